This is an optimization exercise on Yosys and OpenROAD, whose aim is small area, not a production implementation.
The RTL was checked by simulation tests, not by an equivalence proof against the original design.
The runs stand in the order in which they began. Some may have run side by side, so a run need not build on the results above it, and the first need not be the original design.
Not every run is shown, and edits may drop behaviour that the tests do not exercise.
The clock cells of runs 10 and 11 come from the design's own scripts or RTL, not from TritonCTS.
No driver is modelled on the clock port, so clock power and skew are understated where the tree is cut down; a real chip needs a root buffer or a tree.
Power and IR drop assume default switching activity.

## flow/design.v

```verilog
`default_nettype none
package platform_pkg;
    typedef enum logic [3:0] {
        tile_empty   = 4'd0,
        tile_spike   = 4'd1,
        tile_gate_1  = 4'd2,
        tile_gate_2  = 4'd3,
        tile_gate_3  = 4'd4,
        tile_plate_1 = 4'd5,
        tile_plate_2 = 4'd6,
        tile_plate_3 = 4'd7,
        tile_exit    = 4'd8,
        tile_wall    = 4'd9
    } tile_t;
    typedef logic [9:0] coord_t;
    typedef logic [2:0] frame_t;
    typedef enum logic {
        anim_idle = 1'b0,
        anim_walk = 1'b1
    } anim_mode_t;
    typedef struct packed {
        logic left;
        logic right;
        logic jump;
    } player_ctrl_t;
    typedef struct packed {
        coord_t x;
        coord_t y;
        logic   face_left;
        logic   jumping;
        logic   on_ground;
    } player_state_t;
    typedef struct packed {
        logic       wall_l;
        logic       wall_r;
        logic       ceiling;
        logic       floor;
        logic [3:0] floor_row;
    } contact_t;
    localparam int     MAP_COLS    = 20;
    localparam int     MAP_ROWS    = 15;
    localparam coord_t TILE_SIZE   = 10'd32;
    localparam coord_t STEP_PX     = 10'd5;
    localparam coord_t JUMP_HEIGHT = 10'd64;
    localparam coord_t FLOOR_Y     = 10'd416;
    localparam coord_t CEILING_Y   = 10'd10;
    localparam coord_t SCREEN_W    = 10'd640;
    localparam coord_t FOOT_INSET  = 10'd4;
    localparam coord_t PROBE_GAP   = 10'd5;
    localparam coord_t P0_START_X = 10'd32;
    localparam coord_t P0_START_Y = 10'd320;
    localparam coord_t P1_START_X = 10'd32;
    localparam coord_t P1_START_Y = 10'd416;
    localparam int FRAME_TICKS = 4000;
    localparam int SPIKE_TICKS = 25000;
    localparam int WALK_FRAMES = 6;
    localparam int IDLE_FRAMES = 4;
    localparam logic [MAP_COLS*4-1:0] MAP_ROW_09 = {{7{tile_empty}}, tile_gate_1,
        {4{tile_empty}}, tile_gate_2, {4{tile_empty}}, tile_gate_3, tile_empty, tile_exit};
    localparam logic [MAP_COLS*4-1:0] MAP_ROW_10 = {{5{tile_empty}}, tile_spike, tile_empty,
        tile_gate_1, {4{tile_empty}}, tile_gate_2, {4{tile_empty}}, tile_gate_3, tile_empty,
        tile_exit};
    localparam logic [MAP_COLS*4-1:0] MAP_ROW_11 = {{2{tile_wall}}, {3{tile_plate_1}},
        {15{tile_wall}}};
    localparam logic [MAP_COLS*4-1:0] MAP_ROW_13 = {{2{tile_empty}}, tile_spike, tile_empty,
        tile_gate_1, {10{tile_empty}}, {5{tile_plate_3}}};
    localparam logic [MAP_COLS*4-1:0] MAP_ROW_14 = {{5{tile_wall}}, {5{tile_plate_1}},
        {5{tile_plate_2}}, {5{tile_wall}}};
    localparam logic [MAP_COLS*4-1:0] MAP_ROW_OPEN = {20{tile_empty}};
    localparam logic [MAP_COLS*4-1:0] MAP_ROW_LEDGE_R = {{10{tile_empty}}, {10{tile_wall}}};
    localparam logic [MAP_COLS*4-1:0] MAP_ROW_LEDGE_L = {{10{tile_wall}}, {10{tile_empty}}};
    localparam logic [MAP_ROWS*MAP_COLS*4-1:0] MAP_ROWS_INIT = {
        MAP_ROW_OPEN, MAP_ROW_LEDGE_R, MAP_ROW_OPEN, MAP_ROW_LEDGE_L, MAP_ROW_OPEN,
        MAP_ROW_LEDGE_L, MAP_ROW_OPEN, MAP_ROW_LEDGE_L, MAP_ROW_OPEN, MAP_ROW_09,
        MAP_ROW_10, MAP_ROW_11, MAP_ROW_OPEN, MAP_ROW_13, MAP_ROW_14
    };
endpackage
`default_nettype wire
`timescale 1ns/1ps
`default_nettype none
module world_map (
    input  platform_pkg::player_state_t state_p0,
    input  platform_pkg::player_state_t state_p1,
    output platform_pkg::contact_t      contact_p0,
    output platform_pkg::contact_t      contact_p1,
    output logic [2:0]                  gate_open
);
    logic [7:0]    foot_tile_l;
    function automatic logic [3:0] map_tile(input logic [4:0] row, input logic [4:0] col);
        if (row >= platform_pkg::MAP_ROWS || col >= platform_pkg::MAP_COLS) begin
            map_tile = platform_pkg::tile_empty;
        end else begin
            map_tile = platform_pkg::MAP_ROWS_INIT[((platform_pkg::MAP_ROWS - 1 - row[3:0]) * platform_pkg::MAP_COLS +
                                      (platform_pkg::MAP_COLS - 1 - col)) * 4 +: 4];
        end
    endfunction
    function automatic logic blocks(input logic [3:0] t, input logic [2:0] open);
        if (t >= platform_pkg::tile_plate_1) begin
            blocks = 1'b1;
        end else if (t >= platform_pkg::tile_gate_1 && t <= platform_pkg::tile_gate_3) begin
            blocks = !open[2'(t - platform_pkg::tile_gate_1)];
        end else begin
            blocks = 1'b0;
        end
    endfunction
    for (genvar p = 0; p < 2; p++) begin : g_probe
        logic [9:0] st_x;
        logic [9:0] st_y;
        logic [7:0] ct;
        logic [3:0] foot_tile_l_p;
        logic [3:0] foot_tile_r_p;
        logic [9:0] foot_l;
        logic [9:0] foot_r;
        logic [9:0] below_y;
        logic [9:0] above_y;
        logic [9:0] side_l;
        logic [9:0] side_r;
        logic [9:0] top_y;
        logic [9:0] mid_y;
        logic [3:0] side_l_top;
        logic [3:0] side_l_mid;
        logic [3:0] side_r_top;
        logic [3:0] side_r_mid;
        logic [3:0] ceil_l;
        logic [3:0] ceil_r;
        assign foot_l  = st_x + platform_pkg::FOOT_INSET;
        assign foot_r  = st_x + platform_pkg::TILE_SIZE - platform_pkg::FOOT_INSET - 10'd1;
        assign below_y = st_y + platform_pkg::TILE_SIZE;
        assign above_y = st_y - 10'd1;
        assign side_l  = st_x - platform_pkg::PROBE_GAP;
        assign side_r  = st_x + platform_pkg::TILE_SIZE - 10'd1 + platform_pkg::PROBE_GAP;
        assign top_y   = st_y + platform_pkg::FOOT_INSET;
        assign mid_y   = st_y + (platform_pkg::TILE_SIZE >> 1);
        assign foot_tile_l_p = (below_y[9:5] < platform_pkg::MAP_ROWS) ?
                               map_tile(below_y[9:5], foot_l[9:5]) : platform_pkg::tile_wall;
        assign foot_tile_r_p = (below_y[9:5] < platform_pkg::MAP_ROWS) ?
                               map_tile(below_y[9:5], foot_r[9:5]) : platform_pkg::tile_wall;
        assign side_l_top = (st_x < platform_pkg::PROBE_GAP) ? platform_pkg::tile_wall :
                            map_tile(top_y[9:5], side_l[9:5]);
        assign side_l_mid = (st_x < platform_pkg::PROBE_GAP) ? platform_pkg::tile_wall :
                            map_tile(mid_y[9:5], side_l[9:5]);
        assign side_r_top = map_tile(top_y[9:5], side_r[9:5]);
        assign side_r_mid = map_tile(mid_y[9:5], side_r[9:5]);
        assign ceil_l = (st_y == '0) ? platform_pkg::tile_empty : map_tile(above_y[9:5], foot_l[9:5]);
        assign ceil_r = (st_y == '0) ? platform_pkg::tile_empty : map_tile(above_y[9:5], foot_r[9:5]);
        assign ct[7]   = blocks(side_l_top, gate_open) | blocks(side_l_mid, gate_open);
        assign ct[6]   = blocks(side_r_top, gate_open) | blocks(side_r_mid, gate_open);
        assign ct[5]   = blocks(ceil_l, gate_open) | blocks(ceil_r, gate_open);
        assign ct[4]   = blocks(foot_tile_l_p, gate_open) | blocks(foot_tile_r_p, gate_open);
        assign ct[3:0] = below_y[8:5];
        assign foot_tile_l[p*4 +: 4] = foot_tile_l_p;
        if (p == 0) begin : g_p0
            assign st_x       = state_p0.x;
            assign st_y       = state_p0.y;
            assign contact_p0 = ct;
        end else begin : g_p1
            assign st_x       = state_p1.x;
            assign st_y       = state_p1.y;
            assign contact_p1 = ct;
        end
    end
    always_comb begin
        for (int g = 0; g < 3; g++) begin
            gate_open[g] = (foot_tile_l[3:0] == 4'(int'(platform_pkg::tile_plate_1) + g)) ||
                           (foot_tile_l[7:4] == 4'(int'(platform_pkg::tile_plate_1) + g));
        end
    end
endmodule
`default_nettype wire
`timescale 1ns/1ps
`default_nettype none
module player_motion #(
    parameter platform_pkg::coord_t START_X = platform_pkg::P0_START_X,
    parameter platform_pkg::coord_t START_Y = platform_pkg::P0_START_Y
) (
    input  logic                        clk_25MHz,
    input  logic                        rst,
    input  logic                        step,
    input  platform_pkg::player_ctrl_t  ctrl,
    input  platform_pkg::contact_t      contact,
    output platform_pkg::player_state_t state
);
    localparam platform_pkg::coord_t RIGHT_LIMIT = platform_pkg::SCREEN_W - platform_pkg::TILE_SIZE - platform_pkg::STEP_PX;
    platform_pkg::coord_t jump_start;
    platform_pkg::coord_t land_y;
    logic   jump_go;
    logic   jump_done;
    assign land_y = platform_pkg::coord_t'({1'b0, contact.floor_row, 5'd0}) - platform_pkg::TILE_SIZE;
    assign jump_go = ctrl.jump && state.on_ground && !state.jumping;
    assign jump_done = contact.ceiling ||
                       (state.y + platform_pkg::JUMP_HEIGHT <= jump_start) ||
                       (state.y <= platform_pkg::CEILING_Y);
    always_ff @(posedge clk_25MHz or posedge rst) begin
        if (rst) begin
            state.x         <= START_X;
            state.y         <= START_Y;
            state.face_left <= 1'b0;
            state.jumping   <= 1'b0;
            state.on_ground <= 1'b1;
        end else if (step) begin
            if (ctrl.left && state.x >= platform_pkg::STEP_PX && !contact.wall_l) begin
                state.x         <= state.x - platform_pkg::STEP_PX;
                state.face_left <= 1'b1;
            end else if (ctrl.right && state.x < RIGHT_LIMIT && !contact.wall_r) begin
                state.x         <= state.x + platform_pkg::STEP_PX;
                state.face_left <= 1'b0;
            end
            if (state.jumping) begin
                if (jump_done) begin
                    state.jumping <= 1'b0;
                end else begin
                    state.y <= state.y - platform_pkg::STEP_PX;
                end
            end else if (contact.floor || state.y >= platform_pkg::FLOOR_Y) begin
                state.on_ground <= 1'b1;
                state.y         <= (state.y >= platform_pkg::FLOOR_Y) ? platform_pkg::FLOOR_Y : land_y;
            end else begin
                state.on_ground <= 1'b0;
                state.y         <= state.y + platform_pkg::STEP_PX;
            end
            if (jump_go) begin
                state.jumping   <= 1'b1;
                state.on_ground <= 1'b0;
            end
        end
    end
    always_ff @(posedge clk_25MHz or posedge rst) begin
        if (rst) begin
            jump_start <= START_Y;
        end else if (step && jump_go) begin
            jump_start <= state.y;
        end
    end
endmodule
`default_nettype wire
`timescale 1ns/1ps
`default_nettype none
module sprite_animator #(
    parameter int FRAME_PERIOD = platform_pkg::FRAME_TICKS
) (
    input  logic                 clk_25MHz,
    input  logic                 rst,
    input  logic                 moving,
    output platform_pkg::frame_t frame
);
    localparam int CNT_W = $clog2(FRAME_PERIOD + 1);
    platform_pkg::anim_mode_t       mode;
    logic [CNT_W-1:0] tick_cnt;
    platform_pkg::frame_t           last_frame;
    assign last_frame = (mode == platform_pkg::anim_walk) ? platform_pkg::frame_t'(platform_pkg::WALK_FRAMES - 1) :
                                              platform_pkg::frame_t'(platform_pkg::IDLE_FRAMES - 1);
    always_ff @(posedge clk_25MHz or posedge rst) begin
        if (rst) begin
            mode     <= platform_pkg::anim_idle;
            tick_cnt <= '0;
            frame    <= '0;
        end else if ((mode == platform_pkg::anim_walk) != moving) begin
            mode     <= moving ? platform_pkg::anim_walk : platform_pkg::anim_idle;
            tick_cnt <= '0;
            frame    <= '0;
        end else if (tick_cnt == CNT_W'(FRAME_PERIOD)) begin
            tick_cnt <= '0;
            frame    <= (frame == last_frame) ? platform_pkg::frame_t'(0) : frame + 3'd1;
        end else begin
            tick_cnt <= tick_cnt + 1'b1;
        end
    end
endmodule
`default_nettype wire
`timescale 1ns/1ps
`default_nettype none
module spike_timer #(
    parameter int PHASE_PERIOD = platform_pkg::SPIKE_TICKS
) (
    input  logic clk_25MHz,
    input  logic rst,
    output logic spike_on
);
    localparam int CNT_W = $clog2(PHASE_PERIOD + 1);
    logic [CNT_W-1:0] tick_cnt;
    logic [1:0]       phase;
    assign spike_on = phase[1];
    always_ff @(posedge clk_25MHz or posedge rst) begin
        if (rst) begin
            tick_cnt <= '0;
            phase    <= 2'd0;
        end else if (tick_cnt == CNT_W'(PHASE_PERIOD)) begin
            tick_cnt <= '0;
            phase    <= phase + 2'd1;
        end else begin
            tick_cnt <= tick_cnt + 1'b1;
        end
    end
endmodule
`default_nettype wire
`timescale 1ns/1ps
`default_nettype none
module platform_core #(
    parameter int FRAME_PERIOD = platform_pkg::FRAME_TICKS,
    parameter int PHASE_PERIOD = platform_pkg::SPIKE_TICKS
) (
    input  logic                        clk_25MHz,
    input  logic                        rst,
    input  logic                        step,
    input  platform_pkg::player_ctrl_t  ctrl_p0,
    input  platform_pkg::player_ctrl_t  ctrl_p1,
    output platform_pkg::player_state_t state_p0,
    output platform_pkg::player_state_t state_p1,
    output platform_pkg::frame_t        frame_p0,
    output platform_pkg::frame_t        frame_p1,
    output logic [2:0]                  gate_open,
    output logic                        spike_on
);
    platform_pkg::contact_t contact_p0;
    platform_pkg::contact_t contact_p1;
    world_map map0 (
        .state_p0   (state_p0),
        .state_p1   (state_p1),
        .contact_p0 (contact_p0),
        .contact_p1 (contact_p1),
        .gate_open  (gate_open)
    );
    player_motion #(
        .START_X (platform_pkg::P0_START_X),
        .START_Y (platform_pkg::P0_START_Y)
    ) player_p0 (
        .clk_25MHz (clk_25MHz),
        .rst       (rst),
        .step      (step),
        .ctrl      (ctrl_p0),
        .contact   (contact_p0),
        .state     (state_p0)
    );
    player_motion #(
        .START_X (platform_pkg::P1_START_X),
        .START_Y (platform_pkg::P1_START_Y)
    ) player_p1 (
        .clk_25MHz (clk_25MHz),
        .rst       (rst),
        .step      (step),
        .ctrl      (ctrl_p1),
        .contact   (contact_p1),
        .state     (state_p1)
    );
    sprite_animator #(
        .FRAME_PERIOD (FRAME_PERIOD)
    ) anim_p0 (
        .clk_25MHz (clk_25MHz),
        .rst       (rst),
        .moving    (ctrl_p0.left | ctrl_p0.right),
        .frame     (frame_p0)
    );
    sprite_animator #(
        .FRAME_PERIOD (FRAME_PERIOD)
    ) anim_p1 (
        .clk_25MHz (clk_25MHz),
        .rst       (rst),
        .moving    (ctrl_p1.left | ctrl_p1.right),
        .frame     (frame_p1)
    );
    spike_timer #(
        .PHASE_PERIOD (PHASE_PERIOD)
    ) spikes0 (
        .clk_25MHz (clk_25MHz),
        .rst       (rst),
        .spike_on  (spike_on)
    );
endmodule
`default_nettype wire
`timescale 1ns/1ps
`default_nettype none
module platform_top (
    input  logic        clk_25MHz,
    input  logic        rst,
    input  logic        step,
    input  logic [2:0]  ctrl_p0,
    input  logic [2:0]  ctrl_p1,
    output logic [22:0] state_p0,
    output logic [22:0] state_p1,
    output logic [2:0]  frame_p0,
    output logic [2:0]  frame_p1,
    output logic [2:0]  gate_open,
    output logic        spike_on
);
    platform_core core0 (
        .clk_25MHz (clk_25MHz),
        .rst       (rst),
        .step      (step),
        .ctrl_p0   (ctrl_p0),
        .ctrl_p1   (ctrl_p1),
        .state_p0  (state_p0),
        .state_p1  (state_p1),
        .frame_p0  (frame_p0),
        .frame_p1  (frame_p1),
        .gate_open (gate_open),
        .spike_on  (spike_on)
    );
endmodule
`default_nettype wire
```

## flow/run.sh

```bash
#!/bin/bash
# synth_recipe.tcl (not shown) runs the flow's synth.tcl, then flattens the netlist and writes it again
# the make line also repeats each setting of config.mk as NAME=value (left out here)
make -C /OpenROAD-flow-scripts/flow DESIGN_CONFIG=/design/flow/config.mk WORK_HOME=/design/flow/orfs CLKGATE_MAP_FILE= SYNTH_SCRIPT=/design/flow/synth_recipe.tcl finish
```

## flow/config.mk

```make
export PLATFORM = sky130hd
export DESIGN_NAME = platform_top
export DESIGN_NICKNAME = platform_top
export VERILOG_FILES = /design/flow/design.v
export SDC_FILE = /design/flow/constraint.sdc
export NUM_CORES = 4
export LEC_CHECK = 0
export CAP_MARGIN = 20
export CORE_MARGIN = 2
export CORE_UTILIZATION = 40
export SLEW_MARGIN = 20
```

## flow/constraint.sdc

```tcl
create_clock -name core_clock -period 11.0 [get_ports {clk_25MHz}]
set_input_delay 2.2000 -clock core_clock [delete_from_list [all_inputs] [get_ports {clk_25MHz}]]
set_output_delay 2.2000 -clock core_clock [all_outputs]
set_load 0.01 [all_outputs]
```

==> notes.md, run 1 <==
std cell rows=94; max-capacitance violation count=0; number of endpoints failing setup at the final stage=0; number of antenna violations at the first check in global routing=0; total buffers and inverters traversed by the critical path=5; flop and latch count out of synthesis=approximately 120; post-layout instance count excluding filler cells=4,493; number of sinks handled by clock tree synthesis=115; crit start category=flop; standard cell core area=66,000 sq um; number of buffers between clock root and the deepest sink=2; largest net degree at the start of global routing=68; routed vias/inst=6.38; all-layer global routing usage=25.2%; max-slew violations=0; vias post-DR=28,600; Clock Latency Late Sink=about 0.5 ns; TritonCTS clock tree=done; count of boundary I/O pins=between 60 and 70; data arrival time of the critical path=7.57 ns; number of DRC violations after detailed routing=0; effective utilization at floorplan=between 40% and 50%; worst hold-check path type=flop to flop; Worst Tran Pin Value=1.22 ns; EDFF count, synth=0; number of port buffers=64; Die W=roughly 260 um; async set or reset register ratio after synthesis=100%; classification of the worst setup path=flop to primary output; clock period minus worst slack=9.77 ns; detailed placement HPWL=69,200 um; cell count after placement=4,461; RSZ-0062 raised after global routing=no; count of inserted antenna diode cells=0; clock-pin slew on the worst setup and hold paths=0.07 ns; CTS hold repair buffers=0; result of the run=finished clean; Final Hold Violating Endpoints=0; fraction of synthesized cell area taken by the top area cell type=between 10% and 20%; most numerous cell in the Yosys netlist=sky130_fd_sc_hd__nand2_1; number of synthesis warnings=5; cell types with the largest area share after synthesis=sky130_fd_sc_hd__ha_1 13%, sky130_fd_sc_hd__dfrtp_1 9.5%, sky130_fd_sc_hd__xnor2_1 6.8%; root buf cell=sky130_fd_sc_hd__clkbuf_16; level count of the clock H-tree=4; delay of the slowest critical-path stage=around 0.82 ns; number of global-route vias before repair=25,600; Layout Area Growth over Synthesis=6.67%; Total Routed Length=90,300 um; WL/cell=20.1 um; timing-limited maximum frequency=0.102 GHz; Max Fanout on Critical Path=23; clock skew after layout=0.0248 ns; first-pass GRT wire length=143,000 um; post-layout net count=about 4,000; share of post-route cells with drive strength above 1=5.07%; drt pass-1 iters=6; fraction of the yosys area taken by sequential cells=10.8%; crit end category=primary output; primary flip-flop cell chosen by synthesis mapping=sky130_fd_sc_hd__dfrtp_1; Starting DRT DRC Count=2,976; Detail Route Antenna Nets=0; height of the die=262 um; GRT overflow=0; library cells used by synthesis=108; number of buffers added for setup after CTS=0; post_cts resized=0; routability-driven placement congestion ratio=around 0.95; Max transition margin=17.4%; Final Cycle Share=about nine tenths; cell count after synthesis=3,708; cell-by-cell trace of the critical path=inv_1 > ha_1 > a31oi_1 > xor2_1 > ha_1 > ha_1 > inv_1 > fa_1 > inv_1 > ha_1 > a21o_1 > a221oi_1 > o21ai_0 > xnor2_1 > nand4b_1 > nor2_1 > nand2_1 > nor3_2 > nor2_1 > inv_1 > clkdlybuf4s50_1; die outline area=68,800 sq um; TritonCTS Buffers=17; worst-path cell with the longest stage delay=sky130_fd_sc_hd__dfstp_2; syn_area_per_cell=7.20 sq um; setup TNS=0 ns; cell types with the highest counts after synthesis=306 x sky130_fd_sc_hd__nand2_1, 304 x sky130_fd_sc_hd__nor2_1, 275 x sky130_fd_sc_hd__ha_1, 254 x sky130_fd_sc_hd__a21oi_1, 239 x sky130_fd_sc_hd__o21ai_0; required time at the worst-slack endpoint=8.80 ns; combined area of all synthesized cells=roughly 27,000 sq um; fill cell total of the finished layout=between 6,000 and 7,000; largest area contributor in the synthesized netlist=sky130_fd_sc_hd__ha_1; Crit path max-delay family=adder cells
## state kept, by name, indices dropped and copies added (netlist names)
register	cells
core0.anim_p0.frame	3
core0.anim_p0.mode	1
core0.anim_p0.tick_cnt	12
core0.anim_p1.frame	3
core0.anim_p1.mode	1
core0.anim_p1.tick_cnt	12
core0.player_p0.jump_start	10
core0.player_p0.state	23
core0.player_p1.jump_start	10
core0.player_p1.state	23
core0.spikes0.phase	2
core0.spikes0.tick_cnt	15
## per-stage QoR
step	hold slack, ns	setup slack [ns]	util [%]	instance area, sq um
6_report	0.464	1.23	43.2	28500
5_1_grt	0.487	0.720	43.2	28500
4_1_cts	0.470	1.24	43.2	28500
3_5_place_dp	0.461	1.81	42.2	27900
3_3_place_gp	0.455	1.97	42.2	27900
2_1_floorplan	0.441	3.20	-	26700
## area by class of cell
cell class              instances  area, sq um  share of cell area (%)
flip-flops and latches        115         2900                    10.2
well taps                     864         1080                    3.80
clock inverters                12          176                   0.619
clock buffers                  20          457                    1.60
multi-input cells            3225        22400                    78.6
inverters                     159          602                    2.11
repair buffers                 98          896                    3.15
## final timing paths
kind                            depth (start not counted)                     start                          to  slack, ns
worst max-delay path                                   21  core0.player_p1.state[8]                gate_open[1]       1.23
worst min-delay path                                    1    core0.spikes0.phase[0]      core0.spikes0.phase[0]       0.46
worst max register to register                         25  core0.player_p1.state[8]   core0.player_p1.state[20]       2.48
worst min register to register                          1    core0.spikes0.phase[0]      core0.spikes0.phase[0]       0.46
max in group asynchronous                               3                       rst  core0.anim_p0.tick_cnt[10]       7.63
min in group asynchronous                               2                       rst      core0.spikes0.phase[1]       2.18
## layout by cell type (no fill, tap or decap), types with 39 or more instances in the layout
master,instances
sky130_fd_sc_hd__a21o_1,58
sky130_fd_sc_hd__nor2_1,304
sky130_fd_sc_hd__nand2_1,306
sky130_fd_sc_hd__nand4_1,66
sky130_fd_sc_hd__nand2b_1,40
sky130_fd_sc_hd__o211ai_1,56
sky130_fd_sc_hd__xor2_1,115
sky130_fd_sc_hd__o21ai_0,239
sky130_fd_sc_hd__ha_1,275
sky130_fd_sc_hd__nor4_1,60
sky130_fd_sc_hd__inv_1,150
sky130_fd_sc_hd__o31ai_1,39
sky130_fd_sc_hd__dfrtp_1,101
sky130_fd_sc_hd__xnor2_1,206
sky130_fd_sc_hd__a21oi_1,254
sky130_fd_sc_hd__nor3_1,107
sky130_fd_sc_hd__or3_1,44
sky130_fd_sc_hd__and3_1,43
sky130_fd_sc_hd__a211oi_1,73
sky130_fd_sc_hd__nand3_1,169
sky130_fd_sc_hd__clkdlybuf4s50_1,64
sky130_fd_sc_hd__a31oi_1,70
## cell families (layout without fill, tap and decap cells)
family                   after synthesis  in the layout  share of synthesized area, %
multiplexers                          44             44                          1.72
AND/OR/NAND/NOR                     1348           1348                          25.6
adder cells (fa/ha/maj)              299            299                          14.7
XOR/XNOR                             328            328                          11.1
AO/OA/AOI/OAI                       1206           1206                          30.7
flip-flops                           115            115                          10.8
buffers and inverters                368            289                          5.38
## per-layer routing
layer	share of wire (%)	routed length [um]	vias to the layer above	global-route usage, %
met1	45	41000	13500	35.0
met4	2.9	2660	0	8.12
met5	0	0	-	0
met3	7.5	6750	153	3.75
li1	-	-	13800	-
met2	44	39800	1180	39.8
Power of run 1 is not shown: default switching activity piles up to over one toggle a cycle in this logic, so the estimate is an artifact.
==> run 2, diff against run 1 <==
==> flow/design.v (replaced) <==
`default_nettype none
package platform_pkg;
    typedef struct packed {
        logic left;
        logic right;
        logic jump;
    } player_ctrl_t;
    typedef logic [2:0] frame_t;
    localparam logic [9:0] P0_START_X = 10'd32;
    localparam logic [9:0] P0_START_Y = 10'd320;
    localparam logic [9:0] P1_START_X = 10'd32;
    localparam logic [9:0] P1_START_Y = 10'd416;
    localparam int FRAME_TICKS = 4000;
    localparam int SPIKE_TICKS = 25000;
endpackage
`default_nettype wire
`timescale 1ns/1ps
`default_nettype none
module world_map (
    input  logic [9:0] x,
    input  logic [8:0] y,
    input  logic [2:0] open,
    output logic       wall_l,
    output logic       wall_r,
    output logic       ceiling,
    output logic       floor,
    output logic [2:0] on_plate      
);
    logic [4:0] C;
    logic [3:0] R;
    logic       xa, xb, ya, ym, y0;
    assign C  = x[9:5];
    assign R  = y[8:5];
    assign xa = &x[4:2];                           
    assign xb = |x[4:3] | (x[2] & |x[1:0]);        
    assign ya = &y[4:2];                           
    assign ym = y[4];                              
    assign y0 = ~|y[4:0];                          
    function automatic logic is(input logic [4:0] v, input int k);
        is = (v == 5'(k));
    endfunction
    logic hA, hB, hG, hH;
    assign hA = (C >= 5'd10) || (is(C, 9) && xb);
    assign hB = (C <= 5'd8) || (is(C, 9) && !xa);
    assign hG = (((is(C, 7) && !xa) || (is(C, 6) && xb)) && !open[0]) ||
                (((is(C, 12) && !xa) || (is(C, 11) && xb)) && !open[1]) ||
                (((is(C, 17) && !xa) || (is(C, 16) && xb)) && !open[2]) ||
                (is(C, 18) && xb);
    assign hH = (((is(C, 4) && !xa) || (is(C, 3) && xb)) && !open[0]) ||
                (C >= 5'd15) || (is(C, 14) && xb);
    assign floor = (R == 4'd0 && hA) ||
                   ((R == 4'd2 || R == 4'd4 || R == 4'd6) && hB) ||
                   ((R == 4'd8 || R == 4'd9) && hG) ||
                   (R == 4'd12 && hH) ||
                   (R == 4'd10 || R >= 4'd13);
    assign ceiling = ((R == 4'd1 || (R == 4'd2 && y0)) && hA) ||
                     ((R == 4'd3 || R == 4'd5 || R == 4'd7 ||
                       ((R == 4'd4 || R == 4'd6 || R == 4'd8) && y0)) && hB) ||
                     ((R == 4'd10 || (R == 4'd9 && !y0)) && hG) ||
                     (R == 4'd11 || (R == 4'd12 && y0));
    logic wA, wB, wG, wH;
    assign wA = (R == 4'd1 && !ya) || (R == 4'd0 && ym);
    assign wB = ((R == 4'd3 || R == 4'd5 || R == 4'd7) && !ya) ||
                ((R == 4'd2 || R == 4'd4 || R == 4'd6) && ym);
    assign wG = ((R == 4'd9 || R == 4'd10) && !ya) || ((R == 4'd8 || R == 4'd9) && ym);
    assign wH = (R == 4'd13 && !ya) || (R == 4'd12 && ym);
    logic lA, lB, lG, lH;
    assign lA = (C >= 5'd11) || (is(C, 10) && xb);
    assign lB = (C <= 5'd9) || (is(C, 10) && !xb);
    assign lG = (((is(C, 7) && xb) || (is(C, 8) && !xb)) && !open[0]) ||
                (((is(C, 12) && xb) || (is(C, 13) && !xb)) && !open[1]) ||
                (((is(C, 17) && xb) || (is(C, 18) && !xb)) && !open[2]);
    assign lH = (((is(C, 4) && xb) || (is(C, 5) && !xb)) && !open[0]) ||
                (C >= 5'd16) || (is(C, 15) && xb);
    assign wall_l = (C == 5'd0 && !xb) ||
                    (wA && lA) || (wB && lB) || (wG && lG) || (wH && lH);
    logic rA, rB, rG, rH;
    assign rA = (C >= 5'd9) || (is(C, 8) && xa);
    assign rB = (C <= 5'd7) || (is(C, 8) && !xa);
    assign rG = (((is(C, 6) && !xa) || (is(C, 5) && xa)) && !open[0]) ||
                (((is(C, 11) && !xa) || (is(C, 10) && xa)) && !open[1]) ||
                (((is(C, 16) && !xa) || (is(C, 15) && xa)) && !open[2]) ||
                (is(C, 18) && !xa) || (is(C, 17) && xa);
    assign rH = (((is(C, 3) && !xa) || (is(C, 2) && xa)) && !open[0]) ||
                (C >= 5'd14) || (is(C, 13) && xa);
    assign wall_r = (wA && rA) || (wB && rB) || (wG && rG) || (wH && rH);
    assign on_plate[0] = (R == 4'd10 && ((C >= 5'd2 && C <= 5'd3) || (is(C, 4) && !xa) || (is(C, 1) && xa))) ||
                         (R == 4'd13 && ((C >= 5'd5 && C <= 5'd8) || (is(C, 9) && !xa) || (is(C, 4) && xa)));
    assign on_plate[1] = R == 4'd13 && ((C >= 5'd10 && C <= 5'd13) || (is(C, 14) && !xa) || (is(C, 9) && xa));
    assign on_plate[2] = R == 4'd12 && ((C >= 5'd15) || (is(C, 14) && xa));
endmodule
`default_nettype wire
`timescale 1ns/1ps
`default_nettype none
module player_motion #(
    parameter logic [9:0] START_X = platform_pkg::P0_START_X,
    parameter logic [9:0] START_Y = platform_pkg::P0_START_Y
) (
    input  logic                       clk_25MHz,
    input  logic                       rst,
    input  logic                       step,
    input  platform_pkg::player_ctrl_t ctrl,
    input  logic [2:0]                 open,
    output logic [22:0]                state,
    output logic [2:0]                 on_plate
);
    logic [9:0] x;
    logic [8:0] y;
    logic       face_left, jumping, on_ground;
    logic       wall_l, wall_r, ceiling, floor;
    logic       jump_go, jump_done, go_l, go_r;
    assign state = {x, 1'b0, y, face_left, jumping, on_ground};
    world_map map0 (
        .x        (x),
        .y        (y),
        .open     (open),
        .wall_l   (wall_l),
        .wall_r   (wall_r),
        .ceiling  (ceiling),
        .floor    (floor),
        .on_plate (on_plate)
    );
    assign jump_go   = ctrl.jump && on_ground && !jumping;
    assign jump_done = ceiling || (y[4:0] == 5'd31) || (y <= 9'd10);
    assign go_l      = ctrl.left && !wall_l;
    assign go_r      = ctrl.right && (x < 10'd603) && !wall_r;
    always_ff @(posedge clk_25MHz or posedge rst) begin
        if (rst) begin
            x         <= START_X;
            y         <= START_Y[8:0];
            face_left <= 1'b0;
            jumping   <= 1'b0;
            on_ground <= 1'b1;
        end else if (step) begin
            if (go_l) begin
                x         <= x - 10'd5;
                face_left <= 1'b1;
            end else if (go_r) begin
                x         <= x + 10'd5;
                face_left <= 1'b0;
            end
            if (jumping) begin
                if (jump_done) begin
                    jumping <= 1'b0;
                end else begin
                    y <= y - 9'd5;
                end
            end else if (floor) begin
                on_ground <= 1'b1;
                y         <= {y[8:5], 5'd0};
            end else begin
                on_ground <= 1'b0;
                y         <= y + 9'd5;
            end
            if (jump_go) begin
                jumping   <= 1'b1;
                on_ground <= 1'b0;
            end
        end
    end
endmodule
`default_nettype wire
`timescale 1ns/1ps
`default_nettype none
module sprite_animator (
    input  logic                 clk_25MHz,
    input  logic                 rst,
    input  logic                 moving,
    output platform_pkg::frame_t frame
);
    localparam logic [11:0] LAST = 12'd770;
    logic        walk;
    logic [11:0] tick;
    logic        wrap, last;
    assign wrap = (tick == LAST);
    assign last = walk ? (frame == 3'd5) : (frame == 3'd3);
    always_ff @(posedge clk_25MHz or posedge rst) begin
        if (rst) begin
            walk  <= 1'b0;
            tick  <= '0;
            frame <= '0;
        end else if (walk != moving) begin
            walk  <= moving;
            tick  <= '0;
            frame <= '0;
        end else if (wrap) begin
            tick  <= '0;
            frame <= last ? 3'd0 : frame + 3'd1;
        end else begin
            tick  <= {tick[10:0], ~(tick[11] ^ tick[2] ^ tick[0])};
        end
    end
endmodule
`default_nettype wire
`timescale 1ns/1ps
`default_nettype none
module spike_timer (
    input  logic clk_25MHz,
    input  logic rst,
    output logic spike_on
);
    localparam logic [15:0] START = 16'd42364;
    localparam logic [15:0] LAST  = 16'd21182;
    logic [15:0] tick;
    logic        wrap;
    assign wrap = (tick == LAST);
    always_ff @(posedge clk_25MHz or posedge rst) begin
        if (rst) begin
            tick     <= START;
            spike_on <= 1'b0;
        end else begin
            tick     <= {tick[14:0], ~(tick[15] ^ tick[6]) ^ wrap};
            spike_on <= spike_on ^ wrap;
        end
    end
endmodule
`default_nettype wire
`timescale 1ns/1ps
`default_nettype none
module platform_core (
    input  logic                       clk_25MHz,
    input  logic                       rst,
    input  logic                       step,
    input  platform_pkg::player_ctrl_t ctrl_p0,
    input  platform_pkg::player_ctrl_t ctrl_p1,
    output logic [22:0]                state_p0,
    output logic [22:0]                state_p1,
    output platform_pkg::frame_t       frame_p0,
    output platform_pkg::frame_t       frame_p1,
    output logic [2:0]                 gate_open,
    output logic                       spike_on
);
    logic [2:0] plate_p0, plate_p1;
    assign gate_open = plate_p0 | plate_p1;
    player_motion #(
        .START_X (platform_pkg::P0_START_X),
        .START_Y (platform_pkg::P0_START_Y)
    ) player_p0 (
        .clk_25MHz (clk_25MHz),
        .rst       (rst),
        .step      (step),
        .ctrl      (ctrl_p0),
        .open      (gate_open),
        .state     (state_p0),
        .on_plate  (plate_p0)
    );
    player_motion #(
        .START_X (platform_pkg::P1_START_X),
        .START_Y (platform_pkg::P1_START_Y)
    ) player_p1 (
        .clk_25MHz (clk_25MHz),
        .rst       (rst),
        .step      (step),
        .ctrl      (ctrl_p1),
        .open      (gate_open),
        .state     (state_p1),
        .on_plate  (plate_p1)
    );
    sprite_animator anim_p0 (
        .clk_25MHz (clk_25MHz),
        .rst       (rst),
        .moving    (ctrl_p0.left | ctrl_p0.right),
        .frame     (frame_p0)
    );
    sprite_animator anim_p1 (
        .clk_25MHz (clk_25MHz),
        .rst       (rst),
        .moving    (ctrl_p1.left | ctrl_p1.right),
        .frame     (frame_p1)
    );
    spike_timer spikes0 (
        .clk_25MHz (clk_25MHz),
        .rst       (rst),
        .spike_on  (spike_on)
    );
endmodule
`default_nettype wire
`timescale 1ns/1ps
`default_nettype none
module platform_top (
    input  logic        clk_25MHz,
    input  logic        rst,
    input  logic        step,
    input  logic [2:0]  ctrl_p0,
    input  logic [2:0]  ctrl_p1,
    output logic [22:0] state_p0,
    output logic [22:0] state_p1,
    output logic [2:0]  frame_p0,
    output logic [2:0]  frame_p1,
    output logic [2:0]  gate_open,
    output logic        spike_on
);
    platform_core core0 (
        .clk_25MHz (clk_25MHz),
        .rst       (rst),
        .step      (step),
        .ctrl_p0   (ctrl_p0),
        .ctrl_p1   (ctrl_p1),
        .state_p0  (state_p0),
        .state_p1  (state_p1),
        .frame_p0  (frame_p0),
        .frame_p1  (frame_p1),
        .gate_open (gate_open),
        .spike_on  (spike_on)
    );
endmodule
`default_nettype wire
--- a/flow/config.mk
+++ b/flow/config.mk
@@ -7,2 +7,3 @@
 export LEC_CHECK = 0
+export ABC_AREA = 1
 export CAP_MARGIN = 20
==> notes.md, run 2 <==
Starting DRT DRC Count=roughly 540; async set or reset register ratio after synthesis=100%; PwrDens=306 nW/um^2; effective utilization at floorplan=between 40% and 50%; TritonCTS clock tree=done; cell types with the highest counts after synthesis=235 x sky130_fd_sc_hd__nand2_1, 143 x sky130_fd_sc_hd__inv_1, 130 x sky130_fd_sc_hd__nor2_1, 75 x sky130_fd_sc_hd__dfrtp_1, 70 x sky130_fd_sc_hd__o21ai_0; CTS hold repair buffers=0; share of post-route cells with drive strength above 1=8.17%; number of sinks handled by clock tree synthesis=93; max-capacitance violation count=0; standard cell core area=approximately 18,000 sq um; number of endpoints failing setup at the final stage=0; number of port buffers=62; fraction of synthesized cell area taken by the top area cell type=26.0%; fraction of the yosys area taken by sequential cells=32.5%; Crit path max-delay family=simple AND/OR/NAND/NOR gates; crit start category=flop; library cells used by synthesis=between 50 and 60; largest net degree at the start of global routing=61; register with the most flip-flops=core0.spikes0.tick; maximum vdd ir drop=0.000131 V; primary flip-flop cell chosen by synthesis mapping=sky130_fd_sc_hd__dfrtp_1; Final Hold Slack=0.361 ns; flop and latch count out of synthesis=slightly above 90; WL/cell=roughly 14 um; min-delay src=core0.spikes0.tick[2]; Max transition margin=between 50% and 60%; critical path launch point=core0.player_p1.x[2]; cell types with the largest area share after synthesis=sky130_fd_sc_hd__dfrtp_1 26%, sky130_fd_sc_hd__nand2_1 12%, sky130_fd_sc_hd__inv_1 7.4%; Final Hold Violating Endpoints=0; number of global-route vias before repair=6,346; Final Cycle Share=a little under half; Layout Area Growth over Synthesis=13.5%; RSZ-0062 raised after global routing=no; drt pass-1 iters=5; data arrival time of the critical path=around 3 ns; commonest non-fill, non-tap cell in the layout=sky130_fd_sc_hd__nand2_1; height of the die=138 um; first-pass GRT wire length=30,800 um; worst setup slack for register-to-register paths=6.84 ns; clock period minus worst slack=5.20 ns; cell depth of the worst flop-to-flop path=22; detailed placement HPWL=13,600 um; cell-by-cell trace of the critical path=nand3_1 > inv_1 > nor2_1 > nor2_1 > nand2_1 > nand2_1 > nand3_1 > clkdlybuf4s50_1; syn_area_per_cell=6.88 sq um; number of antenna violations at the first check in global routing=0; Worst Tran Pin Value=about 0.75 ns; die outline area=19,200 sq um; Clock Latency Late Sink=~0.36 ns; result of the run=finished clean; GRT overflow=0; post_cts resized=0; static leakage power=slightly below 0.004 uW; instance count on the critical path=8; required time at the worst-slack endpoint=8.80 ns; worst-path cell with the longest stage delay=sky130_fd_sc_hd__clkdlybuf4s50_1; fill cell total of the finished layout=1,850; number of synthesis warnings=5; Max Fanout on Critical Path=13; total buffers and inverters traversed by the critical path=2; post-layout net count=1,122; all-layer global routing usage=about a fifth; termination of the worst setup path=gate_open[0]; most numerous cell in the Yosys netlist=sky130_fd_sc_hd__nand2_1; destination of the worst register-to-register timing path=core0.player_p0.x[8]; largest area contributor in the synthesized netlist=sky130_fd_sc_hd__dfrtp_1; routability-driven placement congestion ratio=0.940; vias post-DR=6,796; classification of the worst setup path=flop to primary output; TritonCTS Buffers=9; std cell rows=49; count of boundary I/O pins=65; max-slew violations=0; final core area utilization=46.0%; routed vias/inst=a little over 5; number of buffers between clock root and the deepest sink=2; level count of the clock H-tree=3; Die W=138 um; number of buffers added for setup after CTS=0; number of DRC violations after detailed routing=0; number of flip-flops under the largest register name=16; delay of the slowest critical-path stage=roughly 0.55 ns; EDFF count, synth=0; count of inserted antenna diode cells=0; leading cell types in the layout, fill and taps excluded=235 x sky130_fd_sc_hd__nand2_1, 142 x sky130_fd_sc_hd__inv_1, 130 x sky130_fd_sc_hd__nor2_1; Post-DP Area=between 7000 and 8000 sq um; worst hold-check path type=flop to flop; final non-filler cell area=8210 sq um; timing-limited maximum frequency=slightly below 0.2 GHz; Detail Route Antenna Nets=0; Total Routed Length=around 18,000 um; crit end category=primary output; cell count after synthesis=1,050; root buf cell=sky130_fd_sc_hd__clkbuf_16; combined area of all synthesized cells=between 7000 and 8000 sq um; setup TNS=0 ns; clock skew after layout=0.00825 ns; leading registers by flop count=core0.spikes0.tick x16, core0.anim_p0.tick x12, core0.anim_p1.tick x12; clock-pin slew on the worst setup and hold paths=~0.080 ns; worst r2r src=core0.player_p1.x[2]
==> run 2: cell count changes after synthesis, moves of 158 or more <==
cell / before / now
sky130_fd_sc_hd__xnor2_1: 206 / 5
sky130_fd_sc_hd__a21oi_1: 254 / 48
sky130_fd_sc_hd__ha_1: 275 / 26
sky130_fd_sc_hd__nor2_1: 304 / 130
sky130_fd_sc_hd__clkbuf_1: 163 / 5
sky130_fd_sc_hd__o21ai_0: 239 / 70
==> run 2: routing by layer <==
metal | global-route usage [%] | wire (um) | vias to the layer above
met3 | 3.84 | 726 | 26
li1 | - | - | 3489
met2 | 30.6 | 8230 | 156
met1 | 26.8 | 8840 | 3125
met4 | 4.83 | 309 | 0
met5 | 0 | 0 | -
==> run 2: layout make-up <==
type	instances	area (sq um)	share of cell area, %
repair buffers	63	628	7.65
multi-input cells	765	4050	49.4
clock buffers	9	225	2.74
inverters	153	579	7.06
well taps	229	287	3.49
clock inverters	7	86.3	1.05
flip-flops and latches	93	2350	28.6
==> run 2: power breakdown <==
group,internal [uW],leakage [uW],switching [uW],total [uW]
Sequential,451,0.00114,194,645
Clock,163,0.000151,157,320
Combinational,605,0.00264,939,1540
Total,1220,0.00392,1290,2510
==> run 2: through the flow <==
stage	setup WS, ns	total power [uW]	std cells
after global routing	5.61	2750	1319
after floorplan	6.41	1770	1051
final	5.80	2510	1319
after detailed placement	5.81	2180	1303
after CTS	5.80	2510	1319
after global placement	5.84	2170	1303
==> run 2: worst min path at each step <==
stage                             to  slack (ns)  cells past startpoint
2_1_floorplan  core0.spikes0.tick[1]        0.35                      0
3_3_place_gp   core0.spikes0.tick[1]        0.35                      0
3_5_place_dp   core0.spikes0.tick[5]        0.36                      0
4_1_cts        core0.spikes0.tick[3]        0.36                      0
5_1_grt        core0.spikes0.tick[3]        0.36                      0
6_report       core0.spikes0.tick[3]        0.36                      0
==> run 2: worst reg2reg max path, cell delays in order (launching register included) <==
cell and delay, ns:
sky130_fd_sc_hd__dfrtp_1 0.45, sky130_fd_sc_hd__nand3_1 0.40, sky130_fd_sc_hd__inv_1 0.44, sky130_fd_sc_hd__nand3_1 0.13, sky130_fd_sc_hd__nand3_1 0.09, sky130_fd_sc_hd__nand2_1 0.25
sky130_fd_sc_hd__nand4_1 0.20, sky130_fd_sc_hd__nand2_1 0.09, sky130_fd_sc_hd__nand2_1 0.12, sky130_fd_sc_hd__nand3_1 0.20, sky130_fd_sc_hd__ha_1 0.40, sky130_fd_sc_hd__inv_1 0.09
sky130_fd_sc_hd__nor2_1 0.05, sky130_fd_sc_hd__o21ai_0 0.21, sky130_fd_sc_hd__nand2_1 0.08, sky130_fd_sc_hd__nand2_1 0.08, sky130_fd_sc_hd__nand2_1 0.06, sky130_fd_sc_hd__a21oi_1 0.20
sky130_fd_sc_hd__o21ai_0 0.12, sky130_fd_sc_hd__a21oi_1 0.16, sky130_fd_sc_hd__xor2_1 0.16, sky130_fd_sc_hd__nand2_1 0.06, sky130_fd_sc_hd__o21ai_0 0.06
==> run 2: cells by family after synthesis <==
family | after synthesis | synth area share, %
flip-flops | 93 | 32.5
AND/OR/NAND/NOR | 532 | 33.6
XOR/XNOR | 30 | 3.64
buffers and inverters | 193 | 11.5
other | 1 | 0.0519
AO/OA/AOI/OAI | 173 | 13.6
adder cells (fa/ha/maj) | 28 | 5.05
==> run 3, diff against run 2 <==
--- a/flow/design.v
+++ b/flow/design.v
@@ -110,3 +110,2 @@
     logic       wall_l, wall_r, ceiling, floor;
-    logic       jump_go, jump_done, go_l, go_r;
     assign state = {x, 1'b0, y, face_left, jumping, on_ground};
@@ -122,6 +121,30 @@
     );
-    assign jump_go   = ctrl.jump && on_ground && !jumping;
-    assign jump_done = ceiling || (y[4:0] == 5'd31) || (y <= 9'd10);
-    assign go_l      = ctrl.left && !wall_l;
-    assign go_r      = ctrl.right && (x < 10'd603) && !wall_r;
+    function automatic logic [9:0] step5(input logic [9:0] v, input logic up, input logic dn);
+        logic [9:0] t;
+        logic       cu, cd;
+        t[0] = up | dn;
+        t[1] = (up & v[0]) | (dn & ~v[0]);
+        t[2] = (up & ~(v[1] & v[0])) | (dn & (v[1] | v[0]));
+        cu   = up & (v[2] | (v[1] & v[0]));
+        cd   = dn & (~v[2] | (~v[1] & ~v[0]));
+        for (int i = 3; i < 10; i++) begin
+            t[i] = cu | cd;
+            cu   = cu & v[i];
+            cd   = cd & ~v[i];
+        end
+        step5 = t;
+    endfunction
+    logic go_l, go_r;
+    assign go_l = step && ctrl.left && !wall_l;
+    assign go_r = step && ctrl.right && !(ctrl.left && !wall_l) && !wall_r &&
+                  !(x[9:5] == 5'd18 && &x[4:2]);        
+    logic done, rise, fall, land;
+    assign done = ceiling || (&y[4:0]) ||
+                  (y[8:4] == 5'd0 && !(y[3] && y[2]));    
+    assign rise = step && jumping && !done;
+    assign fall = step && !jumping && !floor;
+    assign land = step && !jumping && floor;
+    logic [9:0] tx, ty;
+    assign tx = step5(x, go_r, go_l);
+    assign ty = step5({1'b0, y}, fall, rise);
     always_ff @(posedge clk_25MHz or posedge rst) begin
@@ -133,26 +156,14 @@
             on_ground <= 1'b1;
-        end else if (step) begin
+        end else begin
+            x <= x ^ tx;
             if (go_l) begin
-                x         <= x - 10'd5;
                 face_left <= 1'b1;
             end else if (go_r) begin
-                x         <= x + 10'd5;
                 face_left <= 1'b0;
             end
-            if (jumping) begin
-                if (jump_done) begin
-                    jumping <= 1'b0;
-                end else begin
-                    y <= y - 9'd5;
-                end
-            end else if (floor) begin
-                on_ground <= 1'b1;
-                y         <= {y[8:5], 5'd0};
-            end else begin
-                on_ground <= 1'b0;
-                y         <= y + 9'd5;
-            end
-            if (jump_go) begin
-                jumping   <= 1'b1;
-                on_ground <= 1'b0;
+            y[8:5] <= y[8:5] ^ ty[8:5];
+            y[4:0] <= land ? 5'd0 : (y[4:0] ^ ty[4:0]);
+            if (step) begin
+                jumping   <= jumping ? !done : (ctrl.jump && on_ground);
+                on_ground <= !jumping && floor && !(ctrl.jump && on_ground);
             end
==> notes.md, run 3 <==
PwrDens=278 nW/um^2; combined area of all synthesized cells=6140 sq um; first-pass GRT wire length=about 25,000 um; classification of the worst setup path=flop to primary output; count of boundary I/O pins=65; vias post-DR=5,640; share of total power in sequential cells=31.2%; met1 Use GR=26.8%; effective utilization at floorplan=40.7%; level count of the clock H-tree=3; GRT overflow=0; number of port buffers=62; clock skew after layout=0.00728 ns; standard cell core area=roughly 15,000 sq um; Clock Latency Late Sink=0.35 ns; Post-DP Area=6830 sq um; met2 Usage GRT=29.0%; fraction of the yosys area taken by sequential cells=between 30% and 40%; Die W=128 um; Detail Route Antenna Nets=0; cell count after placement=1,100; cell types with the highest counts after synthesis=229 x sky130_fd_sc_hd__nand2_1, 118 x sky130_fd_sc_hd__inv_1, 97 x sky130_fd_sc_hd__nor2_1, 75 x sky130_fd_sc_hd__dfrtp_1, 63 x sky130_fd_sc_hd__nand3_1; height of the die=~130 um; routability-driven placement congestion ratio=0.924; routed vias/inst=5.05; WL/cell=between 10 and 15 um; required time at the worst-slack endpoint=8.80 ns; worst-path cell with the longest stage delay=sky130_fd_sc_hd__dfstp_2; root buf cell=sky130_fd_sc_hd__clkbuf_16; layer carrying the most global-route usage=met2; worst hold-check path type=flop to flop; all-layer global routing usage=18.8%; number of buffers added for setup after CTS=0; TritonCTS Buffers=9; cell count after synthesis=874; max-slew violations=0; met3 layer usage reported by global route=2.63%; primary flip-flop cell chosen by synthesis mapping=sky130_fd_sc_hd__dfrtp_1; number of flip-flops under the largest register name=16; Max Fanout on Critical Path=9; worst setup slack for register-to-register paths=~8 ns; number of antenna violations at the first check in global routing=0; Comb power frac=52.2%; std cell rows=45; CTS hold repair buffers=0; largest area contributor in the synthesized netlist=sky130_fd_sc_hd__dfrtp_1; count of inserted antenna diode cells=0; fraction of power spent switching nets=between 40% and 50%; timing-limited maximum frequency=0.209 GHz; Clock Power Share=between 10% and 20%; TritonCTS clock tree=done; internal cell power=about 1000 uW; detailed placement HPWL=roughly 11,000 um; result of the run=finished clean; die outline area=16,400 sq um; clock period minus worst slack=4.78 ns; net switching power figure=944 uW; post_cts resized=0; clock-pin slew on the worst setup and hold paths=roughly 0.07 ns; data arrival time of the critical path=2.58 ns; Layout Area Growth over Synthesis=16.4%; Starting DRT DRC Count=349; fraction of synthesized cell area taken by the top area cell type=between 30% and 40%; drt pass-1 iters=5; syn_area_per_cell=7.02 sq um; number of DRC violations after detailed routing=0; maximum vdd ir drop=0.000157 V; Final Hold Violating Endpoints=0; max-capacitance violation count=0; cell types with the largest area share after synthesis=sky130_fd_sc_hd__dfrtp_1 31%, sky130_fd_sc_hd__nand2_1 14%, sky130_fd_sc_hd__dfstp_2 7.7%; crit end category=primary output; number of buffers between clock root and the deepest sink=2; number of endpoints failing setup at the final stage=0; Final Cycle Share=43.5%; most numerous cell in the Yosys netlist=sky130_fd_sc_hd__nand2_1; async set or reset register ratio after synthesis=100%; number of synthesis warnings=5; RSZ-0062 raised after global routing=no; final non-filler cell area=7140 sq um; flop and latch count out of synthesis=93; number of sinks handled by clock tree synthesis=93; crit start category=flop; static leakage power=roughly 0.0034 uW; cell-by-cell trace of the critical path=nor2_1 > nand3_1 > nand2_1 > nand2_1 > nand3_1 > a21oi_2 > and2_4 > inv_1 > clkdlybuf4s50_1; leading registers by flop count=core0.spikes0.tick x16, core0.anim_p0.tick x12, core0.anim_p1.tick x12; leading cell types in the layout, fill and taps excluded=229 x sky130_fd_sc_hd__nand2_1, 117 x sky130_fd_sc_hd__inv_1, 97 x sky130_fd_sc_hd__nor2_1; setup TNS=0 ns; share of post-route cells with drive strength above 1=9.91%; Max transition margin=59.2%; EDFF count, synth=0; delay of the slowest critical-path stage=between 0.6 and 0.7 ns; library cells used by synthesis=50; post-layout net count=between 900 and 1,000; post-layout instance count excluding filler cells=1,116; number of global-route vias before repair=5,258; Total Routed Length=14,900 um; largest net degree at the start of global routing=50; commonest non-fill, non-tap cell in the layout=sky130_fd_sc_hd__nand2_1; register with the most flip-flops=core0.spikes0.tick; Worst Tran Pin Value=0.612 ns
## run 3: layer usage
metal  wire [um]  vias to the layer above
met1        7290                     2574
met3         634                       24
met2        6580                      148
li1            -                     2894
met5           0                        -
met4         351                        0
## run 3: layout make-up
cell class                 count  area (sq um)
clock buffer                   9           225
clock inverter                 7          92.6
fill                        1534          7950
inverter                     135           509
multi-input combinational    621          3100
sequential                    93          2350
tap                          188           235
timing repair buffer          63           628
## run 3: kinds of logic after synthesis
family	count (synthesis)	share of synthesized area [%]
fa+ha+maj	2	0.408
other cells	1	0.0611
flops	93	38.3
xor+xnor	25	3.57
simple gates	463	34.3
compound gates	129	12.1
buf+inv	161	11.2
## run 3: power by group through the flow
stage          combinational [uW]  clock [uW]  sequential, uW
4_1_cts                      1040         341             620
6_report                     1040         330             619
3_5_place_dp                 1030           0             624
2_1_floorplan                 754           0             581
5_1_grt                      1170         354             643
3_3_place_gp                 1040           0             626
## run 3: metrics by stage
| step | setup slack [ns] | power (uW) | hold WS (ns) | util [%] |
|---|---|---|---|---|
| floorplan | 6.41 | 1340 | 0.345 | - |
| global placement | 6.63 | 1670 | 0.352 | 45.2 |
| detailed placement | 6.62 | 1660 | 0.353 | 45.2 |
| CTS | 6.22 | 2000 | 0.367 | 47.3 |
| global route | 6.05 | 2160 | 0.377 | 47.3 |
| finish | 6.22 | 1980 | 0.367 | 47.3 |
## run 3: worst paths after layout
check / depth (start not counted) / startpoint / endpoint
min in group asynchronous: 2 / rst / core0.anim_p1.tick[8]
max in group asynchronous: 3 / rst / core0.player_p0.y[6]
min: 0 / core0.spikes0.tick[4] / core0.spikes0.tick[5]
min reg2reg: 0 / core0.spikes0.tick[4] / core0.spikes0.tick[5]
max: 9 / core0.player_p0.x[5] / gate_open[0]
max reg2reg: 14 / core0.player_p0.x[0] / core0.player_p0.x[9]
## run 3: worst max-delay path, delay by kind of cell, from the launching register on
kind | cells | cell delay, ns
compound gates | 1 | 0.35
flops | 1 | 0.63
simple gates | 6 | 0.73
buf+inv | 2 | 0.52
==> run 4, diff against run 3 <==
==> flow/flow/run.sh (new file) <==
#!/bin/bash
# The standard layout (standard.sh), with two changes:
#  - synthesis maps with an area-recovering ABC script (flow/abc_area.script)
#    in place of ORFS's; registers are mapped before ABC runs, so they are
#    the standard synthesis's;
#  - ports are buffered with sky130_fd_sc_hd__buf_1.
# Every tool's full output goes to the ORFS logs under orfs/logs; make's own
# output goes to standard.log.
set -euo pipefail
rm -rf scripts
cp -r "$FLOW_HOME/scripts" scripts
cp flow/abc_area.script scripts/abc_area.script
bash standard.sh SCRIPTS_DIR="$PWD/scripts" \
    "BUFFER_PORTS_ARGS=-buffer_cell sky130_fd_sc_hd__buf_1" \
    finish > standard.log 2>&1
==> flow/flow/abc_area.script (new file) <==
strash
dc2
dch
amap
mfs2
strash
dc2
dch
amap
mfs2
strash
dc2
dch
amap
mfs2
strash
dch
amap
==> flow/standard.sh (new file) <==
#!/bin/bash
# synth_recipe.tcl (not shown) runs the flow's synth.tcl, then flattens the netlist and writes it again
# the make line also repeats each setting of config.mk as NAME=value (left out here)
make -C /OpenROAD-flow-scripts/flow DESIGN_CONFIG=/design/flow/config.mk WORK_HOME=/design/flow/orfs CLKGATE_MAP_FILE= SYNTH_SCRIPT=/design/flow/synth_recipe.tcl "${@:-finish}"
--- a/flow/config.mk
+++ b/flow/config.mk
@@ -11,2 +11,3 @@
 export CORE_UTILIZATION = 40
+export CTS_BUF_LIST = sky130_fd_sc_hd__clkbuf_8
 export SLEW_MARGIN = 20
removed: flow/run.sh
==> notes.md, run 4 <==
result of the run=finished clean; critical path launch point=core0.player_p1.x[3]; number of synthesis warnings=5; routability-driven placement congestion ratio=0.920; static leakage power=0.00221 uW; leading registers by flop count=core0.spikes0.tick x16, core0.anim_p0.tick x12, core0.anim_p1.tick x12; number of buffers added for setup after CTS=0; Final Hold Violating Endpoints=0; fraction of the yosys area taken by sequential cells=45.0%; largest net degree at the start of global routing=55; Max transition margin=between 40% and 50%; std cell rows=between 40 and 50; level count of the clock H-tree=3; routed vias/inst=5.47; number of global-route vias before repair=4,731; Post-DP Area=approximately 5600 sq um; Total Routed Length=13,500 um; fraction of synthesized cell area taken by the top area cell type=a little over a third; die outline area=between 10,000 and 15,000 sq um; clock skew after layout=~0.014 ns; number of port buffers=62; async set or reset register ratio after synthesis=100%; count of boundary I/O pins=65; all-layer global routing usage=19.8%; crit start category=flop; combined area of all synthesized cells=5230 sq um; maximum vdd ir drop=0.000102 V; worst setup slack for register-to-register paths=5.56 ns; WL/cell=~15 um; vias post-DR=5,009; number of antenna violations at the first check in global routing=0; number of flip-flops under the largest register name=16; height of the die=118 um; flop and latch count out of synthesis=93; Max Fanout on Critical Path=7; number of sinks handled by clock tree synthesis=93; worst r2r src=core0.player_p1.x[3]; register with the most flip-flops=core0.spikes0.tick; cell count after placement=899; Final Cycle Share=about half; setup TNS=0 ns; destination of the worst register-to-register timing path=core0.player_p0.x[9]; drt pass-1 iters=5; Clock Latency Late Sink=0.38 ns; Layout Area Growth over Synthesis=11.5%; final core area utilization=46.0%; first-pass GRT wire length=22,700 um; cell types with the highest counts after synthesis=123 x sky130_fd_sc_hd__nor2_1, 88 x sky130_fd_sc_hd__clkinv_1, 80 x sky130_fd_sc_hd__nand2_1, 75 x sky130_fd_sc_hd__dfrtp_1, 60 x sky130_fd_sc_hd__o21ai_0; GRT overflow=0; effective utilization at floorplan=between 40 and 50%; data arrival time of the critical path=3.28 ns; cell depth of the worst flop-to-flop path=19; number of endpoints failing setup at the final stage=0; max-capacitance violation count=0; leading cell types in the layout, fill and taps excluded=123 x sky130_fd_sc_hd__nor2_1, 87 x sky130_fd_sc_hd__clkinv_1, 80 x sky130_fd_sc_hd__nand2_1; Top cell by count, worst path=sky130_fd_sc_hd__clkinv_1; commonest non-fill, non-tap cell in the layout=sky130_fd_sc_hd__nor2_1; number of DRC violations after detailed routing=0; share of post-route cells with drive strength above 1=4.98%; PwrDens=256 nW/um^2; Detail Route Antenna Nets=0; standard cell core area=12,700 sq um; post-layout instance count excluding filler cells=915; detailed placement HPWL=10,200 um; EDFF count, synth=0; delay of the slowest critical-path stage=roughly 0.61 ns; syn_area_per_cell=7.78 sq um; worst-path cell with the longest stage delay=sky130_fd_sc_hd__nor3_1; post_cts resized=0; primary flip-flop cell chosen by synthesis mapping=sky130_fd_sc_hd__dfrtp_1; clock-pin slew on the worst setup and hold paths=~0.1 ns; classification of the worst setup path=flop to primary output; most numerous cell in the Yosys netlist=sky130_fd_sc_hd__nor2_1; termination of the worst setup path=gate_open[0]; timing-limited maximum frequency=about 0.18 GHz; Starting DRT DRC Count=320; library cells used by synthesis=42; max-slew violations=0; post-layout net count=749; CTS hold repair buffers=0; TritonCTS clock tree=done; crit end category=primary output; Die W=118 um; worst hold-check path type=flop to flop; TritonCTS Buffers=9; cell count after synthesis=672; final non-filler cell area=5820 sq um; clock period minus worst slack=around 5.5 ns; number of buffers between clock root and the deepest sink=2; cell-by-cell trace of the critical path=clkinv_1 > nor3_1 > clkinv_1 > nand2_1 > a31oi_1 > nor3_1 > clkinv_1 > buf_1; largest area contributor in the synthesized netlist=sky130_fd_sc_hd__dfrtp_1; Worst Tran Pin Value=roughly 0.81 ns; root buf cell=sky130_fd_sc_hd__clkbuf_8; cell types with the largest area share after synthesis=sky130_fd_sc_hd__dfrtp_1 36%, sky130_fd_sc_hd__dfstp_2 9.1%, sky130_fd_sc_hd__nor2_1 8.8%; RSZ-0062 raised after global routing=no; required time at the worst-slack endpoint=8.80 ns; count of inserted antenna diode cells=0
==> run 4: cell count changes after synthesis, moves of 15 or more <==
cell / previous run / this run
sky130_fd_sc_hd__xor2_1: 20 / 0
sky130_fd_sc_hd__nand2_1: 229 / 80
sky130_fd_sc_hd__o21ai_1: 17 / 0
sky130_fd_sc_hd__nor2_1: 97 / 123
sky130_fd_sc_hd__or3_1: 0 / 15
sky130_fd_sc_hd__inv_1: 118 / 0
sky130_fd_sc_hd__inv_2: 16 / 0
sky130_fd_sc_hd__clkinv_1: 1 / 88
sky130_fd_sc_hd__nor3_1: 5 / 27
sky130_fd_sc_hd__nand3_1: 63 / 18
==> run 4: cell type report <==
class                           count  area, sq um
Fill cell                        1328         6850
Multi-Input combinational cell    482         2470
Sequential cell                    93         2350
Inverter                           88          332
Timing Repair Buffer               64          248
Tap cell                          172          215
Clock buffer                        9          124
Clock inverter                      7         82.6
==> run 4: how the worst min path moves through the flow <==
stage | from | endpoint | slack (ns) | cells past startpoint
6_report | core0.spikes0.tick[2] | core0.spikes0.tick[3] | 0.37 | 0
5_1_grt | core0.spikes0.tick[2] | core0.spikes0.tick[3] | 0.38 | 0
4_1_cts | core0.spikes0.tick[2] | core0.spikes0.tick[3] | 0.37 | 0
3_5_place_dp | core0.spikes0.tick[5] | core0.spikes0.tick[6] | 0.36 | 0
3_3_place_gp | core0.spikes0.tick[0] | core0.spikes0.tick[1] | 0.35 | 0
2_1_floorplan | core0.spikes0.tick[0] | core0.spikes0.tick[1] | 0.35 | 0
==> run 4: per-layer routing <==
layer / global-route usage (%) / up-vias / share of wire [%]
li1: - / 2484 / -
met4: 8.43 / 0 / 2.4
met1: 26.3 / 2356 / 46
met2: 31.4 / 144 / 46
met3: 4.15 / 25 / 5.2
met5: 0 / - / 0
==> run 4: cells by family after synthesis <==
| group | after synthesis | synth area share (%) |
|---|---|---|
| simple gates | 300 | 25.2 |
| compound gates | 178 | 21.5 |
| buf+inv | 98 | 7.76 |
| flops | 93 | 45.0 |
| fa+ha+maj | 2 | 0.479 |
| other cells | 1 | 0.0718 |
==> run 4: worst max-delay path: cells and delay by family, from the launching register on <==
kind                   cells  cell delay (ns)
AOI/OAI and AO/OA          1             0.10
buffers and inverters      4             1.05
DFF                        1             0.42
and+or+nand+nor            3             1.32
==> run 4: where the power goes <==
group / switching (uW) / internal, uW
Sequential: 121 / 437
Combinational: 468 / 223
Clock: 136 / 109
Total: 725 / 769
==> run 4: metrics by stage <==
step           hold slack [ns]  power (uW)  setup slack [ns]
2_1_floorplan            0.345        1050              6.57
4_1_cts                  0.373        1500              5.56
6_report                 0.372        1490              5.52
3_3_place_gp             0.352        1250              5.74
5_1_grt                  0.380        1630              5.04
3_5_place_dp             0.357        1250              5.70
==> run 5, diff against run 4 <==
--- a/flow/design.v
+++ b/flow/design.v
@@ -64,6 +64,5 @@
                 ((R == 4'd2 || R == 4'd4 || R == 4'd6) && ym);
-    assign wG = ((R == 4'd9 || R == 4'd10) && !ya) || ((R == 4'd8 || R == 4'd9) && ym);
-    assign wH = (R == 4'd13 && !ya) || (R == 4'd12 && ym);
-    logic lA, lB, lG, lH;
-    assign lA = (C >= 5'd11) || (is(C, 10) && xb);
+    assign wG = R == 4'd9 || R == 4'd10 || (R == 4'd8 && ym);
+    assign wH = R == 4'd13 || (R == 4'd12 && ym);
+    logic lB, lG, lH;
     assign lB = (C <= 5'd9) || (is(C, 10) && !xb);
@@ -72,19 +71,16 @@
                 (((is(C, 17) && xb) || (is(C, 18) && !xb)) && !open[2]);
-    assign lH = (((is(C, 4) && xb) || (is(C, 5) && !xb)) && !open[0]) ||
-                (C >= 5'd16) || (is(C, 15) && xb);
-    assign wall_l = (C == 5'd0 && !xb) ||
-                    (wA && lA) || (wB && lB) || (wG && lG) || (wH && lH);
-    logic rA, rB, rG, rH;
+    assign lH = ((is(C, 4) && xb) || (is(C, 5) && !xb)) && !open[0];
+    assign wall_l = (C == 5'd0 && !xb) || (wB && lB) || (wG && lG) || (wH && lH);
+    logic rA, rG, rH;
     assign rA = (C >= 5'd9) || (is(C, 8) && xa);
-    assign rB = (C <= 5'd7) || (is(C, 8) && !xa);
-    assign rG = (((is(C, 6) && !xa) || (is(C, 5) && xa)) && !open[0]) ||
-                (((is(C, 11) && !xa) || (is(C, 10) && xa)) && !open[1]) ||
-                (((is(C, 16) && !xa) || (is(C, 15) && xa)) && !open[2]) ||
-                (is(C, 18) && !xa) || (is(C, 17) && xa);
+    assign rG = (is(C, 6) && !xa && !open[0]) ||
+                (is(C, 11) && !xa && !open[1]) ||
+                (is(C, 16) && !xa && !open[2]) ||
+                is(C, 18) || (is(C, 17) && xa);
     assign rH = (((is(C, 3) && !xa) || (is(C, 2) && xa)) && !open[0]) ||
                 (C >= 5'd14) || (is(C, 13) && xa);
-    assign wall_r = (wA && rA) || (wB && rB) || (wG && rG) || (wH && rH);
+    assign wall_r = (wA && rA) || (wG && rG) || (wH && rH);
     assign on_plate[0] = (R == 4'd10 && ((C >= 5'd2 && C <= 5'd3) || (is(C, 4) && !xa) || (is(C, 1) && xa))) ||
                          (R == 4'd13 && ((C >= 5'd5 && C <= 5'd8) || (is(C, 9) && !xa) || (is(C, 4) && xa)));
-    assign on_plate[1] = R == 4'd13 && ((C >= 5'd10 && C <= 5'd13) || (is(C, 14) && !xa) || (is(C, 9) && xa));
+    assign on_plate[1] = R == 4'd13 && ((C >= 5'd10) || (is(C, 9) && xa));
     assign on_plate[2] = R == 4'd12 && ((C >= 5'd15) || (is(C, 14) && xa));
@@ -182,21 +178,34 @@
     localparam logic [11:0] LAST = 12'd770;
+    localparam logic [11:0] POL  = 12'haaa;
     logic        walk;
-    logic [11:0] tick;
-    logic        wrap, last;
-    assign wrap = (tick == LAST);
-    assign last = walk ? (frame == 3'd5) : (frame == 3'd3);
+    logic [11:0] tick_q, tick, tick_d;
+    logic        restart, wrap;
+    logic [2:0]  frame_next;
+    assign tick    = tick_q ^ POL;
+    assign restart = walk ^ moving;          
+    assign wrap    = (tick == LAST);
+    assign tick_d  = (restart || wrap) ? 12'd0 : {tick[10:0], ~(tick[11] ^ tick[2] ^ tick[0])};
+    always_comb begin
+        case (frame)
+            3'd0:    frame_next = 3'd1;
+            3'd1:    frame_next = 3'd2;
+            3'd2:    frame_next = 3'd3;
+            3'd3:    frame_next = walk ? 3'd4 : 3'd0;
+            3'd4:    frame_next = 3'd5;
+            default: frame_next = 3'd0;
+        endcase
+    end
     always_ff @(posedge clk_25MHz or posedge rst) begin
         if (rst) begin
-            walk  <= 1'b0;
-            tick  <= '0;
-            frame <= '0;
-        end else if (walk != moving) begin
-            walk  <= moving;
-            tick  <= '0;
-            frame <= '0;
-        end else if (wrap) begin
-            tick  <= '0;
-            frame <= last ? 3'd0 : frame + 3'd1;
+            walk   <= 1'b0;
+            tick_q <= POL;
+            frame  <= '0;
         end else begin
-            tick  <= {tick[10:0], ~(tick[11] ^ tick[2] ^ tick[0])};
+            walk   <= moving;
+            tick_q <= tick_d ^ POL;
+            if (restart) begin
+                frame <= '0;
+            end else if (wrap) begin
+                frame <= frame_next;
+            end
         end
==> notes.md, run 5 <==
min-delay src=core0.spikes0.tick[5]; met1 Use GR=approximately a quarter; number of port buffers=62; worst r2r src=core0.player_p1.x[3]; cell types with the highest counts after synthesis=137 x sky130_fd_sc_hd__nor2_1, 97 x sky130_fd_sc_hd__nand2_1, 80 x sky130_fd_sc_hd__clkinv_1, 63 x sky130_fd_sc_hd__dfrtp_1, 57 x sky130_fd_sc_hd__o21ai_0; register with the most flip-flops=core0.spikes0.tick; static leakage power=0.00209 uW; vias post-DR=roughly 4,800; maximum vdd ir drop=~0.00012 V; combined area of all synthesized cells=between 5000 and 6000 sq um; number of sinks handled by clock tree synthesis=93; pre-CTS worst setup slack=5.92 ns; std cell rows=41; Starting DRT DRC Count=465; syn_area_per_cell=7.74 sq um; Max transition margin=38.0%; async set or reset register ratio after synthesis=100%; fraction of synthesized cell area taken by the top area cell type=a little under a third; data arrival time of the critical path=3.16 ns; count of inserted antenna diode cells=0; setup TNS=0 ns; largest net degree at the start of global routing=50; number of endpoints failing setup at the final stage=0; Die W=117 um; all-layer global routing usage=about 19%; WL/cell=13.9 um; Top cell by count, worst path=sky130_fd_sc_hd__clkinv_1; fill cell total of the finished layout=1,287; Worst Tran Pin Value=0.927 ns; max-slew violations=0; post_cts resized=0; drt pass-1 iters=6; cell count after placement=881; GRT overflow=0; number of DRC violations after detailed routing=0; leading registers by flop count=core0.spikes0.tick x16, core0.anim_p0.tick_q x12, core0.anim_p1.tick_q x12; combined area of the multi-input logic cells=2330 sq um; library cells used by synthesis=41; worst-path cell with the longest stage delay=sky130_fd_sc_hd__nor3_1; die outline area=13,600 sq um; flop and latch count out of synthesis=93; cell-by-cell trace of the critical path=clkinv_1 > nor3_1 > clkinv_1 > o21ai_0 > clkinv_1 > o32ai_1 > buf_1; simple logic cell fraction of the synthesized area=25.0%; clock period minus worst slack=between 5 and 6 ns; destination of the worst register-to-register timing path=core0.player_p1.y[8]; area taken by flip-flops and latches=2360 sq um; height of the die=117 um; detailed placement HPWL=about 9300 um; post-layout net count=729; number of flip-flops under the largest register name=16; cell depth of the worst min-delay path=0; fraction of the yosys area taken by sequential cells=a little under half; clock skew after layout=0.0121 ns; EDFF count, synth=0; Max Fanout on Critical Path=7; Comb power frac=between 40% and 50%; PwrDens=~250 nW/um^2; met2 Usage GRT=30.5%; first-pass GRT wire length=about 21,000 um; Total Routed Length=12,500 um; Final Hold Violating Endpoints=0; max-capacitance violation count=0; worst-case setup margin in the final layout=5.64 ns; root buf cell=sky130_fd_sc_hd__clkbuf_8; count of boundary I/O pins=65; worst hold-check path type=flop to flop; met3 layer usage reported by global route=under 10%; effective utilization at floorplan=40.5%; share of post-route cells with drive strength above 1=approximately 6.2%; largest area contributor in the synthesized netlist=sky130_fd_sc_hd__dfrtp_1; standard cell core area=12,500 sq um; post-layout instance count excluding filler cells=897; crit start category=flop; worst setup slack for register-to-register paths=5.78 ns; number of buffers added for setup after CTS=0; TritonCTS clock tree=done; routed vias/inst=about 5.4; Final Cycle Share=48.7%; commonest non-fill, non-tap cell in the layout=sky130_fd_sc_hd__nor2_1; largest family of logic cells by synthesized area=simple AND/OR/NAND/NOR gates; most numerous cell in the Yosys netlist=sky130_fd_sc_hd__nor2_1; fraction of power spent switching nets=48.2%; Clock Latency Late Sink=0.38 ns; number of antenna violations at the first check in global routing=0; number of global-route vias before repair=4,465; primary flip-flop cell chosen by synthesis mapping=sky130_fd_sc_hd__dfrtp_1; classification of the worst setup path=flop to primary output; timing-limited maximum frequency=0.186 GHz; number of synthesis warnings=5; cell count after synthesis=roughly 660; level count of the clock H-tree=3; required time at the worst-slack endpoint=a little under 9 ns; net switching power figure=670 uW; post-synthesis share of cell area spent on full adders, half adders and majority gates=0%; mux share of post-synthesis cell area=0%; share of total power in sequential cells=39.9%; leading cell types in the layout, fill and taps excluded=137 x sky130_fd_sc_hd__nor2_1, 97 x sky130_fd_sc_hd__nand2_1, 79 x sky130_fd_sc_hd__clkinv_1; delay of the slowest critical-path stage=0.63 ns; CTS hold repair buffers=0; cell depth of the worst flop-to-flop path=22; layer carrying the most global-route usage=met2; clock-pin slew on the worst setup and hold paths=around 0.09 ns; TritonCTS Buffers=9; critical path launch point=core0.player_p0.x[2]; Layout Area Growth over Synthesis=10.8%; parity-gate share of the synthesized area counting xor and xnor cells=0%; number of buffers between clock root and the deepest sink=2; Detail Route Antenna Nets=0; compound-gate portion of the synthesized area=20.9%; cell types with the largest area share after synthesis=sky130_fd_sc_hd__dfrtp_1 31%, sky130_fd_sc_hd__dfstp_2 16%, sky130_fd_sc_hd__nor2_1 10%; internal cell power=720 uW; result of the run=finished clean; routability-driven placement congestion ratio=0.979; Clock Power Share=14.4%; RSZ-0062 raised after global routing=no; sink of the worst hold path=core0.spikes0.tick[6]; crit end category=primary output
## run 5: metal layers
layer  wire length [um]  vias to the layer above
met5                  0                        -
met4                201                        0
met3                824                       23
met2               5720                      178
met1               5720                     2246
li1                   -                     2402
## run 5: power by group through the flow
stage                     combinational [uW]  clock, uW  sequential, uW
after global placement                   628          0             556
after detailed placement                 629          0             559
after global routing                     722        226             573
after floorplan                          447          0             562
final                                    636        200             555
after CTS                                632        212             554
## run 5: worst max-delay path by stage
stage / slack (ns) / end
after floorplan: 6.66 / core0.player_p1.y[8]
after global placement: 5.99 / core0.player_p1.y[8]
after detailed placement: 5.92 / core0.player_p1.y[8]
after CTS: 5.67 / gate_open[1]
after global routing: 5.18 / core0.player_p1.y[8]
final: 5.64 / gate_open[1]
## run 5: critical path: cells and delay by family (launching register included)
family                 cells  cell delay, ns
AND/OR/NAND/NOR            1            0.63
flip-flops                 1            0.41
buffers and inverters      4            0.82
AO/OA/AOI/OAI              2            0.91
## run 5: stage by stage
stage	util, %	power (uW)	instance area (sq um)	hold slack [ns]
3_3_place_gp	43.6	1180	5460	0.352
2_1_floorplan	-	1010	5070	0.345
4_1_cts	44.9	1400	5620	0.372
6_report	44.9	1390	5620	0.371
3_5_place_dp	43.6	1190	5460	0.355
5_1_grt	44.9	1520	5620	0.377
## run 5: cells by family (layout without fill, tap and decap cells)
kind of cell | Yosys count | in the layout
other | 1 | 2
DFF | 93 | 93
AOI/OAI and AO/OA | 169 | 169
and+or+nand+nor | 302 | 302
buffers and inverters | 90 | 159
## run 5: final cells by class
| class | instances | share of cell area [%] |
|---|---|---|
| inverters | 80 | 5.37 |
| multi-input cells | 473 | 41.5 |
| flip-flops and latches | 93 | 42.1 |
| clock buffers | 9 | 2.20 |
| well taps | 172 | 3.83 |
| repair buffers | 63 | 4.28 |
| clock inverters | 7 | 0.690 |
==> run 6, diff against run 5 <==
--- a/flow/config.mk
+++ b/flow/config.mk
@@ -11,3 +11,3 @@
 export CORE_UTILIZATION = 40
-export CTS_BUF_LIST = sky130_fd_sc_hd__clkbuf_8
+export CTS_BUF_LIST = sky130_fd_sc_hd__clkbuf_4 sky130_fd_sc_hd__clkbuf_8
 export SLEW_MARGIN = 20
==> notes.md, run 6 <==
number of buffers added for setup after CTS=0; Max transition margin=between 30 and 40%; min-delay src=core0.spikes0.tick[5]; Starting DRT DRC Count=496; drt pass-1 iters=5; post_cts resized=0; routed vias/inst=5.40; Max Fanout on Critical Path=7; root buf cell=sky130_fd_sc_hd__clkbuf_8; level count of the clock H-tree=3; max-capacitance violation count=0; number of antenna violations at the first check in global routing=0; critical path launch point=core0.player_p0.x[2]; cell types with the highest counts after synthesis=137 x sky130_fd_sc_hd__nor2_1, 97 x sky130_fd_sc_hd__nand2_1, 80 x sky130_fd_sc_hd__clkinv_1, 63 x sky130_fd_sc_hd__dfrtp_1, 57 x sky130_fd_sc_hd__o21ai_0; layer carrying the most global-route usage=met2; TritonCTS clock tree=done; worst hold-check path type=flop to flop; syn_area_per_cell=7.74 sq um; post-layout net count=729; fraction of the yosys area taken by sequential cells=46.6%; static leakage power=0.00208 uW; cell count after synthesis=655; RSZ-0062 raised after global routing=no; largest area contributor in the synthesized netlist=sky130_fd_sc_hd__dfrtp_1; result of the run=finished clean; met2 Usage GRT=a little under a third; Final Cycle Share=48.8%; GRT overflow=0; clock skew after layout=0.0114 ns; commonest non-fill, non-tap cell in the layout=sky130_fd_sc_hd__nor2_1; cell types with the largest area share after synthesis=sky130_fd_sc_hd__dfrtp_1 31%, sky130_fd_sc_hd__dfstp_2 16%, sky130_fd_sc_hd__nor2_1 10%; cell depth of the worst min-delay path=0; number of synthesis warnings=5; detailed placement HPWL=9290 um; number of DRC violations after detailed routing=0; EDFF count, synth=0; count of inserted antenna diode cells=0; number of sinks handled by clock tree synthesis=93; worst r2r src=core0.player_p1.x[3]; met1 Use GR=between 20% and 30%; die outline area=13,600 sq um; CTS hold repair buffers=0; vias post-DR=4,840; number of endpoints failing setup at the final stage=0; number of port buffers=62; PwrDens=~250 nW/um^2; Clock Latency Late Sink=roughly 0.38 ns; Final Hold Violating Endpoints=0; setup TNS=0 ns; max-slew violations=0; number of flip-flops under the largest register name=16; met3 layer usage reported by global route=6.12%; Top cell by count, worst path=sky130_fd_sc_hd__clkinv_1; crit end category=primary output; leading cell types in the layout, fill and taps excluded=137 x sky130_fd_sc_hd__nor2_1, 97 x sky130_fd_sc_hd__nand2_1, 79 x sky130_fd_sc_hd__clkinv_1; post-layout instance count excluding filler cells=897; first-pass GRT wire length=~21,000 um; effective utilization at floorplan=approximately two fifths; most numerous cell in the Yosys netlist=sky130_fd_sc_hd__nor2_1; library cells used by synthesis=41; required time at the worst-slack endpoint=8.80 ns; worst setup slack for register-to-register paths=~5.7 ns; largest net degree at the start of global routing=50; cell-by-cell trace of the critical path=clkinv_1 > nor3_1 > clkinv_1 > o21ai_0 > clkinv_1 > o32ai_1 > buf_1; worst-path cell with the longest stage delay=sky130_fd_sc_hd__nor3_1; standard cell core area=12,500 sq um; data arrival time of the critical path=3.17 ns; routability-driven placement congestion ratio=0.979; register with the most flip-flops=core0.spikes0.tick; clock period minus worst slack=about 5.4 ns; leading registers by flop count=core0.spikes0.tick x16, core0.anim_p0.tick_q x12, core0.anim_p1.tick_q x12; delay of the slowest critical-path stage=0.63 ns; cell depth of the worst flop-to-flop path=22; Final Hold Slack=0.370 ns; async set or reset register ratio after synthesis=100%; classification of the worst setup path=flop to primary output; Worst Tran Pin Value=0.937 ns; number of buffers between clock root and the deepest sink=2; clock-pin slew on the worst setup and hold paths=around 0.09 ns; share of post-route cells with drive strength above 1=6.62%; Layout Area Growth over Synthesis=11.0%; fraction of synthesized cell area taken by the top area cell type=31.1%; count of boundary I/O pins=between 60 and 70; timing-limited maximum frequency=0.186 GHz; Total Routed Length=12,500 um; all-layer global routing usage=19.4%; cell count after placement=881; number of global-route vias before repair=4,467; Detail Route Antenna Nets=0; termination of the worst setup path=gate_open[1]; primary flip-flop cell chosen by synthesis mapping=sky130_fd_sc_hd__dfrtp_1; flop and latch count out of synthesis=93; WL/cell=14.0 um; combined area of all synthesized cells=roughly 5100 sq um; destination of the worst register-to-register timing path=core0.player_p1.y[8]; crit start category=flop; std cell rows=41; height of the die=about 120 um; TritonCTS Buffers=9; maximum vdd ir drop=around 0.00012 V; Die W=117 um
==> run 6: kinds of logic (layout without fill, tap and decap cells) <==
| group | count (synthesis) | after routing | share of synthesized area, % |
|---|---|---|---|
| AOI/OAI and AO/OA | 169 | 169 | 20.9 |
| buffers and inverters | 90 | 159 | 7.40 |
| DFF | 93 | 93 | 46.6 |
| other | 1 | 2 | 0.0739 |
| and+or+nand+nor | 302 | 302 | 25.0 |
==> run 6: where the power goes <==
part | total [uW] | internal, uW | switching (uW)
sequential | 555 | 435 | 120
clock | 210 | 89.4 | 121
combinational | 637 | 206 | 431
==> run 6: layout make-up <==
type,count,area [sq um]
tap,172,215
multi-input combinational,473,2330
clock inverter,4,27.5
sequential,93,2360
clock buffer,12,146
inverter,80,302
timing repair buffer,63,240
fill,1285,6890
==> run 6: worst min path at each step <==
stage | slack, ns | endpoint
after CTS | 0.37 | core0.spikes0.tick[6]
final | 0.37 | core0.spikes0.tick[6]
after global routing | 0.38 | core0.spikes0.tick[5]
after global placement | 0.35 | core0.spikes0.tick[1]
after floorplan | 0.35 | core0.spikes0.tick[1]
after detailed placement | 0.35 | core0.spikes0.tick[1]
==> run 6: layer usage <==
metal,part of all wire (%),wire [um]
met1,46,5770
met4,1.5,182
met5,0,0
met2,46,5780
met3,6.5,811
==> run 6: critical path: cells and delay by family, from the launching register on <==
family | cells | cell delay [ns]
and+or+nand+nor | 1 | 0.63
DFF | 1 | 0.41
AOI/OAI and AO/OA | 2 | 0.91
buffers and inverters | 4 | 0.82
==> run 6: per-stage QoR <==
stage	util (%)	setup slack [ns]	power, uW	area, sq um
floorplan	-	6.66	1010	5070
global placement	43.6	5.99	1180	5460
detailed placement	43.6	5.92	1190	5460
CTS	45.0	5.67	1410	5630
global route	45.0	5.18	1530	5630
finish	45.0	5.63	1400	5630
==> run 7, diff against run 6 <==
--- a/flow/config.mk
+++ b/flow/config.mk
@@ -11,3 +11,5 @@
 export CORE_UTILIZATION = 40
-export CTS_BUF_LIST = sky130_fd_sc_hd__clkbuf_4 sky130_fd_sc_hd__clkbuf_8
+export CTS_BUF_LIST = sky130_fd_sc_hd__clkbuf_8
+export CTS_CLUSTER_DIAMETER = 120
+export CTS_CLUSTER_SIZE = 24
 export SLEW_MARGIN = 20
==> notes.md, run 7 <==
primary flip-flop cell chosen by synthesis mapping=sky130_fd_sc_hd__dfrtp_1; routed vias/inst=5.41; internal cell power=720 uW; Max transition margin=38.0%; Detail Route Antenna Nets=0; crit end category=primary output; clock period minus worst slack=5.36 ns; syn_area_per_cell=7.74 sq um; cell types with the largest area share after synthesis=sky130_fd_sc_hd__dfrtp_1 31%, sky130_fd_sc_hd__dfstp_2 16%, sky130_fd_sc_hd__nor2_1 10%; effective utilization at floorplan=between 40% and 50%; static leakage power=roughly 0.0021 uW; std cell rows=41; largest net degree at the start of global routing=50; Worst Tran Pin Value=0.927 ns; worst-path cell with the longest stage delay=sky130_fd_sc_hd__nor3_1; fraction of the yosys area taken by sequential cells=about 47%; share of total power in sequential cells=39.9%; setup TNS=0 ns; GRT overflow=0; cell depth of the worst flop-to-flop path=22; maximum vdd ir drop=~0.00012 V; async set or reset register ratio after synthesis=100%; Total Routed Length=around 12,000 um; data arrival time of the critical path=around 3.2 ns; leading cell types in the layout, fill and taps excluded=137 x sky130_fd_sc_hd__nor2_1, 97 x sky130_fd_sc_hd__nand2_1, 79 x sky130_fd_sc_hd__clkinv_1; Layout Area Growth over Synthesis=10.8%; number of buffers added for setup after CTS=0; number of endpoints failing setup at the final stage=0; vias post-DR=approximately 4,800; met2 Usage GRT=30.5%; number of antenna violations at the first check in global routing=0; layer carrying the most global-route usage=met2; net switching power figure=670 uW; Final Hold Slack=0.371 ns; max-capacitance violation count=0; max-slew violations=0; delay of the slowest critical-path stage=0.63 ns; number of buffers between clock root and the deepest sink=2; PwrDens=247 nW/um^2; fraction of power spent switching nets=between 40% and 50%; Final Hold Violating Endpoints=0; level count of the clock H-tree=3; drt pass-1 iters=6; cell count after synthesis=655; count of inserted antenna diode cells=0; leading registers by flop count=core0.spikes0.tick x16, core0.anim_p0.tick_q x12, core0.anim_p1.tick_q x12; timing-limited maximum frequency=0.186 GHz; die outline area=13,600 sq um; flop and latch count out of synthesis=93; standard cell core area=12,500 sq um; Max Fanout on Critical Path=7; TritonCTS clock tree=done; routability-driven placement congestion ratio=0.979; worst hold-check path type=flop to flop; library cells used by synthesis=41; number of flip-flops under the largest register name=16; Final Cycle Share=48.7%; first-pass GRT wire length=approximately 21,000 um; clock-pin slew on the worst setup and hold paths=roughly 0.09 ns; classification of the worst setup path=flop to primary output; met3 layer usage reported by global route=6.12%; all-layer global routing usage=19.3%; CTS hold repair buffers=0; height of the die=roughly 120 um; cell types with the highest counts after synthesis=137 x sky130_fd_sc_hd__nor2_1, 97 x sky130_fd_sc_hd__nand2_1, 80 x sky130_fd_sc_hd__clkinv_1, 63 x sky130_fd_sc_hd__dfrtp_1, 57 x sky130_fd_sc_hd__o21ai_0; most numerous cell in the Yosys netlist=sky130_fd_sc_hd__nor2_1; WL/cell=13.9 um; share of post-route cells with drive strength above 1=6.21%; result of the run=finished clean; count of boundary I/O pins=65; RSZ-0062 raised after global routing=no; largest area contributor in the synthesized netlist=sky130_fd_sc_hd__dfrtp_1; crit start category=flop; number of sinks handled by clock tree synthesis=93; root buf cell=sky130_fd_sc_hd__clkbuf_8; combined area of all synthesized cells=5070 sq um; cell-by-cell trace of the critical path=clkinv_1 > nor3_1 > clkinv_1 > o21ai_0 > clkinv_1 > o32ai_1 > buf_1; met1 Use GR=25.6%; required time at the worst-slack endpoint=~9 ns; TritonCTS Buffers=9; fraction of synthesized cell area taken by the top area cell type=a little over 30%; Clock Latency Late Sink=around 0.38 ns; Comb power frac=between 40 and 50%; clock skew after layout=0.0121 ns; Die W=117 um; post-layout net count=729; Clock Power Share=14.4%; number of port buffers=62; post_cts resized=0; cell depth of the worst min-delay path=0; number of synthesis warnings=5; number of global-route vias before repair=between 4,000 and 5,000; Top cell by count, worst path=sky130_fd_sc_hd__clkinv_1; number of DRC violations after detailed routing=0; EDFF count, synth=0; commonest non-fill, non-tap cell in the layout=sky130_fd_sc_hd__nor2_1; Starting DRT DRC Count=about 470; detailed placement HPWL=9290 um; register with the most flip-flops=core0.spikes0.tick
## run 7: cell counts after synthesis
Identical to the previous run, type by type.
## run 7: kinds of logic (layout without fill, tap and decap cells)
logic type,after synthesis,after routing,share of synthesized area (%)
AO/OA/AOI/OAI,169,169,20.9
flip-flops,93,93,46.6
AND/OR/NAND/NOR,302,302,25.0
other,1,2,0.0739
buffers and inverters,90,159,7.40
## run 7: power groups by stage
stage,Sequential (uW),Combinational [uW],Clock (uW)
4_1_cts,554,632,212
3_3_place_gp,556,628,0
5_1_grt,573,722,226
6_report,555,636,200
2_1_floorplan,562,447,0
3_5_place_dp,559,629,0
## run 7: critical path, delay by kind of cell, from the launching register on
kind / cells / cell delay (ns)
DFF: 1 / 0.41
and+or+nand+nor: 1 / 0.63
buffers and inverters: 4 / 0.82
AOI/OAI and AO/OA: 2 / 0.91
## run 7: stage by stage
step / util (%) / setup slack (ns) / std cells / cell area (sq um) / power [uW]
after CTS: 44.9 / 5.67 / 897 / 5620 / 1400
final: 44.9 / 5.64 / 897 / 5620 / 1390
after global routing: 44.9 / 5.18 / 897 / 5620 / 1520
after detailed placement: 43.6 / 5.92 / 881 / 5460 / 1190
after floorplan: - / 6.66 / 656 / 5070 / 1010
after global placement: 43.6 / 5.99 / 881 / 5460 / 1180
## run 7: routing by layer
metal	part of all wire (%)	wire length [um]
met1	46	5720
met2	46	5720
met3	6.6	824
met4	1.6	201
met5	0	0
## run 7: worst paths after layout
| path | from | end | slack [ns] |
|---|---|---|---|
| worst max-delay path | core0.player_p0.x[2] | gate_open[1] | 5.64 |
| worst min-delay path | core0.spikes0.tick[5] | core0.spikes0.tick[6] | 0.37 |
| worst max register to register | core0.player_p1.x[3] | core0.player_p1.y[8] | 5.78 |
| worst min register to register | core0.spikes0.tick[5] | core0.spikes0.tick[6] | 0.37 |
| max in group asynchronous | rst | core0.player_p0.y[7] | 8.02 |
| min in group asynchronous | rst | core0.anim_p1.frame[2] | 1.90 |
## run 7: area by class of cell
class	instances	area [sq um]
fillers	1287	6900
flip-flops and latches	93	2360
multi-input cells	473	2330
inverters	80	302
repair buffers	63	240
well taps	172	215
clock buffers	9	124
clock inverters	7	38.8
==> run 8, diff against run 7 <==
--- a/flow/config.mk
+++ b/flow/config.mk
@@ -11,5 +11,5 @@
 export CORE_UTILIZATION = 40
-export CTS_BUF_LIST = sky130_fd_sc_hd__clkbuf_8
-export CTS_CLUSTER_DIAMETER = 120
-export CTS_CLUSTER_SIZE = 24
+export CTS_BUF_LIST = sky130_fd_sc_hd__clkbuf_16
+export CTS_CLUSTER_DIAMETER = 200
+export CTS_CLUSTER_SIZE = 48
 export SLEW_MARGIN = 20
==> notes.md, run 8 <==
cell types with the largest area share after synthesis=sky130_fd_sc_hd__dfrtp_1 31%, sky130_fd_sc_hd__dfstp_2 16%, sky130_fd_sc_hd__nor2_1 10%; register with the most flip-flops=core0.spikes0.tick; final core area utilization=between 40% and 50%; timing-limited maximum frequency=approximately 0.19 GHz; data arrival time of the critical path=5.60 ns; most numerous cell in the Yosys netlist=sky130_fd_sc_hd__nor2_1; Crit path max-delay family=simple AND/OR/NAND/NOR gates; fraction of the yosys area taken by sequential cells=about 47%; fill cell total of the finished layout=1,272; largest area contributor in the synthesized netlist=sky130_fd_sc_hd__dfrtp_1; number of antenna violations at the first check in global routing=0; sink of the worst hold path=core0.spikes0.tick[6]; number of synthesis warnings=5; CTS hold repair buffers=0; number of buffers added for setup after CTS=0; delay of the slowest critical-path stage=0.75 ns; required time at the worst-slack endpoint=around 11 ns; Detail Route Antenna Nets=0; cell depth of the worst flop-to-flop path=22; post_cts resized=0; number of buffers between clock root and the deepest sink=2; Die W=117 um; max-slew violations=0; leading cell types in the layout, fill and taps excluded=137 x sky130_fd_sc_hd__nor2_1, 97 x sky130_fd_sc_hd__nand2_1, 79 x sky130_fd_sc_hd__clkinv_1; number of DRC violations after detailed routing=0; commonest non-fill, non-tap cell in the layout=sky130_fd_sc_hd__nor2_1; setup TNS=0 ns; detailed placement HPWL=9290 um; root buf cell=sky130_fd_sc_hd__clkbuf_16; vias post-DR=between 4,000 and 5,000; height of the die=~120 um; count of inserted antenna diode cells=0; worst hold-check path type=flop to flop; first-pass GRT wire length=20,900 um; number of endpoints failing setup at the final stage=0; RSZ-0062 raised after global routing=no; die outline area=13,600 sq um; Max Fanout on Critical Path=7; share of post-route cells with drive strength above 1=under 10%; number of port buffers=62; cell-by-cell trace of the critical path=clkinv_1 > nor3_1 > clkinv_1 > a31oi_1 > nor2_1 > o221ai_1 > clkinv_1 > nand3_1 > o32a_1 > o311ai_0 > a22oi_1 > or3_1 > o22ai_1 > nor4_1 > o21ai_0 > nor2_1 > nand2_1 > nor2_1 > nand2_1 > nor2_1 > a21oi_1 > a21oi_1; critical path launch point=core0.player_p1.x[3]; total buffers and inverters traversed by the critical path=3; instance count on the critical path=22; Final Cycle Share=48.3%; post-layout net count=roughly 730; clock period minus worst slack=5.32 ns; fraction of synthesized cell area taken by the top area cell type=31.1%; clock skew after layout=between 0.008 and 0.009 ns; library cells used by synthesis=slightly above 40; worst setup slack for register-to-register paths=~5.7 ns; count of boundary I/O pins=65; static leakage power=0.00213 uW; all-layer global routing usage=between 10% and 20%; combined area of the multi-input logic cells=around 2300 sq um; min-delay src=core0.spikes0.tick[5]; cell depth of the worst min-delay path=0; max-capacitance violation count=0; routed vias/inst=5.33; largest net degree at the start of global routing=50; GRT overflow=0; TritonCTS clock tree=done; clock-pin slew on the worst setup and hold paths=0.06 ns; async set or reset register ratio after synthesis=100%; Worst Tran Pin Value=0.892 ns; worst-path cell with the longest stage delay=sky130_fd_sc_hd__nor3_1; cell types with the highest counts after synthesis=137 x sky130_fd_sc_hd__nor2_1, 97 x sky130_fd_sc_hd__nand2_1, 80 x sky130_fd_sc_hd__clkinv_1, 63 x sky130_fd_sc_hd__dfrtp_1, 57 x sky130_fd_sc_hd__o21ai_0; primary flip-flop cell chosen by synthesis mapping=sky130_fd_sc_hd__dfrtp_1; std cell rows=41; PwrDens=around 260 nW/um^2; Clock Latency Late Sink=0.35 ns; worst r2r src=core0.player_p1.x[3]; number of global-route vias before repair=4,468; Max transition margin=40.1%; flop and latch count out of synthesis=93; standard cell core area=between 10,000 and 15,000 sq um; Top cell by count, worst path=sky130_fd_sc_hd__nor2_1; crit start category=flop; result of the run=finished clean; level count of the clock H-tree=3; Total Routed Length=between 10,000 and 15,000 um; maximum vdd ir drop=roughly 0.00013 V; classification of the worst setup path=flop to flop; cell count after synthesis=655; TritonCTS Buffers=9; destination of the worst register-to-register timing path=core0.player_p1.y[8]; combined area of all synthesized cells=5070 sq um; area taken by flip-flops and latches=roughly 2400 sq um; routability-driven placement congestion ratio=roughly 1; EDFF count, synth=0; number of flip-flops under the largest register name=16; syn_area_per_cell=7.74 sq um; Layout Area Growth over Synthesis=12.8%; drt pass-1 iters=7; leading registers by flop count=core0.spikes0.tick x16, core0.anim_p0.tick_q x12, core0.anim_p1.tick_q x12; crit end category=flop; effective utilization at floorplan=40.5%; Final Hold Violating Endpoints=0; WL/cell=about 14 um; number of sinks handled by clock tree synthesis=93; Starting DRT DRC Count=509
run 8: cell counts after synthesis:
Identical to the previous run, type by type.
run 8: worst max path at each step:
| stage | end | slack (ns) |
|---|---|---|
| finish | core0.player_p1.y[8] | 5.68 |
| global route | core0.player_p1.y[8] | 5.18 |
| CTS | gate_open[1] | 5.72 |
| detailed placement | core0.player_p1.y[8] | 5.92 |
| global placement | core0.player_p1.y[8] | 5.99 |
| floorplan | core0.player_p1.y[8] | 6.66 |
run 8: cells by family after synthesis:
logic type             count (synthesis)  share of synthesized area, %
AND/OR/NAND/NOR                      302                          25.0
other                                  1                        0.0739
AO/OA/AOI/OAI                        169                          20.9
buffers and inverters                 90                          7.40
flip-flops                            93                          46.6
run 8: worst register-to-register path: stages, from the launching register on:
cell and delay [ns]:
sky130_fd_sc_hd__dfrtp_1 0.36, sky130_fd_sc_hd__clkinv_1 0.12, sky130_fd_sc_hd__nor3_1 0.75, sky130_fd_sc_hd__clkinv_1 0.37, sky130_fd_sc_hd__a31oi_1 0.26, sky130_fd_sc_hd__nor2_1 0.05, sky130_fd_sc_hd__o221ai_1 0.51, sky130_fd_sc_hd__clkinv_1 0.35
sky130_fd_sc_hd__nand3_1 0.25, sky130_fd_sc_hd__o32a_1 0.18, sky130_fd_sc_hd__o311ai_0 0.16, sky130_fd_sc_hd__a22oi_1 0.19, sky130_fd_sc_hd__or3_1 0.16, sky130_fd_sc_hd__o22ai_1 0.09, sky130_fd_sc_hd__nor4_1 0.40, sky130_fd_sc_hd__o21ai_0 0.21
sky130_fd_sc_hd__nor2_1 0.16, sky130_fd_sc_hd__nand2_1 0.08, sky130_fd_sc_hd__nor2_1 0.12, sky130_fd_sc_hd__nand2_1 0.08, sky130_fd_sc_hd__nor2_1 0.16, sky130_fd_sc_hd__a21oi_1 0.07, sky130_fd_sc_hd__a21oi_1 0.15
run 8: layer usage:
| layer | up-vias | track usage [%] | routed length (um) |
|---|---|---|---|
| met3 | 23 | 5.66 | 777 |
| met4 | 0 | 5.96 | 225 |
| met5 | - | 0 | 0 |
| li1 | 2401 | - | - |
| met1 | 2205 | 25.8 | 5780 |
| met2 | 153 | 30.8 | 5650 |
run 8: area by class of cell:
cell class | count | share of cell area [%]
Clock buffer | 9 | 3.94
Inverter | 80 | 5.27
Sequential cell | 93 | 41.3
Tap cell | 172 | 3.76
Clock inverter | 7 | 0.678
Timing Repair Buffer | 63 | 4.20
Multi-Input combinational cell | 473 | 40.8
run 8: power breakdown:
part / internal (uW) / total, uW / leakage (uW) / switching [uW]
clock: 150 / 281 / 0.000131 / 131
sequential: 436 / 555 / 0.00109 / 120
combinational: 206 / 636 / 0.000907 / 430
run 8: through the flow:
stage / hold WS (ns) / power (uW) / cell area, sq um / cells / setup slack (ns)
finish: 0.367 / 1470 / 5720 / 897 / 5.68
global placement: 0.352 / 1180 / 5460 / 881 / 5.99
global route: 0.373 / 1600 / 5720 / 897 / 5.18
CTS: 0.369 / 1480 / 5720 / 897 / 5.72
detailed placement: 0.355 / 1190 / 5460 / 881 / 5.92
floorplan: 0.345 / 1010 / 5070 / 656 / 6.66
==> run 9, diff against run 8 <==
--- a/flow/design.v
+++ b/flow/design.v
@@ -38,50 +38,129 @@
     assign y0 = ~|y[4:0];                          
-    function automatic logic is(input logic [4:0] v, input int k);
-        is = (v == 5'(k));
-    endfunction
-    logic hA, hB, hG, hH;
-    assign hA = (C >= 5'd10) || (is(C, 9) && xb);
-    assign hB = (C <= 5'd8) || (is(C, 9) && !xa);
-    assign hG = (((is(C, 7) && !xa) || (is(C, 6) && xb)) && !open[0]) ||
-                (((is(C, 12) && !xa) || (is(C, 11) && xb)) && !open[1]) ||
-                (((is(C, 17) && !xa) || (is(C, 16) && xb)) && !open[2]) ||
-                (is(C, 18) && xb);
-    assign hH = (((is(C, 4) && !xa) || (is(C, 3) && xb)) && !open[0]) ||
-                (C >= 5'd15) || (is(C, 14) && xb);
-    assign floor = (R == 4'd0 && hA) ||
-                   ((R == 4'd2 || R == 4'd4 || R == 4'd6) && hB) ||
-                   ((R == 4'd8 || R == 4'd9) && hG) ||
-                   (R == 4'd12 && hH) ||
-                   (R == 4'd10 || R >= 4'd13);
-    assign ceiling = ((R == 4'd1 || (R == 4'd2 && y0)) && hA) ||
-                     ((R == 4'd3 || R == 4'd5 || R == 4'd7 ||
-                       ((R == 4'd4 || R == 4'd6 || R == 4'd8) && y0)) && hB) ||
-                     ((R == 4'd10 || (R == 4'd9 && !y0)) && hG) ||
-                     (R == 4'd11 || (R == 4'd12 && y0));
-    logic wA, wB, wG, wH;
-    assign wA = (R == 4'd1 && !ya) || (R == 4'd0 && ym);
-    assign wB = ((R == 4'd3 || R == 4'd5 || R == 4'd7) && !ya) ||
-                ((R == 4'd2 || R == 4'd4 || R == 4'd6) && ym);
-    assign wG = R == 4'd9 || R == 4'd10 || (R == 4'd8 && ym);
-    assign wH = R == 4'd13 || (R == 4'd12 && ym);
-    logic lB, lG, lH;
-    assign lB = (C <= 5'd9) || (is(C, 10) && !xb);
-    assign lG = (((is(C, 7) && xb) || (is(C, 8) && !xb)) && !open[0]) ||
-                (((is(C, 12) && xb) || (is(C, 13) && !xb)) && !open[1]) ||
-                (((is(C, 17) && xb) || (is(C, 18) && !xb)) && !open[2]);
-    assign lH = ((is(C, 4) && xb) || (is(C, 5) && !xb)) && !open[0];
-    assign wall_l = (C == 5'd0 && !xb) || (wB && lB) || (wG && lG) || (wH && lH);
-    logic rA, rG, rH;
-    assign rA = (C >= 5'd9) || (is(C, 8) && xa);
-    assign rG = (is(C, 6) && !xa && !open[0]) ||
-                (is(C, 11) && !xa && !open[1]) ||
-                (is(C, 16) && !xa && !open[2]) ||
-                is(C, 18) || (is(C, 17) && xa);
-    assign rH = (((is(C, 3) && !xa) || (is(C, 2) && xa)) && !open[0]) ||
-                (C >= 5'd14) || (is(C, 13) && xa);
+    logic hA;
+    assign hA =
+        ((C >= 5'd10)) ||
+        ((C >= 5'd9) && xb);
+    logic hB;
+    assign hB =
+        ((C <= 5'd8)) ||
+        ((C == 5'd9) && !xa);
+    logic hG;
+    assign hG =
+        ((C == 5'd7) && !xa && !open[0]) ||
+        ((C == 5'd6) && xb && !open[0]) ||
+        ((C == 5'd12) && !xa && !open[1]) ||
+        ((C == 5'd11) && xb && !open[1]) ||
+        ((C == 5'd17) && !xa && !open[2]) ||
+        ((C == 5'd16) && xb && !open[2]) ||
+        ((C >= 5'd18) && xb);
+    logic hH;
+    assign hH =
+        ((C == 5'd4) && !xa && !open[0]) ||
+        ((C == 5'd3) && xb && !open[0]) ||
+        ((C >= 5'd15)) ||
+        ((C == 5'd14) && xb);
+    logic fA;
+    assign fA =
+        ((R == 4'd0));
+    logic fB;
+    assign fB =
+        ((R == 4'd2)) ||
+        ((R == 4'd4)) ||
+        ((R == 4'd6));
+    logic fG;
+    assign fG =
+        ((R == 4'd8)) ||
+        ((R == 4'd9));
+    logic fH;
+    assign fH =
+        ((R >= 4'd12));
+    logic fF;
+    assign fF =
+        ((R == 4'd10)) ||
+        ((R >= 4'd13));
+    logic cA;
+    assign cA =
+        ((R == 4'd1)) ||
+        ((R <= 4'd2) && y0);
+    logic cB;
+    assign cB =
+        ((R == 4'd3)) ||
+        ((R == 4'd5)) ||
+        ((R == 4'd7)) ||
+        ((R == 4'd4) && y0) ||
+        ((R == 4'd6) && y0) ||
+        ((R == 4'd8) && y0);
+    logic cG;
+    assign cG =
+        ((R == 4'd10)) ||
+        ((R == 4'd9) && !y0);
+    logic cF;
+    assign cF =
+        ((R == 4'd11)) ||
+        ((R == 4'd12) && y0);
+    logic wA;
+    assign wA =
+        ((R == 4'd1) && !ya) ||
+        ((R == 4'd0) && ym);
+    logic wB;
+    assign wB =
+        ((R == 4'd3) && !ya) ||
+        ((R == 4'd5) && !ya) ||
+        ((R == 4'd7) && !ya) ||
+        ((R == 4'd2) && ym) ||
+        ((R == 4'd4) && ym) ||
+        ((R == 4'd6) && ym);
+    logic wG;
+    assign wG =
+        ((R == 4'd9)) ||
+        ((R == 4'd10)) ||
+        ((R == 4'd8) && ym);
+    logic wH;
+    assign wH =
+        ((R == 4'd13)) ||
+        ((R == 4'd12) && ym);
+    logic lB;
+    assign lB =
+        ((C <= 5'd9)) ||
+        ((C == 5'd10) && !xb);
+    logic lG;
+    assign lG =
+        ((C == 5'd7) && xb && !open[0]) ||
+        ((C == 5'd8) && !xb && !open[0]) ||
+        ((C == 5'd12) && xb && !open[1]) ||
+        ((C == 5'd13) && !xb && !open[1]) ||
+        ((C == 5'd17) && xb && !open[2]) ||
+        ((C == 5'd18) && !xb && !open[2]);
+    logic lH;
+    assign lH =
+        ((C == 5'd4) && xb && !open[0]) ||
+        ((C == 5'd5) && !xb && !open[0]);
+    logic l0;
+    assign l0 =
+        ((C == 5'd0) && !xb);
+    logic rA;
+    assign rA =
+        ((C >= 5'd9)) ||
+        ((C >= 5'd8) && xa);
+    logic rG;
+    assign rG =
+        ((C == 5'd6) && !xa && !open[0]) ||
+        ((C == 5'd11) && !xa && !open[1]) ||
+        ((C == 5'd16) && !xa && !open[2]) ||
+        ((C == 5'd18)) ||
+        ((C == 5'd17) && xa);
+    logic rH;
+    assign rH =
+        ((C == 5'd3) && !xa && !open[0]) ||
+        ((C == 5'd2) && xa && !open[0]) ||
+        ((C >= 5'd14)) ||
+        ((C >= 5'd13) && xa);
+    assign floor = (fA && hA) || (fB && hB) || (fG && hG) || (fH && hH) || (fF);
+    assign ceiling = (cA && hA) || (cB && hB) || (cG && hG) || (cF);
+    assign wall_l = (l0) || (wB && lB) || (wG && lG) || (wH && lH);
     assign wall_r = (wA && rA) || (wG && rG) || (wH && rH);
-    assign on_plate[0] = (R == 4'd10 && ((C >= 5'd2 && C <= 5'd3) || (is(C, 4) && !xa) || (is(C, 1) && xa))) ||
-                         (R == 4'd13 && ((C >= 5'd5 && C <= 5'd8) || (is(C, 9) && !xa) || (is(C, 4) && xa)));
-    assign on_plate[1] = R == 4'd13 && ((C >= 5'd10) || (is(C, 9) && xa));
-    assign on_plate[2] = R == 4'd12 && ((C >= 5'd15) || (is(C, 14) && xa));
+    assign on_plate[0] = (R == 4'd10 && ((C >= 5'd2 && C <= 5'd3) || (C == 5'd4 && !xa) || (C == 5'd1 && xa))) ||
+                         (R == 4'd13 && ((C >= 5'd5 && C <= 5'd8) || (C == 5'd9 && !xa) || (C == 5'd4 && xa)));
+    assign on_plate[1] = R == 4'd13 && ((C >= 5'd10) || (C == 5'd9 && xa));
+    assign on_plate[2] = R == 4'd12 && ((C >= 5'd15) || (C == 5'd14 && xa));
 endmodule
--- a/flow/config.mk
+++ b/flow/config.mk
@@ -11,5 +11,3 @@
 export CORE_UTILIZATION = 40
-export CTS_BUF_LIST = sky130_fd_sc_hd__clkbuf_16
-export CTS_CLUSTER_DIAMETER = 200
-export CTS_CLUSTER_SIZE = 48
+export CTS_BUF_LIST = sky130_fd_sc_hd__clkbuf_8
 export SLEW_MARGIN = 20
==> notes.md, run 9 <==
cell types with the largest area share after synthesis=sky130_fd_sc_hd__dfrtp_1 31%, sky130_fd_sc_hd__dfstp_2 16%, sky130_fd_sc_hd__nor2_1 11%; root buf cell=sky130_fd_sc_hd__clkbuf_8; Total Routed Length=12,900 um; leading cell types in the layout, fill and taps excluded=143 x sky130_fd_sc_hd__nor2_1, 78 x sky130_fd_sc_hd__clkinv_1, 72 x sky130_fd_sc_hd__nand2_1; level count of the clock H-tree=3; max-capacitance violation count=0; number of global-route vias before repair=around 4,400; max-slew violations=0; clock skew after layout=0.0202 ns; post-layout net count=between 700 and 800; Starting DRT DRC Count=slightly above 300; std cell rows=41; cell types with the highest counts after synthesis=143 x sky130_fd_sc_hd__nor2_1, 79 x sky130_fd_sc_hd__clkinv_1, 72 x sky130_fd_sc_hd__nand2_1, 63 x sky130_fd_sc_hd__dfrtp_1, 49 x sky130_fd_sc_hd__a21oi_1; cell count after synthesis=approximately 650; fill cell total of the finished layout=between 1,000 and 1,500; async set or reset register ratio after synthesis=100%; number of DRC violations after detailed routing=0; destination of the worst register-to-register timing path=core0.player_p1.x[9]; GRT overflow=0; Final Hold Violating Endpoints=0; height of the die=116 um; library cells used by synthesis=42; detailed placement HPWL=between 9000 and 10,000 um; worst setup slack for register-to-register paths=5.48 ns; timing-limited maximum frequency=0.181 GHz; count of boundary I/O pins=65; most numerous cell in the Yosys netlist=sky130_fd_sc_hd__nor2_1; worst hold-check path type=flop to flop; TritonCTS clock tree=done; cell depth of the worst min-delay path=0; share of post-route cells with drive strength above 1=6.79%; data arrival time of the critical path=5.81 ns; number of flip-flops under the largest register name=16; combined area of all synthesized cells=5050 sq um; vias post-DR=4,787; Max transition margin=34.2%; Clock Latency Late Sink=0.39 ns; Detail Route Antenna Nets=0; result of the run=finished clean; syn_area_per_cell=7.78 sq um; Worst Tran Pin Value=0.962 ns; standard cell core area=12,500 sq um; register with the most flip-flops=core0.spikes0.tick; first-pass GRT wire length=21,500 um; number of synthesis warnings=4; number of antenna violations at the first check in global routing=0; Final Cycle Share=50.2%; crit start category=flop; Layout Area Growth over Synthesis=11.7%; flop and latch count out of synthesis=93; clock-pin slew on the worst setup and hold paths=between 0.1 and 0.15 ns; crit end category=flop; primary flip-flop cell chosen by synthesis mapping=sky130_fd_sc_hd__dfrtp_1; largest area contributor in the synthesized netlist=sky130_fd_sc_hd__dfrtp_1; die outline area=13,500 sq um; largest net degree at the start of global routing=48; CTS hold repair buffers=0; Post-DP Area=5450 sq um; classification of the worst setup path=flop to flop; Max Fanout on Critical Path=10; routed vias/inst=5.35; all-layer global routing usage=slightly above 20%; Die W=116 um; maximum vdd ir drop=0.000130 V; final non-filler cell area=5630 sq um; post_cts resized=0; number of buffers between clock root and the deepest sink=2; PwrDens=270 nW/um^2; count of inserted antenna diode cells=0; setup TNS=0 ns; required time at the worst-slack endpoint=11.28 ns; TritonCTS Buffers=9; number of endpoints failing setup at the final stage=0; worst r2r src=core0.player_p1.x[3]; sink of the worst hold path=core0.spikes0.tick[3]; min-delay src=core0.spikes0.tick[2]; effective utilization at floorplan=40.5%; number of sinks handled by clock tree synthesis=93; clock period minus worst slack=5.52 ns; overall power consumption=between 1500 and 2000 uW; number of buffers added for setup after CTS=0; RSZ-0062 raised after global routing=no; fraction of the yosys area taken by sequential cells=46.9%; WL/cell=between 10 and 15 um; EDFF count, synth=0; leading registers by flop count=core0.spikes0.tick x16, core0.anim_p0.tick_q x12, core0.anim_p1.tick_q x12; static leakage power=0.00211 uW; number of port buffers=62; commonest non-fill, non-tap cell in the layout=sky130_fd_sc_hd__nor2_1; cell depth of the worst flop-to-flop path=23; drt pass-1 iters=5; fraction of synthesized cell area taken by the top area cell type=31.2%; routability-driven placement congestion ratio=~0.96
## run 9: logic make-up after synthesis
logic type | count (synthesis) | share of synthesized area (%)
buffers and inverters | 87 | 7.07
and+or+nand+nor | 300 | 25.4
AOI/OAI and AO/OA | 168 | 20.6
other | 1 | 0.0743
DFF | 93 | 46.9
## run 9: worst max path at each step
stage | start | endpoint | slack (ns) | cells past startpoint
final | core0.player_p1.x[3] | core0.player_p1.x[9] | 5.48 | 23
after detailed placement | core0.player_p1.x[3] | core0.player_p1.x[9] | 5.55 | 23
after global routing | core0.player_p0.x[9] | core0.player_p1.x[9] | 4.76 | 22
after global placement | core0.player_p1.x[3] | core0.player_p1.x[9] | 5.65 | 23
after CTS | core0.player_p1.x[3] | core0.player_p1.x[9] | 5.53 | 23
after floorplan | core0.player_p1.x[3] | core0.player_p1.x[9] | 6.47 | 23
## run 9: power by group
part | internal, uW | leakage, uW | switching [uW] | total (uW)
logic | 230 | 0.000922 | 492 | 722
clock network | 85.9 | 0.0000963 | 136 | 222
registers | 445 | 0.00109 | 134 | 579
## run 9: cell type report
cell class / instances / area (sq um) / area share [%]
clock inverter: 7 / 56.3 / 0.999
tap: 172 / 215 / 3.82
clock buffer: 9 / 124 / 2.20
sequential: 93 / 2360 / 42.0
multi-input combinational: 470 / 2330 / 41.3
timing repair buffer: 64 / 248 / 4.40
inverter: 79 / 298 / 5.29
## run 9: worst max-delay path, cell delays in order (launching register included)
cell and delay [ns]:
sky130_fd_sc_hd__dfrtp_1 0.44, sky130_fd_sc_hd__clkinv_1 0.15, sky130_fd_sc_hd__nor3_1 0.54, sky130_fd_sc_hd__clkinv_1 0.35, sky130_fd_sc_hd__nand2_1 0.18, sky130_fd_sc_hd__o21ai_0 0.09
sky130_fd_sc_hd__o21ai_0 0.12, sky130_fd_sc_hd__clkinv_1 0.10, sky130_fd_sc_hd__o221ai_1 0.66, sky130_fd_sc_hd__or3_1 0.23, sky130_fd_sc_hd__nor2_1 0.06, sky130_fd_sc_hd__a21oi_1 0.13
sky130_fd_sc_hd__or2_0 0.12, sky130_fd_sc_hd__a31oi_1 0.08, sky130_fd_sc_hd__a2111oi_0 0.77, sky130_fd_sc_hd__o21ai_0 0.34, sky130_fd_sc_hd__nor3_1 0.38, sky130_fd_sc_hd__nand2_1 0.12
sky130_fd_sc_hd__nor2_1 0.13, sky130_fd_sc_hd__o22ai_1 0.11, sky130_fd_sc_hd__clkinv_1 0.07, sky130_fd_sc_hd__o21ai_0 0.10, sky130_fd_sc_hd__nor2_1 0.11, sky130_fd_sc_hd__a21oi_1 0.05
## run 9: routing by layer
metal  track usage, %  part of all wire, %  wire length, um  up-vias
li1                 -                    -                -     2395
met1             26.8                   46             5960     2233
met2             31.6                   46             5890      141
met3             5.71                  6.4              822       18
met4             6.67                  1.8              234        0
met5                0                    0                0        -
## run 9: through the flow
step	utilization [%]	setup slack [ns]	hold WS, ns	instances
floorplan	-	6.47	0.345	650
finish	45.2	5.48	0.369	894
CTS	45.2	5.53	0.370	894
global route	45.2	4.76	0.375	894
detailed placement	43.8	5.55	0.356	878
global placement	43.8	5.65	0.356	878
==> run 10, diff against run 9 <==
--- a/flow/design.v
+++ b/flow/design.v
@@ -256,4 +256,5 @@
 );
-    localparam logic [11:0] LAST = 12'd770;
-    localparam logic [11:0] POL  = 12'haaa;
+    localparam logic [11:0] START = 12'haaa;
+    localparam logic [11:0] LAST  = 12'd2472;
+    localparam logic [11:0] POL   = 12'haaa;
     logic        walk;
@@ -265,3 +266,3 @@
     assign wrap    = (tick == LAST);
-    assign tick_d  = (restart || wrap) ? 12'd0 : {tick[10:0], ~(tick[11] ^ tick[2] ^ tick[0])};
+    assign tick_d  = (restart || wrap) ? START : {tick[10:0], ~(tick[11] ^ tick[2] ^ tick[0])};
     always_comb begin
@@ -279,3 +280,3 @@
             walk   <= 1'b0;
-            tick_q <= POL;
+            tick_q <= START ^ POL;
             frame  <= '0;
--- a/flow/flow/run.sh
+++ b/flow/flow/run.sh
@@ -1,3 +1,3 @@
 #!/bin/bash
-# The standard layout (standard.sh), with two changes:
+# The standard layout (standard.sh), with three changes:
 #  - synthesis maps with an area-recovering ABC script (flow/abc_area.script)
@@ -5,3 +5,4 @@
 #    the standard synthesis's;
-#  - ports are buffered with sky130_fd_sc_hd__buf_1.
+#  - ports are buffered with sky130_fd_sc_hd__buf_1;
+#  - the clock tree is one level of 6 clkbuf_8 (flow/pre_cts.tcl).
 # Every tool's full output goes to the ORFS logs under orfs/logs; make's own
@@ -14,2 +15,3 @@
     "BUFFER_PORTS_ARGS=-buffer_cell sky130_fd_sc_hd__buf_1" \
+    PRE_CTS_TCL="$PWD/flow/pre_cts.tcl" \
     finish > standard.log 2>&1
==> flow/flow/manual_cts.tcl (new file) <==
# Builds the clock tree by hand: the clock port drives one ROOTNAME buffer,
# which drives NBUF leaf buffers of type BUFNAME, each placed at the centre of
# the flip-flops it drives (the root at the centre of the leaves). The
# flip-flops are split into a grid of groups of equal size by position (columns
# by x, then rows by y within each column).
proc manual_clock_tree {nbuf bufname rootname} {
  set db [ord::get_db]
  set block [ord::get_db_block]
  set clknet [$block findNet clk_25MHz]
  set master [$db findMaster $bufname]
  set sinks {}
  foreach it [$clknet getITerms] {
    set inst [$it getInst]
    set loc [$inst getLocation]
    lappend sinks [list [lindex $loc 0] [lindex $loc 1] $it]
  }
  # the port drives one root buffer, which drives the leaf buffers
  set root [odb::dbInst_create $block [$db findMaster $rootname] clkbuf_manual_root]
  set rootnet [odb::dbNet_create $block clknet_manual_root]
  $rootnet setSigType CLOCK
  [$root findITerm A] connect $clknet
  [$root findITerm X] connect $rootnet
  set lx 0; set ly 0; set nl 0
  # split sinks into a grid of gx columns by gy rows of equal counts
  set gx [expr {int(ceil(sqrt($nbuf)))}]
  set gy [expr {int(ceil(double($nbuf) / $gx))}]
  set sinks [lsort -integer -index 0 $sinks]
  set n [llength $sinks]
  set groups {}
  for {set i 0} {$i < $gx} {incr i} {
    set col [lrange $sinks [expr {($i * $n) / $gx}] [expr {(($i + 1) * $n) / $gx - 1}]]
    set col [lsort -integer -index 1 $col]
    set m [llength $col]
    for {set j 0} {$j < $gy} {incr j} {
      lappend groups [lrange $col [expr {($j * $m) / $gy}] [expr {(($j + 1) * $m) / $gy - 1}]]
    }
  }
  set k -1
  foreach grp $groups {
    incr k
    if {[llength $grp] == 0} continue
    set sx 0; set sy 0
    foreach s $grp { set sx [expr {$sx + [lindex $s 0]}]; set sy [expr {$sy + [lindex $s 1]}] }
    set cx [expr {$sx / [llength $grp]}]; set cy [expr {$sy / [llength $grp]}]
    set inst [odb::dbInst_create $block $master clkbuf_manual_$k]
    set net [odb::dbNet_create $block clknet_manual_$k]
    $net setSigType CLOCK
    [$inst findITerm A] connect $rootnet
    [$inst findITerm X] connect $net
    foreach s $grp {
      set it [lindex $s 2]
      $it disconnect
      $it connect $net
    }
    $inst setLocation $cx $cy
    $inst setPlacementStatus PLACED
    set lx [expr {$lx + $cx}]; set ly [expr {$ly + $cy}]; incr nl
  }
  $root setLocation [expr {$lx / $nl}] [expr {$ly / $nl}]
  $root setPlacementStatus PLACED
  $clknet setSigType CLOCK
}
==> flow/flow/pre_cts.tcl (new file) <==
# Sourced by ORFS's cts.tcl before it builds the clock tree (PRE_CTS_TCL).
# TritonCTS's H-tree for this design always has 8 leaf buffers, a root and
# dummy loads; this replaces it by a two-level tree: the clock port drives one
# clkbuf_4, which drives 6 clkbuf_8, each at the centre of the sixth of the
# flip-flops it drives. The rest of cts.tcl (placement legalisation and timing
# repair) runs as usual.
source [file join [file dirname [info script]] manual_cts.tcl]
rename clock_tree_synthesis orfs_clock_tree_synthesis
proc clock_tree_synthesis {args} {
  manual_clock_tree 6 sky130_fd_sc_hd__clkbuf_8 sky130_fd_sc_hd__clkbuf_4
}
--- a/flow/config.mk
+++ b/flow/config.mk
@@ -11,3 +11,2 @@
 export CORE_UTILIZATION = 40
-export CTS_BUF_LIST = sky130_fd_sc_hd__clkbuf_8
 export SLEW_MARGIN = 20
==> notes.md, run 10 <==
maximum vdd ir drop=0.000135 V; data arrival time of the critical path=between 3 and 4 ns; clock-pin slew on the worst setup and hold paths=0.11 ns; uppermost signal routing layer after detailed routing=met4; Final Hold Violating Endpoints=0; static leakage power=0.00207 uW; height of the die=116 um; CTS hold repair buffers=0; delay of the slowest critical-path stage=0.74 ns; number of buffers added for setup after CTS=0; library cells used by synthesis=39; M1 WL=5770 um; WL/cell=about 14 um; cell count after placement=between 800 and 900; commonest non-fill, non-tap cell in the layout=sky130_fd_sc_hd__nor2_1; Max Fanout on Critical Path=8; routed vias/inst=~5.4; worst r2r src=core0.player_p1.x[9]; worst hold-check path type=flop to flop; number of endpoints failing setup at the final stage=0; effective utilization at floorplan=41.3%; classification of the worst setup path=flop to primary output; Die W=between 100 and 150 um; Starting DRT DRC Count=386; standard cell core area=approximately 12,000 sq um; post-layout net count=about 700; cell count after synthesis=646; cell types with the highest counts after synthesis=152 x sky130_fd_sc_hd__nor2_1, 75 x sky130_fd_sc_hd__dfrtp_1, 73 x sky130_fd_sc_hd__clkinv_1, 71 x sky130_fd_sc_hd__nand2_1, 51 x sky130_fd_sc_hd__o21ai_0; max-slew violations=0; required time at the worst-slack endpoint=8.80 ns; met2 layer wire length in the routed design=5620 um; number of port buffers=62; first-pass GRT wire length=21,500 um; Crit path max-delay family=simple AND/OR/NAND/NOR gates; Final Cycle Share=50.6%; fraction of the yosys area taken by sequential cells=46.8%; cell types with the largest area share after synthesis=sky130_fd_sc_hd__dfrtp_1 37%, sky130_fd_sc_hd__nor2_1 11%, sky130_fd_sc_hd__dfstp_2 9.4%; fraction of synthesized cell area taken by the top area cell type=37.4%; combined area of all synthesized cells=~5000 sq um; Worst Tran Pin Value=0.968 ns; GRT overflow=0; share of post-route cells with drive strength above 1=slightly below 4%; Layout Area Growth over Synthesis=9.86%; worst setup slack for register-to-register paths=about 6 ns; crit end category=primary output; cell depth of the worst min-delay path=0; register with the most flip-flops=core0.spikes0.tick; primary flip-flop cell chosen by synthesis mapping=sky130_fd_sc_hd__dfrtp_1; crit start category=flop; all-layer global routing usage=19.1%; max-capacitance violation count=0; destination of the worst register-to-register timing path=core0.player_p1.x[9]; post-layout instance count excluding filler cells=879; largest area contributor in the synthesized netlist=sky130_fd_sc_hd__dfrtp_1; number of DRC violations after detailed routing=0; post_cts resized=0; total buffers and inverters traversed by the critical path=3; clock skew after layout=around 0.017 ns; Top cell by count, worst path=sky130_fd_sc_hd__nor2_1; syn_area_per_cell=7.78 sq um; sink of the worst hold path=core0.spikes0.tick[4]; cell depth of the worst flop-to-flop path=23; EDFF count, synth=0; Max transition margin=35.3%; setup TNS=0 ns; largest net degree at the start of global routing=49; die outline area=13,500 sq um; Routed met3 length=between 800 and 900 um; most numerous cell in the Yosys netlist=sky130_fd_sc_hd__nor2_1; worst-case setup margin in the final layout=5.44 ns; Detail Route Antenna Nets=0; RSZ-0062 raised after global routing=no; detailed placement HPWL=9620 um; timing-limited maximum frequency=0.180 GHz; result of the run=finished clean; Clock Latency Late Sink=0.46 ns; count of boundary I/O pins=65; leading cell types in the layout, fill and taps excluded=152 x sky130_fd_sc_hd__nor2_1, 75 x sky130_fd_sc_hd__dfrtp_1, 72 x sky130_fd_sc_hd__clkinv_1; drt pass-1 iters=6; vias post-DR=between 4,000 and 5,000; routability-driven placement congestion ratio=0.906; PwrDens=245 nW/um^2; async set or reset register ratio after synthesis=100%; number of antenna violations at the first check in global routing=1; std cell rows=40; flop and latch count out of synthesis=93; number of flip-flops under the largest register name=16; pre-CTS worst setup slack=between 5 and 6 ns; number of synthesis warnings=4; Total Routed Length=between 10,000 and 15,000 um; min-delay src=core0.spikes0.tick[3]; worst-path cell with the longest stage delay=sky130_fd_sc_hd__a211oi_1; number of global-route vias before repair=4,452; cell-by-cell trace of the critical path=nor2_1 > clkinv_1 > nor4_1 > nor2_1 > nor2_1 > o22ai_1 > a211oi_1 > clkinv_1 > buf_1; clock period minus worst slack=5.56 ns; leading registers by flop count=core0.spikes0.tick x16, core0.anim_p0.tick_q x12, core0.anim_p1.tick_q x12
[run 10: cell count changes after synthesis, sizes merged, moves of 5 or more]
cell,previous run,this run
nor2,143,152
dfstp,30,18
nand3,20,12
clkinv,79,73
or3,12,7
dfrtp,63,75
[run 10: cell type report]
| class | instances | area, sq um |
|---|---|---|
| Fill cell | 1257 | 6640 |
| Sequential cell | 93 | 2350 |
| Multi-Input combinational cell | 473 | 2340 |
| Inverter | 73 | 275 |
| Timing Repair Buffer | 64 | 248 |
| Tap cell | 168 | 210 |
| Buffer | 7 | 90.1 |
| Antenna cell | 1 | 2.50 |
[run 10: worst max path at each step]
stage / startpoint / slack, ns / depth (start not counted) / to
3_3_place_gp: core0.player_p1.x[2] / 6.05 / 9 / gate_open[0]
3_5_place_dp: core0.player_p1.x[2] / 5.89 / 23 / core0.player_p1.x[9]
6_report: core0.player_p1.x[9] / 5.44 / 9 / gate_open[0]
5_1_grt: core0.player_p1.x[9] / 5.08 / 9 / gate_open[0]
4_1_cts: core0.player_p1.x[9] / 5.85 / 23 / core0.player_p1.x[9]
2_1_floorplan: core0.player_p1.x[9] / 6.52 / 8 / gate_open[0]
[run 10: through the flow]
step                hold slack (ns)  instance area [sq um]  power, uW  util [%]
floorplan                     0.345                   5030       1000         -
global placement              0.356                   5430       1200      44.6
detailed placement            0.358                   5430       1200      44.6
finish                        0.372                   5520       1350      45.4
CTS                           0.360                   5520       1310      45.4
global route                  0.381                   5520       1490      45.4
[run 10: kinds of logic after synthesis]
family          count (synthesis)  synth area share (%)
compound gates                171                  21.0
flops                          93                  46.8
other cells                     1                0.0746
buf+inv                        81                  6.65
simple gates                  300                  25.5
[run 10: routing by layer]
| layer | up-vias | track usage [%] |
|---|---|---|
| met4 | 0 | 3.65 |
| li1 | 2389 | - |
| met2 | 162 | 30.7 |
| met1 | 2178 | 27.9 |
| met3 | 29 | 2.67 |
| met5 | - | 0 |
[run 10: where the power goes]
| part | total, uW | switching [uW] | internal (uW) |
|---|---|---|---|
| registers | 584 | 138 | 446 |
| logic | 614 | 414 | 200 |
| clock network | 155 | 102 | 53.0 |
==> run 11, diff against run 10 <==
==> flow/flow/run.sh (replaced) <==
#!/bin/bash
# The standard layout (standard.sh), with three changes:
#  - synthesis maps the logic with each ABC script in flow/abc/ in turn and
#    keeps the smallest result (flow/best_abc.tcl, in place of ORFS's single
#    ABC run); the flip-flops are mapped before ABC runs, so they are the
#    standard synthesis's;
#  - ports are buffered with sky130_fd_sc_hd__buf_1;
#  - the clock tree is a clkbuf_4 driving 6 clkbuf_8 (flow/pre_cts.tcl).
# Every tool's full output goes to the ORFS logs under orfs/logs; make's own
# output goes to standard.log.
set -euo pipefail
rm -rf scripts
cp -r "$FLOW_HOME/scripts" scripts
sed -i 's|^  log_cmd abc {\*}\$abc_args$|  source $::env(BEST_ABC_TCL)\n  best_abc $abc_args|' scripts/synth.tcl
grep -q '^  best_abc \$abc_args$' scripts/synth.tcl
export BEST_ABC_TCL="$PWD/flow/best_abc.tcl"
export BEST_ABC_DIR="$PWD/flow/abc"
bash standard.sh SCRIPTS_DIR="$PWD/scripts" \
    "BUFFER_PORTS_ARGS=-buffer_cell sky130_fd_sc_hd__buf_1" \
    PRE_CTS_TCL="$PWD/flow/pre_cts.tcl" \
    finish > standard.log 2>&1
==> flow/flow/abc/abc_1.script (new file) <==
strash
dc2
dch
amap
mfs2
strash
dc2
dch
amap
mfs2
strash
dc2
dch
amap
mfs2
strash
dch
amap
==> flow/flow/abc/abc_10.script (new file) <==
strash
dc2
dch
amap
mfs2
strash
dc2
dch
amap
mfs2
strash
dc2
dch
amap
mfs2
strash
dc2
dch
amap
mfs2
strash
dc2
dch
amap
mfs2
strash
dc2
dch
amap
mfs2
strash
dc2
dch
amap
mfs2
strash
dc2
dch
amap
mfs2
strash
dc2
dch
amap
mfs2
strash
dc2
dch
amap
mfs2
strash
dc2
dch
amap
mfs2
strash
dc2
dch
amap
mfs2
strash
dc2
dch
amap
mfs2
strash
dc2
dch
amap
mfs2
strash
dc2
dch
amap
mfs2
strash
dch
amap
==> flow/flow/abc/abc_11.script (new file) <==
strash
dc2
dch -f
amap
mfs2
strash
dc2
dch
amap
mfs2
strash
dc2
dch
amap
mfs2
strash
dc2
dch
amap
mfs2
strash
dc2
dch
amap
mfs2
strash
dc2
dch
amap
mfs2
strash
dc2
dch
amap
mfs2
strash
dc2
dch
amap
mfs2
strash
dc2
dch
amap
mfs2
strash
dc2
dch
amap
mfs2
strash
dc2
dch
amap
mfs2
strash
dch
amap
==> flow/flow/abc/abc_12.script (new file) <==
strash
dc2
dch
amap
mfs2
strash
dc2
dch
amap
mfs2
strash
dc2
dch
amap
mfs2
strash
dc2
dch
amap
mfs2
strash
dc2
dch
amap
mfs2
strash
dc2
dch
amap
mfs2
strash
dc2
dch
amap
mfs2
strash
dc2
dch
amap
mfs2
strash
dc2
dch
amap
mfs2
strash
dc2
dch
amap
mfs2
strash
dc2
dch
amap
mfs2
strash
dc2
dch
amap
mfs2
strash
dc2
dch
amap
mfs2
strash
dc2
dch
amap
mfs2
strash
dc2
dch
amap
mfs2
strash
dc2
dch
amap
mfs2
strash
dc2
dch
amap
mfs2
strash
dc2
dch
amap
mfs2
strash
dc2
dch
amap
mfs2
strash
dc2
dch
amap
mfs2
strash
dc2
dch
amap
mfs2
strash
dc2
dch
amap
mfs2
strash
dc2
dch
amap
mfs2
strash
dc2
dch
amap
mfs2
strash
dc2
dch
amap
mfs2
strash
dch
amap
==> flow/flow/abc/abc_13.script (new file) <==
strash
dc2
dch
amap
mfs2
strash
dc2
dch
amap
mfs2
strash
dc2
dch
amap
mfs2
strash
dc2
dch
amap
mfs2
strash
dc2
dch
amap
mfs2
strash
dc2
dch
amap
mfs2
strash
dc2
dch
amap
mfs2
strash
dc2
dch
amap
mfs2
strash
dc2
dch
amap
mfs2
strash
dc2
dch
amap
mfs2
strash
dc2
dch
amap
mfs2
strash
dc2
dch
amap
mfs2
strash
dc2
dch
amap
mfs2
strash
dc2
dch
amap
mfs2
strash
dc2
dch
amap
mfs2
strash
dc2
dch
amap
mfs2
strash
dc2
dch
amap
mfs2
strash
dc2
dch
amap
mfs2
strash
dc2
dch
amap
mfs2
strash
dc2
dch
amap
mfs2
strash
dc2
dch
amap
mfs2
strash
dc2
dch
amap
mfs2
strash
dc2
dch
amap
mfs2
strash
dc2
dch
amap
mfs2
strash
dc2
dch
amap
mfs2
strash
dc2
dch
amap
mfs2
strash
dc2
dch
amap
mfs2
strash
dc2
dch
amap
mfs2
strash
dc2
dch
amap
mfs2
strash
dc2
dch
amap
mfs2
strash
dc2
dch
amap
mfs2
strash
dc2
dch
amap
mfs2
strash
dc2
dch
amap
mfs2
strash
dc2
dch
amap
mfs2
strash
dc2
dch
amap
mfs2
strash
dc2
dch
amap
mfs2
strash
dc2
dch
amap
mfs2
strash
dc2
dch
amap
mfs2
strash
dc2
dch
amap
mfs2
strash
dc2
dch
amap
mfs2
strash
dch
amap
==> flow/flow/abc/abc_2.script (new file) <==
strash
dc2
dch
map -a
mfs2
strash
dc2
dch
amap
mfs2
strash
dc2
dch
map -a
mfs2
strash
dch
amap
==> flow/flow/abc/abc_3.script (new file) <==
strash
dc2
dch
amap
mfs2
strash
dc2
dch
amap
mfs2
strash
dc2
dch
amap
mfs2
strash
dc2
dch
amap
mfs2
strash
dc2
dch
amap
mfs2
strash
dc2
dch
amap
mfs2
strash
dch
amap
==> flow/flow/abc/abc_5.script (new file) <==
strash
balance
rewrite
refactor
balance
rewrite
rewrite -z
balance
refactor -z
rewrite -z
balance
strash
dch
amap
mfs2
strash
dch
amap
mfs2
strash
dch
amap
mfs2
strash
dch
amap
==> flow/flow/abc/abc_6.script (new file) <==
strash
dc2
dch
amap
mfs2
strash
dc2
dch
amap
mfs2
strash
dc2
dch
amap
mfs2
strash
dc2
dch
amap
mfs2
strash
dc2
dch
amap
mfs2
strash
dc2
dch
amap
mfs2
strash
dc2
dch
amap
mfs2
strash
dc2
dch
amap
mfs2
strash
dc2
dch
amap
mfs2
strash
dch
amap
==> flow/flow/abc/abc_7.script (new file) <==
strash
dc2
dch -f
amap
mfs2
strash
dc2
dch
amap
mfs2
strash
dc2
dch
amap
mfs2
strash
dc2
dch
amap
mfs2
strash
dch
amap
==> flow/flow/abc/abc_8.script (new file) <==
&get -n
&st
&synch2
&nf -a
&put
mfs2
strash
dc2
dch
amap
mfs2
strash
dc2
dch
amap
mfs2
strash
dch
amap
==> flow/flow/abc/abc_9.script (new file) <==
strash
dc2
dc2
dch
amap
mfs2
strash
dc2
dc2
dch
amap
mfs2
strash
dc2
dc2
dch
amap
mfs2
strash
dch
amap
==> flow/flow/best_abc.tcl (new file) <==
# Runs Yosys's abc pass once per ABC script in $::env(BEST_ABC_DIR)
# (abc_*.script) from the same starting netlist, and keeps the mapped netlist
# with the smallest cell area. Only combinational logic changes: the
# flip-flops are mapped before this runs.
proc best_abc {abc_args} {
  set lib [lindex $::env(LIB_FILES) 0]
  set i [expr {[lsearch -exact $abc_args -script] + 1}]
  design -save best_abc_start
  set best_area 1e30
  foreach s [lsort [glob $::env(BEST_ABC_DIR)/abc_*.script]] {
    design -load best_abc_start
    abc {*}[lreplace $abc_args $i $i $s]
    set f $::env(OBJECTS_DIR)/best_abc_area.txt
    tee -q -o $f stat -liberty $lib
    set fh [open $f r]; set txt [read $fh]; close $fh
    regexp {Chip area for module '[^']*': ([0-9.]+)} $txt -> area
    puts "best_abc: $s area $area"
    if {$area < $best_area} {
      set best_area $area
      set best_script $s
      design -save best_abc_result
    }
  }
  design -load best_abc_result
  puts "best_abc: kept $best_script area $best_area"
}
removed: flow/flow/abc_area.script
==> notes.md, run 11 <==
number of buffers added for setup after CTS=0; area taken by flip-flops and latches=approximately 2300 sq um; timing-limited maximum frequency=about 0.18 GHz; count of inserted antenna diode cells=0; commonest non-fill, non-tap cell in the layout=sky130_fd_sc_hd__nor2_1; RSZ-0062 raised after global routing=no; share of post-route cells with drive strength above 1=between 4 and 5%; Worst Tran Pin Value=0.899 ns; die outline area=13,200 sq um; syn_area_per_cell=roughly 8 sq um; cell count after placement=818; cell depth of the worst min-delay path=0; Final Cycle Share=49.3%; Layout Area Growth over Synthesis=9.52%; number of port buffers=62; largest area contributor in the synthesized netlist=sky130_fd_sc_hd__dfrtp_1; Die W=115 um; leading registers by flop count=core0.spikes0.tick x16, core0.anim_p0.tick_q x12, core0.anim_p1.tick_q x12; primary flip-flop cell chosen by synthesis mapping=sky130_fd_sc_hd__dfrtp_1; post_cts resized=0; number of endpoints failing setup at the final stage=0; register with the most flip-flops=core0.spikes0.tick; flop and latch count out of synthesis=93; worst hold-check path type=flop to flop; Max Fanout on Critical Path=9; delay of the slowest critical-path stage=0.71 ns; number of DRC violations after detailed routing=0; most numerous cell in the Yosys netlist=sky130_fd_sc_hd__nor2_1; max-slew violations=0; cell types with the highest counts after synthesis=122 x sky130_fd_sc_hd__nor2_1, 75 x sky130_fd_sc_hd__dfrtp_1, 69 x sky130_fd_sc_hd__clkinv_1, 69 x sky130_fd_sc_hd__nand2_1, 56 x sky130_fd_sc_hd__o21ai_0; routability-driven placement congestion ratio=~0.96; leading cell types in the layout, fill and taps excluded=122 x sky130_fd_sc_hd__nor2_1, 75 x sky130_fd_sc_hd__dfrtp_1, 69 x sky130_fd_sc_hd__nand2_1; sink of the worst hold path=core0.spikes0.tick[3]; std cell rows=40; combined area of the multi-input logic cells=2240 sq um; fraction of the yosys area taken by sequential cells=47.9%; post-layout instance count excluding filler cells=between 800 and 900; EDFF count, synth=0; worst r2r src=core0.player_p1.x[5]; Clock Latency Late Sink=0.45 ns; routed vias/inst=5.50; classification of the worst setup path=flop to primary output; all-layer global routing usage=between 10% and 20%; fraction of synthesized cell area taken by the top area cell type=between 30% and 40%; overall power consumption=1400 uW; result of the run=finished clean; Total Routed Length=~12,000 um; standard cell core area=12,000 sq um; min-delay src=core0.spikes0.tick[2]; crit start category=flop; Detail Route Antenna Nets=0; number of antenna violations at the first check in global routing=0; first-pass GRT wire length=20,600 um; async set or reset register ratio after synthesis=100%; cell count after synthesis=614; combined area of all synthesized cells=4900 sq um; GRT overflow=0; Final Hold Violating Endpoints=0; fill cell total of the finished layout=approximately 1,300; worst-path cell with the longest stage delay=sky130_fd_sc_hd__o221ai_1; static leakage power=0.00202 uW; clock period minus worst slack=roughly 5.4 ns; number of flip-flops under the largest register name=16; CTS hold repair buffers=0; max-capacitance violation count=0; drt pass-1 iters=4; Starting DRT DRC Count=roughly 400; PwrDens=261 nW/um^2; number of synthesis warnings=4; crit end category=primary output; WL/cell=14.7 um; clock skew after layout=between 0.015 and 0.02 ns; effective utilization at floorplan=approximately two fifths; data arrival time of the critical path=3.22 ns; cell depth of the worst flop-to-flop path=18; largest net degree at the start of global routing=65; count of boundary I/O pins=65; clock-pin slew on the worst setup and hold paths=0.10 ns; number of global-route vias before repair=4,291; cell types with the largest area share after synthesis=sky130_fd_sc_hd__dfrtp_1 38%, sky130_fd_sc_hd__dfstp_2 9.6%, sky130_fd_sc_hd__nor2_1 9.3%; destination of the worst register-to-register timing path=core0.player_p1.y[7]; post-layout net count=689; library cells used by synthesis=42; detailed placement HPWL=9070 um; Max transition margin=between 40% and 50%; cell-by-cell trace of the critical path=clkinv_1 > o21ai_0 > nor2_1 > or4_1 > o221ai_1 > buf_1; vias post-DR=4,538; height of the die=115 um; worst setup slack for register-to-register paths=~5.9 ns; required time at the worst-slack endpoint=8.80 ns; setup TNS=0 ns; maximum vdd ir drop=between 0.0001 and 0.00015 V
-- run 11: cell count changes after synthesis, sizes merged, moves of 4 or more --
cell,before,now
o21ai,51,56
o22a,5,0
nor2,152,122
a211oi,10,5
clkinv,73,69
-- run 11: cells by family after synthesis --
| group | after synthesis | share of synthesized area (%) |
|---|---|---|
| AND/OR/NAND/NOR | 266 | 23.4 |
| AO/OA/AOI/OAI | 177 | 22.1 |
| flip-flops | 93 | 47.9 |
| buffers and inverters | 77 | 6.51 |
| other | 1 | 0.0765 |
-- run 11: how the worst max path moves through the flow --
stage	depth (start not counted)	endpoint	slack, ns	start
3_3_place_gp	20	core0.player_p1.y[7]	6.07	core0.player_p1.x[9]
2_1_floorplan	5	gate_open[0]	6.65	core0.player_p1.x[5]
6_report	6	gate_open[0]	5.58	core0.player_p1.x[5]
5_1_grt	25	core0.player_p0.y[7]	5.24	core0.player_p0.x[3]
4_1_cts	18	core0.player_p1.y[7]	5.93	core0.player_p1.x[5]
3_5_place_dp	18	core0.player_p1.y[7]	5.97	core0.player_p1.x[5]
-- run 11: critical path: cells and delay by family, from the launching register on --
kind,cells,cell delay (ns)
AOI/OAI and AO/OA,2,1.10
and+or+nand+nor,2,0.62
buffers and inverters,2,0.46
DFF,1,0.60
-- run 11: cell type report --
cell class | instances | share of cell area, %
Tap cell | 147 | 3.43
Inverter | 69 | 4.85
Sequential cell | 93 | 43.8
Multi-Input combinational cell | 445 | 41.7
Timing Repair Buffer | 64 | 4.61
Buffer | 7 | 1.68
-- run 11: power by group --
part / internal [uW] / switching [uW] / total (uW)
Combinational: 223 / 447 / 670
Clock: 53.1 / 104 / 157
Sequential: 445 / 128 / 574
Total: 721 / 679 / 1400
-- run 11: metrics by stage --
step	utilization, %	hold WS (ns)	setup WS, ns	area, sq um
final	44.7	0.370	5.58	5370
after global routing	44.7	0.377	5.24	5370
after CTS	44.7	0.358	5.93	5370
after detailed placement	43.9	0.359	5.97	5280
after global placement	43.9	0.357	6.07	5280
after floorplan	-	0.345	6.65	4910
-- run 11: per-layer routing --
metal	GRT usage, %	vias up	wire, um
li1	-	2297	-
met1	26.8	2090	5850
met2	30.2	122	5400
met3	2.12	29	585
met4	4.34	0	304
met5	0	-	0

[re-timing with driven ports]
In the flow no input, the clock included, has a driving cell. The finished layouts below were timed again as built, in two steps. Step 1: set_driving_cell puts a clkbuf_16 on clk_25MHz and a buf_2 on each other input, an assumption about the parent block. Step 2 times the ports against the registers' clock, not the clock port: input delays grow and output delays shrink by t, the midpoint of the rising clock arrivals with the driver on. Three values: no drivers, after step 1, after step 2; two values: the first two.
| run | t, ns | setup WS [ns] | worst setup path after step 2 | slew at the worst register clock pin (ns) |
|---|---|---|---|---|
| run 1 | 0.556 | 1.228 / 1.160 / 1.716 | register to output | 0.08 / 0.08 |
| run 2 | 0.394 | 5.799 / 5.757 / 5.769 | input to register | 0.08 / 0.08 |
| run 3 | 0.391 | 6.218 / 6.176 / 6.567 | register to output | 0.07 / 0.07 |
| run 4 | 0.408 | 5.516 / 5.481 / 5.564 | register to register | 0.11 / 0.11 |
| run 5 | 0.407 | 5.638 / 5.603 / 5.778 | register to register | 0.09 / 0.09 |
| run 6 | 0.410 | 5.632 / 5.597 / 5.744 | register to register | 0.09 / 0.09 |
| run 7 | 0.407 | 5.638 / 5.603 / 5.778 | register to register | 0.09 / 0.09 |
| run 8 | 0.387 | 5.684 / 5.644 / 5.684 | register to register | 0.07 / 0.07 |
| run 9 | 0.419 | 5.475 / 5.475 / 5.475 | register to register | 0.11 / 0.11 |
| run 10 | 0.481 | 5.435 / 5.401 / 5.828 | register to register | 0.11 / 0.11 |
| run 11 | 0.471 | 5.578 / 5.550 / 5.895 | register to register | 0.11 / 0.11 |
After both steps setup and hold are still met in every run listed. The setup slack of run 2, which loses most, moves by -0.042 ns with the drivers and by -0.030 ns with both steps.
